Context: an optimization exercise on an open-source flow, tuned for small area and a short achievable clock period. The choices shown serve that exercise and are no tape-out recipe. Where RTL was checked, it was by simulation tests only, not by an equivalence proof against the original. Runs are listed by start time; runs that overlapped did not see each other's results, and the first one shown may already differ from the original design. The series may have gaps, and a smaller design here may also do less where the tests do not look. The RTL of runs 1 to 10, 13 to 18, 30 and 31 was laid out without a check of its function.

--- flow/run.sh ---
#!/bin/bash
# synth_recipe.tcl (not shown) runs the flow's synth.tcl, then flattens the netlist and writes it again
# the make line also repeats each setting of config.mk as NAME=value (left out here)
make -C /OpenROAD-flow-scripts/flow DESIGN_CONFIG=/design/flow/config.mk WORK_HOME=/design/flow/orfs CLKGATE_MAP_FILE= SYNTH_SCRIPT=/design/flow/synth_recipe.tcl finish
--- flow/config.mk ---
export PLATFORM = sky130hd
export DESIGN_NAME = rgb565_pixel_alu_top
export DESIGN_NICKNAME = rgb565_pixel_alu_top
export VERILOG_FILES = /design/flow/design.v
export SDC_FILE = /design/flow/constraint.sdc
export NUM_CORES = 4
export LEC_CHECK = 0
export CAP_MARGIN = 20
export CORE_MARGIN = 2
export CORE_UTILIZATION = 40
export SETUP_SLACK_MARGIN = 3.0
export SLEW_MARGIN = 20
--- flow/constraint.sdc ---
create_clock -name core_clock -period 6.3 [get_ports {clk}]
set_input_delay 1.2600 -clock core_clock [delete_from_list [all_inputs] [get_ports {clk}]]
set_output_delay 1.2600 -clock core_clock [all_outputs]
set_load 0.01 [all_outputs]
--- flow/design.v ---
`timescale 1ns / 1ps
package rpa_pkg;
	localparam logic [2:0] OP_LERP  = 3'd0;
	localparam logic [2:0] OP_SCALE = 3'd1;
	localparam logic [2:0] OP_ADD   = 3'd2;
	localparam logic [2:0] OP_SUB   = 3'd3;
	localparam logic [2:0] OP_HALF  = 3'd4;
	localparam logic [2:0] OP_QUANT = 3'd5;
endpackage
`timescale 1ns / 1ps
import rpa_pkg::*;
module rpa_lane_dec #(
	parameter int unsigned Width = 5
) (
	input  logic [2:0]         op,
	input  logic               div,
	input  logic               lerp,
	input  logic [Width-1:0]   chan_a,
	input  logic [Width-1:0]   chan_b,
	input  logic               wide_w,
	input  logic [2:0]         depth,
	output logic [Width:0]     mul_x,
	output logic [Width-1:0]   base
);
	localparam logic [Width-1:0] ChanMax = '1;
	logic [2:0]       n_c;
	logic [Width-1:0] kept;
	logic [Width-1:0] quant;
	logic [Width:0]   sum;
	logic [Width-1:0] half;
	logic [Width-1:0] other;
	always_comb begin
		n_c = depth;
		if (depth == 3'd0) begin
			n_c = 3'd1;
		end else if (depth > 3'(Width)) begin
			n_c = 3'(Width);
		end
		kept = chan_a >> (3'(Width) - n_c);
		quant = '0;
		for (int nn = 1; nn <= Width; nn++) begin
			for (int kk = 0; kk < (1 << nn); kk++) begin
				if (n_c == 3'(nn) && kept == Width'(kk)) begin
					quant = Width'((kk * (2 ** Width - 1)) / ((1 << nn) - 1));
				end
			end
		end
	end
	assign sum  = {1'b0, chan_a} + {1'b0, chan_b};
	assign half = Width'(chan_a[Width-1:1]) + Width'(chan_b[Width-1:1]);
	always_comb begin
		case (op)
			OP_LERP:  other = wide_w ? chan_b : chan_a;
			OP_ADD:   other = sum[Width] ? ChanMax : sum[Width-1:0];
			OP_SUB:   other = (chan_a > chan_b) ? (chan_a - chan_b) : '0;
			OP_HALF:  other = half;
			OP_QUANT: other = quant;
			default:  other = chan_a;
		endcase
	end
	always_comb begin
		if (div) begin
			mul_x = {1'b0, chan_a};
		end else if (lerp) begin
			mul_x = {1'b0, chan_b} - {1'b0, chan_a};
		end else begin
			mul_x = '0;
		end
	end
	assign base = div ? '0 : other;
endmodule
module rpa_lane #(
	parameter int unsigned Width = 5
) (
	input  logic             clk,
	input  logic             en,
	input  logic [Width:0]   mul_x,
	input  logic [Width-1:0] base,
	input  logic [15:0]      mul_y,
	input  logic [15:0]      den_b,
	input  logic             div_b,
	input  logic [95:0]      den_n,
	input  logic [5:0]       div_k,
	output logic [Width-1:0] chan_out
);
	localparam int unsigned N  = Width + 16;
	localparam int unsigned NR = Width + 2;
	localparam int unsigned S0 = Width - 1;
	localparam logic [Width-1:0] ChanMax = '1;
	function automatic int rows_at(int level);
		int c;
		c = NR;
		for (int i = 0; i < level; i++) begin
			c = 2 * (c / 3) + c % 3;
		end
		rows_at = c;
	endfunction
	function automatic int levels(int rows);
		int l;
		int c;
		l = 0;
		c = rows;
		for (int i = 0; i < 8; i++) begin
			if (c > 2) begin
				c = 2 * (c / 3) + c % 3;
				l = l + 1;
			end
		end
		levels = l;
	endfunction
	localparam int unsigned NL = levels(NR);
	logic [(NL+1)*NR*N-1:0] lv;
	logic [N-1:0]           s_r, c_r;
	for (genvar i = 0; i < Width; i++) begin : g_pp
		assign lv[i*N +: N] = mul_x[i] ? (N'(mul_y) << i) : '0;
	end
	assign lv[Width*N +: N]     = mul_x[Width] ? ~(N'(mul_y) << Width) : '0;
	assign lv[(Width+1)*N +: N] = (N'(base) << 8) | N'(mul_x[Width]);
	for (genvar l = 0; l < NL; l++) begin : g_lvl
		localparam int C = rows_at(l);
		localparam int G = C / 3;
		for (genvar g = 0; g < G; g++) begin : g_csa
			logic [N-1:0] x, y, z;
			assign x = lv[(l*NR + 3*g)*N +: N];
			assign y = lv[(l*NR + 3*g + 1)*N +: N];
			assign z = lv[(l*NR + 3*g + 2)*N +: N];
			assign lv[((l+1)*NR + 2*g)*N +: N]     = x ^ y ^ z;
			assign lv[((l+1)*NR + 2*g + 1)*N +: N] = ((x & y) | (x & z) | (y & z)) << 1;
		end
		for (genvar r = 3 * G; r < C; r++) begin : g_pass
			assign lv[((l+1)*NR + 2*G + r - 3*G)*N +: N] = lv[(l*NR + r)*N +: N];
		end
	end
	always_ff @(posedge clk) begin
		if (en) begin
			s_r <= lv[(NL*NR)*N +: N];
			c_r <= lv[(NL*NR + 1)*N +: N];
		end
	end
	logic [N-1:0] prod;
	logic [N:0]   z_step;
	logic [N:0]   z_ovf;
	logic         hit0;
	assign prod   = s_r + c_r;
	assign z_step = {1'b0, s_r} + {1'b0, c_r} - {1'b0, N'(den_b) << S0};
	assign z_ovf  = {1'b0, s_r} + {1'b0, c_r} - {1'b0, N'(den_b) << Width};
	assign hit0   = div_b && !z_step[N];
	logic [N-1:0] st [0:Width-1];
	logic         ovf [0:Width-1];
	always_ff @(posedge clk) begin
		if (en) begin
			st[0]  <= {hit0 ? z_step[S0+15:S0] : prod[S0+15:S0], prod[S0-1:0], hit0};
			ovf[0] <= !z_ovf[N];
		end
	end
	for (genvar k = 1; k < Width; k++) begin : g_step
		logic [15:0]      t;
		logic [Width-1:0] lq;
		logic [16:0]      diff;
		logic             hit;
		logic [N-1:0]     nxt;
		assign t    = st[k-1][N-1:Width];
		assign lq   = st[k-1][Width-1:0];
		assign diff = {t, lq[Width-1]} + {1'b1, den_n[16*k +: 16]} + 17'd1;
		assign hit  = !diff[16];
		assign nxt  = {hit ? diff[15:0] : {t[14:0], lq[Width-1]}, lq[Width-2:0], hit};
		if (k < Width - 1) begin : g_reg
			always_ff @(posedge clk) begin
				if (en) begin
					st[k]  <= nxt;
					ovf[k] <= ovf[k-1];
				end
			end
		end else begin : g_last
			logic [Width-1:0] res;
			always_comb begin
				if (!div_k[k]) begin
					res = nxt[2*Width+7:Width+8];
				end else if (ovf[k-1]) begin
					res = ChanMax;
				end else begin
					res = nxt[Width-1:0];
				end
			end
			if (Width < 6) begin : g_hold
				always_ff @(posedge clk) begin
					if (en) begin
						chan_out <= res;
					end
				end
			end else begin : g_out
				assign chan_out = res;
			end
		end
	end
endmodule
`timescale 1ns / 1ps
import rpa_pkg::*;
module rpa_merge (
	input  logic        clk,
	input  logic        arst_n,
	input  logic        valid,
	input  logic [15:0] color,
	input  logic        out_ready,
	output logic        out_valid,
	output logic [15:0] color_out,
	output logic        advance
);
	assign advance = !out_valid || out_ready;
	always_ff @(posedge clk or negedge arst_n) begin
		if (!arst_n) begin
			out_valid <= 1'b0;
		end else if (advance) begin
			out_valid <= valid;
		end
	end
	always_ff @(posedge clk) begin
		if (advance) begin
			color_out <= color;
		end
	end
endmodule
`timescale 1ns / 1ps
import rpa_pkg::*;
module rgb565_pixel_alu_top (
	input  logic        clk,
	input  logic        arst_n,
	input  logic        in_valid,
	output logic        in_ready,
	input  logic [2:0]  in_op,
	input  logic [15:0] in_color_a,
	input  logic [15:0] in_color_b,
	input  logic [8:0]  in_weight,
	input  logic [15:0] in_scale_num,
	input  logic [15:0] in_scale_den,
	input  logic [2:0]  in_red_depth,
	input  logic [2:0]  in_green_depth,
	input  logic [2:0]  in_blue_depth,
	output logic        out_valid,
	input  logic        out_ready,
	output logic [15:0] out_color
);
	logic        advance;
	logic        div_c;
	logic        lerp_c;
	logic [15:0] y_c;
	logic [15:0] den_c;
	logic [5:0]  xr_c, xb_c;
	logic [6:0]  xg_c;
	logic [4:0]  br_c, bb_c;
	logic [5:0]  bg_c;
	logic        valid_d;
	logic        div_d;
	logic [15:0] y_d;
	logic [15:0] den_d;
	logic [5:0]  xr_d, xb_d;
	logic [6:0]  xg_d;
	logic [4:0]  br_d, bb_d;
	logic [5:0]  bg_d;
	logic        valid_a;
	logic        div_a;
	logic [15:0] den_a;
	logic [5:0]  valid_k;
	logic [5:0]  div_k;
	logic [95:0] den_n;
	logic [4:0]  red, blue;
	logic [5:0]  green;
	assign in_ready = advance;
	assign div_c  = (in_op == OP_SCALE) && (in_scale_den != 16'd0);
	assign lerp_c = (in_op == OP_LERP) && !in_weight[8];
	assign y_c    = div_c ? in_scale_num : {8'd0, in_weight[7:0]};
	assign den_c  = div_c ? in_scale_den : 16'hFFFF;
	rpa_lane_dec #(.Width(5)) u_dec_r (
		.op(in_op), .div(div_c), .lerp(lerp_c),
		.chan_a(in_color_a[15:11]), .chan_b(in_color_b[15:11]),
		.wide_w(in_weight[8]), .depth(in_red_depth), .mul_x(xr_c), .base(br_c));
	rpa_lane_dec #(.Width(6)) u_dec_g (
		.op(in_op), .div(div_c), .lerp(lerp_c),
		.chan_a(in_color_a[10:5]), .chan_b(in_color_b[10:5]),
		.wide_w(in_weight[8]), .depth(in_green_depth), .mul_x(xg_c), .base(bg_c));
	rpa_lane_dec #(.Width(5)) u_dec_b (
		.op(in_op), .div(div_c), .lerp(lerp_c),
		.chan_a(in_color_a[4:0]), .chan_b(in_color_b[4:0]),
		.wide_w(in_weight[8]), .depth(in_blue_depth), .mul_x(xb_c), .base(bb_c));
	always_ff @(posedge clk or negedge arst_n) begin
		if (!arst_n) begin
			valid_d <= 1'b0;
			valid_a <= 1'b0;
			valid_k <= '0;
		end else if (advance) begin
			valid_d <= in_valid;
			valid_a <= valid_d;
			valid_k <= {valid_k[4:1], valid_a, 1'b0};
		end
	end
	always_ff @(posedge clk) begin
		if (advance) begin
			div_d <= div_c;
			y_d   <= y_c;
			den_d <= den_c;
			xr_d  <= xr_c;
			xg_d  <= xg_c;
			xb_d  <= xb_c;
			br_d  <= br_c;
			bg_d  <= bg_c;
			bb_d  <= bb_c;
			div_a <= div_d;
			den_a <= den_d;
			div_k <= {div_k[4:1], div_a, 1'b0};
			den_n <= {den_n[79:16], ~den_a, 16'd0};
		end
	end
	rpa_lane #(.Width(5)) u_lane_r (
		.clk(clk), .en(advance), .mul_x(xr_d), .base(br_d), .mul_y(y_d),
		.den_b(den_a), .div_b(div_a), .den_n(den_n), .div_k(div_k), .chan_out(red));
	rpa_lane #(.Width(6)) u_lane_g (
		.clk(clk), .en(advance), .mul_x(xg_d), .base(bg_d), .mul_y(y_d),
		.den_b(den_a), .div_b(div_a), .den_n(den_n), .div_k(div_k), .chan_out(green));
	rpa_lane #(.Width(5)) u_lane_b (
		.clk(clk), .en(advance), .mul_x(xb_d), .base(bb_d), .mul_y(y_d),
		.den_b(den_a), .div_b(div_a), .den_n(den_n), .div_k(div_k), .chan_out(blue));
	rpa_merge u_merge (
		.clk      (clk),
		.arst_n   (arst_n),
		.valid    (valid_k[5]),
		.color    ({red, green, blue}),
		.out_ready(out_ready),
		.out_valid(out_valid),
		.color_out(out_color),
		.advance  (advance)
	);
endmodule
==> impl_metrics.yaml, run 1 <==
outcome:
  outcome: "complete, no violations"
finish:
  diodes: 0
  final_core_util_pct: 50.7
  drive_gt1_share_pct: 23.3
  layout-area-overhead-vs-synth_pct: 25.6
  nNetsFinal: 5763
clock_tree:
  clk_pin_slew_ns: 0.06
  cts_buffers: 74
  clk_latency_ns: 0.65
  cts_max_path_buffers: 3
  clockRootBuffer: "clkbuf_16"
  cts_sinks: 617
  cts_tree: "built"
  h-tree-depth: 3
logic_synthesis:
  syn_inst: 4481
  yosysTopAreaCell: "edfxtp_1"
  synth_area_per_cell_um2: 10.8
  synth_top_cell_area_share_pct: 37.7
  synth_edf_count: 609
  yosysMostFrequentCell: "edfxtp_1"
  synth_commonest_cells: "edfxtp_1 (609), ha_1 (484), inv_1 (411)"
  yosysWarnings: 10
  ys_ff_latch: 617
  seq_area_frac_synth_pct: 38.1
  synthFlopType: "edfxtp_1"
  synth_area_leaders: "edfxtp_1 (38%), ha_1 (12%), fa_1 (9.7%)"
  syn_area_um2: 48500
  async_flop_share_pct: 1.30
  yosysUniqueCellTypes: 97
  syn_nets: 5290
global_routing:
  grtUsageMet1_pct: 24.1
  grt_pass1_wl_um: 198000
  grt_pass1_vias: 35900
  grt_max_degree: 152
  grt_use_met3_pct: 2.06
  grt_most_used_layer: "met2"
  grt-ovfl-total: 0
  track_usage_pct: 19.9
  use_met2_pct: 35.7
  antenna_found_initial: 1
timing:
  hold_violations: 0
  tns_ns: 0
  finalCriticalPeriod_ns: 4.44
  setup_violations: 0
  fmax_ghz: 0.225
  tightest_slew_ns: 1.04
  maxSlewViolCount: 0
  fin_worst_skew_ns: 0.0273
  rsz0062_at_grt: "yes"
  max_slew_margin_pct: 30.8
  fin_crit_sh_pct: 70.5
placed_design:
  hpwl_um: 89400
  io_buffer_count: 106
  globalplace.congestion: 0.873
routing:
  vias: 35200
  dr.pass1.iters: 5
  drcViolationCount: 0
  vias_per_cell: 5.32
  wl_per_cell_um: 19.0
  finalWirelength_um: 126000
  drtAntennaViolNets: 0
  dr.first_iter.drc_count: 1973
critical_path:
  crit_arrival_ns: 4.83
  critical_path_class: "register to register"
  critical_path_required_ns: 6.69
  cp_max_fo: 8
  crit_path_end_kind: "register"
  worst_setup_path_start_kind: "register"
flow_run:
  drv_cap: 0
floorplanning:
  initial_core_util_pct: 40.4
  die_w_um: 352
  fp-row-count: 127
  die_h_um: 352
  ios: 107
  coreArea_um2: 120000
  dieArea_um2: 124000
min_path:
  hp-class: "register to register"
-- critical path: stages (launching register included) --
cell and delay, ns:
edfxtp_1 0.41, ha_4 0.28, and3_1 0.21, a221oi_4 0.31, or2b_1 0.29, xor2_2 0.21, ha_4 0.24, o21a_1 0.18
o31a_1 0.13, nor4_2 0.20, o21ai_2 0.12, o31ai_2 0.29, o21ai_2 0.10, o41a_1 0.35, nor3_2 0.19, o21ai_4 0.09
buf_6 0.18, inv_8 0.09, mux2_2 0.34
-- worst paths after layout --
check                                               startpoint                              to  slack (ns)  depth (start not counted)
worst max-delay path                 u_lane_g.s_r[5]$_DFFE_PP_    u_lane_g.st[0][10]$_DFFE_PP_        1.86                         18
worst min-delay path            u_lane_b.chan_out[1]$_DFFE_PP_  u_merge.color_out[1]$_DFFE_PP_        0.42                          0
worst max register to register       u_lane_g.s_r[5]$_DFFE_PP_    u_lane_g.st[0][10]$_DFFE_PP_        1.86                         18
worst min register to register  u_lane_b.chan_out[1]$_DFFE_PP_  u_merge.color_out[1]$_DFFE_PP_        0.42                          0
max in group asynchronous                               arst_n   u_merge.out_valid$_DFFE_PN0P_        5.14                          1
min in group asynchronous                               arst_n          valid_k[4]$_DFFE_PN0P_        0.90                          1
-- cells in the final DEF (no fill, tap or decap), types with 31 or more instances in the layout --
cell type,netlist,layout
clkdlybuf4s50_1,0,76
o21ai_0,160,132
a21oi_1,243,188
buf_12,1,43
mux2i_1,42,36
fa_1,236,217
o21a_1,47,43
mux2_4,16,180
nor2_1,307,293
xnor2_1,194,164
or3_1,32,31
o21bai_1,34,32
ha_1,484,430
a21o_1,87,86
inv_1,411,382
and2_1,248,239
nand3_1,99,96
nand2b_1,52,50
edfxtp_1,609,609
nand2_1,200,192
xor2_1,82,76
buf_6,1,72
and3_1,49,47
ha_4,0,42
buf_4,1,280
nor2b_1,42,38
a21oi_2,0,42
clkbuf_16,0,80
nor3_1,95,77
-- area by class of cell --
class	count	area [um^2]
flip-flops and latches	617	18500
clock buffers	83	1910
inverters	416	1620
repair buffers	509	4980
well taps	1612	2020
repair inverters	2	27.5
fillers	10600	59200
clock inverters	52	654
multi-input cells	3334	31200
-- flip-flops by register name, summed over array words and instances, names as in the netlist, 19 cells and up --
signal	count
u_lane_g.s_r	22
den_n	80
u_lane_g.st	110
u_lane_b.s_r	21
u_lane_r.c_r	19
u_lane_r.st	84
u_lane_g.c_r	20
u_lane_b.c_r	19
u_lane_b.st	84
u_lane_r.s_r	21
-- per-layer routing --
| metal | vias to the layer above | share of wire, % |
|---|---|---|
| met2 | 755 | 50 |
| li1 | 17000 | - |
| met3 | 249 | 3.2 |
| met1 | 17200 | 42 |
| met5 | - | 0 |
| met4 | 0 | 4.5 |
-- cell families after synthesis --
| group | Yosys count | synth area share (%) |
|---|---|---|
| buf+inv | 536 | 4.24 |
| xor+xnor | 277 | 5.04 |
| compound gates | 879 | 12.1 |
| simple gates | 1198 | 12.4 |
| flops | 617 | 38.1 |
| fa+ha+maj | 721 | 22.2 |
| mux | 253 | 5.91 |
-- metrics by stage --
step           setup WS, ns  hold WS, ns  std cells  area (um^2)
6_report               1.86        0.416       6625        60900
5_1_grt                1.63        0.422       6625        60900
4_1_cts                1.82        0.418       6525        59300
3_5_place_dp          0.870        0.405       6112        52200
3_3_place_gp          0.908        0.400       6112        52200
2_1_floorplan          1.88        0.400       4481        49500
-- what timing repair did --
action,CTS,global route
resized for setup,476,225
pin swaps,138,139
cloned,13,2
setup endpoints to repair,374,306
hold buffers,0,0
setup buffers,265,98
Power of run 1 is not shown: the default activity estimate is doubtful for this run.
==> run 2: changes to the inputs <==
--- a/flow/config.mk
+++ b/flow/config.mk
@@ -8,5 +8,4 @@
 export CAP_MARGIN = 20
 export CORE_MARGIN = 2
 export CORE_UTILIZATION = 40
-export SETUP_SLACK_MARGIN = 3.0
 export SLEW_MARGIN = 20
==> run 2 against run 1 <==
- largest cell class unchanged
- maximum frequency down 17%
- sequential share of layout area rose by 4.0 points
- design area fell by 12%
- worst setup slack lost 0.91 ns
- critical path depth increased by 2
- clock skew shrank 0.0018 ns
- count of clock-buffer cells in the layout grew 4
- cell count decreased by 5.7%
==> impl_metrics.yaml, run 2 <==
floorplanning:
  ios: 107
  initial_core_util_pct: 40.4
  die_w_um: 352
  die_h_um: 352
  dieArea_um2: 124000
  coreArea_um2: 120000
  fp-row-count: 127
timing:
  finalCriticalPeriod_ns: 5.36
  tightest_slew_ns: 1.06
  setup_violations: 0
  hold_violations: 0
  fin_worst_skew_ns: 0.0254
  whs_ns: 0.397
  tns_ns: 0
  fmax_ghz: 0.187
  max_slew_margin_pct: 29.1
  fin_crit_sh_pct: 85.0
  rsz0062_at_grt: "no"
  maxSlewViolCount: 0
global_routing:
  grt-ovfl-total: 0
  grt_max_degree: 143
  grt_use_met3_pct: 2.36
  grtUsageMet1_pct: 24.6
  antenna_found_initial: 1
  track_usage_pct: 18.8
  use_met2_pct: 32.1
  grt_pass1_vias: 33900
  grt_most_used_layer: "met2"
  grt_pass1_wl_um: 187000
finish:
  layout_commonest_cell: "edfxtp_1"
  multi_input_area_um2: 28100
  largest-register: "u_lane_g.st"
  layout-area-overhead-vs-synth_pct: 11.0
  fillCellCount: 11300
  final_cell_mix: "edfxtp_1 (609), ha_1 (484), inv_1 (411)"
  final_core_util_pct: 44.8
  nNetsFinal: 5388
  top_regs: "u_lane_g.st (110), u_lane_b.st (84), u_lane_r.st (84)"
  seqCellArea_um2: 18500
  drive_gt1_share_pct: 8.76
  fin_area_um2: 53800
  largest_reg_flops: 110
  diodes: 0
clock_tree:
  postCtsSetupRepairBufs: 0
  clk_pin_slew_ns: 0.06
  postCtsHoldBufs: 0
  ctsResizeCount: 0
  cts_buffers: 74
  cts_sinks: 617
  clk_latency_ns: 0.64
  cts_tree: "built"
  clockRootBuffer: "clkbuf_16"
  h-tree-depth: 3
  cts_max_path_buffers: 3
logic_synthesis:
  yosysTopAreaCell: "edfxtp_1"
  synthFlopType: "edfxtp_1"
  syn_area_um2: 48500
  synth_area_per_cell_um2: 10.8
  ys_ff_latch: 617
  synth_commonest_cells: "edfxtp_1 (609), ha_1 (484), inv_1 (411)"
  synth_area_leaders: "edfxtp_1 (38%), ha_1 (12%), fa_1 (9.7%)"
  syn_nets: 5290
  seq_area_frac_synth_pct: 38.1
  synth_top_cell_area_share_pct: 37.7
  async_flop_share_pct: 1.30
  yosysUniqueCellTypes: 97
  yosysMostFrequentCell: "edfxtp_1"
  syn_inst: 4481
  synth_edf_count: 609
  yosysWarnings: 10
routing:
  drtAntennaViolNets: 0
  drcViolationCount: 0
  dr.first_iter.drc_count: 1928
  dr.pass1.iters: 5
  wl_per_cell_um: 18.6
  vias: 33500
  finalWirelength_um: 116000
  vias_per_cell: 5.36
critical_path:
  reg2reg_slack_ns: 0.94
  critical_path_required_ns: 6.68
  cp_max_fo: 15
  crit_path_cell_trace: "ha_1 > inv_1 > fa_1 > nor2b_1 > o31ai_1 > or2b_1 > a21oi_1 > xnor2_1 > ha_1 > o21a_1 > o31a_1 > nor4_1 > o21ai_1 > o31ai_2 > o21ai_0 > o41a_1 > nor3_1 > o21ai_2 > inv_2 > mux2_2"
  slowest_stage: "o31ai_1"
  slowest_delay_ns: 0.43
  crit_path_frequent_cell: "ha_1"
  crit_path_end_kind: "register"
  worst_setup_path_start_kind: "register"
  crit_arrival_ns: 5.73
  critical_path_class: "register to register"
placed_design:
  globalplace.congestion: 0.897
  placed_area_um2: 51500
  hpwl_um: 90100
  io_buffer_count: 106
min_path:
  hp-class: "register to register"
outcome:
  outcome: "complete, no violations"
flow_run:
  drv_cap: 0
==> run 2: cell counts after synthesis <==
No cell type changed its count.
==> run 2: metal layers <==
metal / up-vias / wire (um)
met5: - / 0
met1: 16300 / 52200
met3: 174 / 4890
met4: 0 / 3740
met2: 677 / 55500
li1: 16300 / -
==> run 2: cell families (layout without fill, tap and decap cells) <==
| logic type | Yosys count | in the layout | synth area share, % |
|---|---|---|---|
| DFF | 617 | 617 | 38.1 |
| adders and majority gates | 721 | 721 | 22.2 |
| AOI/OAI and AO/OA | 879 | 879 | 12.1 |
| muxes | 253 | 253 | 5.91 |
| xor gates and xnor gates | 277 | 277 | 5.04 |
| buffers and inverters | 536 | 690 | 4.24 |
| and+or+nand+nor | 1198 | 1198 | 12.4 |
==> run 2: through the flow <==
step,cells,worst slack [ns]
3_3_place_gp,6113,0.727
5_1_grt,6247,0.708
4_1_cts,6247,1.04
2_1_floorplan,4481,1.15
6_report,6247,0.944
3_5_place_dp,6115,0.794
==> run 2: worst paths after layout <==
kind	start	endpoint	cells past startpoint
max	u_lane_g.c_r[2]$_DFFE_PP_	u_lane_g.st[0][21]$_DFFE_PP_	20
max in group asynchronous	arst_n	valid_k[1]$_DFFE_PN0P_	1
min reg2reg	den_d[4]$_SDFFCE_PN1P_	den_a[4]$_DFFE_PP_	0
max reg2reg	u_lane_g.c_r[2]$_DFFE_PP_	u_lane_g.st[0][21]$_DFFE_PP_	20
min in group asynchronous	arst_n	valid_d$_DFFE_PN0P_	1
min	den_d[4]$_SDFFCE_PN1P_	den_a[4]$_DFFE_PP_	0
==> run 2: area by class of cell <==
cell class                 instances  share of cell area (%)
multi-input combinational       3328                    52.2
tap                             1612                    3.75
timing repair buffer             142                    2.53
sequential                       617                    34.3
clock buffer                      87                    3.53
inverter                         416                    2.90
clock inverter                    45                   0.795
==> run 2: worst max-delay path, delay by kind of cell, from the launching register on <==
kind            cells  cell delay (ns)
compound gates      9             2.12
xor+xnor            1             0.21
fa+ha+maj           3             0.76
buf+inv             2             0.42
flops               1             0.36
mux                 1             0.38
simple gates        4             0.84
Power of run 2 is not shown: the default activity estimate is doubtful for this run.
==> run 3: changes to the inputs <==
--- a/flow/design.v
+++ b/flow/design.v
@@ -73,19 +73,16 @@
 	parameter int unsigned Width = 5
 ) (
 	input  logic             clk,
-	input  logic             en,
 	input  logic [Width:0]   mul_x,
 	input  logic [Width-1:0] base,
 	input  logic [15:0]      mul_y,
 	input  logic [15:0]      den_b,
-	input  logic             div_b,
-	input  logic [95:0]      den_n,
-	input  logic [5:0]       div_k,
+	input  logic [111:0]     den_k,
+	input  logic [6:0]       div_k,
 	output logic [Width-1:0] chan_out
 );
 	localparam int unsigned N  = Width + 16;
 	localparam int unsigned NR = Width + 2;
-	localparam int unsigned S0 = Width - 1;
 	localparam logic [Width-1:0] ChanMax = '1;
 	function automatic int rows_at(int level);
 		int c;
@@ -132,61 +129,48 @@
 		end
 	end
 	always_ff @(posedge clk) begin
-		if (en) begin
-			s_r <= lv[(NL*NR)*N +: N];
-			c_r <= lv[(NL*NR + 1)*N +: N];
-		end
+		s_r <= lv[(NL*NR)*N +: N];
+		c_r <= lv[(NL*NR + 1)*N +: N];
 	end
-	logic [N-1:0] prod;
-	logic [N:0]   z_step;
-	logic [N:0]   z_ovf;
-	logic         hit0;
-	assign prod   = s_r + c_r;
-	assign z_step = {1'b0, s_r} + {1'b0, c_r} - {1'b0, N'(den_b) << S0};
-	assign z_ovf  = {1'b0, s_r} + {1'b0, c_r} - {1'b0, N'(den_b) << Width};
-	assign hit0   = div_b && !z_step[N];
-	logic [N-1:0] st [0:Width-1];
-	logic         ovf [0:Width-1];
+	logic [N:0] z_ovf;
+	logic [N-1:0] st [0:Width];
+	logic         ovf [0:Width];
+	assign z_ovf = {1'b0, s_r} + {1'b0, c_r} - {1'b0, N'(den_b) << Width};
 	always_ff @(posedge clk) begin
-		if (en) begin
-			st[0]  <= {hit0 ? z_step[S0+15:S0] : prod[S0+15:S0], prod[S0-1:0], hit0};
-			ovf[0] <= !z_ovf[N];
-		end
+		st[0]  <= s_r + c_r;
+		ovf[0] <= !z_ovf[N];
 	end
-	for (genvar k = 1; k < Width; k++) begin : g_step
+	for (genvar j = 1; j <= Width; j++) begin : g_step
+		localparam int K = j;
 		logic [15:0]      t;
 		logic [Width-1:0] lq;
-		logic [16:0]      diff;
+		logic [17:0]      diff;
 		logic             hit;
 		logic [N-1:0]     nxt;
-		assign t    = st[k-1][N-1:Width];
-		assign lq   = st[k-1][Width-1:0];
-		assign diff = {t, lq[Width-1]} + {1'b1, den_n[16*k +: 16]} + 17'd1;
-		assign hit  = !diff[16];
+		assign t    = st[j-1][N-1:Width];
+		assign lq   = st[j-1][Width-1:0];
+		assign diff = {1'b0, t, lq[Width-1]} - {2'b0, den_k[16*K +: 16]};
+		assign hit  = !diff[17];
 		assign nxt  = {hit ? diff[15:0] : {t[14:0], lq[Width-1]}, lq[Width-2:0], hit};
-		if (k < Width - 1) begin : g_reg
+		if (j < Width) begin : g_reg
 			always_ff @(posedge clk) begin
-				if (en) begin
-					st[k]  <= nxt;
-					ovf[k] <= ovf[k-1];
-				end
+				st[j]  <= nxt;
+				ovf[j] <= ovf[j-1];
 			end
 		end else begin : g_last
 			logic [Width-1:0] res;
 			always_comb begin
-				if (!div_k[k]) begin
+				if (!div_k[K]) begin
 					res = nxt[2*Width+7:Width+8];
-				end else if (ovf[k-1]) begin
+				end else if (ovf[j-1]) begin
 					res = ChanMax;
 				end else begin
 					res = nxt[Width-1:0];
 				end
 			end
-			if (Width < 6) begin : g_hold
+			if (K < 6) begin : g_hold
 				always_ff @(posedge clk) begin
-					if (en) begin
-						chan_out <= res;
-					end
+					chan_out <= res;
 				end
 			end else begin : g_out
 				assign chan_out = res;
@@ -196,7 +180,9 @@
 endmodule
 `timescale 1ns / 1ps
 import rpa_pkg::*;
-module rpa_merge (
+module rpa_merge #(
+	parameter int unsigned Depth = 9
+) (
 	input  logic        clk,
 	input  logic        arst_n,
 	input  logic        valid,
@@ -204,19 +190,40 @@
 	input  logic        out_ready,
 	output logic        out_valid,
 	output logic [15:0] color_out,
-	output logic        advance
+	output logic        accept_ok
 );
-	assign advance = !out_valid || out_ready;
+	localparam int unsigned AW = $clog2(Depth);
+	logic [15:0] mem [0:Depth-1];
+	logic [AW-1:0] wr_ptr;
+	logic [AW-1:0] rd_ptr;
+	logic          take;
+	assign take      = out_valid && out_ready;
+	assign accept_ok = !out_valid || out_ready;
+	assign color_out = mem[rd_ptr];
 	always_ff @(posedge clk or negedge arst_n) begin
 		if (!arst_n) begin
+			wr_ptr    <= '0;
+			rd_ptr    <= '0;
 			out_valid <= 1'b0;
-		end else if (advance) begin
-			out_valid <= valid;
+		end else begin
+			if (valid) begin
+				wr_ptr <= (wr_ptr == AW'(Depth - 1)) ? '0 : wr_ptr + 1'b1;
+			end
+			if (take) begin
+				rd_ptr <= (rd_ptr == AW'(Depth - 1)) ? '0 : rd_ptr + 1'b1;
+			end
+			if (valid) begin
+				out_valid <= 1'b1;
+			end else if (take) begin
+				out_valid <= ((rd_ptr == AW'(Depth - 1)) ? '0 : rd_ptr + 1'b1) != wr_ptr;
+			end
 		end
 	end
-	always_ff @(posedge clk) begin
-		if (advance) begin
-			color_out <= color;
+	for (genvar i = 0; i < Depth; i++) begin : g_mem
+		always_ff @(posedge clk) begin
+			if (valid && wr_ptr == AW'(i)) begin
+				mem[i] <= color;
+			end
 		end
 	end
 endmodule
@@ -240,11 +247,10 @@
 	input  logic        out_ready,
 	output logic [15:0] out_color
 );
-	logic        advance;
+	logic        accept_ok;
 	logic        div_c;
 	logic        lerp_c;
 	logic [15:0] y_c;
-	logic [15:0] den_c;
 	logic [5:0]  xr_c, xb_c;
 	logic [6:0]  xg_c;
 	logic [4:0]  br_c, bb_c;
@@ -260,16 +266,15 @@
 	logic        valid_a;
 	logic        div_a;
 	logic [15:0] den_a;
-	logic [5:0]  valid_k;
-	logic [5:0]  div_k;
-	logic [95:0] den_n;
+	logic [6:0]   valid_k;
+	logic [6:0]   div_k;
+	logic [111:0] den_k;
 	logic [4:0]  red, blue;
 	logic [5:0]  green;
-	assign in_ready = advance;
+	assign in_ready = accept_ok;
 	assign div_c  = (in_op == OP_SCALE) && (in_scale_den != 16'd0);
 	assign lerp_c = (in_op == OP_LERP) && !in_weight[8];
-	assign y_c    = div_c ? in_scale_num : {8'd0, in_weight[7:0]};
-	assign den_c  = div_c ? in_scale_den : 16'hFFFF;
+	assign y_c    = (in_op == OP_SCALE) ? in_scale_num : {8'd0, in_weight[7:0]};
 	rpa_lane_dec #(.Width(5)) u_dec_r (
 		.op(in_op), .div(div_c), .lerp(lerp_c),
 		.chan_a(in_color_a[15:11]), .chan_b(in_color_b[15:11]),
@@ -287,46 +292,44 @@
 			valid_d <= 1'b0;
 			valid_a <= 1'b0;
 			valid_k <= '0;
-		end else if (advance) begin
-			valid_d <= in_valid;
+		end else begin
+			valid_d <= in_valid && accept_ok;
 			valid_a <= valid_d;
-			valid_k <= {valid_k[4:1], valid_a, 1'b0};
+			valid_k <= {valid_k[5:1], valid_a, 1'b0};
 		end
 	end
 	always_ff @(posedge clk) begin
-		if (advance) begin
-			div_d <= div_c;
-			y_d   <= y_c;
-			den_d <= den_c;
-			xr_d  <= xr_c;
-			xg_d  <= xg_c;
-			xb_d  <= xb_c;
-			br_d  <= br_c;
-			bg_d  <= bg_c;
-			bb_d  <= bb_c;
-			div_a <= div_d;
-			den_a <= den_d;
-			div_k <= {div_k[4:1], div_a, 1'b0};
-			den_n <= {den_n[79:16], ~den_a, 16'd0};
-		end
+		div_d <= div_c;
+		y_d   <= y_c;
+		den_d <= in_scale_den;
+		xr_d  <= xr_c;
+		xg_d  <= xg_c;
+		xb_d  <= xb_c;
+		br_d  <= br_c;
+		bg_d  <= bg_c;
+		bb_d  <= bb_c;
+		div_a <= div_d;
+		den_a <= div_d ? den_d : 16'hFFFF;
+		div_k <= {div_k[5:1], div_a, 1'b0};
+		den_k <= {den_k[95:16], den_a, 16'd0};
 	end
 	rpa_lane #(.Width(5)) u_lane_r (
-		.clk(clk), .en(advance), .mul_x(xr_d), .base(br_d), .mul_y(y_d),
-		.den_b(den_a), .div_b(div_a), .den_n(den_n), .div_k(div_k), .chan_out(red));
+		.clk(clk), .mul_x(xr_d), .base(br_d), .mul_y(y_d),
+		.den_b(den_a), .den_k(den_k), .div_k(div_k), .chan_out(red));
 	rpa_lane #(.Width(6)) u_lane_g (
-		.clk(clk), .en(advance), .mul_x(xg_d), .base(bg_d), .mul_y(y_d),
-		.den_b(den_a), .div_b(div_a), .den_n(den_n), .div_k(div_k), .chan_out(green));
+		.clk(clk), .mul_x(xg_d), .base(bg_d), .mul_y(y_d),
+		.den_b(den_a), .den_k(den_k), .div_k(div_k), .chan_out(green));
 	rpa_lane #(.Width(5)) u_lane_b (
-		.clk(clk), .en(advance), .mul_x(xb_d), .base(bb_d), .mul_y(y_d),
-		.den_b(den_a), .div_b(div_a), .den_n(den_n), .div_k(div_k), .chan_out(blue));
-	rpa_merge u_merge (
+		.clk(clk), .mul_x(xb_d), .base(bb_d), .mul_y(y_d),
+		.den_b(den_a), .den_k(den_k), .div_k(div_k), .chan_out(blue));
+	rpa_merge #(.Depth(9)) u_merge (
 		.clk      (clk),
 		.arst_n   (arst_n),
-		.valid    (valid_k[5]),
+		.valid    (valid_k[6]),
 		.color    ({red, green, blue}),
 		.out_ready(out_ready),
 		.out_valid(out_valid),
 		.color_out(out_color),
-		.advance  (advance)
+		.accept_ok(accept_ok)
 	);
 endmodule
--- a/flow/config.mk
+++ b/flow/config.mk
@@ -8,4 +8,5 @@
 export CAP_MARGIN = 20
 export CORE_MARGIN = 2
 export CORE_UTILIZATION = 40
+export SETUP_SLACK_MARGIN = 3.2
 export SLEW_MARGIN = 20
==> run 3 against run 2 <==
- still clean on timing, DRC and antenna
- critical path depth decreased by 11
- non-clock buffer count up 160
- routed wire length up 20%
- utilization rose by 3.0 points
- clock skew grew 0.012 ns
- highest routed layer is now met5
==> impl_metrics.yaml, run 3 <==
finish:
  fillCellCount: 11900
  largest_reg_flops: 144
  largest-register: "u_merge.mem"
  final_cell_mix: "inv_1 (706), dfxtp_1 (629), ha_1 (489)"
  diodes: 0
  multi_input_area_um2: 32000
  nNetsFinal: 6353
  layout-area-overhead-vs-synth_pct: 18.4
  top_regs: "u_merge.mem (144), u_lane_g.st (132)"
  seqCellArea_um2: 18400
  layout_commonest_cell: "inv_1"
  drive_gt1_share_pct: 16.8
logic_synthesis:
  syn_inst: 5208
  async_flop_share_pct: 2.03
  yosysUniqueCellTypes: 91
  seq_area_frac_synth_pct: 35.5
  yosysTopAreaCell: "dfxtp_1"
  synth_area_leaders: "dfxtp_1 (26%), ha_1 (12%), fa_1 (11%)"
  synth_top_cell_area_share_pct: 26.3
  synth_area_per_cell_um2: 9.90
  syn_area_um2: 51600
  synth_edf_count: 144
  synth_commonest_cells: "inv_1 (720), dfxtp_1 (677), ha_1 (513)"
  ys_ff_latch: 838
  yosysWarnings: 11
  syn_nets: 6094
  synthFlopType: "dfxtp_1"
  yosysMostFrequentCell: "inv_1"
critical_path:
  slowest_delay_ns: 0.42
  slowest_stage: "dfrtp_2"
  crit_path_cell_trace: "inv_4 > ha_4 > a2111o_1 > o21ai_4 > buf_6 > buf_6 > nand2_2 > nand4_1 > buf_2"
  critical_path_required_ns: 5.04
  r2r-end: "u_lane_r.st[2][11]$_DFF_P_"
  crit_arrival_ns: 2.50
  cp_max_fo: 7
  reg2regPathDepth: 12
  worst_setup_path_start_kind: "register"
  path_buf_inv: 4
  crit_path_end_kind: "primary output"
  crit_path_frequent_cell: "buf_6"
  reg2reg_slack_ns: 3.21
  critical_path_class: "register to primary output"
  crit_family: "compound AO/OA/AOI/OAI gates"
  r2r_start: "den_k[36]$_DFF_P_"
global_routing:
  grt_pass1_vias: 39100
  grt_max_degree: 32
  grt-ovfl-total: 0
  grt_pass1_wl_um: 216000
  antenna_found_initial: 4
  track_usage_pct: 20.9
floorplanning:
  dieArea_um2: 132000
  initial_core_util_pct: 40.3
  ios: 107
  coreArea_um2: 128000
  fp-row-count: 131
  die_h_um: 363
  die_w_um: 363
min_path:
  hp-class: "register to register"
  hold_depth: 0
  min_delay_worst_endpoint: "u_lane_r.ovf[2]$_DFF_P_"
  hp-start: "u_lane_r.ovf[1]$_DFF_P_"
timing:
  fin_crit_sh_pct: 59.7
  maxSlewViolCount: 0
  finalCriticalPeriod_ns: 3.76
  fmax_ghz: 0.266
  max_slew_margin_pct: 28.8
  hold_violations: 0
  tns_ns: 0
  tightest_slew_ns: 1.07
  rsz0062_at_grt: "yes"
  fin_worst_skew_ns: 0.0372
  setup_violations: 0
routing:
  vias: 37900
  vias_per_cell: 5.25
  wl_per_cell_um: 19.5
  drcViolationCount: 0
  finalWirelength_um: 140000
  dr.first_iter.drc_count: 1971
  drtAntennaViolNets: 0
  dr.pass1.iters: 6
placed_design:
  globalplace.congestion: 0.893
  io_buffer_count: 106
  hpwl_um: 105000
clock_tree:
  clockRootBuffer: "clkbuf_16"
  cts_buffers: 91
  clk_latency_ns: 0.69
  cts_sinks: 838
  cts_tree: "built"
  cts_max_path_buffers: 3
  postCtsHoldBufs: 0
  clk_pin_slew_ns: 0.07
  h-tree-depth: 3
flow_run:
  drv_cap: 0
outcome:
  outcome: "complete, no violations"
run 3: how the worst max path moves through the flow:
| stage | startpoint | end | slack (ns) | cells after the start |
|---|---|---|---|---|
| 2_1_floorplan | in_green_depth[2] | bg_d[0]$_SDFF_PP0_ | 2.37 | 14 |
| 3_3_place_gp | in_green_depth[2] | bg_d[0]$_SDFF_PP0_ | 1.0 | 12 |
| 3_5_place_dp | in_green_depth[1] | bg_d[0]$_SDFF_PP0_ | 1.06 | 12 |
| 4_1_cts | u_merge.rd_ptr[0]$_DFFE_PN0P_ | out_color[2] | 2.47 | 9 |
| 5_1_grt | u_merge.rd_ptr[0]$_DFFE_PN0P_ | out_color[2] | 2.43 | 9 |
| 6_report | u_merge.rd_ptr[0]$_DFFE_PN0P_ | out_color[2] | 2.54 | 9 |
run 3: stage by stage:
| step | hold slack [ns] | setup slack [ns] | cell area, um^2 | utilization (%) | instances |
|---|---|---|---|---|---|
| floorplan | 0.310 | 2.37 | 52100 | - | 5208 |
| global placement | 0.312 | 0.999 | 54800 | 42.9 | 6874 |
| detailed placement | 0.312 | 1.06 | 54800 | 42.9 | 6874 |
| CTS | 0.301 | 2.47 | 60100 | 47.0 | 7170 |
| global route | 0.304 | 2.43 | 61100 | 47.8 | 7207 |
| finish | 0.299 | 2.54 | 61100 | 47.8 | 7207 |
run 3: cell type report:
type	instances	area share [%]
Multi-Input combinational cell	3508	52.4
Sequential cell	838	30.1
Inverter	726	4.53
Timing Repair Buffer	302	4.28
Clock buffer	123	4.27
Tap cell	1662	3.41
Clock inverter	48	0.975
run 3: cells by family (layout without fill, tap and decap cells):
family                     Yosys count  in the layout  synth area share, %
and+or+nand+nor                   1261           1261                 13.0
AOI/OAI and AO/OA                 1000           1000                 13.2
buffers and inverters              862           1199                 6.32
DFF                                838            838                 35.5
adders and majority gates          797            797                 23.5
xor gates and xnor gates           243            243                 4.13
muxes                              207            207                 4.43
run 3: what timing repair did:
action | in CTS | in global routing
endpoints found under the hold margin | 0 | 0
gates resized for setup | 482 | 208
cloned | 6 | 3
pin swaps | 103 | 80
setup buffers | 119 | 33
setup endpoints to repair | 402 | 294
run 3: layer usage:
metal  track usage (%)  share of wire, %
met1              24.9                42
met2              37.7                50
met3              2.46               3.1
met4              9.10               4.8
met5                 0             0.019
Power of run 3 is not shown: the default activity estimate is doubtful for this run.
==> run 4: changes to the inputs <==
--- a/flow/config.mk
+++ b/flow/config.mk
@@ -8,5 +8,5 @@
 export CAP_MARGIN = 20
 export CORE_MARGIN = 2
 export CORE_UTILIZATION = 40
-export SETUP_SLACK_MARGIN = 3.2
+export SETUP_SLACK_MARGIN = 2.5
 export SLEW_MARGIN = 20
==> run 4 against run 3 <==
- global-route usage decreased by 0.50 points
- still clean on timing, DRC and antenna
- clock skew increased by 0.0049 ns
- sequential share of layout area increased by 1.2 points
- critical path depth increased by 1
- worst setup slack got worse by 0.16 ns
- cell count decreased by 1.7%
- highest routed layer is now met4
- critical path type unchanged
==> impl_metrics.yaml, run 4 <==
outcome:
  outcome: "complete, no violations"
logic_synthesis:
  seq_area_frac_synth_pct: 35.5
  syn_area_um2: 51600
  syn_nets: 6094
  synth_area_leaders: "dfxtp_1 (26%), ha_1 (12%), fa_1 (11%)"
  synth_top_cell_area_share_pct: 26.3
  synth_commonest_cells: "inv_1 (720), dfxtp_1 (677), ha_1 (513)"
  syn_inst: 5208
  yosysMostFrequentCell: "inv_1"
  ys_ff_latch: 838
  synthFlopType: "dfxtp_1"
  synth_area_per_cell_um2: 9.90
  yosysTopAreaCell: "dfxtp_1"
  synth_edf_count: 144
  yosysWarnings: 11
  async_flop_share_pct: 2.03
  yosysUniqueCellTypes: 91
critical_path:
  r2r-end: "u_lane_g.ovf[0]$_DFF_P_"
  reg2reg_slack_ns: 2.68
  crit_path_end_kind: "primary output"
  r2r_start: "den_a[3]$_SDFF_PN1_"
  critical_path.endpoint: "out_color[4]"
  slowest_delay_ns: 0.45
  critical_path_class: "register to primary output"
  critical_path_required_ns: 5.04
  crit_arrival_ns: 2.66
  worst_setup_path_start_kind: "register"
  cp_max_fo: 5
  critPathLaunch: "u_merge.rd_ptr[1]$_DFFE_PN0P_"
  reg2regPathDepth: 9
  crit_path_cell_trace: "inv_4 > ha_4 > a2111o_1 > o21ai_4 > buf_4 > buf_12 > buf_6 > nand2_2 > nand4_1 > buf_2"
  slowest_stage: "a2111o_1"
finish:
  layout-area-overhead-vs-synth_pct: 13.3
  layout_commonest_cell: "inv_1"
  nNetsFinal: 6232
  final_core_util_pct: 45.7
  largest_reg_flops: 144
  final_cell_mix: "inv_1 (717), dfxtp_1 (671), ha_1 (501)"
  top_regs: "u_merge.mem (144), u_lane_g.st (132)"
  drive_gt1_share_pct: 10.3
  largest-register: "u_merge.mem"
clock_tree:
  postCtsHoldBufs: 0
  h-tree-depth: 3
  clockRootBuffer: "clkbuf_16"
  cts_buffers: 90
  clk_pin_slew_ns: 0.06
  clk_latency_ns: 0.66
  cts_tree: "built"
  cts_max_path_buffers: 3
  cts_sinks: 838
routing:
  wl_per_cell_um: 19.1
  drcViolationCount: 0
  dr.pass1.iters: 5
  drtAntennaViolNets: 0
  dr.first_iter.drc_count: 2180
  vias: 37000
  vias_per_cell: 5.23
  finalWirelength_um: 135000
placed_design:
  hpwl_um: 105000
  globalplace.congestion: 0.899
  io_buffer_count: 106
min_path:
  hold_depth: 0
  hp-class: "register to register"
floorplanning:
  die_w_um: 363
  initial_core_util_pct: 40.3
  dieArea_um2: 132000
  die_h_um: 363
  ios: 107
  coreArea_um2: 128000
  fp-row-count: 131
timing:
  fin_worst_skew_ns: 0.0421
  maxSlewViolCount: 0
  fin_crit_sh_pct: 62.2
  max_slew_margin_pct: 28.1
  hold_violations: 0
  finalCriticalPeriod_ns: 3.92
  tns_ns: 0
  fmax_ghz: 0.255
  tightest_slew_ns: 1.07
  rsz0062_at_grt: "yes"
  setup_violations: 0
global_routing:
  track_usage_pct: 20.4
  grt_pass1_vias: 38500
  grt_max_degree: 33
  antenna_found_initial: 3
  grt_pass1_wl_um: 212000
  grt-ovfl-total: 0
flow_run:
  drv_cap: 0
[run 4: cell counts after synthesis]
No cell type changed its count.
[run 4: how the worst min path moves through the flow]
stage	slack (ns)	from	endpoint
6_report	0.29	u_lane_r.ovf[1]$_DFF_P_	u_lane_r.ovf[2]$_DFF_P_
4_1_cts	0.28	u_lane_r.ovf[1]$_DFF_P_	u_lane_r.ovf[2]$_DFF_P_
5_1_grt	0.30	u_lane_r.ovf[1]$_DFF_P_	u_lane_r.ovf[2]$_DFF_P_
3_3_place_gp	0.31	div_a$_DFF_P_	div_k[1]$_DFF_P_
3_5_place_dp	0.31	div_k[1]$_DFF_P_	div_k[2]$_DFF_P_
2_1_floorplan	0.31	div_a$_DFF_P_	div_k[1]$_DFF_P_
[run 4: stage by stage]
stage | cells | worst slack, ns | instance area [um^2] | hold WS (ns)
after global routing | 7080 | 2.29 | 58400 | 0.299
after global placement | 6879 | 1.04 | 54600 | 0.310
after floorplan | 5208 | 2.37 | 51700 | 0.310
final | 7081 | 2.38 | 58400 | 0.292
after CTS | 7072 | 2.28 | 58100 | 0.276
after detailed placement | 6879 | 1.13 | 54600 | 0.312
[run 4: kinds of logic after synthesis]
family	Yosys count	share of synthesized area, %
XOR/XNOR	243	4.13
multiplexers	207	4.43
AND/OR/NAND/NOR	1261	13.0
buffers and inverters	862	6.32
flip-flops	838	35.5
AO/OA/AOI/OAI	1000	13.2
adder cells (fa/ha/maj)	797	23.5
[run 4: worst max-delay path: cells and delay by family, from the launching register on]
kind	cells	cell delay (ns)
AOI/OAI and AO/OA	2	0.61
adders and majority gates	1	0.16
buffers and inverters	5	0.57
and+or+nand+nor	2	0.20
DFF	1	0.44
[run 4: final cells by class]
type                       count  area (um^2)
timing repair buffer         182         1650
multi-input combinational   3508        30600
inverter                     726         2740
clock buffer                 127         2600
clock inverter                37          474
fill                       12100        69400
antenna                        1         2.50
sequential                   838        18300
tap                         1662         2080
[run 4: what timing repair did]
action                     4_1_cts  5_1_grt
setup endpoints to repair       59      129
cloned                           1        0
pin swaps                       21        8
setup buffers                   28        6
resized for setup              144       72
[run 4: routing by layer]
layer	track usage, %	vias to the layer above	wire (um)
li1	-	18100	-
met1	24.6	18000	57900
met2	37.1	719	67500
met3	2.33	231	4240
met4	7.53	0	5210
met5	0	-	0
Power of run 4 is not shown: the default activity estimate is doubtful for this run.
==> run 5: changes to the inputs <==
--- a/flow/design.v
+++ b/flow/design.v
@@ -23,29 +23,23 @@
 	output logic [Width-1:0]   base
 );
 	localparam logic [Width-1:0] ChanMax = '1;
-	logic [2:0]       n_c;
-	logic [Width-1:0] kept;
 	logic [Width-1:0] quant;
 	logic [Width:0]   sum;
 	logic [Width-1:0] half;
 	logic [Width-1:0] other;
-	always_comb begin
-		n_c = depth;
-		if (depth == 3'd0) begin
-			n_c = 3'd1;
-		end else if (depth > 3'(Width)) begin
-			n_c = 3'(Width);
-		end
-		kept = chan_a >> (3'(Width) - n_c);
-		quant = '0;
-		for (int nn = 1; nn <= Width; nn++) begin
-			for (int kk = 0; kk < (1 << nn); kk++) begin
-				if (n_c == 3'(nn) && kept == Width'(kk)) begin
-					quant = Width'((kk * (2 ** Width - 1)) / ((1 << nn) - 1));
+	logic [Width-1:0] quant_d [0:7];
+	for (genvar d = 0; d < 8; d++) begin : g_quant
+		localparam int Nd = (d == 0) ? 1 : (d > Width) ? Width : d;
+		always_comb begin
+			quant_d[d] = '0;
+			for (int kk = 0; kk < (1 << Nd); kk++) begin
+				if ((chan_a >> (Width - Nd)) == Width'(kk)) begin
+					quant_d[d] = Width'((kk * (2 ** Width - 1)) / ((1 << Nd) - 1));
 				end
 			end
 		end
 	end
+	assign quant = quant_d[depth];
 	assign sum  = {1'b0, chan_a} + {1'b0, chan_b};
 	assign half = Width'(chan_a[Width-1:1]) + Width'(chan_b[Width-1:1]);
 	always_comb begin
@@ -181,7 +175,7 @@
 `timescale 1ns / 1ps
 import rpa_pkg::*;
 module rpa_merge #(
-	parameter int unsigned Depth = 9
+	parameter int unsigned Depth = 8
 ) (
 	input  logic        clk,
 	input  logic        arst_n,
@@ -193,35 +187,46 @@
 	output logic        accept_ok
 );
 	localparam int unsigned AW = $clog2(Depth);
-	logic [15:0] mem [0:Depth-1];
+	logic [15:0]   mem [0:Depth-1];
 	logic [AW-1:0] wr_ptr;
 	logic [AW-1:0] rd_ptr;
-	logic          take;
-	assign take      = out_valid && out_ready;
-	assign accept_ok = !out_valid || out_ready;
-	assign color_out = mem[rd_ptr];
+	logic [AW:0]   count;
+	logic          out_free;
+	logic          fifo_empty;
+	logic          pop;
+	logic          push;
+	assign accept_ok  = !out_valid || out_ready;
+	assign out_free   = accept_ok;
+	assign fifo_empty = (count == '0);
+	assign pop        = out_free && !fifo_empty;
+	assign push       = valid && !(out_free && fifo_empty);
 	always_ff @(posedge clk or negedge arst_n) begin
 		if (!arst_n) begin
 			wr_ptr    <= '0;
 			rd_ptr    <= '0;
+			count     <= '0;
 			out_valid <= 1'b0;
 		end else begin
-			if (valid) begin
-				wr_ptr <= (wr_ptr == AW'(Depth - 1)) ? '0 : wr_ptr + 1'b1;
+			if (push) begin
+				wr_ptr <= wr_ptr + 1'b1;
 			end
-			if (take) begin
-				rd_ptr <= (rd_ptr == AW'(Depth - 1)) ? '0 : rd_ptr + 1'b1;
+			if (pop) begin
+				rd_ptr <= rd_ptr + 1'b1;
 			end
-			if (valid) begin
-				out_valid <= 1'b1;
-			end else if (take) begin
-				out_valid <= ((rd_ptr == AW'(Depth - 1)) ? '0 : rd_ptr + 1'b1) != wr_ptr;
+			count <= count + (AW+1)'(push) - (AW+1)'(pop);
+			if (out_free) begin
+				out_valid <= valid || !fifo_empty;
 			end
 		end
 	end
+	always_ff @(posedge clk) begin
+		if (out_free) begin
+			color_out <= fifo_empty ? color : mem[rd_ptr];
+		end
+	end
 	for (genvar i = 0; i < Depth; i++) begin : g_mem
 		always_ff @(posedge clk) begin
-			if (valid && wr_ptr == AW'(i)) begin
+			if (push && wr_ptr == AW'(i)) begin
 				mem[i] <= color;
 			end
 		end
@@ -322,7 +327,7 @@
 	rpa_lane #(.Width(5)) u_lane_b (
 		.clk(clk), .mul_x(xb_d), .base(bb_d), .mul_y(y_d),
 		.den_b(den_a), .den_k(den_k), .div_k(div_k), .chan_out(blue));
-	rpa_merge #(.Depth(9)) u_merge (
+	rpa_merge #(.Depth(8)) u_merge (
 		.clk      (clk),
 		.arst_n   (arst_n),
 		.valid    (valid_k[6]),
--- a/flow/config.mk
+++ b/flow/config.mk
@@ -8,5 +8,5 @@
 export CAP_MARGIN = 20
 export CORE_MARGIN = 2
 export CORE_UTILIZATION = 40
-export SETUP_SLACK_MARGIN = 2.5
+export SETUP_SLACK_MARGIN = 3.0
 export SLEW_MARGIN = 20
==> run 5 against run 4 <==
- via count fell by 8.1%
- sequential share of layout area increased by 1.3 points
- design area shrank 3.8%
- register-to-register slack improved by 0.42 ns
- maximum frequency up 21%
- still clean on timing, DRC and antenna
- sequential cell count is 2 higher
- cell count fell by 4.3%
- global-route usage down 1.6 points
- non-clock buffer count down 49
- first-iteration DRC count decreased by 13%
==> impl_metrics.yaml, run 5 <==
timing:
  fmax_ghz: 0.310
  finalCriticalPeriod_ns: 3.23
  fin_worst_skew_ns: 0.0686
  fin_crit_sh_pct: 51.2
  rsz0062_at_grt: "yes"
  setup_violations: 0
  tightest_slew_ns: 1.04
  maxSlewViolCount: 0
  tns_ns: 0
  hold_violations: 0
  max_slew_margin_pct: 30.7
min_path:
  hp-class: "register to register"
  hold_depth: 0
routing:
  drtAntennaViolNets: 0
  dr.pass1.iters: 5
  vias: 34000
  drcViolationCount: 0
  vias_per_cell: 5.02
  dr.first_iter.drc_count: 1907
  wl_per_cell_um: 17.5
  finalWirelength_um: 118000
critical_path:
  reg2reg_slack_ns: 3.10
  critical_path_required_ns: 6.83
  crit_arrival_ns: 3.75
  reg2regPathDepth: 7
  worst_setup_path_start_kind: "input pin"
  critical_path_class: "input pin to register"
  crit_path_end_kind: "register"
  cp_max_fo: 6
logic_synthesis:
  synthSimpleGateAreaFrac_pct: 12.0
  yosysWarnings: 13
  yosysUniqueCellTypes: 78
  synthFlopType: "dfxtp_1"
  muxShareOfSynthArea_pct: 5.30
  synth_comb_area_leader: "adder cells"
  syn_inst: 4931
  seq_area_frac_synth_pct: 37.0
  ys_ff_latch: 840
  syn_nets: 5820
  synth_edf_count: 144
  synth_top_cell_area_share_pct: 27.3
  syn_area_um2: 49600
  synth_xor_area_share_pct: 4.71
  synthAdderAreaFrac_pct: 24.5
  async_flop_share_pct: 2.26
  synth_area_per_cell_um2: 10.1
  synth_area_leaders: "dfxtp_1 (27%), ha_1 (13%), fa_1 (11%)"
  synth_commonest_cells: "dfxtp_1 (677), inv_1 (677), ha_1 (515)"
  yosysTopAreaCell: "dfxtp_1"
  synth-compound-area-share_pct: 10.3
clock_tree:
  clk_pin_slew_ns: 0.06
  h-tree-depth: 3
  cts_sinks: 840
  cts_tree: "built"
  clockRootBuffer: "clkbuf_16"
  cts_max_path_buffers: 3
  cts_buffers: 95
  clk_latency_ns: 0.71
  postCtsHoldBufs: 0
floorplanning:
  die_w_um: 356
  ios: 107
  initial_core_util_pct: 40.2
  die_h_um: 356
  fp-row-count: 129
  dieArea_um2: 127000
  coreArea_um2: 123000
flow_run:
  drv_cap: 0
placed_design:
  hpwl_um: 92400
  io_buffer_count: 106
  globalplace.congestion: 0.847
finish:
  drive_gt1_share_pct: 6.41
  top_regs: "u_lane_g.st (132), u_merge.mem (128)"
  layout-area-overhead-vs-synth_pct: 13.3
  largest-register: "u_lane_g.st"
  fillCellCount: 11600
  nNetsFinal: 5944
  largest_reg_flops: 132
  layout_commonest_cell: "inv_1"
  final_cell_mix: "inv_1 (677), dfxtp_1 (663), ha_1 (509)"
global_routing:
  grt_pass1_vias: 35300
  grt_pass1_wl_um: 189000
  grt_use_met3_pct: 2.10
  grtUsageMet1_pct: 24.1
  grt-ovfl-total: 0
  grt_max_degree: 33
  grt_most_used_layer: "met2"
  antenna_found_initial: 1
  track_usage_pct: 18.8
  use_met2_pct: 33.1
outcome:
  outcome: "complete, no violations"
-- run 5: changes by cell type after synthesis, sizes merged, moves of 27 or more --
cell    before  now
a21oi      194  241
o21a        90   56
a22oi       54    6
nand2      156  218
a21boi      33    3
o21ai      194  224
clkbuf     112   85
nor2b       98   69
mux2       162  197
inv        723  694
-- run 5: timing repair --
item	CTS	global route
setup buffers	1	3
cloned	1	0
pin swaps	0	2
setup endpoints to repair	237	222
gates resized for setup	43	73
-- run 5: worst paths after layout --
check,start,endpoint
min in group asynchronous,arst_n,u_merge.rd_ptr[2]$_DFFE_PN0P_
max in group asynchronous,arst_n,valid_d$_DFF_PN0_
worst min-delay path,u_lane_b.st[3][1]$_DFF_P_,u_lane_b.st[4][2]$_DFF_P_
worst min register to register,u_lane_b.st[3][1]$_DFF_P_,u_lane_b.st[4][2]$_DFF_P_
worst max register to register,y_d[4]$_DFF_P_,u_lane_g.s_r[9]$_DFF_P_
worst max-delay path,in_color_b[5],bg_d[5]$_SDFF_PP0_
-- run 5: cell families after synthesis --
family          Yosys count
buf+inv                 804
flops                   840
compound gates          822
xor+xnor                267
mux                     238
simple gates           1160
fa+ha+maj               800
-- run 5: area by class of cell --
class,instances,area [um^2],area share (%)
multi-input combinational,3288,28600,50.8
antenna,3,7.51,0.0133
sequential,840,18400,32.7
clock buffer,128,2640,4.69
tap,1637,2050,3.64
clock inverter,48,744,1.32
inverter,697,2630,4.67
timing repair buffer,133,1270,2.26
-- run 5: metal layers --
metal / vias to the layer above / part of all wire, %
met5: - / 0
met4: 0 / 2.6
met3: 175 / 3.0
met2: 560 / 49
met1: 16500 / 46
li1: 16800 / -
-- run 5: metrics by stage --
stage / hold WS [ns] / utilization [%] / instances / cell area, um^2 / worst slack, ns
after detailed placement: 0.312 / 42.5 / 6590 / 52500 / 1.99
final: 0.300 / 45.6 / 6774 / 56300 / 3.07
after global placement: 0.310 / 42.5 / 6589 / 52500 / 1.37
after floorplan: 0.310 / - / 4931 / 49700 / 3.01
after global routing: 0.314 / 45.6 / 6771 / 56300 / 2.95
after CTS: 0.307 / 45.4 / 6768 / 56000 / 2.76
-- run 5: critical path, stage by stage --
cell             delay [ns]
clkdlybuf4s50_1        0.59
ha_1                   0.18
inv_1                  0.06
fa_1                   0.42
a21o_1                 0.22
a21oi_2                0.17
o21bai_1               0.08
a21oi_1                0.18
nor2_2                 0.11
a221o_1                0.31
nand2_1                0.09
a311oi_1               0.09
Power of run 5 is not shown: the default activity estimate is doubtful for this run.
==> run 6: changes to the inputs <==
--- a/flow/config.mk
+++ b/flow/config.mk
@@ -8,5 +8,5 @@
 export CAP_MARGIN = 20
 export CORE_MARGIN = 2
 export CORE_UTILIZATION = 40
-export SETUP_SLACK_MARGIN = 3.0
+export SETUP_SLACK_MARGIN = 2.5
 export SLEW_MARGIN = 20
==> run 6 against run 5 <==
- area after synthesis unchanged
- sequential share of layout area increased by 0.16 points
- routed wire length decreased by 0.76%
- largest cell class unchanged
- register-to-register slack got worse by 0.28 ns
- worst hold slack got worse by 0.021 ns
- highest routed layer unchanged
- critical endpoint unchanged
- clock skew increased by 0.018 ns
- sequential cell count unchanged
==> impl_metrics.yaml, run 6 <==
routing:
  vias: 34000
  dr.pass1.iters: 8
  drcViolationCount: 0
  dr.first_iter.drc_count: 1748
  finalWirelength_um: 118000
  vias_per_cell: 5.02
  wl_per_cell_um: 17.4
  drtAntennaViolNets: 0
finish:
  top_regs: "u_lane_g.st (132), u_merge.mem (128)"
  fillCellCount: 11600
  largest-register: "u_lane_g.st"
  fin_area_um2: 55900
  layout-area-overhead-vs-synth_pct: 12.7
  largest_reg_flops: 132
  final_cell_mix: "inv_1 (677), dfxtp_1 (677), ha_1 (515)"
  nNetsFinal: 5938
  drive_gt1_share_pct: 5.04
timing:
  tns_ns: 0
  hold_violations: 0
  tightest_slew_ns: 1.04
  max_slew_margin_pct: 30.5
  setup_violations: 0
  fmax_ghz: 0.278
  fin_crit_sh_pct: 57.2
  finalCriticalPeriod_ns: 3.60
  maxSlewViolCount: 0
  rsz0062_at_grt: "yes"
  fin_worst_skew_ns: 0.0863
logic_synthesis:
  synth_edf_count: 144
  synth_commonest_cells: "dfxtp_1 (677), inv_1 (677), ha_1 (515)"
  synth_area_leaders: "dfxtp_1 (27%), ha_1 (13%), fa_1 (11%)"
  yosysTopAreaCell: "dfxtp_1"
  synthSimpleGateAreaFrac_pct: 12.0
  syn_nets: 5820
  syn_inst: 4931
  seq_area_frac_synth_pct: 37.0
  synthFlopType: "dfxtp_1"
  synthAdderAreaFrac_pct: 24.5
  ys_ff_latch: 840
  synth_top_cell_area_share_pct: 27.3
  synth_comb_area_leader: "adder cells"
  synth-compound-area-share_pct: 10.3
  yosysWarnings: 13
  async_flop_share_pct: 2.26
  yosysUniqueCellTypes: 78
  syn_area_um2: 49600
  muxShareOfSynthArea_pct: 5.30
  synth_xor_area_share_pct: 4.71
  synth_area_per_cell_um2: 10.1
critical_path:
  reg2regPathDepth: 8
  cp_max_fo: 11
  reg2reg_slack_ns: 2.82
  critical_path_class: "input pin to register"
  worst_setup_path_start_kind: "input pin"
  crit_path_end_kind: "register"
  crit_arrival_ns: 4.18
  critPathLaunch: "in_color_a[7]"
  critical_path.endpoint: "bg_d[5]$_SDFF_PP0_"
  r2r-end: "u_lane_b.s_r[12]$_DFF_P_"
  r2r_start: "xb_d[5]$_SDFF_PP0_"
  critical_path_required_ns: 6.88
clock_tree:
  postCtsSetupRepairBufs: 0
  cts_buffers: 95
  clk_latency_ns: 0.75
  h-tree-depth: 3
  clk_pin_slew_ns: 0.06
  clockRootBuffer: "clkbuf_16"
  cts_sinks: 840
  postCtsHoldBufs: 0
  cts_max_path_buffers: 3
  cts_tree: "built"
  ctsResizeCount: 4
placed_design:
  hpwl_um: 91800
  io_buffer_count: 106
  globalplace.congestion: 0.842
  placed_area_um2: 52500
flow_run:
  drv_cap: 0
global_routing:
  grt-ovfl-total: 0
  track_usage_pct: 18.8
  grt_pass1_vias: 35500
  grt_pass1_wl_um: 190000
  grt_max_degree: 34
  antenna_found_initial: 1
floorplanning:
  initial_core_util_pct: 40.2
  dieArea_um2: 127000
  coreArea_um2: 123000
  die_h_um: 356
  fp-row-count: 129
  ios: 107
  die_w_um: 356
min_path:
  hp-class: "register to register"
outcome:
  outcome: "complete, no violations"
run 6: cell counts after synthesis:
No cell type changed its count.
run 6: layout make-up:
type / count / area, um^2 / share of cell area (%)
antenna: 1 / 2.50 / 0.00447
clock buffer: 126 / 2680 / 4.79
clock inverter: 45 / 699 / 1.25
inverter: 697 / 2620 / 4.69
multi-input combinational: 3287 / 28300 / 50.6
sequential: 840 / 18400 / 32.8
tap: 1637 / 2050 / 3.66
timing repair buffer: 128 / 1240 / 2.22
run 6: critical path, stage by stage:
cell             delay (ns)
clkdlybuf4s50_1        0.71
inv_1                  0.21
ha_1                   0.56
a21o_1                 0.17
a21oi_1                0.09
o21bai_1               0.15
a21oi_1                0.10
nor2_2                 0.32
inv_2                  0.07
o221ai_1               0.19
nand2_1                0.09
a311oi_1               0.26
run 6: logic make-up after synthesis:
family	Yosys count
and+or+nand+nor	1160
xor gates and xnor gates	267
buffers and inverters	804
adders and majority gates	800
DFF	840
AOI/OAI and AO/OA	822
muxes	238
run 6: metal layers:
metal,vias to the layer above,GRT usage [%],share of wire (%)
met5,-,0,0
met4,0,5.36,2.2
met3,144,2.47,3.5
met2,586,33.4,49
met1,16500,23.8,45
li1,16800,-,-
run 6: worst min-delay path by stage:
stage,start,to,slack [ns],cells after the start
2_1_floorplan,div_a$_DFF_P_,div_k[1]$_DFF_P_,0.31,0
3_3_place_gp,u_lane_g.st[4][2]$_DFF_P_,u_lane_g.st[5][3]$_DFF_P_,0.31,0
3_5_place_dp,div_k[2]$_DFF_P_,div_k[3]$_DFF_P_,0.31,0
4_1_cts,u_lane_g.st[1][0]$_DFF_P_,u_lane_g.st[2][1]$_DFF_P_,0.29,0
5_1_grt,u_lane_g.st[1][0]$_DFF_P_,u_lane_g.st[2][1]$_DFF_P_,0.29,0
6_report,u_lane_g.st[1][0]$_DFF_P_,u_lane_g.st[2][1]$_DFF_P_,0.28,0
run 6: through the flow:
step	setup slack (ns)	cells	hold slack [ns]	util, %
floorplan	2.92	4931	0.310	-
global placement	1.90	6589	0.310	42.5
detailed placement	1.92	6589	0.312	42.5
CTS	2.56	6760	0.285	45.3
global route	2.43	6760	0.287	45.3
finish	2.70	6761	0.280	45.3
Power of run 6 is not shown: the default activity estimate is doubtful for this run.
==> run 7: changes to the inputs <==
--- a/flow/config.mk
+++ b/flow/config.mk
@@ -8,5 +8,5 @@
 export CAP_MARGIN = 20
 export CORE_MARGIN = 2
 export CORE_UTILIZATION = 40
-export SETUP_SLACK_MARGIN = 2.5
+export SETUP_SLACK_MARGIN = 3.6
 export SLEW_MARGIN = 20
==> run 7 against run 6 <==
- utilization is 6.4 points higher
- non-clock buffer count up 329
- routed wire length up 12%
- design area up 14%
- worst setup slack better by 0.68 ns
- synthesized cell count unchanged
- maximum frequency up 23%
- worst hold slack better by 0.0026 ns
- sequential share of layout area down 3.7 points
- clock skew down 0.010 ns
- sequential cell count is the same
- critical endpoint is now in_ready
==> impl_metrics.yaml, run 7 <==
timing:
  fmax_ghz: 0.342
  max_slew_margin_pct: 28.6
  maxSlewViolCount: 0
  tightest_slew_ns: 1.07
  finalCriticalPeriod_ns: 2.92
  fin_crit_sh_pct: 46.4
  tns_ns: 0
  rsz0062_at_grt: "yes"
  hold_violations: 0
  setup_violations: 0
  fin_worst_skew_ns: 0.0763
finish:
  largest_reg_flops: 132
  largest-register: "u_lane_g.st"
  layout-area-overhead-vs-synth_pct: 28.5
  top_regs: "u_lane_g.st (132), u_merge.mem (128)"
  fillCellCount: 10800
  drive_gt1_share_pct: 27.8
  nNetsFinal: 6268
  layout_commonest_cell: "inv_1"
  final_cell_mix: "inv_1 (600), dfxtp_1 (591), ha_1 (396)"
routing:
  wl_per_cell_um: 18.6
  drcViolationCount: 0
  vias_per_cell: 5.02
  drtAntennaViolNets: 0
  dr.first_iter.drc_count: 1910
  vias: 35600
  finalWirelength_um: 132000
  dr.pass1.iters: 6
min_path:
  hp-class: "register to register"
  hp-start: "div_k[1]$_DFF_P_"
  hold_depth: 0
  min_delay_worst_endpoint: "div_k[2]$_DFF_P_"
logic_synthesis:
  synth-compound-area-share_pct: 10.3
  synth_comb_area_leader: "adder cells"
  synth_top_cell_area_share_pct: 27.3
  synth_area_leaders: "dfxtp_1 (27%), ha_1 (13%), fa_1 (11%)"
  synth_area_per_cell_um2: 10.1
  syn_nets: 5820
  synthFlopType: "dfxtp_1"
  yosysTopAreaCell: "dfxtp_1"
  yosysUniqueCellTypes: 78
  syn_area_um2: 49600
  seq_area_frac_synth_pct: 37.0
  async_flop_share_pct: 2.26
  muxShareOfSynthArea_pct: 5.30
  synth_xor_area_share_pct: 4.71
  synth_commonest_cells: "dfxtp_1 (677), inv_1 (677), ha_1 (515)"
  ys_ff_latch: 840
  synthAdderAreaFrac_pct: 24.5
  syn_inst: 4931
  synthSimpleGateAreaFrac_pct: 12.0
  yosysWarnings: 13
  synth_edf_count: 144
critical_path:
  cp_max_fo: 2
  crit_path_cell_trace: "buf_8 > nand2b_4 > buf_6"
  crit_arrival_ns: 1.66
  worst_setup_path_start_kind: "input pin"
  reg2regPathDepth: 8
  crit_path_end_kind: "primary output"
  slowest_stage: "nand2b_4"
  critical_path_class: "input pin to primary output"
  r2r_start: "y_d[6]$_DFF_P_"
  slowest_delay_ns: 0.17
  r2r-end: "u_lane_g.s_r[6]$_DFF_P_"
  critical_path_required_ns: 5.04
  reg2reg_slack_ns: 3.38
flow_run:
  drv_cap: 0
floorplanning:
  die_w_um: 356
  ios: 107
  initial_core_util_pct: 40.2
  dieArea_um2: 127000
  fp-row-count: 129
  coreArea_um2: 123000
  die_h_um: 356
clock_tree:
  postCtsHoldBufs: 0
  clk_pin_slew_ns: 0.06
  cts_buffers: 94
  cts_max_path_buffers: 3
  cts_sinks: 840
  h-tree-depth: 3
  clockRootBuffer: "clkbuf_16"
  clk_latency_ns: 0.73
  cts_tree: "built"
global_routing:
  track_usage_pct: 20.4
  antenna_found_initial: 1
  grt_pass1_vias: 37100
  grt_max_degree: 34
  grt-ovfl-total: 0
  grt_pass1_wl_um: 204000
placed_design:
  io_buffer_count: 106
  hpwl_um: 94200
  globalplace.congestion: 0.858
outcome:
  outcome: "complete, no violations"
[run 7: cell counts after synthesis]
No cell type changed its count.
[run 7: kinds of logic (layout without fill, tap and decap cells)]
group	Yosys count	count (layout)
AOI/OAI and AO/OA	822	822
other	0	1
adders and majority gates	800	800
xor gates and xnor gates	267	267
DFF	840	840
and+or+nand+nor	1160	1162
buffers and inverters	804	1329
muxes	238	238
[run 7: area by class of cell]
class	count	area (um^2)	area share, %
sequential	840	18600	29.1
clock buffer	119	2550	3.99
antenna	1	2.50	0.00392
tap	1637	2050	3.21
clock inverter	56	779	1.22
multi-input combinational	3289	32600	51.1
inverter	697	2710	4.25
timing repair buffer	457	4570	7.17
[run 7: worst max-delay path: cells and delay by family]
kind                   cells  cell delay (ns)
AND/OR/NAND/NOR            1             0.17
buffers and inverters      2             0.23
[run 7: worst max path at each step]
| stage | start | to | cells past startpoint |
|---|---|---|---|
| final | out_ready | in_ready | 3 |
| after CTS | u_lane_g.s_r[2]$_DFF_P_ | u_lane_g.st[0][20]$_DFF_P_ | 12 |
| after global placement | in_op[2] | br_d[1]$_SDFF_PP0_ | 6 |
| after floorplan | in_color_a[9] | bg_d[2]$_SDFF_PP0_ | 11 |
| after global routing | y_d[10]$_SDFF_PN0_ | u_lane_r.s_r[10]$_DFF_P_ | 8 |
| after detailed placement | in_op[2] | bb_d[3]$_SDFF_PP0_ | 7 |
[run 7: per-layer routing]
layer	share of wire [%]	GRT usage [%]	wire length [um]
met1	43	25.3	56400
met2	50	35.9	65800
met3	3.1	2.35	4020
met4	4.2	8.66	5480
met5	0	0	0
[run 7: repair_timing]
item	4_1_cts	5_1_grt
cloned	10	7
pin swaps	246	277
setup endpoints to repair	529	378
resized for setup	673	567
setup buffers	241	87
[run 7: per-stage QoR]
step | std cells | hold slack, ns | util, % | cell area, um^2 | setup WS, ns
floorplan | 4931 | 0.310 | - | 50800 | 3.32
detailed placement | 6575 | 0.312 | 43.0 | 53100 | 2.02
global placement | 6575 | 0.311 | 43.0 | 53100 | 2.09
finish | 7096 | 0.282 | 51.7 | 63800 | 3.38
CTS | 7001 | 0.276 | 49.4 | 61100 | 3.29
global route | 7095 | 0.290 | 51.7 | 63800 | 3.34
Power of run 7 is not shown: the default activity estimate is doubtful for this run.
==> run 8: changes to the inputs <==
--- a/flow/config.mk
+++ b/flow/config.mk
@@ -8,5 +8,5 @@
 export CAP_MARGIN = 20
 export CORE_MARGIN = 2
 export CORE_UTILIZATION = 40
-export SETUP_SLACK_MARGIN = 3.6
+export SETUP_SLACK_MARGIN = 3.3
 export SLEW_MARGIN = 20
==> run 8 against run 7 <==
- still clean
- global-route usage fell by 1.4 points
- maximum frequency decreased by 5.7%
- die area did not move
- sequential share of layout area increased by 2.7 points
- utilization down 4.7 points
- first-iteration DRC count down 12%
- clock skew fell by 0.027 ns
- non-clock buffer count is 212 lower
- synthesized cell count is the same
- area after synthesis stayed put
- largest cell class unchanged
- highest routed layer unchanged
==> impl_metrics.yaml, run 8 <==
outcome:
  outcome: "complete, no violations"
routing:
  dr.first_iter.drc_count: 1682
  vias_per_cell: 5.01
  wl_per_cell_um: 18.0
  drcViolationCount: 0
  finalWirelength_um: 124000
  drtAntennaViolNets: 0
  vias: 34500
  dr.pass1.iters: 6
critical_path:
  crit_arrival_ns: 1.84
  crit_path_cell_trace: "dlygate4sd2_1 > nand2b_4 > clkbuf_2"
  crit_path_end_kind: "primary output"
  reg2regPathDepth: 12
  slowest_delay_ns: 0.27
  slowest_stage: "dlygate4sd2_1"
  worst_setup_path_start_kind: "input pin"
  critical_path_required_ns: 5.04
  reg2reg_slack_ns: 3.29
  r2r-end: "u_lane_g.st[0][20]$_DFF_P_"
  cp_max_fo: 2
  r2r_start: "u_lane_g.c_r[2]$_DFF_P_"
  critPathLaunch: "out_ready"
  critical_path_class: "input pin to primary output"
floorplanning:
  initial_core_util_pct: 40.2
  dieArea_um2: 127000
  ios: 107
  fp-row-count: 129
  die_w_um: 356
  die_h_um: 356
  coreArea_um2: 123000
placed_design:
  pre_cts_ws_ns: 2.04
  hpwl_um: 92000
  io_buffer_count: 106
  globalplace.congestion: 0.831
  place_inst: 6590
  placed_area_um2: 52600
global_routing:
  grt_pass1_vias: 35600
  grt-ovfl-total: 0
  grt_pass1_wl_um: 191000
  grt_max_degree: 34
  track_usage_pct: 19.0
  antenna_found_initial: 0
logic_synthesis:
  yosysTopAreaCell: "dfxtp_1"
  syn_nets: 5820
  synth_edf_count: 144
  async_flop_share_pct: 2.26
  synthFlopType: "dfxtp_1"
  seq_area_frac_synth_pct: 37.0
  yosysUniqueCellTypes: 78
  synth_area_per_cell_um2: 10.1
  yosysWarnings: 13
  synth_commonest_cells: "dfxtp_1 (677), inv_1 (677), ha_1 (515)"
  ys_ff_latch: 840
  synth_top_cell_area_share_pct: 27.3
  synth_area_leaders: "dfxtp_1 (27%), ha_1 (13%), fa_1 (11%)"
  syn_area_um2: 49600
  syn_inst: 4931
clock_tree:
  cts_max_path_buffers: 3
  clk_latency_ns: 0.70
  clk_pin_slew_ns: 0.06
  h-tree-depth: 3
  cts_tree: "built"
  cts_buffers: 93
  cts_sinks: 840
  clockRootBuffer: "clkbuf_16"
finish:
  fin_area_um2: 58100
  fillCellCount: 11500
  layout_commonest_cell: "inv_1"
  nNetsFinal: 6055
  layout-area-overhead-vs-synth_pct: 17.0
  largest-register: "u_lane_g.st"
  final_cell_count_no_fill: 6879
  largest_reg_flops: 132
  top_regs: "u_lane_g.st (132), u_merge.mem (128)"
  drive_gt1_share_pct: 11.5
  final_cell_mix: "inv_1 (673), dfxtp_1 (633), ha_1 (498)"
  multi_input_area_um2: 29500
  seqCellArea_um2: 18500
min_path:
  hp-class: "register to register"
  hp-start: "u_lane_g.ovf[1]$_DFF_P_"
  hold_depth: 0
  min_delay_worst_endpoint: "u_lane_g.ovf[2]$_DFF_P_"
timing:
  finalCriticalPeriod_ns: 3.10
  fin_crit_sh_pct: 49.2
  tightest_slew_ns: 1.05
  maxSlewViolCount: 0
  max_slew_margin_pct: 29.7
  setup_violations: 0
  tns_ns: 0
  fmax_ghz: 0.322
  worst_slack_ns: 3.20
  rsz0062_at_grt: "yes"
  fin_worst_skew_ns: 0.0493
  hold_violations: 0
flow_run:
  drv_cap: 0
[run 8: cell counts after synthesis]
Identical to the previous run, type by type.
[run 8: how the worst max path moves through the flow]
stage,endpoint,cells after the start
floorplan,bg_d[2]$_SDFF_PP0_,11
global placement,br_d[1]$_SDFF_PP0_,6
detailed placement,bg_d[2]$_SDFF_PP0_,12
CTS,in_ready,3
global route,in_ready,3
finish,in_ready,3
[run 8: critical path, delay by kind of cell]
kind,cells,cell delay [ns]
buf+inv,2,0.40
simple gates,1,0.18
[run 8: per-stage QoR]
step                hold slack [ns]  util [%]
floorplan                     0.310         -
global placement              0.311      42.6
detailed placement            0.312      42.6
CTS                           0.280      45.8
global route                  0.297      47.0
finish                        0.282      47.0
[run 8: metal layers]
metal,track usage (%),up-vias,routed length (um)
met5,0,-,0
met4,4.95,0,3220
met3,2.46,180,4450
met2,33.9,610,61100
met1,24.3,16700,54800
li1,-,17000,-
[run 8: cells by family after synthesis]
| logic type | share of synthesized area, % |
|---|---|
| mux | 5.30 |
| xor+xnor | 4.71 |
| buf+inv | 6.18 |
| simple gates | 12.0 |
| flops | 37.0 |
| fa+ha+maj | 24.5 |
| compound gates | 10.3 |
[run 8: repair_timing]
item | 4_1_cts | 5_1_grt
resized for setup | 190 | 222
hold buffers | 0 | 0
pin swaps | 24 | 70
cloned | 4 | 9
endpoints found under the setup margin | 438 | 380
setup buffers | 24 | 81
[run 8: final cells by class]
class                           instances  area share, %
Clock buffer                          123           4.41
Antenna cell                            1        0.00431
Sequential cell                       840           31.8
Clock inverter                         47           1.09
Multi-Input combinational cell       3289           50.8
Tap cell                             1637           3.53
Timing Repair Buffer                  245           3.77
Inverter                              697           4.56
Power of run 8 is not shown: the default activity estimate is doubtful for this run.
==> run 9: changes to the inputs <==
--- a/flow/design.v
+++ b/flow/design.v
@@ -70,7 +70,6 @@
 	input  logic [Width:0]   mul_x,
 	input  logic [Width-1:0] base,
 	input  logic [15:0]      mul_y,
-	input  logic [15:0]      den_b,
 	input  logic [111:0]     den_k,
 	input  logic [6:0]       div_k,
 	output logic [Width-1:0] chan_out
@@ -126,13 +125,10 @@
 		s_r <= lv[(NL*NR)*N +: N];
 		c_r <= lv[(NL*NR + 1)*N +: N];
 	end
-	logic [N:0] z_ovf;
 	logic [N-1:0] st [0:Width];
-	logic         ovf [0:Width];
-	assign z_ovf = {1'b0, s_r} + {1'b0, c_r} - {1'b0, N'(den_b) << Width};
+	logic         ovf [1:Width];
 	always_ff @(posedge clk) begin
-		st[0]  <= s_r + c_r;
-		ovf[0] <= !z_ovf[N];
+		st[0] <= s_r + c_r;
 	end
 	for (genvar j = 1; j <= Width; j++) begin : g_step
 		localparam int K = j;
@@ -146,17 +142,23 @@
 		assign diff = {1'b0, t, lq[Width-1]} - {2'b0, den_k[16*K +: 16]};
 		assign hit  = !diff[17];
 		assign nxt  = {hit ? diff[15:0] : {t[14:0], lq[Width-1]}, lq[Width-2:0], hit};
+		logic ovf_in;
+		if (j == 1) begin : g_ovf
+			assign ovf_in = (t >= den_k[16*K +: 16]);
+		end else begin : g_novf
+			assign ovf_in = ovf[j-1];
+		end
 		if (j < Width) begin : g_reg
 			always_ff @(posedge clk) begin
 				st[j]  <= nxt;
-				ovf[j] <= ovf[j-1];
+				ovf[j] <= ovf_in;
 			end
 		end else begin : g_last
 			logic [Width-1:0] res;
 			always_comb begin
 				if (!div_k[K]) begin
 					res = nxt[2*Width+7:Width+8];
-				end else if (ovf[j-1]) begin
+				end else if (ovf_in) begin
 					res = ChanMax;
 				end else begin
 					res = nxt[Width-1:0];
@@ -320,13 +322,13 @@
 	end
 	rpa_lane #(.Width(5)) u_lane_r (
 		.clk(clk), .mul_x(xr_d), .base(br_d), .mul_y(y_d),
-		.den_b(den_a), .den_k(den_k), .div_k(div_k), .chan_out(red));
+		.den_k(den_k), .div_k(div_k), .chan_out(red));
 	rpa_lane #(.Width(6)) u_lane_g (
 		.clk(clk), .mul_x(xg_d), .base(bg_d), .mul_y(y_d),
-		.den_b(den_a), .den_k(den_k), .div_k(div_k), .chan_out(green));
+		.den_k(den_k), .div_k(div_k), .chan_out(green));
 	rpa_lane #(.Width(5)) u_lane_b (
 		.clk(clk), .mul_x(xb_d), .base(bb_d), .mul_y(y_d),
-		.den_b(den_a), .den_k(den_k), .div_k(div_k), .chan_out(blue));
+		.den_k(den_k), .div_k(div_k), .chan_out(blue));
 	rpa_merge #(.Depth(8)) u_merge (
 		.clk      (clk),
 		.arst_n   (arst_n),
--- a/flow/config.mk
+++ b/flow/config.mk
@@ -7,6 +7,6 @@
 export LEC_CHECK = 0
 export CAP_MARGIN = 20
 export CORE_MARGIN = 2
-export CORE_UTILIZATION = 40
+export CORE_UTILIZATION = 60
 export SETUP_SLACK_MARGIN = 3.3
 export SLEW_MARGIN = 20
==> run 9 against run 8 <==
- global-route usage rose by 8.9 points
- highest routed layer unchanged
- sequential cell count fell by 3
- count of clock-buffer cells in the layout fell by 17
- critical path depth rose by 8
- sequential share of layout area rose by 1.6 points
- utilization rose by 22 points
- worst hold slack improved by 0.033 ns
==> impl_metrics.yaml, run 9 <==
outcome:
  outcome: "complete, no violations"
critical_path:
  crit_arrival_ns: 3.41
  reg2regPathDepth: 11
  r2r_start: "den_k[103]$_DFF_P_"
  reg2reg_slack_ns: 3.31
  critical_path_class: "register to register"
  r2r-end: "u_merge.color_out[8]$_DFFE_PN_"
  cp_max_fo: 7
  critical_path_required_ns: 6.72
  worst_setup_path_start_kind: "register"
  crit_path_end_kind: "register"
  critical_path.endpoint: "u_merge.color_out[8]$_DFFE_PN_"
  critPathLaunch: "den_k[103]$_DFF_P_"
clock_tree:
  cts_buffers: 89
  postCtsHoldBufs: 0
  cts_tree: "built"
  cts_max_path_buffers: 3
  cts_sinks: 837
  clk_pin_slew_ns: 0.06
  h-tree-depth: 3
  clk_latency_ns: 0.66
  clockRootBuffer: "clkbuf_16"
logic_synthesis:
  seq_area_frac_synth_pct: 37.8
  syn_inst: 4705
  synth_top_cell_area_share_pct: 27.9
  synthFlopType: "dfxtp_1"
  synth_area_leaders: "dfxtp_1 (28%), ha_1 (13%), fa_1 (9.8%)"
  synth_commonest_cells: "dfxtp_1 (674), ha_1 (495), inv_1 (470)"
  yosysMostFrequentCell: "dfxtp_1"
  synth_edf_count: 144
  synth_area_per_cell_um2: 10.3
  async_flop_share_pct: 2.27
  yosysWarnings: 13
  yosysTopAreaCell: "dfxtp_1"
  yosysUniqueCellTypes: 85
  ys_ff_latch: 837
  syn_nets: 5526
  syn_area_um2: 48300
finish:
  layout_commonest_cell: "dfxtp_1"
  seqCellArea_um2: 18400
  final_cell_mix: "dfxtp_1 (632), ha_1 (480), inv_1 (460)"
  fillCellCount: 6232
  largest_reg_flops: 132
  fin_area_um2: 55000
  layout-area-overhead-vs-synth_pct: 13.8
  drive_gt1_share_pct: 13.2
  largest-register: "u_lane_g.st"
  nNetsFinal: 5663
  top_regs: "u_lane_g.st (132), u_merge.mem (128)"
  multi_input_area_um2: 28600
  diodes: 0
floorplanning:
  die_h_um: 288
  coreArea_um2: 80200
  initial_core_util_pct: 60.3
  ios: 107
  dieArea_um2: 82900
  fp-row-count: 104
  die_w_um: 288
routing:
  drtAntennaViolNets: 0
  wl_per_cell_um: 19.5
  dr.pass1.iters: 5
  vias_per_cell: 5.66
  drcViolationCount: 0
  dr.first_iter.drc_count: 1760
  vias: 33800
  finalWirelength_um: 117000
flow_run:
  drv_cap: 0
timing:
  setup_violations: 0
  fin_worst_skew_ns: 0.0481
  maxSlewViolCount: 0
  fmax_ghz: 0.334
  rsz0062_at_grt: "yes"
  tns_ns: 0
  fin_crit_sh_pct: 47.5
  max_slew_margin_pct: 36.1
  hold_violations: 0
  finalCriticalPeriod_ns: 2.99
  tightest_slew_ns: 0.959
placed_design:
  globalplace.congestion: 0.904
  hpwl_um: 88600
  io_buffer_count: 106
  placed_area_um2: 50300
global_routing:
  grt_max_degree: 36
  track_usage_pct: 27.9
  grt_pass1_vias: 34700
  antenna_found_initial: 4
  grt-ovfl-total: 0
  grt_pass1_wl_um: 182000
min_path:
  hp-class: "register to register"
-- run 9: worst min path at each step --
stage / to / cells past startpoint / slack [ns] / from
4_1_cts: u_lane_r.st[1][4]$_DFF_P_ / 0 / 0.32 / u_lane_r.st[0][3]$_DFF_P_
3_5_place_dp: div_k[4]$_DFF_P_ / 0 / 0.31 / div_k[3]$_DFF_P_
5_1_grt: u_lane_r.st[2][3]$_DFF_P_ / 0 / 0.32 / u_lane_r.st[1][2]$_DFF_P_
6_report: u_lane_g.st[4][4]$_DFF_P_ / 0 / 0.31 / u_lane_g.st[3][3]$_DFF_P_
3_3_place_gp: u_lane_g.st[3][2]$_DFF_P_ / 0 / 0.31 / u_lane_g.st[2][1]$_DFF_P_
2_1_floorplan: den_k[17]$_DFF_P_ / 0 / 0.31 / den_a[1]$_SDFF_PN1_
-- run 9: cell families (layout without fill, tap and decap cells) --
group                    count (synthesis)  in the layout  synth area share, %
buffers and inverters                  595            808                 4.97
flip-flops                             837            837                 37.8
AND/OR/NAND/NOR                       1208           1209                 12.5
AO/OA/AOI/OAI                          857            857                 12.4
XOR/XNOR                               248            248                 4.49
multiplexers                           228            228                 5.20
adder cells (fa/ha/maj)                732            732                 22.6
-- run 9: routing by layer --
layer | vias up | global-route usage [%] | share of wire [%]
li1 | 16500 | - | -
met1 | 16400 | 33.6 | 42
met2 | 715 | 51.1 | 51
met3 | 229 | 3.12 | 3.5
met4 | 0 | 10.2 | 3.6
met5 | - | 0 | 0
-- run 9: cell type report --
cell class,instances,share of cell area (%)
sequential,837,33.4
clock buffer,106,4.40
inverter,473,3.28
clock inverter,62,1.69
tap,1060,2.41
multi-input combinational,3274,52.0
timing repair buffer,167,2.80
-- run 9: stage by stage --
| stage | cells | hold WS (ns) | util, % | setup slack [ns] |
|---|---|---|---|---|
| 6_report | 5979 | 0.315 | 68.6 | 3.31 |
| 5_1_grt | 5979 | 0.318 | 68.6 | 3.21 |
| 4_1_cts | 5950 | 0.318 | 67.6 | 3.23 |
| 3_5_place_dp | 5763 | 0.312 | 62.7 | 1.97 |
| 3_3_place_gp | 5763 | 0.311 | 62.7 | 2.03 |
| 2_1_floorplan | 4705 | 0.310 | - | 3.31 |
-- run 9: worst max-delay path: stages (launching register included) --
cell	delay, ns
dfxtp_2	0.32
inv_2	0.04
ha_4	0.25
o21a_1	0.12
nor2_2	0.04
or4_4	0.60
a21boi_4	0.20
a311o_2	0.23
a21o_4	0.21
mux2i_4	0.31
a21oi_4	0.11
mux2_2	0.30
-- run 9: what timing repair did --
| action | CTS | global route |
|---|---|---|
| endpoints found under the setup margin | 424 | 341 |
| setup buffers | 18 | 28 |
| cloned | 1 | 1 |
| pin swaps | 13 | 44 |
| gates resized for setup | 165 | 172 |
Power of run 9 is not shown: the default activity estimate is doubtful for this run.
==> run 10: changes to the inputs <==
--- a/flow/config.mk
+++ b/flow/config.mk
@@ -7,6 +7,6 @@
 export LEC_CHECK = 0
 export CAP_MARGIN = 20
 export CORE_MARGIN = 2
-export CORE_UTILIZATION = 60
+export CORE_UTILIZATION = 40
 export SETUP_SLACK_MARGIN = 3.3
 export SLEW_MARGIN = 20
==> run 10 against run 9 <==
- count of clock-buffer cells in the layout increased by 20
- largest cell class unchanged
- sequential cell count unchanged
- non-clock buffer count decreased by 18
- die area increased by 49%
- still clean
- highest routed layer unchanged
- routed wire length increased by 0.90%
- worst hold slack got worse by 0.016 ns
- register-to-register slack improved by 0.05 ns
- via count decreased by 0.71%
- design area increased by 0.73%
==> impl_metrics.yaml, run 10 <==
timing:
  tns_ns: 0
  setup_violations: 0
  fin_worst_skew_ns: 0.0652
  finalCriticalPeriod_ns: 3.00
  maxSlewViolCount: 0
  max_slew_margin_pct: 28.2
  tightest_slew_ns: 1.08
  rsz0062_at_grt: "yes"
  fmax_ghz: 0.334
  fin_crit_sh_pct: 47.6
  hold_violations: 0
routing:
  dr.pass1.iters: 6
  drcViolationCount: 0
  drtAntennaViolNets: 0
  vias_per_cell: 5.16
  dr.first_iter.drc_count: 1873
  wl_per_cell_um: 18.1
  finalWirelength_um: 118000
  vias: 33600
critical_path:
  path_buf_inv: 2
  slowest_delay_ns: 0.75
  crit_path_cell_trace: "clkdlybuf4s50_1 > nor4_1 > nand4_1 > nand2_1 > buf_4 > o21ai_0 > a31oi_1"
  crit_cells: 7
  critical_path_class: "input pin to register"
  reg2reg_slack_ns: 3.36
  cp_max_fo: 32
  reg2regPathDepth: 8
  crit_arrival_ns: 3.59
  crit_path_end_kind: "register"
  critical_path_required_ns: 6.89
  r2r_start: "xr_d[2]$_DFF_P_"
  critPathLaunch: "in_scale_den[9]"
  worst_setup_path_start_kind: "input pin"
  r2r-end: "u_lane_r.s_r[12]$_DFF_P_"
  slowest_stage: "nor4_1"
  critical_path.endpoint: "bg_d[3]$_SDFF_PP0_"
  crit_family: "simple AND/OR/NAND/NOR gates"
outcome:
  outcome: "complete, no violations"
floorplanning:
  die_w_um: 352
  die_h_um: 352
  coreArea_um2: 120000
  ios: 107
  fp-row-count: 127
  dieArea_um2: 124000
  initial_core_util_pct: 40.3
logic_synthesis:
  syn_area_um2: 48300
  syn_nets: 5526
  yosysTopAreaCell: "dfxtp_1"
  yosysWarnings: 13
  ys_ff_latch: 837
  yosysUniqueCellTypes: 85
  synth_area_per_cell_um2: 10.3
  synth_edf_count: 144
  syn_inst: 4705
  synth_top_cell_area_share_pct: 27.9
  seq_area_frac_synth_pct: 37.8
  async_flop_share_pct: 2.27
  synthFlopType: "dfxtp_1"
  yosysMostFrequentCell: "dfxtp_1"
  synth_commonest_cells: "dfxtp_1 (674), ha_1 (495), inv_1 (470)"
  synth_area_leaders: "dfxtp_1 (28%), ha_1 (13%), fa_1 (9.8%)"
finish:
  fillCellCount: 11200
  drive_gt1_share_pct: 12.4
  largest-register: "u_lane_g.st"
  layout-area-overhead-vs-synth_pct: 14.6
  top_regs: "u_lane_g.st (132), u_merge.mem (128)"
  largest_reg_flops: 132
  layout_commonest_cell: "dfxtp_1"
  nNetsFinal: 5649
  final_cell_mix: "dfxtp_1 (633), ha_1 (480), inv_1 (463)"
global_routing:
  grt_pass1_vias: 34900
  grt_pass1_wl_um: 187000
  antenna_found_initial: 5
  track_usage_pct: 19.2
  grt-ovfl-total: 0
  grt_max_degree: 36
clock_tree:
  cts_max_path_buffers: 3
  h-tree-depth: 3
  clk_pin_slew_ns: 0.06
  clk_latency_ns: 0.70
  clockRootBuffer: "clkbuf_16"
  cts_buffers: 92
  cts_tree: "built"
  cts_sinks: 837
placed_design:
  hpwl_um: 89600
  io_buffer_count: 106
  globalplace.congestion: 0.882
flow_run:
  drv_cap: 0
min_path:
  hp-class: "register to register"
## run 10: cell types whose count changed in the layout (fill, tap and decap cells not counted), moves of 5 or more
cell | before | now
clkinv_2 | 16 | 10
mux2_2 | 176 | 181
clkbuf_1 | 4 | 16
clkinvlp_4 | 10 | 3
buf_4 | 53 | 39
a2111oi_0 | 18 | 23
bufinv_16 | 16 | 11
mux2_4 | 6 | 1
dfxtp_2 | 27 | 21
dfxtp_4 | 15 | 20
## run 10: final cells by class
cell class              instances  area, um^2  area share (%)
clock buffers                 126        2620            4.73
multi-input cells            3275       28500            51.4
inverters                     473        1800            3.26
clock inverters                39         662            1.19
repair buffers                149        1400            2.52
flip-flops and latches        837       18400            33.2
diodes                          1        2.50         0.00452
well taps                    1612        2020            3.64
## run 10: kinds of logic (layout without fill, tap and decap cells)
family	count (synthesis)	in the layout	share of synthesized area [%]
buffers and inverters	595	787	4.97
adders and majority gates	732	732	22.6
AOI/OAI and AO/OA	857	858	12.4
and+or+nand+nor	1208	1209	12.5
xor gates and xnor gates	248	248	4.49
other	0	1	0
muxes	228	228	5.20
DFF	837	837	37.8
## run 10: worst min-delay path by stage
stage | start | slack (ns) | end | cells after the start
3_3_place_gp | u_lane_g.st[4][1]$_DFF_P_ | 0.31 | u_lane_g.st[5][2]$_DFF_P_ | 0
2_1_floorplan | den_a[1]$_SDFF_PN1_ | 0.31 | den_k[17]$_DFF_P_ | 0
4_1_cts | u_lane_b.ovf[1]$_DFF_P_ | 0.29 | u_lane_b.ovf[2]$_DFF_P_ | 0
5_1_grt | u_lane_b.ovf[1]$_DFF_P_ | 0.31 | u_lane_b.ovf[2]$_DFF_P_ | 0
6_report | u_lane_b.ovf[1]$_DFF_P_ | 0.30 | u_lane_b.ovf[2]$_DFF_P_ | 0
3_5_place_dp | div_k[4]$_DFF_P_ | 0.31 | div_k[5]$_DFF_P_ | 0
## run 10: repair_timing
item	in CTS	in global routing
gates cloned	3	0
gates resized for setup	159	144
endpoints found under the hold margin	0	0
pin swaps	15	37
setup buffers	13	16
hold buffers	0	0
endpoints found under the setup margin	428	339
## run 10: per-layer routing
| metal | part of all wire [%] | GRT usage (%) |
|---|---|---|
| met1 | 46 | 25.0 |
| met2 | 48 | 33.2 |
| met3 | 3.4 | 2.23 |
| met4 | 2.6 | 5.61 |
| met5 | 0 | 0 |
## run 10: worst register-to-register path: stages (launching register included)
cell and delay [ns]:
dfxtp_2 0.58, nand2_1 0.16, fa_1 0.54, inv_1 0.05, fa_1 0.47, inv_1 0.05
fa_1 0.47, inv_1 0.05, fa_1 0.42
## run 10: stage by stage
| stage | setup WS, ns | hold WS [ns] | area, um^2 | cells | util [%] |
|---|---|---|---|---|---|
| finish | 3.30 | 0.298 | 55400 | 6512 | 46.2 |
| global route | 3.24 | 0.310 | 55400 | 6511 | 46.2 |
| CTS | 3.20 | 0.293 | 54800 | 6495 | 45.7 |
| detailed placement | 1.92 | 0.312 | 50900 | 6314 | 42.5 |
| global placement | 1.89 | 0.310 | 50900 | 6314 | 42.5 |
| floorplan | 3.31 | 0.310 | 48400 | 4705 | - |
Power of run 10 is not shown: the default activity estimate is doubtful for this run.
==> run 11: changes to the inputs <==
--- a/flow/design.v
+++ b/flow/design.v
@@ -188,7 +188,17 @@
 	output logic [15:0] color_out,
 	output logic        accept_ok
 );
-	localparam int unsigned AW = $clog2(Depth);
+	function automatic int addr_bits(int n);
+		int b;
+		b = 1;
+		for (int i = 1; i < 16; i++) begin
+			if ((1 << i) < n) begin
+				b = i + 1;
+			end
+		end
+		addr_bits = b;
+	endfunction
+	localparam int unsigned AW = addr_bits(Depth);
 	logic [15:0]   mem [0:Depth-1];
 	logic [AW-1:0] wr_ptr;
 	logic [AW-1:0] rd_ptr;
==> run 11 against run 10 <==
- still clean
- area after synthesis unchanged
- routed wire length unchanged
- worst setup slack unchanged
- cell count unchanged
- design area unchanged
- utilization unchanged
- non-clock buffer count unchanged
- first-iteration DRC count unchanged
- global-route usage unchanged
- sequential share of layout area unchanged
==> impl_metrics.yaml, run 11 <==
finish:
  final_cell_count_no_fill: 6512
  top_regs: "u_lane_g.st (132), u_merge.mem (128)"
  nNetsFinal: 5649
  final_cell_mix: "dfxtp_1 (633), ha_1 (480), inv_1 (463)"
  drive_gt1_share_pct: 12.4
  layout_commonest_cell: "dfxtp_1"
  largest-register: "u_lane_g.st"
  largest_reg_flops: 132
  layout-area-overhead-vs-synth_pct: 14.6
critical_path:
  critPathLaunch: "in_scale_den[9]"
  worst_setup_path_start_kind: "input pin"
  slowest_stage: "nor4_1"
  crit_path_cell_trace: "clkdlybuf4s50_1 > nor4_1 > nand4_1 > nand2_1 > buf_4 > o21ai_0 > a31oi_1"
  crit_arrival_ns: 3.59
  r2r_start: "xr_d[2]$_DFF_P_"
  critical_path_class: "input pin to register"
  crit_family: "simple AND/OR/NAND/NOR gates"
  critical_path_required_ns: 6.89
  slowest_delay_ns: 0.75
  path_buf_inv: 2
  crit_path_end_kind: "register"
  cp_max_fo: 32
logic_synthesis:
  synth_area_per_cell_um2: 10.3
  syn_inst: 4705
  muxShareOfSynthArea_pct: 5.20
  yosysWarnings: 13
  syn_nets: 5526
  seq_area_frac_synth_pct: 37.8
  synthSimpleGateAreaFrac_pct: 12.5
  async_flop_share_pct: 2.27
  synth_comb_area_leader: "adder cells"
  synthAdderAreaFrac_pct: 22.6
  synth_top_cell_area_share_pct: 27.9
  synth_commonest_cells: "dfxtp_1 (674), ha_1 (495), inv_1 (470)"
  yosysTopAreaCell: "dfxtp_1"
  yosysMostFrequentCell: "dfxtp_1"
  synthFlopType: "dfxtp_1"
  synth-compound-area-share_pct: 12.4
  yosysUniqueCellTypes: 85
  syn_area_um2: 48300
  ys_ff_latch: 837
  synth_xor_area_share_pct: 4.49
  synth_area_leaders: "dfxtp_1 (28%), ha_1 (13%), fa_1 (9.8%)"
  synth_edf_count: 144
clock_tree:
  clk_latency_ns: 0.70
  cts_sinks: 837
  cts_buffers: 92
  postCtsHoldBufs: 0
  clk_pin_slew_ns: 0.06
  h-tree-depth: 3
  cts_max_path_buffers: 3
  clockRootBuffer: "clkbuf_16"
  cts_tree: "built"
timing:
  max_slew_margin_pct: 28.2
  whs_ns: 0.298
  rsz0062_at_grt: "yes"
  fin_worst_skew_ns: 0.0652
  hold_violations: 0
  tns_ns: 0
  fmax_ghz: 0.334
  worst_slack_ns: 3.30
  setup_violations: 0
  fin_crit_sh_pct: 47.6
  tightest_slew_ns: 1.08
  finalCriticalPeriod_ns: 3.00
  maxSlewViolCount: 0
placed_design:
  pre_cts_ws_ns: 1.92
  io_buffer_count: 106
  place_inst: 6314
  globalplace.congestion: 0.882
  hpwl_um: 89600
floorplanning:
  coreArea_um2: 120000
  dieArea_um2: 124000
  initial_core_util_pct: 40.3
  die_w_um: 352
  ios: 107
  fp-row-count: 127
  die_h_um: 352
routing:
  dr.pass1.iters: 6
  finalWirelength_um: 118000
  drcViolationCount: 0
  dr.first_iter.drc_count: 1873
  wl_per_cell_um: 18.1
  drtAntennaViolNets: 0
  vias: 33600
  vias_per_cell: 5.16
global_routing:
  track_usage_pct: 19.2
  grt_pass1_wl_um: 187000
  grt_pass1_vias: 34900
  antenna_found_initial: 5
  grt-ovfl-total: 0
  grt_max_degree: 36
min_path:
  hp-class: "register to register"
  hp-start: "u_lane_b.ovf[1]$_DFF_P_"
flow_run:
  drv_cap: 0
outcome:
  outcome: "complete, no violations"
-- run 11: final timing paths --
path	endpoint	slack [ns]	cells past startpoint
worst max-delay path	bg_d[3]$_SDFF_PP0_	3.30	7
worst min-delay path	u_lane_b.ovf[2]$_DFF_P_	0.30	0
worst max register to register	u_lane_r.s_r[12]$_DFF_P_	3.36	8
worst min register to register	u_lane_b.ovf[2]$_DFF_P_	0.30	0
max in group asynchronous	u_merge.out_valid$_DFFE_PN0N_	4.71	1
min in group asynchronous	u_merge.rd_ptr[2]$_DFFE_PN0P_	1.02	1
-- run 11: worst reg2reg max path, cell delays in order (launching register included) --
cell	delay, ns
dfxtp_2	0.58
nand2_1	0.16
fa_1	0.54
inv_1	0.05
fa_1	0.47
inv_1	0.05
fa_1	0.47
inv_1	0.05
fa_1	0.42
-- run 11: per-layer routing --
layer  vias up  global-route usage (%)  part of all wire, %
li1      16500                       -                    -
met1     16300                    25.0                   46
met2       620                    33.2                   48
met3       184                    2.23                  3.4
met4         0                    5.61                  2.6
met5         -                       0                    0
-- run 11: per-stage QoR --
| step | area, um^2 | utilization [%] |
|---|---|---|
| global placement | 50900 | 42.5 |
| global route | 55400 | 46.2 |
| finish | 55400 | 46.2 |
| floorplan | 48400 | - |
| detailed placement | 50900 | 42.5 |
| CTS | 54800 | 45.7 |
-- run 11: logic make-up after synthesis --
kind of cell,Yosys count
mux,228
xor+xnor,248
simple gates,1208
buf+inv,595
compound gates,857
flops,837
fa+ha+maj,732
-- run 11: area by class of cell --
cell class              instances  area [um^2]
fillers                     11200        64600
multi-input cells            3275        28500
flip-flops and latches        837        18400
clock buffers                 126         2620
well taps                    1612         2020
inverters                     473         1800
repair buffers                149         1400
clock inverters                39          662
diodes                          1         2.50
-- run 11: repair_timing --
item                       CTS  global route
setup buffers               13            16
gates cloned                 3             0
pin swaps                   15            37
resized for setup          159           144
setup endpoints to repair  428           339
Power of run 11 is not shown: the default activity estimate is doubtful for this run.
==> run 12: changes to the inputs <==
--- a/flow/config.mk
+++ b/flow/config.mk
@@ -8,5 +8,5 @@
 export CAP_MARGIN = 20
 export CORE_MARGIN = 2
 export CORE_UTILIZATION = 40
-export SETUP_SLACK_MARGIN = 3.3
+export SETUP_SLACK_MARGIN = 3.5
 export SLEW_MARGIN = 20
==> run 12 against run 11 <==
- count of clock-buffer cells in the layout down 1
- area after synthesis did not move
- sequential cell count unchanged
- global-route usage increased by 0.50 points
- via count increased by 3.4%
- non-clock buffer count up 158
- die area stayed put
- utilization up 2.8 points
- clock skew is 0.019 ns higher
- maximum frequency up 2.8%
- worst setup slack improved by 0.082 ns
- register-to-register slack better by 0.04 ns
- highest routed layer unchanged
==> impl_metrics.yaml, run 12 <==
finish:
  largest_reg_flops: 132
  layout-area-overhead-vs-synth_pct: 21.4
  final_cell_mix: "dfxtp_1 (617), ha_1 (436), inv_1 (433)"
  multi_input_area_um2: 30100
  nNetsFinal: 5818
  largest-register: "u_lane_g.st"
  fillCellCount: 10800
  drive_gt1_share_pct: 20.9
  top_regs: "u_lane_g.st (132), u_merge.mem (128)"
  layout_commonest_cell: "dfxtp_1"
  seqCellArea_um2: 18500
logic_synthesis:
  yosysUniqueCellTypes: 85
  synth_area_leaders: "dfxtp_1 (28%), ha_1 (13%), fa_1 (9.8%)"
  syn_inst: 4705
  synth_top_cell_area_share_pct: 27.9
  seq_area_frac_synth_pct: 37.8
  syn_area_um2: 48300
  async_flop_share_pct: 2.27
  synth_area_per_cell_um2: 10.3
  synth_edf_count: 144
  yosysWarnings: 13
  synthFlopType: "dfxtp_1"
  yosysMostFrequentCell: "dfxtp_1"
  synth_commonest_cells: "dfxtp_1 (674), ha_1 (495), inv_1 (470)"
  yosysTopAreaCell: "dfxtp_1"
  ys_ff_latch: 837
  syn_nets: 5526
min_path:
  hp-start: "u_lane_b.st[2][2]$_DFF_P_"
  hp-class: "register to register"
  hold_depth: 0
clock_tree:
  clockRootBuffer: "clkbuf_16"
  cts_max_path_buffers: 3
  cts_buffers: 93
  clk_pin_slew_ns: 0.06
  cts_tree: "built"
  h-tree-depth: 3
  cts_sinks: 837
  clk_latency_ns: 0.73
critical_path:
  cp_max_fo: 2
  critical_path_class: "input pin to primary output"
  slowest_delay_ns: 0.17
  r2r_start: "y_d[7]$_DFF_P_"
  slowest_stage: "nand2b_4"
  crit_family: "buffers and inverters"
  crit_path_end_kind: "primary output"
  reg2regPathDepth: 8
  crit_cells: 3
  worst_setup_path_start_kind: "input pin"
  crit_path_cell_trace: "buf_8 > nand2b_4 > buf_6"
  critPathLaunch: "out_ready"
  crit_arrival_ns: 1.65
  path_buf_inv: 2
  critical_path_required_ns: 5.04
floorplanning:
  initial_core_util_pct: 40.3
  coreArea_um2: 120000
  dieArea_um2: 124000
  fp-row-count: 127
  die_h_um: 352
  die_w_um: 352
  ios: 107
timing:
  tightest_slew_ns: 1.09
  fmax_ghz: 0.343
  fin_crit_sh_pct: 46.2
  setup_violations: 0
  tns_ns: 0
  fin_worst_skew_ns: 0.0837
  maxSlewViolCount: 0
  max_slew_margin_pct: 27.2
  hold_violations: 0
  rsz0062_at_grt: "yes"
  finalCriticalPeriod_ns: 2.91
placed_design:
  globalplace.congestion: 0.882
  io_buffer_count: 106
  hpwl_um: 89400
global_routing:
  grt-ovfl-total: 0
  track_usage_pct: 19.7
  grt_pass1_vias: 35200
  grt_pass1_wl_um: 192000
  grt_max_degree: 36
  antenna_found_initial: 3
routing:
  dr.first_iter.drc_count: 1808
  finalWirelength_um: 126000
  wl_per_cell_um: 18.8
  vias: 34700
  dr.pass1.iters: 9
  vias_per_cell: 5.19
  drcViolationCount: 0
  drtAntennaViolNets: 0
flow_run:
  drv_cap: 0
outcome:
  outcome: "complete, no violations"
## run 12: changes by cell type in the layout (fill, tap and decap cells not counted), moves of 27 or more
cell	previous run	this run
and2_1	256	213
inv_1	463	433
ha_1	480	436
fa_1	236	207
buf_4	39	149
buf_6	2	29
and2_4	0	42
ha_4	6	51
fa_2	1	30
## run 12: path summary, 6_finish.rpt
check	endpoint	slack (ns)
max reg2reg	u_lane_r.s_r[10]$_DFF_P_	3.40
max	in_ready	3.39
min	u_lane_b.st[3][3]$_DFF_P_	0.32
max in group asynchronous	u_merge.out_valid$_DFFE_PN0N_	4.63
min in group asynchronous	u_merge.rd_ptr[0]$_DFFE_PN0P_	1.06
min reg2reg	u_lane_b.st[3][3]$_DFF_P_	0.32
## run 12: layout make-up
cell class / instances / share of cell area (%)
Inverter: 473 / 3.11
Clock buffer: 125 / 4.55
Sequential cell: 837 / 31.5
Timing Repair Buffer: 307 / 4.97
Clock inverter: 50 / 1.15
Timing Repair inverter: 1 / 0.0149
Antenna cell: 2 / 0.00853
Tap cell: 1612 / 3.44
Multi-Input combinational cell: 3284 / 51.3
## run 12: cell families (layout without fill, tap and decap cells)
kind of cell             after synthesis  count (layout)  share of synthesized area, %
adder cells (fa/ha/maj)              732             732                          22.6
XOR/XNOR                             248             248                          4.49
buffers and inverters                595             956                          4.97
flip-flops                           837             837                          37.8
multiplexers                         228             228                          5.20
AO/OA/AOI/OAI                        857             867                          12.4
AND/OR/NAND/NOR                     1208            1209                          12.5
other                                  0               2                             0
## run 12: repair_timing
item	in CTS	in global routing
pin swaps	83	164
setup endpoints to repair	455	363
cloned	6	10
setup buffers	94	86
hold buffers	0	0
gates resized for setup	369	346
## run 12: per-layer routing
layer / track usage (%) / wire length (um) / vias to the layer above
met5: 0 / 0 / -
met4: 7.01 / 4450 / 0
li1: - / - / 16900
met2: 34.1 / 61100 / 729
met3: 2.33 / 4710 / 237
met1: 25.1 / 55900 / 16900
## run 12: metrics by stage
stage	setup WS (ns)	cells	utilization (%)	hold WS, ns	instance area (um^2)
after global placement	2.29	6318	42.6	0.310	51100
after global routing	3.32	6689	48.9	0.326	58700
final	3.39	6691	48.9	0.316	58700
after CTS	3.37	6593	47.1	0.311	56500
after floorplan	3.45	4705	-	0.309	48600
after detailed placement	2.25	6318	42.6	0.312	51100
Power of run 12 is not shown: the default activity estimate is doubtful for this run.
==> run 13: changes to the inputs <==
--- a/flow/design.v
+++ b/flow/design.v
@@ -13,7 +13,6 @@
 	parameter int unsigned Width = 5
 ) (
 	input  logic [2:0]         op,
-	input  logic               div,
 	input  logic               lerp,
 	input  logic [Width-1:0]   chan_a,
 	input  logic [Width-1:0]   chan_b,
@@ -53,7 +52,7 @@
 		endcase
 	end
 	always_comb begin
-		if (div) begin
+		if (op == OP_SCALE) begin
 			mul_x = {1'b0, chan_a};
 		end else if (lerp) begin
 			mul_x = {1'b0, chan_b} - {1'b0, chan_a};
@@ -61,7 +60,7 @@
 			mul_x = '0;
 		end
 	end
-	assign base = div ? '0 : other;
+	assign base = other;
 endmodule
 module rpa_lane #(
 	parameter int unsigned Width = 5
@@ -70,6 +69,8 @@
 	input  logic [Width:0]   mul_x,
 	input  logic [Width-1:0] base,
 	input  logic [15:0]      mul_y,
+	input  logic             div_d,
+	input  logic             scale_zero_d,
 	input  logic [111:0]     den_k,
 	input  logic [6:0]       div_k,
 	output logic [Width-1:0] chan_out
@@ -101,11 +102,15 @@
 	localparam int unsigned NL = levels(NR);
 	logic [(NL+1)*NR*N-1:0] lv;
 	logic [N-1:0]           s_r, c_r;
+	logic [Width:0]   x;
+	logic [Width-1:0] add;
+	assign x   = scale_zero_d ? '0 : mul_x;
+	assign add = div_d ? '0 : base;
 	for (genvar i = 0; i < Width; i++) begin : g_pp
-		assign lv[i*N +: N] = mul_x[i] ? (N'(mul_y) << i) : '0;
+		assign lv[i*N +: N] = x[i] ? (N'(mul_y) << i) : '0;
 	end
-	assign lv[Width*N +: N]     = mul_x[Width] ? ~(N'(mul_y) << Width) : '0;
-	assign lv[(Width+1)*N +: N] = (N'(base) << 8) | N'(mul_x[Width]);
+	assign lv[Width*N +: N]     = x[Width] ? ~(N'(mul_y) << Width) : '0;
+	assign lv[(Width+1)*N +: N] = (N'(add) << 8) | N'(x[Width]);
 	for (genvar l = 0; l < NL; l++) begin : g_lvl
 		localparam int C = rows_at(l);
 		localparam int G = C / 3;
@@ -274,6 +279,7 @@
 	logic [5:0]  bg_c;
 	logic        valid_d;
 	logic        div_d;
+	logic        scale_zero_d;
 	logic [15:0] y_d;
 	logic [15:0] den_d;
 	logic [5:0]  xr_d, xb_d;
@@ -293,15 +299,15 @@
 	assign lerp_c = (in_op == OP_LERP) && !in_weight[8];
 	assign y_c    = (in_op == OP_SCALE) ? in_scale_num : {8'd0, in_weight[7:0]};
 	rpa_lane_dec #(.Width(5)) u_dec_r (
-		.op(in_op), .div(div_c), .lerp(lerp_c),
+		.op(in_op), .lerp(lerp_c),
 		.chan_a(in_color_a[15:11]), .chan_b(in_color_b[15:11]),
 		.wide_w(in_weight[8]), .depth(in_red_depth), .mul_x(xr_c), .base(br_c));
 	rpa_lane_dec #(.Width(6)) u_dec_g (
-		.op(in_op), .div(div_c), .lerp(lerp_c),
+		.op(in_op), .lerp(lerp_c),
 		.chan_a(in_color_a[10:5]), .chan_b(in_color_b[10:5]),
 		.wide_w(in_weight[8]), .depth(in_green_depth), .mul_x(xg_c), .base(bg_c));
 	rpa_lane_dec #(.Width(5)) u_dec_b (
-		.op(in_op), .div(div_c), .lerp(lerp_c),
+		.op(in_op), .lerp(lerp_c),
 		.chan_a(in_color_a[4:0]), .chan_b(in_color_b[4:0]),
 		.wide_w(in_weight[8]), .depth(in_blue_depth), .mul_x(xb_c), .base(bb_c));
 	always_ff @(posedge clk or negedge arst_n) begin
@@ -317,6 +323,7 @@
 	end
 	always_ff @(posedge clk) begin
 		div_d <= div_c;
+		scale_zero_d <= (in_op == OP_SCALE) && (in_scale_den == 16'd0);
 		y_d   <= y_c;
 		den_d <= in_scale_den;
 		xr_d  <= xr_c;
@@ -332,12 +339,15 @@
 	end
 	rpa_lane #(.Width(5)) u_lane_r (
 		.clk(clk), .mul_x(xr_d), .base(br_d), .mul_y(y_d),
+		.div_d(div_d), .scale_zero_d(scale_zero_d),
 		.den_k(den_k), .div_k(div_k), .chan_out(red));
 	rpa_lane #(.Width(6)) u_lane_g (
 		.clk(clk), .mul_x(xg_d), .base(bg_d), .mul_y(y_d),
+		.div_d(div_d), .scale_zero_d(scale_zero_d),
 		.den_k(den_k), .div_k(div_k), .chan_out(green));
 	rpa_lane #(.Width(5)) u_lane_b (
 		.clk(clk), .mul_x(xb_d), .base(bb_d), .mul_y(y_d),
+		.div_d(div_d), .scale_zero_d(scale_zero_d),
 		.den_k(den_k), .div_k(div_k), .chan_out(blue));
 	rpa_merge #(.Depth(8)) u_merge (
 		.clk      (clk),
--- a/flow/config.mk
+++ b/flow/config.mk
@@ -8,5 +8,5 @@
 export CAP_MARGIN = 20
 export CORE_MARGIN = 2
 export CORE_UTILIZATION = 40
-export SETUP_SLACK_MARGIN = 3.5
+export SETUP_SLACK_MARGIN = 3.3
 export SLEW_MARGIN = 20
==> run 13 against run 12 <==
- still clean on timing, DRC and antenna
- synthesized cell count shrank 1.0%
- maximum frequency shrank 9.1%
- routed wire length shrank 1.3%
- register-to-register slack lost 0.31 ns
- design area shrank 5.2%
- sequential cell count grew 1
- non-clock buffer count shrank 116
- count of clock-buffer cells in the layout is the same
- global-route usage grew 0.45 points
- die area shrank 1.6%
- utilization shrank 1.8 points
- highest routed layer unchanged
==> impl_metrics.yaml, run 13 <==
global_routing:
  grt_pass1_vias: 34800
  track_usage_pct: 20.1
  antenna_found_initial: 7
  grt_pass1_wl_um: 192000
  grt-ovfl-total: 0
  grt_max_degree: 34
timing:
  rsz0062_at_grt: "yes"
  setup_violations: 0
  fin_worst_skew_ns: 0.0403
  fmax_ghz: 0.312
  hold_violations: 0
  max_slew_margin_pct: 14.4
  worst_slack_ns: 3.09
  finalCriticalPeriod_ns: 3.21
  fin_crit_sh_pct: 50.9
  tightest_slew_ns: 1.27
  maxSlewViolCount: 0
  tns_ns: 0
logic_synthesis:
  synth_commonest_cells: "dfxtp_1 (675), ha_1 (491), inv_1 (426)"
  yosysTopAreaCell: "dfxtp_1"
  synth_xor_area_share_pct: 4.73
  yosysUniqueCellTypes: 79
  muxShareOfSynthArea_pct: 3.40
  synth-compound-area-share_pct: 14.0
  synth_comb_area_leader: "adder cells"
  synthSimpleGateAreaFrac_pct: 12.1
  synth_edf_count: 144
  synthAdderAreaFrac_pct: 22.9
  synth_area_per_cell_um2: 10.2
  syn_nets: 5475
  yosysWarnings: 13
  synth_area_leaders: "dfxtp_1 (28%), ha_1 (13%), fa_1 (10%)"
  syn_inst: 4658
  yosysMostFrequentCell: "dfxtp_1"
  seq_area_frac_synth_pct: 38.5
  ys_ff_latch: 838
  async_flop_share_pct: 2.27
  synth_top_cell_area_share_pct: 28.4
  synthFlopType: "dfxtp_1"
  syn_area_um2: 47600
finish:
  nNetsFinal: 5670
  layout-area-overhead-vs-synth_pct: 17.0
  drive_gt1_share_pct: 12.7
  largest-register: "u_lane_g.st"
  final_cell_count_no_fill: 6462
  diodes: 0
  final_cell_mix: "dfxtp_1 (651), ha_1 (473), inv_1 (420)"
  largest_reg_flops: 132
  layout_commonest_cell: "dfxtp_1"
  top_regs: "u_lane_g.st (132), u_merge.mem (128)"
min_path:
  hp-start: "u_lane_b.st[1][0]$_DFF_P_"
  min_delay_worst_endpoint: "u_lane_b.st[2][1]$_DFF_P_"
  hold_depth: 0
  hp-class: "register to register"
routing:
  vias: 33900
  dr.first_iter.drc_count: 1827
  drtAntennaViolNets: 0
  wl_per_cell_um: 19.3
  drcViolationCount: 0
  dr.pass1.iters: 6
  vias_per_cell: 5.25
  finalWirelength_um: 124000
floorplanning:
  coreArea_um2: 118000
  die_w_um: 349
  initial_core_util_pct: 40.3
  ios: 107
  dieArea_um2: 122000
  fp-row-count: 126
  die_h_um: 349
placed_design:
  hpwl_um: 88200
  place_inst: 6201
  io_buffer_count: 106
  globalplace.congestion: 0.832
  pre_cts_ws_ns: 2.15
clock_tree:
  cts_buffers: 92
  cts_max_path_buffers: 3
  clk_latency_ns: 0.70
  h-tree-depth: 3
  clockRootBuffer: "clkbuf_16"
  cts_tree: "built"
  cts_sinks: 838
  clk_pin_slew_ns: 0.06
critical_path:
  r2r-end: "u_lane_g.s_r[6]$_DFF_P_"
  crit_arrival_ns: 3.77
  crit_path_end_kind: "register"
  critical_path_required_ns: 6.86
  critical_path_class: "register to register"
  cp_max_fo: 10
  reg2reg_slack_ns: 3.09
  reg2regPathDepth: 9
  r2r_start: "scale_zero_d$_DFF_P_"
  worst_setup_path_start_kind: "register"
outcome:
  outcome: "complete, no violations"
flow_run:
  drv_cap: 0
[run 13: cell count changes after synthesis, sizes merged, moves of 29 or more]
| cell | previous run | this run |
|---|---|---|
| nor3 | 118 | 65 |
| a21oi | 238 | 317 |
| inv | 470 | 426 |
| mux2 | 186 | 118 |
| o31a | 3 | 44 |
| nor2 | 352 | 381 |
| xor2 | 49 | 91 |
| nand2b | 49 | 95 |
| xnor2 | 199 | 166 |
| o21a | 101 | 62 |
| o21ai | 130 | 209 |
| a2111oi | 36 | 6 |
| nand2 | 188 | 143 |
[run 13: worst max-delay path by stage]
stage          cells after the start  slack (ns)                        to                  from
6_report                           9        3.09   u_lane_g.s_r[6]$_DFF_P_  scale_zero_d$_DFF_P_
3_5_place_dp                      11        2.15           bb_d[1]$_DFF_P_         in_color_a[2]
2_1_floorplan                     11        3.16  u_lane_b.s_r[10]$_DFF_P_  scale_zero_d$_DFF_P_
5_1_grt                            9        3.00   u_lane_g.s_r[6]$_DFF_P_  scale_zero_d$_DFF_P_
4_1_cts                           11        3.12  u_lane_r.s_r[12]$_DFF_P_  scale_zero_d$_DFF_P_
3_3_place_gp                      11        2.18           br_d[3]$_DFF_P_        in_color_a[13]
[run 13: worst max-delay path, cell delays in order (launching register included)]
cell	delay, ns
dfxtp_4	0.45
buf_12	0.18
nor2b_2	0.11
and2_1	0.19
fa_1	0.50
inv_1	0.05
fa_1	0.53
inv_1	0.06
fa_1	0.51
fa_1	0.50
[run 13: repair_timing]
| item | CTS | global route |
|---|---|---|
| gates resized for setup | 184 | 149 |
| pin swaps | 38 | 44 |
| hold buffers | 0 | 0 |
| setup buffers | 38 | 23 |
| endpoints found under the setup margin | 450 | 328 |
| gates cloned | 18 | 14 |
[run 13: metal layers]
layer	GRT usage (%)	wire length, um	up-vias	part of all wire, %
met2	36.3	63300	634	51
met1	24.3	52600	16500	42
li1	-	-	16500	-
met4	7.64	4670	0	3.8
met5	0	0	-	0
met3	2.46	3950	241	3.2
[run 13: logic make-up (layout without fill, tap and decap cells)]
group / Yosys count / in the layout
and+or+nand+nor: 1150 / 1157
AOI/OAI and AO/OA: 991 / 1015
DFF: 838 / 838
adders and majority gates: 728 / 728
buffers and inverters: 548 / 785
xor gates and xnor gates: 257 / 257
muxes: 146 / 146
[run 13: area by class of cell]
class	count	area (um^2)
fillers	10900	62400
multi-input cells	3303	28800
flip-flops and latches	838	18400
clock buffers	125	2570
well taps	1536	1920
repair buffers	191	1770
inverters	427	1610
clock inverters	42	634
[run 13: per-stage QoR]
step	utilization [%]	instance area [um^2]	hold WS, ns
after CTS	46.3	54700	0.294
after detailed placement	42.6	50300	0.312
final	47.1	55700	0.294
after global routing	47.1	55700	0.304
after floorplan	-	47800	0.310
after global placement	42.6	50300	0.310
Power of run 13 is not shown: the default activity estimate is doubtful for this run.
==> run 14: changes to the inputs <==
--- a/flow/config.mk
+++ b/flow/config.mk
@@ -8,5 +8,6 @@
 export CAP_MARGIN = 20
 export CORE_MARGIN = 2
 export CORE_UTILIZATION = 40
+export CTS_BUF_LIST = sky130_fd_sc_hd__clkbuf_4 sky130_fd_sc_hd__clkbuf_8
 export SETUP_SLACK_MARGIN = 3.3
 export SLEW_MARGIN = 20
==> run 14 against run 13 <==
- still clean
- cell count grew 2.2%
- global-route usage grew 0.50 points
- critical path depth grew 2
- sequential share of layout area shrank 0.50 points
- maximum frequency shrank 0.31%
- routed wire length grew 1.2%
- sequential cell count is the same
- non-clock buffer count grew 36
- register-to-register slack is essentially flat
- critical path type unchanged
- largest cell class unchanged
==> impl_metrics.yaml, run 14 <==
floorplanning:
  dieArea_um2: 122000
  fp-row-count: 126
  coreArea_um2: 118000
  ios: 107
  initial_core_util_pct: 40.3
  die_w_um: 349
  die_h_um: 349
logic_synthesis:
  yosysWarnings: 13
  synthFlopType: "dfxtp_1"
  synth_area_leaders: "dfxtp_1 (28%), ha_1 (13%), fa_1 (10%)"
  syn_nets: 5475
  yosysMostFrequentCell: "dfxtp_1"
  yosysTopAreaCell: "dfxtp_1"
  syn_area_um2: 47600
  synth_top_cell_area_share_pct: 28.4
  synth_area_per_cell_um2: 10.2
  yosysUniqueCellTypes: 79
  synth_edf_count: 144
  synth_commonest_cells: "dfxtp_1 (675), ha_1 (491), inv_1 (426)"
  async_flop_share_pct: 2.27
  ys_ff_latch: 838
  syn_inst: 4658
  seq_area_frac_synth_pct: 38.5
routing:
  dr.first_iter.drc_count: 1636
  vias_per_cell: 5.22
  drtAntennaViolNets: 0
  finalWirelength_um: 126000
  wl_met1_um: 52900
  drcViolationCount: 0
  routed.top_layer: "met4"
  wl_per_cell_um: 19.1
  vias: 34400
  dr.pass1.iters: 6
  dr_wl_met2_um: 62400
  wl_met3_um: 4660
global_routing:
  grt-ovfl-total: 0
  grt_pass1_wl_um: 195000
  antenna_found_initial: 5
  grt_max_degree: 34
  track_usage_pct: 20.6
  grt_pass1_vias: 35500
timing:
  tightest_slew_ns: 1.31
  setup_violations: 0
  fmax_ghz: 0.311
  fin_crit_sh_pct: 51.0
  fin_worst_skew_ns: 0.0404
  max_slew_margin_pct: 11.7
  hold_violations: 0
  finalCriticalPeriod_ns: 3.22
  rsz0062_at_grt: "yes"
  tns_ns: 0
  maxSlewViolCount: 0
critical_path:
  reg2regPathDepth: 11
  r2r_start: "scale_zero_d$_DFF_P_"
  r2r-end: "u_lane_g.s_r[14]$_DFF_P_"
  cp_max_fo: 6
  crit_arrival_ns: 4.01
  critical_path_class: "register to register"
  worst_setup_path_start_kind: "register"
  crit_path_end_kind: "register"
  critical_path_required_ns: 7.10
  reg2reg_slack_ns: 3.08
finish:
  top_regs: "u_lane_g.st (132), u_merge.mem (128)"
  layout-area-overhead-vs-synth_pct: 18.8
  multi_input_area_um2: 29000
  fillCellCount: 10800
  seqCellArea_um2: 18400
  final_cell_mix: "dfxtp_1 (650), ha_1 (466), inv_1 (399)"
  nNetsFinal: 5760
  drive_gt1_share_pct: 17.2
  largest-register: "u_lane_g.st"
  layout_commonest_cell: "dfxtp_1"
  largest_reg_flops: 132
clock_tree:
  clockRootBuffer: "clkbuf_8"
  h-tree-depth: 4
  cts_max_path_buffers: 3
  cts_buffers: 148
  clk_pin_slew_ns: 0.05
  cts_sinks: 838
  postCtsHoldBufs: 0
  clk_latency_ns: 0.88
  cts_tree: "built"
flow_run:
  drv_cap: 0
outcome:
  outcome: "complete, no violations"
min_path:
  min_delay_worst_endpoint: "u_lane_g.st[0][0]$_DFF_P_"
  hp-class: "register to register"
  hold_depth: 0
  hp-start: "u_lane_g.s_r[0]$_DFF_P_"
placed_design:
  hpwl_um: 88200
  io_buffer_count: 106
  globalplace.congestion: 0.832
==> run 14: cell families (layout without fill, tap and decap cells) <==
group / Yosys count / after routing / synth area share, %
compound gates: 991 / 1012 / 14.0
xor+xnor: 257 / 257 / 4.73
fa+ha+maj: 728 / 728 / 22.9
buf+inv: 548 / 924 / 4.40
flops: 838 / 838 / 38.5
mux: 146 / 146 / 3.40
other cells: 0 / 3 / 0
simple gates: 1150 / 1158 / 12.1
==> run 14: cell type report <==
type                       instances  share of cell area, %
antenna                            3                 0.0133
clock buffer                     228                   5.11
clock inverter                    42                  0.967
inverter                         427                   2.85
multi-input combinational       3301                   51.3
sequential                       838                   32.5
tap                             1536                   3.40
timing repair buffer             227                   3.84
==> run 14: worst max-delay path by stage <==
stage	start	to	slack, ns
floorplan	scale_zero_d$_DFF_P_	u_lane_b.s_r[10]$_DFF_P_	3.16
global placement	in_color_a[13]	br_d[3]$_DFF_P_	2.18
detailed placement	in_color_a[2]	bb_d[1]$_DFF_P_	2.15
CTS	scale_zero_d$_DFF_P_	u_lane_r.s_r[12]$_DFF_P_	3.11
global route	scale_zero_d$_DFF_P_	u_lane_g.s_r[8]$_DFF_P_	3.03
finish	scale_zero_d$_DFF_P_	u_lane_g.s_r[14]$_DFF_P_	3.08
==> run 14: through the flow <==
stage / area [um^2] / worst slack [ns] / hold slack [ns] / cells / utilization [%]
after detailed placement: 50300 / 2.15 / 0.312 / 6201 / 42.6
after global placement: 50300 / 2.18 / 0.310 / 6201 / 42.6
after floorplan: 47800 / 3.16 / 0.310 / 4658 / -
after CTS: 55200 / 3.11 / 0.296 / 6549 / 46.8
final: 56500 / 3.08 / 0.297 / 6602 / 47.9
after global routing: 56500 / 3.03 / 0.312 / 6601 / 47.9
==> run 14: timing repair <==
action | in CTS | in global routing
gates cloned | 26 | 8
setup endpoints to repair | 427 | 338
pin swaps | 65 | 87
setup buffers | 52 | 42
resized for setup | 224 | 212
==> run 14: layer usage <==
| metal | vias up | global-route usage [%] |
|---|---|---|
| met5 | - | 0 |
| met2 | 715 | 36.6 |
| met3 | 299 | 3.27 |
| met1 | 16700 | 24.4 |
| li1 | 16700 | - |
| met4 | 0 | 9.25 |
==> run 14: worst max-delay path: stages, from the launching register on <==
cell and delay [ns]:
dfxtp_4 0.40, buf_8 0.15, buf_6 0.13, nor2b_4 0.26, buf_6 0.15, and2_4 0.13, fa_1 0.40, inv_1 0.07
fa_1 0.43, fa_1 0.49, inv_1 0.05, fa_2 0.50
Power of run 14 is not shown: the default activity estimate is doubtful for this run.
==> run 15: changes to the inputs <==
--- a/flow/design.v
+++ b/flow/design.v
@@ -13,6 +13,7 @@
 	parameter int unsigned Width = 5
 ) (
 	input  logic [2:0]         op,
+	input  logic               div,
 	input  logic               lerp,
 	input  logic [Width-1:0]   chan_a,
 	input  logic [Width-1:0]   chan_b,
@@ -52,7 +53,7 @@
 		endcase
 	end
 	always_comb begin
-		if (op == OP_SCALE) begin
+		if (div) begin
 			mul_x = {1'b0, chan_a};
 		end else if (lerp) begin
 			mul_x = {1'b0, chan_b} - {1'b0, chan_a};
@@ -70,7 +71,6 @@
 	input  logic [Width-1:0] base,
 	input  logic [15:0]      mul_y,
 	input  logic             div_d,
-	input  logic             scale_zero_d,
 	input  logic [111:0]     den_k,
 	input  logic [6:0]       div_k,
 	output logic [Width-1:0] chan_out
@@ -102,15 +102,11 @@
 	localparam int unsigned NL = levels(NR);
 	logic [(NL+1)*NR*N-1:0] lv;
 	logic [N-1:0]           s_r, c_r;
-	logic [Width:0]   x;
-	logic [Width-1:0] add;
-	assign x   = scale_zero_d ? '0 : mul_x;
-	assign add = div_d ? '0 : base;
 	for (genvar i = 0; i < Width; i++) begin : g_pp
-		assign lv[i*N +: N] = x[i] ? (N'(mul_y) << i) : '0;
+		assign lv[i*N +: N] = mul_x[i] ? (N'(mul_y) << i) : '0;
 	end
-	assign lv[Width*N +: N]     = x[Width] ? ~(N'(mul_y) << Width) : '0;
-	assign lv[(Width+1)*N +: N] = (N'(add) << 8) | N'(x[Width]);
+	assign lv[Width*N +: N]     = mul_x[Width] ? ~(N'(mul_y) << Width) : '0;
+	assign lv[(Width+1)*N +: N] = (N'(div_d ? '0 : base) << 8) | N'(mul_x[Width]);
 	for (genvar l = 0; l < NL; l++) begin : g_lvl
 		localparam int C = rows_at(l);
 		localparam int G = C / 3;
@@ -144,8 +140,13 @@
 		logic [N-1:0]     nxt;
 		assign t    = st[j-1][N-1:Width];
 		assign lq   = st[j-1][Width-1:0];
-		assign diff = {1'b0, t, lq[Width-1]} - {2'b0, den_k[16*K +: 16]};
-		assign hit  = !diff[17];
+		rpa_sub #(.NB(17)) u_sub (
+			.a        ({t, lq[Width-1]}),
+			.b        ({1'b0, den_k[16*K +: 16]}),
+			.diff     (diff[16:0]),
+			.no_borrow(hit)
+		);
+		assign diff[17] = 1'b0;
 		assign nxt  = {hit ? diff[15:0] : {t[14:0], lq[Width-1]}, lq[Width-2:0], hit};
 		logic ovf_in;
 		if (j == 1) begin : g_ovf
@@ -179,6 +180,45 @@
 		end
 	end
 endmodule
+module rpa_sub #(
+	parameter int unsigned NB = 17
+) (
+	input  logic [NB-1:0] a,
+	input  logic [NB-1:0] b,
+	output logic [NB-1:0] diff,
+	output logic          no_borrow
+);
+	function automatic int levels(int n);
+		int l;
+		l = 0;
+		for (int i = 0; i < 8; i++) begin
+			if ((1 << l) < n) begin
+				l = l + 1;
+			end
+		end
+		levels = l;
+	endfunction
+	localparam int unsigned NP = NB + 1;
+	localparam int unsigned L  = levels(NP);
+	logic [NP-1:0] g [0:L];
+	logic [NP-1:0] p [0:L];
+	assign g[0] = {a & ~b, 1'b1};
+	assign p[0] = {a ^ ~b, 1'b0};
+	for (genvar l = 0; l < L; l++) begin : g_lvl
+		for (genvar i = 0; i < NP; i++) begin : g_bit
+			if (((i >> l) & 1) == 1) begin : g_join
+				localparam int J = ((i >> l) << l) - 1;
+				assign g[l+1][i] = g[l][i] | (p[l][i] & g[l][J]);
+				assign p[l+1][i] = p[l][i] & p[l][J];
+			end else begin : g_keep
+				assign g[l+1][i] = g[l][i];
+				assign p[l+1][i] = p[l][i];
+			end
+		end
+	end
+	assign diff      = p[0][NB:1] ^ g[L][NB-1:0];
+	assign no_borrow = g[L][NB];
+endmodule
 `timescale 1ns / 1ps
 import rpa_pkg::*;
 module rpa_merge #(
@@ -279,7 +319,6 @@
 	logic [5:0]  bg_c;
 	logic        valid_d;
 	logic        div_d;
-	logic        scale_zero_d;
 	logic [15:0] y_d;
 	logic [15:0] den_d;
 	logic [5:0]  xr_d, xb_d;
@@ -299,15 +338,15 @@
 	assign lerp_c = (in_op == OP_LERP) && !in_weight[8];
 	assign y_c    = (in_op == OP_SCALE) ? in_scale_num : {8'd0, in_weight[7:0]};
 	rpa_lane_dec #(.Width(5)) u_dec_r (
-		.op(in_op), .lerp(lerp_c),
+		.op(in_op), .div(div_c), .lerp(lerp_c),
 		.chan_a(in_color_a[15:11]), .chan_b(in_color_b[15:11]),
 		.wide_w(in_weight[8]), .depth(in_red_depth), .mul_x(xr_c), .base(br_c));
 	rpa_lane_dec #(.Width(6)) u_dec_g (
-		.op(in_op), .lerp(lerp_c),
+		.op(in_op), .div(div_c), .lerp(lerp_c),
 		.chan_a(in_color_a[10:5]), .chan_b(in_color_b[10:5]),
 		.wide_w(in_weight[8]), .depth(in_green_depth), .mul_x(xg_c), .base(bg_c));
 	rpa_lane_dec #(.Width(5)) u_dec_b (
-		.op(in_op), .lerp(lerp_c),
+		.op(in_op), .div(div_c), .lerp(lerp_c),
 		.chan_a(in_color_a[4:0]), .chan_b(in_color_b[4:0]),
 		.wide_w(in_weight[8]), .depth(in_blue_depth), .mul_x(xb_c), .base(bb_c));
 	always_ff @(posedge clk or negedge arst_n) begin
@@ -323,7 +362,6 @@
 	end
 	always_ff @(posedge clk) begin
 		div_d <= div_c;
-		scale_zero_d <= (in_op == OP_SCALE) && (in_scale_den == 16'd0);
 		y_d   <= y_c;
 		den_d <= in_scale_den;
 		xr_d  <= xr_c;
@@ -338,16 +376,13 @@
 		den_k <= {den_k[95:16], den_a, 16'd0};
 	end
 	rpa_lane #(.Width(5)) u_lane_r (
-		.clk(clk), .mul_x(xr_d), .base(br_d), .mul_y(y_d),
-		.div_d(div_d), .scale_zero_d(scale_zero_d),
+		.clk(clk), .mul_x(xr_d), .base(br_d), .mul_y(y_d), .div_d(div_d),
 		.den_k(den_k), .div_k(div_k), .chan_out(red));
 	rpa_lane #(.Width(6)) u_lane_g (
-		.clk(clk), .mul_x(xg_d), .base(bg_d), .mul_y(y_d),
-		.div_d(div_d), .scale_zero_d(scale_zero_d),
+		.clk(clk), .mul_x(xg_d), .base(bg_d), .mul_y(y_d), .div_d(div_d),
 		.den_k(den_k), .div_k(div_k), .chan_out(green));
 	rpa_lane #(.Width(5)) u_lane_b (
-		.clk(clk), .mul_x(xb_d), .base(bb_d), .mul_y(y_d),
-		.div_d(div_d), .scale_zero_d(scale_zero_d),
+		.clk(clk), .mul_x(xb_d), .base(bb_d), .mul_y(y_d), .div_d(div_d),
 		.den_k(den_k), .div_k(div_k), .chan_out(blue));
 	rpa_merge #(.Depth(8)) u_merge (
 		.clk      (clk),
--- a/flow/config.mk
+++ b/flow/config.mk
@@ -8,6 +8,5 @@
 export CAP_MARGIN = 20
 export CORE_MARGIN = 2
 export CORE_UTILIZATION = 40
-export CTS_BUF_LIST = sky130_fd_sc_hd__clkbuf_4 sky130_fd_sc_hd__clkbuf_8
 export SETUP_SLACK_MARGIN = 3.3
 export SLEW_MARGIN = 20
==> run 15 against run 14 <==
- still clean
- cell count decreased by 1.5%
- register-to-register slack improved by 0.25 ns
- count of clock-buffer cells in the layout decreased by 116
- maximum frequency increased by 8.4%
- area after synthesis decreased by 0.87%
- non-clock buffer count decreased by 26
- critical path depth increased by 2
- first-iteration DRC count increased by 8.3%
- sequential cell count decreased by 1
- worst setup slack improved by 0.25 ns
- clock skew increased by 0.066 ns
- worst hold slack got worse by 0.0091 ns
- critical path type unchanged
- critical endpoint is now u_lane_b.st[1][14]$_DFF_P_
- largest cell class unchanged
- highest routed layer unchanged
==> impl_metrics.yaml, run 15 <==
outcome:
  outcome: "complete, no violations"
routing:
  finalWirelength_um: 119000
  vias: 33600
  vias_per_cell: 5.16
  dr.first_iter.drc_count: 1771
  drtAntennaViolNets: 0
  drcViolationCount: 0
  dr.pass1.iters: 5
  wl_per_cell_um: 18.3
finish:
  final_cell_mix: "dfxtp_1 (631), inv_1 (546), ha_1 (481)"
  nNetsFinal: 5744
  drive_gt1_share_pct: 10.6
  largest_reg_flops: 132
  seqCellArea_um2: 18400
  top_regs: "u_lane_g.st (132), u_merge.mem (128)"
  largest-register: "u_lane_g.st"
  layout-area-overhead-vs-synth_pct: 17.1
  fillCellCount: 10600
  layout_commonest_cell: "dfxtp_1"
  diodes: 0
  multi_input_area_um2: 27400
critical_path:
  worst_setup_path_start_kind: "register"
  critical_path_class: "register to register"
  crit_path_cell_trace: "clkinvlp_4 > ha_4 > o21ai_0 > nand2b_1 > and4_4 > o41ai_4 > buf_4 > a211o_1 > o22ai_4 > buf_12 > o21ai_4 > a211oi_2 > a21o_1"
  slowest_delay_ns: 0.39
  r2r_start: "den_k[21]$_DFF_P_"
  crit_path_end_kind: "register"
  r2r-end: "u_lane_b.st[1][14]$_DFF_P_"
  crit_arrival_ns: 3.60
  path_buf_inv: 3
  reg2regPathDepth: 13
  slowest_stage: "dfxtp_4"
  reg2reg_slack_ns: 3.33
  crit_family: "compound AO/OA/AOI/OAI gates"
  critical_path_required_ns: 6.94
  cp_max_fo: 7
logic_synthesis:
  synth_top_cell_area_share_pct: 28.6
  syn_area_um2: 47200
  seq_area_frac_synth_pct: 38.8
  synth_edf_count: 144
  yosysMostFrequentCell: "dfxtp_1"
  yosysUniqueCellTypes: 76
  yosysTopAreaCell: "dfxtp_1"
  async_flop_share_pct: 2.27
  yosysWarnings: 16
  synth_commonest_cells: "dfxtp_1 (674), inv_1 (559), ha_1 (495)"
  ys_ff_latch: 837
  synth_area_leaders: "dfxtp_1 (29%), ha_1 (13%), fa_1 (11%)"
  syn_inst: 4701
  syn_nets: 5548
  synth_area_per_cell_um2: 10.0
  synthFlopType: "dfxtp_1"
clock_tree:
  clk_latency_ns: 0.73
  cts_sinks: 837
  clk_pin_slew_ns: 0.06
  h-tree-depth: 3
  cts_tree: "built"
  cts_buffers: 93
  cts_max_path_buffers: 3
  clockRootBuffer: "clkbuf_16"
global_routing:
  grt_pass1_vias: 34700
  grt-ovfl-total: 0
  antenna_found_initial: 1
  grt_max_degree: 34
  track_usage_pct: 19.8
  grt_pass1_wl_um: 189000
floorplanning:
  ios: 107
  initial_core_util_pct: 40.5
  die_w_um: 347
  fp-row-count: 125
  coreArea_um2: 117000
  die_h_um: 347
  dieArea_um2: 121000
timing:
  rsz0062_at_grt: "yes"
  maxSlewViolCount: 0
  tightest_slew_ns: 1.10
  fmax_ghz: 0.337
  tns_ns: 0
  fin_crit_sh_pct: 47.1
  hold_violations: 0
  finalCriticalPeriod_ns: 2.97
  whs_ns: 0.288
  max_slew_margin_pct: 26.2
  fin_worst_skew_ns: 0.107
  setup_violations: 0
placed_design:
  hpwl_um: 86100
  globalplace.congestion: 0.870
  io_buffer_count: 106
flow_run:
  drv_cap: 0
min_path:
  hold_depth: 0
  min_delay_worst_endpoint: "u_lane_g.st[3][2]$_DFF_P_"
  hp-class: "register to register"
  hp-start: "u_lane_g.st[2][1]$_DFF_P_"
run 15: cell count changes after synthesis, sizes merged, moves of 71 or more:
| cell | previous run | this run |
|---|---|---|
| nor2 | 381 | 271 |
| nand2 | 143 | 310 |
| xnor2 | 166 | 95 |
| mux2 | 118 | 25 |
| a21oi | 317 | 215 |
| inv | 426 | 559 |
run 15: layout make-up:
cell class | instances | share of cell area, %
clock buffer | 112 | 4.58
sequential | 837 | 33.3
multi-input combinational | 3202 | 49.7
timing repair buffer | 201 | 3.48
clock inverter | 63 | 1.59
inverter | 562 | 3.87
tap | 1524 | 3.45
run 15: cell families after synthesis:
family	Yosys count	synth area share (%)
compound gates	928	12.8
xor+xnor	192	3.57
fa+ha+maj	759	24.3
buf+inv	682	5.50
flops	837	38.8
mux	89	1.96
simple gates	1214	13.0
run 15: worst max-delay path by stage:
stage / cells past startpoint / start / endpoint
floorplan: 12 / in_color_a[5] / bg_d[0]$_DFF_P_
global placement: 12 / in_color_a[8] / bg_d[0]$_DFF_P_
detailed placement: 10 / den_k[17]$_DFF_P_ / u_lane_b.st[1][15]$_DFF_P_
CTS: 1 / u_merge.out_valid$_DFFE_PN0N_ / out_valid
global route: 9 / y_d[12]$_SDFF_PN0_ / u_lane_r.s_r[12]$_DFF_P_
finish: 13 / den_k[21]$_DFF_P_ / u_lane_b.st[1][14]$_DFF_P_
run 15: worst reg2reg max path, stage by stage, from the launching register on:
cell	delay, ns
dfxtp_4	0.39
clkinvlp_4	0.21
ha_4	0.34
o21ai_0	0.08
nand2b_1	0.13
and4_4	0.26
o41ai_4	0.07
buf_4	0.17
a211o_1	0.29
o22ai_4	0.34
buf_12	0.15
o21ai_4	0.11
a211oi_2	0.27
a21o_1	0.10
run 15: stage by stage:
| step | cell area [um^2] | util [%] | setup WS, ns | cells |
|---|---|---|---|---|
| floorplan | 47200 | - | 3.30 | 4701 |
| global placement | 49900 | 42.8 | 2.13 | 6234 |
| detailed placement | 49900 | 42.8 | 2.10 | 6234 |
| CTS | 54400 | 46.7 | 3.24 | 6458 |
| global route | 55200 | 47.4 | 3.21 | 6501 |
| finish | 55200 | 47.4 | 3.33 | 6501 |
run 15: what timing repair did:
item | CTS | global route
pin swaps | 30 | 56
gates cloned | 20 | 1
hold buffers | 0 | 0
setup endpoints to repair | 473 | 271
setup buffers | 29 | 42
gates resized for setup | 165 | 166
run 15: routing by layer:
metal / vias up / track usage, % / share of wire, %
met5: - / 0 / 0
li1: 16500 / - / -
met4: 0 / 7.91 / 3.8
met3: 219 / 2.44 / 3.6
met1: 16200 / 24.6 / 44
met2: 655 / 34.7 / 49
Power of run 15 is not shown: the default activity estimate is doubtful for this run.
==> run 16: changes to the inputs <==
--- a/flow/design.v
+++ b/flow/design.v
@@ -140,13 +140,8 @@
 		logic [N-1:0]     nxt;
 		assign t    = st[j-1][N-1:Width];
 		assign lq   = st[j-1][Width-1:0];
-		rpa_sub #(.NB(17)) u_sub (
-			.a        ({t, lq[Width-1]}),
-			.b        ({1'b0, den_k[16*K +: 16]}),
-			.diff     (diff[16:0]),
-			.no_borrow(hit)
-		);
-		assign diff[17] = 1'b0;
+		assign diff = {1'b0, t, lq[Width-1]} - {2'b0, den_k[16*K +: 16]};
+		assign hit  = !diff[17];
 		assign nxt  = {hit ? diff[15:0] : {t[14:0], lq[Width-1]}, lq[Width-2:0], hit};
 		logic ovf_in;
 		if (j == 1) begin : g_ovf
@@ -180,45 +175,6 @@
 		end
 	end
 endmodule
-module rpa_sub #(
-	parameter int unsigned NB = 17
-) (
-	input  logic [NB-1:0] a,
-	input  logic [NB-1:0] b,
-	output logic [NB-1:0] diff,
-	output logic          no_borrow
-);
-	function automatic int levels(int n);
-		int l;
-		l = 0;
-		for (int i = 0; i < 8; i++) begin
-			if ((1 << l) < n) begin
-				l = l + 1;
-			end
-		end
-		levels = l;
-	endfunction
-	localparam int unsigned NP = NB + 1;
-	localparam int unsigned L  = levels(NP);
-	logic [NP-1:0] g [0:L];
-	logic [NP-1:0] p [0:L];
-	assign g[0] = {a & ~b, 1'b1};
-	assign p[0] = {a ^ ~b, 1'b0};
-	for (genvar l = 0; l < L; l++) begin : g_lvl
-		for (genvar i = 0; i < NP; i++) begin : g_bit
-			if (((i >> l) & 1) == 1) begin : g_join
-				localparam int J = ((i >> l) << l) - 1;
-				assign g[l+1][i] = g[l][i] | (p[l][i] & g[l][J]);
-				assign p[l+1][i] = p[l][i] & p[l][J];
-			end else begin : g_keep
-				assign g[l+1][i] = g[l][i];
-				assign p[l+1][i] = p[l][i];
-			end
-		end
-	end
-	assign diff      = p[0][NB:1] ^ g[L][NB-1:0];
-	assign no_borrow = g[L][NB];
-endmodule
 `timescale 1ns / 1ps
 import rpa_pkg::*;
 module rpa_merge #(
==> run 16 against run 15 <==
- sequential cell count did not move
- routed wire length decreased by 0.23%
- sequential share of layout area decreased by 0.48 points
- register-to-register slack better by 0.02 ns
- maximum frequency rose by 0.51%
- still clean on timing, DRC and antenna
==> impl_metrics.yaml, run 16 <==
routing:
  dr.first_iter.drc_count: 1783
  vias_per_cell: 5.14
  drcViolationCount: 0
  dr.pass1.iters: 7
  vias: 33700
  wl_per_cell_um: 18.1
  drtAntennaViolNets: 0
  finalWirelength_um: 119000
global_routing:
  grt_pass1_vias: 34800
  use_met2_pct: 33.7
  grt_use_met3_pct: 2.27
  grt_most_used_layer: "met2"
  grt-ovfl-total: 0
  grtUsageMet1_pct: 24.9
  antenna_found_initial: 3
  grt_pass1_wl_um: 188000
  grt_max_degree: 31
  track_usage_pct: 19.2
timing:
  finalCriticalPeriod_ns: 2.95
  fin_crit_sh_pct: 46.9
  tns_ns: 0
  hold_violations: 0
  setup_violations: 0
  worst_slack_ns: 3.35
  tightest_slew_ns: 1.03
  rsz0062_at_grt: "yes"
  fin_worst_skew_ns: 0.0718
  maxSlewViolCount: 0
  fmax_ghz: 0.339
  max_slew_margin_pct: 31.1
critical_path:
  crit_cells: 12
  slowest_stage: "o31a_1"
  crit_path_frequent_cell: "buf_4"
  critical_path_required_ns: 6.74
  r2r_start: "u_lane_g.st[5][6]$_DFF_P_"
  crit_family: "compound AO/OA/AOI/OAI gates"
  slowest_delay_ns: 0.34
  reg2regPathDepth: 12
  crit_path_end_kind: "register"
  worst_setup_path_start_kind: "register"
  r2r-end: "u_merge.color_out[9]$_DFFE_PN_"
  critical_path_class: "register to register"
  path_buf_inv: 3
  critical_path.endpoint: "u_merge.color_out[9]$_DFFE_PN_"
  crit_arrival_ns: 3.40
  cp_max_fo: 8
  reg2reg_slack_ns: 3.35
  critPathLaunch: "u_lane_g.st[5][6]$_DFF_P_"
  crit_path_cell_trace: "ha_4 > a2111oi_4 > buf_4 > o32ai_4 > buf_4 > o31a_1 > nor2_4 > mux2i_2 > nor4_4 > a211oi_4 > buf_12 > o21a_1"
floorplanning:
  initial_core_util_pct: 40.3
  coreArea_um2: 120000
  ios: 107
  die_h_um: 352
  die_w_um: 352
  dieArea_um2: 124000
  fp-row-count: 127
logic_synthesis:
  synth_area_per_cell_um2: 10.3
  yosysUniqueCellTypes: 84
  seq_area_frac_synth_pct: 37.9
  synth_top_cell_area_share_pct: 27.9
  synth_xor_area_share_pct: 4.51
  yosysWarnings: 13
  synth-compound-area-share_pct: 11.9
  synth_edf_count: 144
  synthAdderAreaFrac_pct: 22.6
  syn_nets: 5525
  yosysTopAreaCell: "dfxtp_1"
  ys_ff_latch: 837
  synthFlopType: "dfxtp_1"
  syn_area_um2: 48300
  synth_area_leaders: "dfxtp_1 (28%), ha_1 (13%), fa_1 (9.8%)"
  muxShareOfSynthArea_pct: 5.44
  async_flop_share_pct: 2.27
  syn_inst: 4704
  yosysMostFrequentCell: "dfxtp_1"
  synth_commonest_cells: "dfxtp_1 (674), ha_1 (495), inv_1 (457)"
  synthSimpleGateAreaFrac_pct: 12.9
  synth_comb_area_leader: "adder cells"
clock_tree:
  clockRootBuffer: "clkbuf_16"
  cts_max_path_buffers: 3
  clk_pin_slew_ns: 0.06
  cts_tree: "built"
  clk_latency_ns: 0.70
  h-tree-depth: 3
  cts_buffers: 93
  cts_sinks: 837
finish:
  layout_commonest_cell: "dfxtp_1"
  drive_gt1_share_pct: 13.8
  largest-register: "u_lane_g.st"
  top_regs: "u_lane_g.st (132), u_merge.mem (128)"
  seqCellArea_um2: 18400
  largest_reg_flops: 132
  final_cell_mix: "dfxtp_1 (624), ha_1 (480), inv_1 (443)"
  layout-area-overhead-vs-synth_pct: 16.1
  final_core_util_pct: 46.8
  nNetsFinal: 5682
  final_cell_count_no_fill: 6553
  fillCellCount: 11200
  multi_input_area_um2: 28800
placed_design:
  pre_cts_ws_ns: 2.14
  globalplace.congestion: 0.866
  place_inst: 6312
  hpwl_um: 89800
  io_buffer_count: 106
outcome:
  outcome: "complete, no violations"
flow_run:
  drv_cap: 0
min_path:
  hp-class: "register to register"
  hp-start: "u_lane_g.ovf[2]$_DFF_P_"
==> run 16: cell count changes after synthesis, sizes merged, moves of 45 or more <==
cell,delta
xnor2,+100
o21a,+45
o21ai,-109
inv,-102
mux2,+168
nor3,+58
nor2,+86
nand2,-125
==> run 16: repair_timing <==
item	4_1_cts	5_1_grt
pin swaps	24	52
resized for setup	187	184
gates cloned	2	2
hold endpoints to repair	0	0
setup buffers	27	35
hold buffers	0	0
setup endpoints to repair	414	354
==> run 16: cell type report <==
| type | instances | area share, % |
|---|---|---|
| clock inverter | 45 | 1.22 |
| antenna | 2 | 0.00892 |
| sequential | 837 | 32.9 |
| clock buffer | 128 | 4.73 |
| inverter | 462 | 3.14 |
| timing repair buffer | 186 | 3.11 |
| tap | 1612 | 3.60 |
| multi-input combinational | 3281 | 51.4 |
==> run 16: layer usage <==
metal  vias to the layer above  routed length (um)
met5                         -                   0
met4                         0                3320
met3                       191                3470
met2                       586               57500
met1                     16400               54500
li1                      16500                   -
==> run 16: worst register-to-register path, delay by kind of cell, from the launching register on <==
family	cells	cell delay [ns]
AOI/OAI and AO/OA	5	1.07
buffers and inverters	3	0.50
and+or+nand+nor	2	0.47
DFF	1	0.33
adders and majority gates	1	0.24
muxes	1	0.10
==> run 16: kinds of logic (layout without fill, tap and decap cells) <==
group                      count (synthesis)  after routing
and+or+nand+nor                         1229           1230
DFF                                      837            837
AOI/OAI and AO/OA                        832            832
adders and majority gates                732            732
buffers and inverters                    587            821
xor gates and xnor gates                 249            249
muxes                                    238            238
other                                      0              2
==> run 16: worst min path at each step <==
stage / to / cells after the start
CTS: u_lane_g.ovf[3]$_DFF_P_ / 0
finish: u_lane_g.ovf[3]$_DFF_P_ / 0
global placement: u_lane_g.ovf[3]$_DFF_P_ / 0
detailed placement: den_k[18]$_DFF_P_ / 0
global route: u_lane_g.ovf[3]$_DFF_P_ / 0
floorplan: den_k[17]$_DFF_P_ / 0
==> run 16: through the flow <==
step | hold slack, ns | area (um^2)
6_report | 0.259 | 56100
5_1_grt | 0.276 | 56100
4_1_cts | 0.259 | 55200
3_5_place_dp | 0.312 | 51000
3_3_place_gp | 0.310 | 51000
2_1_floorplan | 0.310 | 48400
Power of run 16 is not shown: the default activity estimate is doubtful for this run.
==> run 17: changes to the inputs <==
--- a/flow/design.v
+++ b/flow/design.v
@@ -140,8 +140,13 @@
 		logic [N-1:0]     nxt;
 		assign t    = st[j-1][N-1:Width];
 		assign lq   = st[j-1][Width-1:0];
-		assign diff = {1'b0, t, lq[Width-1]} - {2'b0, den_k[16*K +: 16]};
-		assign hit  = !diff[17];
+		rpa_sub #(.NB(17)) u_sub (
+			.a        ({t, lq[Width-1]}),
+			.b        ({1'b0, den_k[16*K +: 16]}),
+			.diff     (diff[16:0]),
+			.no_borrow(hit)
+		);
+		assign diff[17] = 1'b0;
 		assign nxt  = {hit ? diff[15:0] : {t[14:0], lq[Width-1]}, lq[Width-2:0], hit};
 		logic ovf_in;
 		if (j == 1) begin : g_ovf
@@ -175,6 +180,45 @@
 		end
 	end
 endmodule
+module rpa_sub #(
+	parameter int unsigned NB = 17
+) (
+	input  logic [NB-1:0] a,
+	input  logic [NB-1:0] b,
+	output logic [NB-1:0] diff,
+	output logic          no_borrow
+);
+	function automatic int levels(int n);
+		int l;
+		l = 0;
+		for (int i = 0; i < 8; i++) begin
+			if ((1 << l) < n) begin
+				l = l + 1;
+			end
+		end
+		levels = l;
+	endfunction
+	localparam int unsigned NP = NB + 1;
+	localparam int unsigned L  = levels(NP);
+	logic [NP-1:0] g [0:L];
+	logic [NP-1:0] p [0:L];
+	assign g[0] = {a & ~b, 1'b1};
+	assign p[0] = {a ^ ~b, 1'b0};
+	for (genvar l = 0; l < L; l++) begin : g_lvl
+		for (genvar i = 0; i < NP; i++) begin : g_bit
+			if (((i >> l) & 1) == 1) begin : g_join
+				localparam int J = ((i >> l) << l) - 1;
+				assign g[l+1][i] = g[l][i] | (p[l][i] & g[l][J]);
+				assign p[l+1][i] = p[l][i] & p[l][J];
+			end else begin : g_keep
+				assign g[l+1][i] = g[l][i];
+				assign p[l+1][i] = p[l][i];
+			end
+		end
+	end
+	assign diff      = p[0][NB:1] ^ g[L][NB-1:0];
+	assign no_borrow = g[L][NB];
+endmodule
 `timescale 1ns / 1ps
 import rpa_pkg::*;
 module rpa_merge #(
--- a/flow/config.mk
+++ b/flow/config.mk
@@ -8,5 +8,5 @@
 export CAP_MARGIN = 20
 export CORE_MARGIN = 2
 export CORE_UTILIZATION = 40
-export SETUP_SLACK_MARGIN = 3.3
+export SETUP_SLACK_MARGIN = 3.2
 export SLEW_MARGIN = 20
==> run 17 against run 16 <==
- synthesized cell count hardly changed
- worst setup slack lost 0.13 ns
- design area fell by 3.0%
- first-iteration DRC count shrank 3.8%
- utilization down 0.10 points
- largest cell class unchanged
==> impl_metrics.yaml, run 17 <==
outcome:
  outcome: "complete, no violations"
global_routing:
  grt_pass1_vias: 34300
  grt_max_degree: 34
  grt-ovfl-total: 0
  grt_pass1_wl_um: 186000
  track_usage_pct: 19.4
  antenna_found_initial: 2
floorplanning:
  ios: 107
  initial_core_util_pct: 40.5
  coreArea_um2: 117000
  dieArea_um2: 121000
  die_w_um: 347
  die_h_um: 347
  fp-row-count: 125
timing:
  finalCriticalPeriod_ns: 3.08
  max_slew_margin_pct: 29.2
  maxSlewViolCount: 0
  rsz0062_at_grt: "yes"
  hold_violations: 0
  fin_crit_sh_pct: 48.9
  fmax_ghz: 0.324
  fin_worst_skew_ns: 0.0589
  tns_ns: 0
  tightest_slew_ns: 1.06
  setup_violations: 0
logic_synthesis:
  syn_inst: 4701
  syn_area_um2: 47200
  synth_commonest_cells: "dfxtp_1 (674), inv_1 (559), ha_1 (495)"
  yosysTopAreaCell: "dfxtp_1"
  synth_top_cell_area_share_pct: 28.6
  syn_nets: 5548
  synthFlopType: "dfxtp_1"
  synth_area_per_cell_um2: 10.0
  seq_area_frac_synth_pct: 38.8
  yosysWarnings: 16
  synth_area_leaders: "dfxtp_1 (29%), ha_1 (13%), fa_1 (11%)"
  ys_ff_latch: 837
  yosysUniqueCellTypes: 76
  yosysMostFrequentCell: "dfxtp_1"
  synth_edf_count: 144
  async_flop_share_pct: 2.27
critical_path:
  reg2reg_slack_ns: 3.31
  reg2regPathDepth: 7
  worst_setup_path_start_kind: "input pin"
  critical_path_required_ns: 5.04
  critical_path_class: "input pin to primary output"
  r2r-end: "u_lane_b.s_r[9]$_DFF_P_"
  crit_path_end_kind: "primary output"
  crit_arrival_ns: 1.82
  cp_max_fo: 2
  r2r_start: "y_d[9]$_SDFF_PN0_"
finish:
  top_regs: "u_lane_g.st (132), u_merge.mem (128)"
  drive_gt1_share_pct: 8.78
  layout-area-overhead-vs-synth_pct: 15.4
  largest_reg_flops: 132
  largest-register: "u_lane_g.st"
  final_cell_mix: "dfxtp_1 (637), inv_1 (556), ha_1 (486)"
  diodes: 0
  layout_commonest_cell: "dfxtp_1"
  nNetsFinal: 5699
routing:
  finalWirelength_um: 116000
  drtAntennaViolNets: 0
  dr.first_iter.drc_count: 1716
  vias_per_cell: 5.14
  dr.pass1.iters: 8
  wl_per_cell_um: 18.0
  drcViolationCount: 0
  vias: 33200
clock_tree:
  clockRootBuffer: "clkbuf_16"
  clk_pin_slew_ns: 0.06
  postCtsHoldBufs: 0
  clk_latency_ns: 0.70
  cts_tree: "built"
  h-tree-depth: 3
  cts_max_path_buffers: 3
  cts_sinks: 837
  cts_buffers: 92
min_path:
  hold_depth: 0
  min_delay_worst_endpoint: "u_lane_r.ovf[2]$_DFF_P_"
  hp-start: "u_lane_r.ovf[1]$_DFF_P_"
  hp-class: "register to register"
placed_design:
  hpwl_um: 86100
  io_buffer_count: 106
  globalplace.congestion: 0.863
flow_run:
  drv_cap: 0
[run 17: cell types whose count changed after synthesis, sizes merged, moves of 43 or more]
cell   change
nor2      -86
inv      +102
o31ai     +43
mux2     -168
nor3      -58
o21ai    +109
nand2    +125
o21a      -45
xnor2    -100
xor2      +43
[run 17: what timing repair did]
item,in CTS,in global routing
setup buffers,20,12
endpoints found under the hold margin,0,0
gates cloned,13,0
pin swaps,25,15
setup endpoints to repair,397,267
resized for setup,131,116
[run 17: cells by family after synthesis]
group / count (synthesis) / synth area share (%)
compound gates: 928 / 12.8
xor+xnor: 192 / 3.57
fa+ha+maj: 759 / 24.3
buf+inv: 682 / 5.50
flops: 837 / 38.8
mux: 89 / 1.96
simple gates: 1214 / 13.0
[run 17: worst max path at each step]
stage / from / endpoint / slack (ns)
2_1_floorplan: in_color_a[9] / bg_d[0]$_DFF_P_ / 3.20
3_3_place_gp: in_color_a[8] / bg_d[0]$_DFF_P_ / 2.00
3_5_place_dp: in_color_a[8] / bg_d[0]$_DFF_P_ / 2.00
4_1_cts: den_k[81]$_DFF_P_ / u_lane_g.st[5][21]$_DFF_P_ / 3.20
5_1_grt: den_k[81]$_DFF_P_ / u_lane_b.chan_out[4]$_DFF_P_ / 3.15
6_report: out_ready / in_ready / 3.22
[run 17: layout make-up]
type	instances	area [um^2]
clock buffers	124	2690
clock inverters	50	631
fillers	10800	62100
inverters	562	2130
multi-input cells	3195	27200
flip-flops and latches	837	18400
well taps	1524	1910
repair buffers	164	1540
[run 17: critical path, stage by stage]
cell	delay, ns
clkdlybuf4s15_1	0.22
nand2b_4	0.20
buf_6	0.13
[run 17: per-stage QoR]
stage | util (%) | setup WS (ns) | hold WS [ns] | cell area [um^2] | instances
2_1_floorplan | - | 3.20 | 0.310 | 47200 | 4701
5_1_grt | 46.7 | 3.15 | 0.295 | 54400 | 6456
4_1_cts | 46.4 | 3.20 | 0.291 | 54000 | 6444
3_3_place_gp | 42.8 | 2.00 | 0.310 | 49900 | 6237
6_report | 46.7 | 3.22 | 0.289 | 54400 | 6456
3_5_place_dp | 42.8 | 2.00 | 0.312 | 49900 | 6237
[run 17: per-layer routing]
metal,global-route usage [%],routed length [um],up-vias
li1,-,-,16300
met1,23.9,50600,16000
met2,34.7,57300,672
met3,2.38,4090,188
met4,6.91,4050,0
met5,0,0,-
Power of run 17 is not shown: the default activity estimate is doubtful for this run.
==> run 18: changes to the inputs <==
--- a/flow/config.mk
+++ b/flow/config.mk
@@ -8,5 +8,5 @@
 export CAP_MARGIN = 20
 export CORE_MARGIN = 2
 export CORE_UTILIZATION = 40
-export SETUP_SLACK_MARGIN = 3.2
+export SETUP_SLACK_MARGIN = 3.4
 export SLEW_MARGIN = 20
==> run 18 against run 17 <==
- design area grew 4.6%
- register-to-register slack about the same
- sequential cell count stayed put
- still clean
- synthesized cell count did not move
- routed wire length up 8.3%
- critical path depth up 5
- clock skew is 0.027 ns lower
- count of clock-buffer cells in the layout increased by 4
- die area is the same
- non-clock buffer count rose by 117
- worst setup slack better by 0.093 ns
- worst hold slack better by 0.029 ns
==> impl_metrics.yaml, run 18 <==
min_path:
  hp-class: "register to register"
finish:
  nNetsFinal: 5827
  layout-area-overhead-vs-synth_pct: 20.7
  fillCellCount: 10500
  drive_gt1_share_pct: 15.7
  diodes: 0
  layout_commonest_cell: "dfxtp_1"
  largest-register: "u_lane_g.st"
  top_regs: "u_lane_g.st (132), u_merge.mem (128)"
  largest_reg_flops: 132
  final_cell_mix: "dfxtp_1 (623), inv_1 (511), ha_1 (470)"
logic_synthesis:
  synth_commonest_cells: "dfxtp_1 (674), inv_1 (559), ha_1 (495)"
  syn_area_um2: 47200
  async_flop_share_pct: 2.27
  seq_area_frac_synth_pct: 38.8
  synthFlopType: "dfxtp_1"
  ys_ff_latch: 837
  synth_area_per_cell_um2: 10.0
  synth_area_leaders: "dfxtp_1 (29%), ha_1 (13%), fa_1 (11%)"
  yosysMostFrequentCell: "dfxtp_1"
  syn_inst: 4701
  yosysUniqueCellTypes: 76
  syn_nets: 5548
  synth_edf_count: 144
  yosysWarnings: 16
  synth_top_cell_area_share_pct: 28.6
  yosysTopAreaCell: "dfxtp_1"
critical_path:
  cp_max_fo: 7
  crit_path_end_kind: "register"
  critical_path_required_ns: 6.84
  worst_setup_path_start_kind: "register"
  slowest_stage: "fa_1"
  crit_arrival_ns: 3.53
  slowest_delay_ns: 0.56
  crit_path_cell_trace: "buf_6 > and2_1 > fa_1 > inv_1 > fa_1 > inv_2 > fa_2 > fa_2"
  critical_path_class: "register to register"
clock_tree:
  h-tree-depth: 3
  postCtsHoldBufs: 0
  clk_latency_ns: 0.68
  cts_tree: "built"
  cts_max_path_buffers: 3
  clockRootBuffer: "clkbuf_16"
  cts_sinks: 837
  clk_pin_slew_ns: 0.06
  cts_buffers: 93
timing:
  maxSlewViolCount: 0
  tns_ns: 0
  finalCriticalPeriod_ns: 2.99
  setup_violations: 0
  fmax_ghz: 0.334
  rsz0062_at_grt: "yes"
  fin_worst_skew_ns: 0.0320
  tightest_slew_ns: 1.09
  max_slew_margin_pct: 26.3
  hold_violations: 0
  fin_crit_sh_pct: 47.5
floorplanning:
  initial_core_util_pct: 40.5
  die_w_um: 347
  ios: 107
  dieArea_um2: 121000
  fp-row-count: 125
  coreArea_um2: 117000
  die_h_um: 347
routing:
  wl_met3_um: 4470
  dr.pass1.iters: 6
  finalWirelength_um: 126000
  drcViolationCount: 0
  vias_per_cell: 5.19
  wl_per_cell_um: 19.1
  dr_wl_met2_um: 62600
  vias: 34100
  wl_met1_um: 53000
  dr.first_iter.drc_count: 1768
  routed.top_layer: "met4"
  drtAntennaViolNets: 0
placed_design:
  globalplace.congestion: 0.856
  hpwl_um: 86200
  io_buffer_count: 106
global_routing:
  antenna_found_initial: 1
  grt-ovfl-total: 0
  grt_max_degree: 34
  track_usage_pct: 20.7
  grt_pass1_vias: 35500
  grt_pass1_wl_um: 196000
outcome:
  outcome: "complete, no violations"
flow_run:
  drv_cap: 0
[run 18: changes by cell type in the layout (fill, tap and decap cells not counted), sizes merged, moves of 2 or more]
cell,previous run,this run
dlygate4sd2,3,8
clkdlybuf4s50,88,78
clkinv,32,26
o21ai,252,262
clkdlybuf4s15,3,8
clkbuf,131,133
bufinv,6,10
buf,59,176
[run 18: final timing paths]
check / startpoint / end / slack (ns) / cells past startpoint
worst max register to register: y_d[11]$_SDFF_PN0_ / u_lane_b.s_r[11]$_DFF_P_ / 3.31 / 8
min in group asynchronous: arst_n / u_merge.rd_ptr[0]$_DFFE_PN0P_ / 1.06 / 1
max in group asynchronous: arst_n / u_merge.out_valid$_DFFE_PN0N_ / 4.66 / 1
worst min-delay path: u_lane_r.st[0][1]$_DFF_P_ / u_lane_r.st[1][2]$_DFF_P_ / 0.32 / 0
worst min register to register: u_lane_r.st[0][1]$_DFF_P_ / u_lane_r.st[1][2]$_DFF_P_ / 0.32 / 0
worst max-delay path: y_d[11]$_SDFF_PN0_ / u_lane_b.s_r[11]$_DFF_P_ / 3.31 / 8
[run 18: logic make-up after synthesis]
| kind of cell | count (synthesis) | share of synthesized area, % |
|---|---|---|
| AO/OA/AOI/OAI | 928 | 12.8 |
| XOR/XNOR | 192 | 3.57 |
| adder cells (fa/ha/maj) | 759 | 24.3 |
| flip-flops | 837 | 38.8 |
| buffers and inverters | 682 | 5.50 |
| AND/OR/NAND/NOR | 1214 | 13.0 |
| multiplexers | 89 | 1.96 |
[run 18: layout make-up]
| type | instances | area [um^2] | area share, % |
|---|---|---|---|
| Clock buffer | 128 | 2700 | 4.73 |
| Clock inverter | 46 | 616 | 1.08 |
| Inverter | 562 | 2170 | 3.81 |
| Multi-Input combinational cell | 3205 | 28200 | 49.5 |
| Sequential cell | 837 | 18500 | 32.4 |
| Tap cell | 1524 | 1910 | 3.35 |
| Timing Repair Buffer | 281 | 2910 | 5.11 |
[run 18: routing by layer]
| layer | up-vias | track usage, % |
|---|---|---|
| li1 | 16600 | - |
| met4 | 0 | 8.45 |
| met3 | 254 | 2.61 |
| met2 | 733 | 37.4 |
| met5 | - | 0 |
| met1 | 16500 | 24.9 |
[run 18: per-stage QoR]
stage	worst slack, ns	cell area, um^2	cells	hold slack (ns)	util [%]
after floorplan	3.37	47400	4701	0.310	-
after global placement	2.25	50000	6227	0.310	42.9
after detailed placement	2.16	50000	6227	0.312	42.9
after CTS	3.21	55700	6532	0.309	47.8
after global routing	3.23	56900	6583	0.322	48.9
final	3.31	56900	6583	0.317	48.9
[run 18: what timing repair did]
action | 4_1_cts | 5_1_grt
cloned | 26 | 1
endpoints found under the setup margin | 528 | 340
pin swaps | 127 | 126
setup buffers | 105 | 50
gates resized for setup | 350 | 227
[run 18: worst max-delay path, delay by kind of cell (launching register included)]
family                     cells  cell delay (ns)
adders and majority gates      4             2.04
DFF                            1             0.37
buffers and inverters          3             0.28
and+or+nand+nor                1             0.18
Power of run 18 is not shown: the default activity estimate is doubtful for this run.
==> run 19: changes to the inputs <==
--- a/flow/design.v
+++ b/flow/design.v
@@ -128,8 +128,14 @@
 	end
 	logic [N-1:0] st [0:Width];
 	logic         ovf [1:Width];
+	logic [N-1:0] prod;
+	rpa_add #(.NB(N)) u_add (
+		.a  (s_r),
+		.b  (c_r),
+		.sum(prod)
+	);
 	always_ff @(posedge clk) begin
-		st[0] <= s_r + c_r;
+		st[0] <= prod;
 	end
 	for (genvar j = 1; j <= Width; j++) begin : g_step
 		localparam int K = j;
@@ -150,7 +156,12 @@
 		assign nxt  = {hit ? diff[15:0] : {t[14:0], lq[Width-1]}, lq[Width-2:0], hit};
 		logic ovf_in;
 		if (j == 1) begin : g_ovf
-			assign ovf_in = (t >= den_k[16*K +: 16]);
+			rpa_sub #(.NB(16)) u_ovf (
+				.a        (t),
+				.b        (den_k[16*K +: 16]),
+				.diff     (),
+				.no_borrow(ovf_in)
+			);
 		end else begin : g_novf
 			assign ovf_in = ovf[j-1];
 		end
@@ -219,6 +230,42 @@
 	assign diff      = p[0][NB:1] ^ g[L][NB-1:0];
 	assign no_borrow = g[L][NB];
 endmodule
+module rpa_add #(
+	parameter int unsigned NB = 22
+) (
+	input  logic [NB-1:0] a,
+	input  logic [NB-1:0] b,
+	output logic [NB-1:0] sum
+);
+	function automatic int levels(int n);
+		int l;
+		l = 0;
+		for (int i = 0; i < 8; i++) begin
+			if ((1 << l) < n) begin
+				l = l + 1;
+			end
+		end
+		levels = l;
+	endfunction
+	localparam int unsigned L = levels(NB);
+	logic [NB-1:0] g [0:L];
+	logic [NB-1:0] p [0:L];
+	assign g[0] = a & b;
+	assign p[0] = a ^ b;
+	for (genvar l = 0; l < L; l++) begin : g_lvl
+		for (genvar i = 0; i < NB; i++) begin : g_bit
+			if (((i >> l) & 1) == 1) begin : g_join
+				localparam int J = ((i >> l) << l) - 1;
+				assign g[l+1][i] = g[l][i] | (p[l][i] & g[l][J]);
+				assign p[l+1][i] = p[l][i] & p[l][J];
+			end else begin : g_keep
+				assign g[l+1][i] = g[l][i];
+				assign p[l+1][i] = p[l][i];
+			end
+		end
+	end
+	assign sum = p[0] ^ {g[L][NB-2:0], 1'b0};
+endmodule
 `timescale 1ns / 1ps
 import rpa_pkg::*;
 module rpa_merge #(
--- a/flow/config.mk
+++ b/flow/config.mk
@@ -8,5 +8,7 @@
 export CAP_MARGIN = 20
 export CORE_MARGIN = 2
 export CORE_UTILIZATION = 40
-export SETUP_SLACK_MARGIN = 3.4
+export CTS_CLUSTER_DIAMETER = 150
+export CTS_CLUSTER_SIZE = 24
+export SETUP_SLACK_MARGIN = 3.3
 export SLEW_MARGIN = 20
==> run 19 against run 18 <==
- still clean
- sequential cell count unchanged
- sequential share of layout area grew 2.8 points
- register-to-register slack got worse by 0.04 ns
- cell count is 6.7% lower
- routed wire length is 7.2% lower
- synthesized cell count shrank 4.2%
- critical path depth unchanged
- utilization shrank 3.8 points
==> impl_metrics.yaml, run 19 <==
outcome:
  outcome: "complete, no violations"
timing:
  whs_ns: 0.304
  finalCriticalPeriod_ns: 3.03
  fin_worst_skew_ns: 0.0425
  tightest_slew_ns: 1.06
  fin_crit_sh_pct: 48.1
  hold_violations: 0
  tns_ns: 0
  maxSlewViolCount: 0
  max_slew_margin_pct: 29.1
  fmax_ghz: 0.330
  setup_violations: 0
  rsz0062_at_grt: "yes"
clock_tree:
  cts_sinks: 837
  postCtsHoldBufs: 0
  cts_max_path_buffers: 3
  h-tree-depth: 2
  clockRootBuffer: "clkbuf_16"
  clk_latency_ns: 0.65
  cts_buffers: 40
  cts_tree: "built"
  clk_pin_slew_ns: 0.10
finish:
  fillCellCount: 11100
  seqCellArea_um2: 18400
  layout_commonest_cell: "dfxtp_1"
  largest-register: "u_lane_g.st"
  layout-area-overhead-vs-synth_pct: 11.4
  largest_reg_flops: 132
  drive_gt1_share_pct: 11.4
  top_regs: "u_lane_g.st (132), u_merge.mem (128)"
  nNetsFinal: 5455
  multi_input_area_um2: 27300
  final_cell_mix: "dfxtp_1 (621), inv_1 (474), ha_1 (474)"
floorplanning:
  dieArea_um2: 120000
  coreArea_um2: 116000
  fp-row-count: 125
  initial_core_util_pct: 40.4
  die_w_um: 347
  ios: 107
  die_h_um: 347
logic_synthesis:
  seq_area_frac_synth_pct: 38.9
  syn_inst: 4504
  yosysWarnings: 25
  synth_edf_count: 144
  synth_commonest_cells: "dfxtp_1 (674), inv_1 (490), ha_1 (489)"
  synthFlopType: "dfxtp_1"
  yosysMostFrequentCell: "dfxtp_1"
  syn_nets: 5354
  synth_area_leaders: "dfxtp_1 (29%), ha_1 (13%), fa_1 (12%)"
  async_flop_share_pct: 2.27
  yosysUniqueCellTypes: 81
  synth_area_per_cell_um2: 10.4
  yosysTopAreaCell: "dfxtp_1"
  synth_top_cell_area_share_pct: 28.7
  syn_area_um2: 47100
  ys_ff_latch: 837
placed_design:
  io_buffer_count: 106
  hpwl_um: 83800
  globalplace.congestion: 0.874
global_routing:
  grt-ovfl-total: 0
  antenna_found_initial: 5
  grt_pass1_vias: 32700
  grt_max_degree: 33
  grt_pass1_wl_um: 181000
  track_usage_pct: 18.9
routing:
  vias: 31600
  dr.first_iter.drc_count: 1733
  drcViolationCount: 0
  vias_per_cell: 5.14
  dr.pass1.iters: 7
  wl_per_cell_um: 19.0
  drtAntennaViolNets: 0
  finalWirelength_um: 117000
critical_path:
  cp_max_fo: 7
  critical_path_required_ns: 6.86
  crit_arrival_ns: 3.59
  crit_path_end_kind: "register"
  reg2regPathDepth: 8
  worst_setup_path_start_kind: "register"
  critical_path_class: "register to register"
min_path:
  hp-class: "register to register"
  hold_depth: 0
flow_run:
  drv_cap: 0
run 19: changes by cell type after synthesis, sizes merged, moves of 27 or more:
cell    before  now
nand2      310  109
inv        559  491
o31ai       52    9
nor2       271  340
or2         10   44
mux2        25   60
o21ai      240  153
a21oi      215  292
or3         16   43
nand2b      70  102
mux2i       64   12
run 19: logic make-up after synthesis:
kind of cell	after synthesis	share of synthesized area [%]
compound gates	860	12.3
xor+xnor	231	4.30
fa+ha+maj	761	24.6
buf+inv	629	5.61
flops	837	38.9
mux	72	1.98
simple gates	1114	12.4
run 19: layer usage:
layer | vias to the layer above | part of all wire, % | GRT usage [%]
li1 | 15400 | - | -
met1 | 15300 | 43 | 23.8
met2 | 662 | 50 | 33.8
met3 | 189 | 3.4 | 1.63
met4 | 0 | 3.8 | 6.41
met5 | - | 0 | 0
run 19: timing repair:
action	4_1_cts	5_1_grt
gates cloned	15	7
pin swaps	28	67
setup buffers	20	28
resized for setup	237	163
setup endpoints to repair	478	262
run 19: per-stage QoR:
step	area, um^2	instances	setup WS [ns]	utilization [%]
3_3_place_gp	49500	6017	1.92	42.5
6_report	52400	6143	3.27	45.0
4_1_cts	51600	6105	3.20	44.3
5_1_grt	52400	6141	3.16	45.0
3_5_place_dp	49500	6017	1.96	42.5
2_1_floorplan	47200	4504	3.21	-
run 19: area by class of cell:
cell class | instances | share of cell area (%)
inverter | 494 | 3.62
tap | 1524 | 3.64
timing repair buffer | 174 | 3.36
clock inverter | 4 | 0.136
clock buffer | 49 | 1.97
antenna | 3 | 0.0143
sequential | 837 | 35.2
multi-input combinational | 3058 | 52.1
run 19: final timing paths:
path	startpoint	to	slack, ns
max in group asynchronous	arst_n	u_merge.out_valid$_DFFE_PN0N_	4.59
max	y_d[6]$_DFF_P_	u_lane_r.s_r[9]$_DFF_P_	3.27
min reg2reg	div_a$_DFF_P_	div_k[1]$_DFF_P_	0.30
max reg2reg	y_d[6]$_DFF_P_	u_lane_r.s_r[9]$_DFF_P_	3.27
min in group asynchronous	arst_n	u_merge.rd_ptr[0]$_DFFE_PN0P_	1.10
min	div_a$_DFF_P_	div_k[1]$_DFF_P_	0.30
run 19: worst max-delay path: stages, from the launching register on:
cell,delay [ns]
dfxtp_4,0.43
buf_12,0.17
and2_4,0.14
fa_1,0.53
inv_1,0.05
fa_1,0.47
inv_1,0.05
fa_1,0.48
fa_2,0.60
Power of run 19 is not shown: the default activity estimate is doubtful for this run.
==> run 20: changes to the inputs <==
--- a/flow/config.mk
+++ b/flow/config.mk
@@ -9,6 +9,6 @@
 export CORE_MARGIN = 2
 export CORE_UTILIZATION = 40
 export CTS_CLUSTER_DIAMETER = 150
-export CTS_CLUSTER_SIZE = 24
+export CTS_CLUSTER_SIZE = 30
 export SETUP_SLACK_MARGIN = 3.3
 export SLEW_MARGIN = 20
==> run 20 against run 19 <==
- sequential share of layout area is 0.23 points higher
- design area is 0.63% lower
- critical endpoint unchanged
- synthesized cell count stayed put
- largest cell class unchanged
- area after synthesis stayed put
- maximum frequency is 1.1% higher
- critical path depth stayed put
- global-route usage is 0.22 points lower
- routed wire length is 0.65% lower
- sequential cell count stayed put
- utilization is 0.28 points lower
- worst setup slack better by 0.033 ns
- highest routed layer unchanged
==> impl_metrics.yaml, run 20 <==
routing:
  dr.pass1.iters: 5
  drcViolationCount: 0
  wl_per_cell_um: 18.9
  drtAntennaViolNets: 0
  dr.first_iter.drc_count: 1909
  finalWirelength_um: 116000
  vias: 31500
  vias_per_cell: 5.14
timing:
  tns_ns: 0
  fin_worst_skew_ns: 0.0307
  fmax_ghz: 0.334
  finalCriticalPeriod_ns: 3.00
  setup_violations: 0
  tightest_slew_ns: 1.05
  rsz0062_at_grt: "yes"
  hold_violations: 0
  fin_crit_sh_pct: 47.6
  max_slew_margin_pct: 29.6
  maxSlewViolCount: 0
floorplanning:
  fp-row-count: 125
  coreArea_um2: 116000
  die_w_um: 347
  ios: 107
  initial_core_util_pct: 40.4
  dieArea_um2: 120000
  die_h_um: 347
finish:
  layout_commonest_cell: "dfxtp_1"
  largest-register: "u_lane_g.st"
  top_regs: "u_lane_g.st (132), u_merge.mem (128)"
  final_cell_mix: "dfxtp_1 (620), inv_1 (480), ha_1 (476)"
  drive_gt1_share_pct: 10.7
  layout-area-overhead-vs-synth_pct: 10.7
  final_core_util_pct: 44.7
  nNetsFinal: 5445
  largest_reg_flops: 132
placed_design:
  hpwl_um: 83800
  globalplace.congestion: 0.874
  io_buffer_count: 106
critical_path:
  worst_setup_path_start_kind: "register"
  crit_path_cell_trace: "buf_12 > and2_1 > fa_1 > inv_1 > fa_1 > inv_1 > fa_1 > fa_1"
  crit_path_frequent_cell: "fa_1"
  reg2regPathDepth: 8
  critPathLaunch: "y_d[7]$_DFF_P_"
  r2r_start: "y_d[7]$_DFF_P_"
  critical_path_required_ns: 6.86
  crit_arrival_ns: 3.56
  critical_path_class: "register to register"
  cp_max_fo: 7
  crit_path_end_kind: "register"
  slowest_stage: "fa_1"
  slowest_delay_ns: 0.53
clock_tree:
  h-tree-depth: 1
  clk_pin_slew_ns: 0.12
  cts_buffers: 31
  cts_tree: "built"
  postCtsHoldBufs: 0
  cts_max_path_buffers: 3
  clockRootBuffer: "clkbuf_16"
  cts_sinks: 837
  clk_latency_ns: 0.70
logic_synthesis:
  syn_nets: 5354
  yosysTopAreaCell: "dfxtp_1"
  synth_area_leaders: "dfxtp_1 (29%), ha_1 (13%), fa_1 (12%)"
  seq_area_frac_synth_pct: 38.9
  async_flop_share_pct: 2.27
  synth_edf_count: 144
  syn_area_um2: 47100
  synth_top_cell_area_share_pct: 28.7
  synthFlopType: "dfxtp_1"
  ys_ff_latch: 837
  syn_inst: 4504
  yosysMostFrequentCell: "dfxtp_1"
  yosysWarnings: 25
  synth_commonest_cells: "dfxtp_1 (674), inv_1 (490), ha_1 (489)"
  yosysUniqueCellTypes: 81
  synth_area_per_cell_um2: 10.4
min_path:
  hold_depth: 0
  hp-start: "u_lane_b.st[1][2]$_DFF_P_"
  hp-class: "register to register"
global_routing:
  track_usage_pct: 18.6
  grt_max_degree: 33
  grt_pass1_wl_um: 179000
  grt-ovfl-total: 0
  grt_pass1_vias: 32500
  antenna_found_initial: 6
flow_run:
  drv_cap: 0
outcome:
  outcome: "complete, no violations"
## run 20: changes by cell type in the layout (fill, tap and decap cells not counted), sizes merged, moves of 2 or more
cell | previous run | this run
clkbuf | 59 | 49
clkdlybuf4s15 | 6 | 4
diode | 3 | 1
dlygate4sd2 | 3 | 5
clkinv | 4 | 2
## run 20: critical path, delay by kind of cell, from the launching register on
kind	cells	cell delay, ns
fa+ha+maj	4	2.03
buf+inv	3	0.27
flops	1	0.41
simple gates	1	0.15
## run 20: cell families (layout without fill, tap and decap cells)
group | count (synthesis) | count (layout) | share of synthesized area [%]
AOI/OAI and AO/OA | 860 | 861 | 12.3
and+or+nand+nor | 1114 | 1132 | 12.4
xor gates and xnor gates | 231 | 231 | 4.30
DFF | 837 | 837 | 38.9
other | 0 | 1 | 0
adders and majority gates | 761 | 761 | 24.6
muxes | 72 | 72 | 1.98
buffers and inverters | 629 | 709 | 5.61
## run 20: per-stage QoR
| step | cells | area (um^2) | worst slack (ns) | hold WS, ns |
|---|---|---|---|---|
| 6_report | 6128 | 52100 | 3.30 | 0.321 |
| 2_1_floorplan | 4504 | 47200 | 3.21 | 0.310 |
| 3_3_place_gp | 6017 | 49500 | 1.92 | 0.311 |
| 3_5_place_dp | 6017 | 49500 | 1.96 | 0.312 |
| 5_1_grt | 6127 | 52100 | 3.22 | 0.336 |
| 4_1_cts | 6091 | 51300 | 3.20 | 0.337 |
## run 20: final timing paths
check                      slack (ns)                            end
max                              3.30        u_lane_r.s_r[9]$_DFF_P_
min                              0.32      u_lane_b.st[2][3]$_DFF_P_
max reg2reg                      3.30        u_lane_r.s_r[9]$_DFF_P_
min reg2reg                      0.32      u_lane_b.st[2][3]$_DFF_P_
max in group asynchronous        4.64  u_merge.out_valid$_DFFE_PN0N_
min in group asynchronous        1.05  u_merge.rd_ptr[1]$_DFFE_PN0P_
## run 20: layout make-up
class                      count  area, um^2
sequential                   837       18400
antenna                        1        2.50
timing repair buffer         174        1730
fill                       11100       64300
clock buffer                  39         806
multi-input combinational   3057       27300
tap                         1524        1910
clock inverter                 2        25.0
inverter                     494        1900
## run 20: timing repair
item	in CTS	in global routing
resized for setup	229	139
cloned	11	9
pin swaps	22	54
endpoints found under the setup margin	480	260
endpoints found under the hold margin	0	0
setup buffers	22	27
## run 20: routing by layer
layer	part of all wire, %	track usage [%]	vias to the layer above	wire [um]
met5	0	0	-	0
met4	4.5	7.01	0	5180
met3	3.4	1.50	192	3910
met2	49	33.1	627	56600
met1	43	23.6	15300	50300
li1	-	-	15400	-
Power of run 20 is not shown: the default activity estimate is doubtful for this run.
==> run 21: changes to the inputs <==
--- a/flow/design.v
+++ b/flow/design.v
@@ -172,9 +172,11 @@
 			end
 		end else begin : g_last
 			logic [Width-1:0] res;
+			logic [N-1:0]     kept;
+			assign kept = {t[14:0], lq, 1'b0};
 			always_comb begin
 				if (!div_k[K]) begin
-					res = nxt[2*Width+7:Width+8];
+					res = kept[2*Width+7:Width+8];
 				end else if (ovf_in) begin
 					res = ChanMax;
 				end else begin
--- a/flow/config.mk
+++ b/flow/config.mk
@@ -9,6 +9,6 @@
 export CORE_MARGIN = 2
 export CORE_UTILIZATION = 40
 export CTS_CLUSTER_DIAMETER = 150
-export CTS_CLUSTER_SIZE = 30
+export CTS_CLUSTER_SIZE = 24
 export SETUP_SLACK_MARGIN = 3.3
 export SLEW_MARGIN = 20
==> run 21 against run 20 <==
- still clean
- global-route usage shrank 0.59 points
- register-to-register slack is essentially flat
- non-clock buffer count grew 29
- worst hold slack gained 0.0086 ns
- clock skew grew 0.022 ns
- die area shrank 0.46%
- critical path depth grew 2
- design area is essentially flat
- highest routed layer unchanged
==> impl_metrics.yaml, run 21 <==
logic_synthesis:
  synth_commonest_cells: "dfxtp_1 (674), ha_1 (491), inv_1 (484)"
  syn_nets: 5327
  synth_area_per_cell_um2: 10.5
  synthFlopType: "dfxtp_1"
  yosysUniqueCellTypes: 73
  synth_top_cell_area_share_pct: 28.8
  yosysTopAreaCell: "dfxtp_1"
  synth_area_leaders: "dfxtp_1 (29%), ha_1 (13%), fa_1 (12%)"
  yosysWarnings: 25
  yosysMostFrequentCell: "dfxtp_1"
  async_flop_share_pct: 2.27
  seq_area_frac_synth_pct: 39.1
  syn_area_um2: 46800
  ys_ff_latch: 837
  synth_edf_count: 144
  syn_inst: 4475
finish:
  largest_reg_flops: 132
  diodes: 0
  top_regs: "u_lane_g.st (132), u_merge.mem (128)"
  nNetsFinal: 5441
  final_cell_mix: "dfxtp_1 (622), ha_1 (478), inv_1 (469)"
  largest-register: "u_lane_g.st"
  layout_commonest_cell: "dfxtp_1"
  seqCellArea_um2: 18500
  drive_gt1_share_pct: 11.9
  fillCellCount: 10900
  layout-area-overhead-vs-synth_pct: 11.1
  multi_input_area_um2: 26800
clock_tree:
  postCtsHoldBufs: 0
  cts_max_path_buffers: 3
  clockRootBuffer: "clkbuf_16"
  clk_pin_slew_ns: 0.10
  cts_tree: "built"
  clk_latency_ns: 0.67
  h-tree-depth: 2
  cts_sinks: 837
  cts_buffers: 40
critical_path:
  cp_max_fo: 13
  crit_arrival_ns: 3.54
  critical_path_required_ns: 6.84
  reg2regPathDepth: 10
  critical_path_class: "register to register"
  worst_setup_path_start_kind: "register"
  crit_path_end_kind: "register"
routing:
  drtAntennaViolNets: 0
  wl_per_cell_um: 17.8
  dr.first_iter.drc_count: 1695
  finalWirelength_um: 109000
  dr.pass1.iters: 5
  drcViolationCount: 0
  vias_per_cell: 5.05
  vias: 30900
floorplanning:
  die_h_um: 346
  fp-row-count: 125
  dieArea_um2: 120000
  initial_core_util_pct: 40.3
  die_w_um: 346
  ios: 107
  coreArea_um2: 116000
placed_design:
  globalplace.congestion: 0.837
  io_buffer_count: 106
  hpwl_um: 81400
global_routing:
  grt-ovfl-total: 0
  grt_most_used_layer: "met2"
  antenna_found_initial: 1
  grtUsageMet1_pct: 23.0
  use_met2_pct: 32.4
  track_usage_pct: 18.1
  grt_use_met3_pct: 1.64
  grt_max_degree: 38
  grt_pass1_wl_um: 174000
  grt_pass1_vias: 32200
timing:
  fin_worst_skew_ns: 0.0522
  tightest_slew_ns: 1.01
  rsz0062_at_grt: "yes"
  hold_violations: 0
  fin_crit_sh_pct: 47.7
  setup_violations: 0
  maxSlewViolCount: 0
  max_slew_margin_pct: 32.7
  finalCriticalPeriod_ns: 3.01
  fmax_ghz: 0.333
  tns_ns: 0
outcome:
  outcome: "complete, no violations"
min_path:
  hold_depth: 0
  hp-class: "register to register"
flow_run:
  drv_cap: 0
run 21: changes by cell type after synthesis, sizes merged, moves of 8 or more:
cell | before | now
xnor2 | 109 | 98
a211oi | 28 | 37
nand2 | 109 | 128
and2 | 274 | 261
a221oi | 22 | 10
nand3 | 24 | 16
run 21: path summary, 6_finish.rpt:
check / from / to / slack (ns)
max in group asynchronous: arst_n / u_merge.out_valid$_DFFE_PN0N_ / 4.55
max reg2reg: den_k[65]$_DFF_P_ / u_lane_g.st[4][18]$_DFF_P_ / 3.29
min: den_a[0]$_SDFF_PN1_ / den_k[16]$_DFF_P_ / 0.33
min reg2reg: den_a[0]$_SDFF_PN1_ / den_k[16]$_DFF_P_ / 0.33
max: den_k[65]$_DFF_P_ / u_lane_g.st[4][18]$_DFF_P_ / 3.29
min in group asynchronous: arst_n / u_merge.rd_ptr[1]$_DFFE_PN0P_ / 1.11
run 21: kinds of logic (layout without fill, tap and decap cells):
group           Yosys count  count (layout)  synth area share, %
flops                   837             837                 39.1
mux                      66              66                 1.88
xor+xnor                216             216                 4.04
simple gates           1115            1123                 12.4
fa+ha+maj               763             763                 24.7
compound gates          853             853                 12.3
buf+inv                 625             743                 5.61
run 21: layout make-up:
| cell class | count | share of cell area (%) |
|---|---|---|
| Clock inverter | 4 | 0.144 |
| Clock buffer | 50 | 2.00 |
| Tap cell | 1524 | 3.66 |
| Multi-Input combinational cell | 3021 | 51.5 |
| Timing Repair Buffer | 203 | 3.69 |
| Inverter | 486 | 3.58 |
| Sequential cell | 837 | 35.5 |
run 21: critical path, cell delays in order, from the launching register on:
cell	delay (ns)
dfxtp_2	0.43
inv_1	0.11
ha_1	0.30
nand2b_1	0.10
a21oi_1	0.13
o211ai_2	0.30
a311oi_2	0.22
o311a_4	0.44
or3_2	0.66
nor2_1	0.15
a21oi_1	0.06
run 21: stage by stage:
stage / instances / worst slack (ns) / utilization (%) / hold slack [ns] / area, um^2
2_1_floorplan: 4475 / 3.26 / - / 0.310 / 47000
3_3_place_gp: 5987 / 1.95 / 42.4 / 0.310 / 49300
3_5_place_dp: 5989 / 1.91 / 42.4 / 0.312 / 49300
4_1_cts: 6081 / 3.24 / 44.1 / 0.323 / 51300
5_1_grt: 6125 / 3.21 / 44.8 / 0.334 / 52000
6_report: 6125 / 3.29 / 44.8 / 0.330 / 52000
run 21: per-layer routing:
layer / wire length (um) / part of all wire, %
met2: 54200 / 50
met3: 3030 / 2.8
met5: 0 / 0
met4: 3040 / 2.8
met1: 48800 / 45
run 21: what timing repair did:
| item | 4_1_cts | 5_1_grt |
|---|---|---|
| setup buffers | 33 | 41 |
| setup endpoints to repair | 334 | 167 |
| resized for setup | 207 | 136 |
| endpoints found under the hold margin | 0 | 0 |
| cloned | 5 | 3 |
| pin swaps | 21 | 63 |
Power of run 21 is not shown: the default activity estimate is doubtful for this run.
==> run 22: changes to the inputs <==
--- a/flow/config.mk
+++ b/flow/config.mk
@@ -10,5 +10,6 @@
 export CORE_UTILIZATION = 40
 export CTS_CLUSTER_DIAMETER = 150
 export CTS_CLUSTER_SIZE = 24
+export GPL_ROUTABILITY_DRIVEN = 0
 export SETUP_SLACK_MARGIN = 3.3
 export SLEW_MARGIN = 20
==> run 22 against run 21 <==
- still clean on timing, DRC and antenna
- sequential cell count is the same
- register-to-register slack hardly changed
- cell count shrank 0.28%
- utilization decreased by 0.23 points
- global-route usage shrank 0.55 points
- first-iteration DRC count is 10% lower
- critical path type unchanged
==> impl_metrics.yaml, run 22 <==
finish:
  fin_area_um2: 51800
  seqCellArea_um2: 18400
  fillCellCount: 10900
  nNetsFinal: 5424
  largest_reg_flops: 132
  final_cell_mix: "dfxtp_1 (620), inv_1 (477), ha_1 (477)"
  layout-area-overhead-vs-synth_pct: 10.5
  largest-register: "u_lane_g.st"
  drive_gt1_share_pct: 11.0
  diodes: 0
  multi_input_area_um2: 26600
  layout_commonest_cell: "dfxtp_1"
  top_regs: "u_lane_g.st (132), u_merge.mem (128)"
routing:
  wl_per_cell_um: 17.2
  dr.first_iter.drc_count: 1524
  wl_met1_um: 47200
  finalWirelength_um: 105000
  drtAntennaViolNets: 0
  vias: 30600
  dr.pass1.iters: 7
  vias_per_cell: 5.02
  drcViolationCount: 0
  dr_wl_met2_um: 51700
  routed.top_layer: "met4"
  wl_met3_um: 3080
logic_synthesis:
  yosysWarnings: 25
  seq_area_frac_synth_pct: 39.1
  synth_area_per_cell_um2: 10.5
  syn_area_um2: 46800
  async_flop_share_pct: 2.27
  ys_ff_latch: 837
  yosysTopAreaCell: "dfxtp_1"
  syn_nets: 5327
  synthFlopType: "dfxtp_1"
  synth_edf_count: 144
  synth_area_leaders: "dfxtp_1 (29%), ha_1 (13%), fa_1 (12%)"
  yosysMostFrequentCell: "dfxtp_1"
  synth_top_cell_area_share_pct: 28.8
  synth_commonest_cells: "dfxtp_1 (674), ha_1 (491), inv_1 (484)"
  syn_inst: 4475
  yosysUniqueCellTypes: 73
timing:
  rsz0062_at_grt: "yes"
  setup_violations: 0
  tightest_slew_ns: 1.02
  tns_ns: 0
  hold_violations: 0
  max_slew_margin_pct: 31.8
  worst_slack_ns: 3.30
  maxSlewViolCount: 0
  fmax_ghz: 0.333
  whs_ns: 0.323
  fin_worst_skew_ns: 0.0453
  fin_crit_sh_pct: 47.7
  finalCriticalPeriod_ns: 3.00
outcome:
  outcome: "complete, no violations"
critical_path:
  critical_path_required_ns: 6.91
  worst_setup_path_start_kind: "register"
  slowest_delay_ns: 0.59
  crit_arrival_ns: 3.61
  crit_path_frequent_cell: "fa_1"
  r2r_start: "y_d[9]$_SDFF_PN0_"
  crit_path_end_kind: "register"
  critPathLaunch: "y_d[9]$_SDFF_PN0_"
  cp_max_fo: 16
  r2r-end: "u_lane_g.s_r[10]$_DFF_P_"
  reg2reg_slack_ns: 3.30
  reg2regPathDepth: 7
  crit_path_cell_trace: "and2_1 > fa_1 > inv_1 > fa_1 > fa_1 > inv_1 > fa_1"
  critical_path_class: "register to register"
  slowest_stage: "fa_1"
clock_tree:
  cts_max_path_buffers: 3
  cts_buffers: 40
  cts_tree: "built"
  h-tree-depth: 2
  clk_pin_slew_ns: 0.11
  clockRootBuffer: "clkbuf_16"
  postCtsHoldBufs: 0
  cts_sinks: 837
  clk_latency_ns: 0.67
flow_run:
  drv_cap: 0
min_path:
  hp-class: "register to register"
  min_delay_worst_endpoint: "div_k[4]$_DFF_P_"
  hold_depth: 0
  hp-start: "div_k[3]$_DFF_P_"
global_routing:
  grt_max_degree: 46
  grt_pass1_vias: 31500
  antenna_found_initial: 3
  grt_pass1_wl_um: 168000
  track_usage_pct: 17.5
  grt-ovfl-total: 0
floorplanning:
  die_w_um: 346
  die_h_um: 346
  dieArea_um2: 120000
  fp-row-count: 125
  coreArea_um2: 116000
  ios: 107
  initial_core_util_pct: 40.3
placed_design:
  pre_cts_ws_ns: 2.23
  placed_area_um2: 49300
  hpwl_um: 79800
  io_buffer_count: 106
run 22: how the worst max path moves through the flow:
| stage | cells after the start | slack [ns] | end |
|---|---|---|---|
| after floorplan | 12 | 3.26 | bg_d[1]$_DFF_P_ |
| after global placement | 4 | 2.27 | in_ready |
| after detailed placement | 10 | 2.23 | bb_d[4]$_DFF_P_ |
| after CTS | 7 | 3.17 | u_lane_g.s_r[12]$_DFF_P_ |
| after global routing | 10 | 3.20 | bg_d[5]$_DFF_P_ |
| final | 7 | 3.30 | u_lane_g.s_r[10]$_DFF_P_ |
run 22: per-stage QoR:
| stage | util, % | cells |
|---|---|---|
| 2_1_floorplan | - | 4475 |
| 3_3_place_gp | 42.4 | 5990 |
| 3_5_place_dp | 42.4 | 5990 |
| 4_1_cts | 43.9 | 6069 |
| 5_1_grt | 44.6 | 6108 |
| 6_report | 44.6 | 6108 |
run 22: kinds of logic (layout without fill, tap and decap cells):
group,after synthesis,after routing,share of synthesized area [%]
DFF,837,837,39.1
and+or+nand+nor,1115,1119,12.4
muxes,66,66,1.88
buffers and inverters,625,730,5.61
AOI/OAI and AO/OA,853,853,12.3
adders and majority gates,763,763,24.7
xor gates and xnor gates,216,216,4.04
run 22: critical path, delay by kind of cell (launching register included):
kind	cells	cell delay, ns
buffers and inverters	2	0.14
and+or+nand+nor	1	0.20
DFF	1	0.43
adders and majority gates	4	2.17
run 22: metal layers:
metal	vias up	GRT usage, %
met5	-	0
met4	0	5.10
met3	144	1.96
met2	468	31.2
met1	14800	22.3
li1	15300	-
run 22: repair_timing:
action | in CTS | in global routing
endpoints found under the setup margin | 337 | 189
cloned | 2 | 2
setup buffers | 23 | 37
resized for setup | 168 | 114
pin swaps | 13 | 29
hold endpoints to repair | 0 | 0
run 22: cell type report:
| cell class | count | share of cell area (%) |
|---|---|---|
| timing repair buffer | 190 | 3.46 |
| clock buffer | 50 | 2.01 |
| clock inverter | 4 | 0.145 |
| tap | 1524 | 3.68 |
| sequential | 837 | 35.6 |
| multi-input combinational | 3017 | 51.5 |
| inverter | 486 | 3.60 |
Power of run 22 is not shown: the default activity estimate is doubtful for this run.
==> run 23: changes to the inputs <==
--- a/flow/config.mk
+++ b/flow/config.mk
@@ -7,9 +7,9 @@
 export LEC_CHECK = 0
 export CAP_MARGIN = 20
 export CORE_MARGIN = 2
-export CORE_UTILIZATION = 40
+export CORE_UTILIZATION = 65
 export CTS_CLUSTER_DIAMETER = 150
-export CTS_CLUSTER_SIZE = 24
-export GPL_ROUTABILITY_DRIVEN = 0
+export CTS_CLUSTER_SIZE = 30
+export PLACE_DENSITY = 0.72
 export SETUP_SLACK_MARGIN = 3.3
 export SLEW_MARGIN = 20
==> run 23 against run 22 <==
- still clean
- worst setup slack gained 0.0017 ns
- routed wire length grew 2.6%
- count of clock-buffer cells in the layout shrank 8
- cell count shrank 9.5%
- clock skew shrank 0.0027 ns
- area after synthesis is the same
- worst hold slack gained 0.0082 ns
- die area shrank 38%
- maximum frequency is essentially flat
- sequential share of layout area grew 0.68 points
==> impl_metrics.yaml, run 23 <==
outcome:
  outcome: "complete, no violations"
routing:
  dr.pass1.iters: 6
  dr.first_iter.drc_count: 1714
  wl_met1_um: 44400
  finalWirelength_um: 108000
  drcViolationCount: 0
  wl_per_cell_um: 19.5
  wl_met3_um: 3640
  routed.top_layer: "met4"
  dr_wl_met2_um: 56300
  vias_per_cell: 5.70
  vias: 31500
  drtAntennaViolNets: 0
floorplanning:
  coreArea_um2: 71400
  die_w_um: 272
  die_h_um: 272
  dieArea_um2: 74200
  initial_core_util_pct: 65.6
  ios: 107
  fp-row-count: 98
timing:
  fmax_ghz: 0.333
  setup_violations: 0
  maxSlewViolCount: 0
  fin_worst_skew_ns: 0.0426
  rsz0062_at_grt: "yes"
  tns_ns: 0
  fin_crit_sh_pct: 47.6
  finalCriticalPeriod_ns: 3.00
  hold_violations: 0
  max_slew_margin_pct: 30.6
  tightest_slew_ns: 1.04
clock_tree:
  cts_buffers: 31
  cts_tree: "built"
  h-tree-depth: 1
  postCtsHoldBufs: 0
  cts_sinks: 837
  clk_latency_ns: 0.66
  cts_max_path_buffers: 3
  clockRootBuffer: "clkbuf_16"
  clk_pin_slew_ns: 0.12
critical_path:
  worst_setup_path_start_kind: "register"
  critical_path_class: "register to register"
  cp_max_fo: 4
  r2r_start: "y_d[6]$_DFF_P_"
  crit_arrival_ns: 3.62
  reg2reg_slack_ns: 3.30
  critPathLaunch: "y_d[6]$_DFF_P_"
  critical_path_required_ns: 6.92
  crit_path_end_kind: "register"
min_path:
  hp-class: "register to register"
  hp-start: "den_a[4]$_SDFF_PN1_"
logic_synthesis:
  yosysWarnings: 25
  syn_inst: 4475
  async_flop_share_pct: 2.27
  synth_top_cell_area_share_pct: 28.8
  synth_edf_count: 144
  yosysTopAreaCell: "dfxtp_1"
  synth_area_leaders: "dfxtp_1 (29%), ha_1 (13%), fa_1 (12%)"
  seq_area_frac_synth_pct: 39.1
  synthFlopType: "dfxtp_1"
  syn_area_um2: 46800
  ys_ff_latch: 837
  yosysUniqueCellTypes: 73
  synth_area_per_cell_um2: 10.5
  yosysMostFrequentCell: "dfxtp_1"
  synth_commonest_cells: "dfxtp_1 (674), ha_1 (491), inv_1 (484)"
  syn_nets: 5327
finish:
  fin_area_um2: 50800
  drive_gt1_share_pct: 10.9
  nNetsFinal: 5420
  fillCellCount: 5418
  largest_reg_flops: 132
  layout_commonest_cell: "dfxtp_1"
  layout-area-overhead-vs-synth_pct: 8.50
  largest-register: "u_lane_g.st"
  top_regs: "u_lane_g.st (132), u_merge.mem (128)"
  final_cell_mix: "dfxtp_1 (620), ha_1 (475), inv_1 (474)"
global_routing:
  grt_pass1_wl_um: 169000
  grt_max_degree: 36
  grt-ovfl-total: 0
  track_usage_pct: 28.7
  grt_pass1_vias: 32100
  antenna_found_initial: 5
placed_design:
  hpwl_um: 81600
  globalplace.congestion: 0.899
  placed_area_um2: 48600
  io_buffer_count: 106
flow_run:
  drv_cap: 0
[run 23: layout make-up]
class	count	area [um^2]	share of cell area [%]
diodes	1	2.50	0.00492
clock buffers	42	827	1.63
clock inverters	1	20.0	0.0394
inverters	486	1860	3.67
multi-input cells	3017	26600	52.3
flip-flops and latches	837	18400	36.3
well taps	950	1190	2.34
repair buffers	195	1880	3.70
[run 23: path summary, 6_finish.rpt]
kind,endpoint,cells past startpoint
setup / recovery,u_lane_r.s_r[8]$_DFF_P_,9
hold / removal,den_k[20]$_DFF_P_,0
setup reg to reg,u_lane_r.s_r[8]$_DFF_P_,9
hold reg to reg,den_k[20]$_DFF_P_,0
max in group asynchronous,u_merge.out_valid$_DFFE_PN0N_,1
min in group asynchronous,u_merge.rd_ptr[1]$_DFFE_PN0P_,1
[run 23: per-layer routing]
| metal | up-vias | GRT usage, % |
|---|---|---|
| met5 | - | 0 |
| met4 | 0 | 8.99 |
| met3 | 175 | 2.09 |
| met2 | 650 | 53.7 |
| met1 | 15400 | 35.2 |
| li1 | 15300 | - |
[run 23: timing repair]
action                     4_1_cts  5_1_grt
gates resized for setup        163      144
setup endpoints to repair      321      205
setup buffers                   12       52
gates cloned                     2        3
pin swaps                       14       32
[run 23: worst max-delay path, cell delays in order, from the launching register on]
cell	delay [ns]
dfxtp_4	0.39
buf_12	0.13
buf_4	0.14
and2_1	0.14
fa_1	0.47
inv_1	0.05
fa_1	0.53
inv_1	0.05
fa_1	0.51
fa_1	0.54
[run 23: cell families (layout without fill, tap and decap cells)]
logic type	Yosys count	count (layout)	share of synthesized area [%]
adder cells (fa/ha/maj)	763	763	24.7
AND/OR/NAND/NOR	1115	1119	12.4
flip-flops	837	837	39.1
XOR/XNOR	216	216	4.04
buffers and inverters	625	724	5.61
other	0	1	0
AO/OA/AOI/OAI	853	853	12.3
multiplexers	66	66	1.88
[run 23: through the flow]
step | instances | hold WS [ns] | setup WS (ns) | utilization [%]
2_1_floorplan | 4475 | 0.310 | 3.26 | -
3_3_place_gp | 5416 | 0.310 | 2.10 | 68.0
3_5_place_dp | 5416 | 0.312 | 2.13 | 68.0
4_1_cts | 5473 | 0.332 | 3.25 | 69.9
5_1_grt | 5529 | 0.335 | 3.24 | 71.2
6_report | 5529 | 0.331 | 3.30 | 71.2
Power of run 23 is not shown: the default activity estimate is doubtful for this run.
==> run 24: changes to the inputs <==
--- a/flow/config.mk
+++ b/flow/config.mk
@@ -9,7 +9,8 @@
 export CORE_MARGIN = 2
 export CORE_UTILIZATION = 65
 export CTS_CLUSTER_DIAMETER = 150
-export CTS_CLUSTER_SIZE = 30
+export CTS_CLUSTER_SIZE = 24
+export GPL_ROUTABILITY_DRIVEN = 0
 export PLACE_DENSITY = 0.72
 export SETUP_SLACK_MARGIN = 3.3
 export SLEW_MARGIN = 20
==> run 24 against run 23 <==
- register-to-register slack is essentially flat
- die area is the same
- maximum frequency is essentially flat
- critical path type unchanged
- cell count is essentially flat
- worst hold slack lost 0.014 ns
- worst setup slack lost 0.0019 ns
- area after synthesis is the same
- clock skew shrank 0.021 ns
- count of clock-buffer cells in the layout grew 9
- via count shrank 0.52%
- non-clock buffer count shrank 16
- routed wire length shrank 2.6%
==> impl_metrics.yaml, run 24 <==
logic_synthesis:
  synth_area_leaders: "dfxtp_1 (29%), ha_1 (13%), fa_1 (12%)"
  synthFlopType: "dfxtp_1"
  synth_top_cell_area_share_pct: 28.8
  synth-compound-area-share_pct: 12.3
  async_flop_share_pct: 2.27
  yosysMostFrequentCell: "dfxtp_1"
  yosysUniqueCellTypes: 73
  synth_xor_area_share_pct: 4.04
  synth_edf_count: 144
  muxShareOfSynthArea_pct: 1.88
  yosysWarnings: 25
  synth_comb_area_leader: "adder cells"
  yosysTopAreaCell: "dfxtp_1"
  ys_ff_latch: 837
  syn_area_um2: 46800
  synth_commonest_cells: "dfxtp_1 (674), ha_1 (491), inv_1 (484)"
  syn_nets: 5327
  seq_area_frac_synth_pct: 39.1
  synthSimpleGateAreaFrac_pct: 12.4
  synthAdderAreaFrac_pct: 24.7
  synth_area_per_cell_um2: 10.5
  syn_inst: 4475
critical_path:
  reg2reg_slack_ns: 3.30
  crit_arrival_ns: 3.57
  worst_setup_path_start_kind: "register"
  critical_path_class: "register to register"
  r2r-end: "u_lane_r.s_r[11]$_DFF_P_"
  reg2regPathDepth: 9
  crit_path_end_kind: "register"
  cp_max_fo: 9
  r2r_start: "y_d[6]$_DFF_P_"
  critical_path_required_ns: 6.86
finish:
  top_regs: "u_lane_g.st (132), u_merge.mem (128)"
  drive_gt1_share_pct: 10.9
  final_cell_mix: "dfxtp_1 (626), inv_1 (474), ha_1 (473)"
  nNetsFinal: 5417
  fillCellCount: 5446
  layout_commonest_cell: "dfxtp_1"
  diodes: 0
  largest_reg_flops: 132
  largest-register: "u_lane_g.st"
  layout-area-overhead-vs-synth_pct: 8.88
clock_tree:
  cts_sinks: 837
  clockRootBuffer: "clkbuf_16"
  cts_max_path_buffers: 3
  cts_buffers: 40
  cts_tree: "built"
  postCtsHoldBufs: 0
  clk_latency_ns: 0.62
  h-tree-depth: 2
  clk_pin_slew_ns: 0.09
placed_design:
  io_buffer_count: 106
  pre_cts_ws_ns: 2.07
  hpwl_um: 78900
timing:
  fin_crit_sh_pct: 47.7
  max_slew_margin_pct: 31.0
  fmax_ghz: 0.333
  fin_worst_skew_ns: 0.0218
  maxSlewViolCount: 0
  worst_slack_ns: 3.30
  tns_ns: 0
  hold_violations: 0
  tightest_slew_ns: 1.04
  setup_violations: 0
  rsz0062_at_grt: "yes"
  finalCriticalPeriod_ns: 3.00
  whs_ns: 0.317
floorplanning:
  ios: 107
  die_w_um: 272
  dieArea_um2: 74200
  fp-row-count: 98
  initial_core_util_pct: 65.6
  die_h_um: 272
  coreArea_um2: 71400
routing:
  vias_per_cell: 5.67
  finalWirelength_um: 105000
  drtAntennaViolNets: 0
  drcViolationCount: 0
  wl_per_cell_um: 19.0
  dr.pass1.iters: 6
  vias: 31300
  dr.first_iter.drc_count: 1614
global_routing:
  track_usage_pct: 28.0
  grt_max_degree: 36
  grt_pass1_vias: 32000
  antenna_found_initial: 0
  grt-ovfl-total: 0
  grt_pass1_wl_um: 166000
min_path:
  hp-class: "register to register"
  hp-start: "den_a[1]$_SDFF_PN1_"
  hold_depth: 0
  min_delay_worst_endpoint: "den_k[17]$_DFF_P_"
flow_run:
  drv_cap: 0
outcome:
  outcome: "complete, no violations"
run 24: cell counts after synthesis:
Identical to the previous run, type by type.
run 24: cells by family (layout without fill, tap and decap cells):
group | count (synthesis) | after routing
compound gates | 853 | 853
mux | 66 | 66
buf+inv | 625 | 720
fa+ha+maj | 763 | 763
simple gates | 1115 | 1123
flops | 837 | 837
xor+xnor | 216 | 216
run 24: timing repair:
item,in CTS,in global routing
resized for setup,182,141
pin swaps,8,36
endpoints found under the setup margin,347,201
setup buffers,7,44
gates cloned,2,6
run 24: area by class of cell:
type | instances | area, um^2 | area share [%]
well taps | 950 | 1190 | 2.33
multi-input cells | 3021 | 26700 | 52.4
repair buffers | 179 | 1700 | 3.34
flip-flops and latches | 837 | 18400 | 36.1
clock inverters | 4 | 50.0 | 0.0981
inverters | 486 | 1860 | 3.65
clock buffers | 51 | 1040 | 2.04
run 24: routing by layer:
| layer | vias to the layer above | wire length [um] | GRT usage [%] |
|---|---|---|---|
| li1 | 15200 | - | - |
| met4 | 0 | 4000 | 9.85 |
| met1 | 15300 | 43500 | 34.1 |
| met5 | - | 0 | 0 |
| met2 | 605 | 54000 | 51.5 |
| met3 | 200 | 3500 | 2.77 |
run 24: worst max-delay path by stage:
stage                                from                       end
after floorplan             in_color_a[8]           bg_d[1]$_DFF_P_
after global placement           in_op[1]           bg_d[1]$_DFF_P_
after detailed placement         in_op[1]           xr_d[2]$_DFF_P_
after CTS                       out_ready                  in_ready
after global routing      xr_d[0]$_DFF_P_   u_lane_r.s_r[8]$_DFF_P_
final                      y_d[6]$_DFF_P_  u_lane_r.s_r[11]$_DFF_P_
run 24: through the flow:
stage | util, % | cells | cell area (um^2)
final | 71.5 | 5528 | 51000
after global routing | 71.5 | 5528 | 51000
after CTS | 70.3 | 5478 | 50100
after detailed placement | 68.0 | 5414 | 48500
after global placement | 68.0 | 5414 | 48500
after floorplan | - | 4475 | 47000
run 24: worst max-delay path, stage by stage, from the launching register on:
cell and delay (ns):
dfxtp_4 0.43, buf_4 0.22, buf_4 0.14, nor2_1 0.05
fa_1 0.49, inv_1 0.05, fa_1 0.47, inv_1 0.05
fa_1 0.51, fa_1 0.54
Power of run 24 is not shown: the default activity estimate is doubtful for this run.
==> run 25: changes to the inputs <==
--- a/flow/config.mk
+++ b/flow/config.mk
@@ -10,7 +10,6 @@
 export CORE_UTILIZATION = 65
 export CTS_CLUSTER_DIAMETER = 150
 export CTS_CLUSTER_SIZE = 24
-export GPL_ROUTABILITY_DRIVEN = 0
 export PLACE_DENSITY = 0.72
 export SETUP_SLACK_MARGIN = 3.3
 export SLEW_MARGIN = 20
==> run 25 against run 24 <==
- critical path depth is the same
- utilization up 0.18 points
- global-route usage rose by 0.91 points
- routed wire length grew 3.3%
- synthesized cell count unchanged
- die area unchanged
- count of clock-buffer cells in the layout up 2
- first-iteration DRC count up 12%
==> impl_metrics.yaml, run 25 <==
outcome:
  outcome: "complete, no violations"
clock_tree:
  postCtsHoldBufs: 0
  clockRootBuffer: "clkbuf_16"
  cts_tree: "built"
  h-tree-depth: 2
  cts_max_path_buffers: 3
  clk_pin_slew_ns: 0.10
  cts_buffers: 40
  clk_latency_ns: 0.61
  cts_sinks: 837
global_routing:
  grt_pass1_wl_um: 170000
  grt-ovfl-total: 0
  grt_pass1_vias: 32200
  antenna_found_initial: 5
  grt_max_degree: 36
  track_usage_pct: 28.9
logic_synthesis:
  yosysUniqueCellTypes: 73
  synth_xor_area_share_pct: 4.04
  synth_area_leaders: "dfxtp_1 (29%), ha_1 (13%), fa_1 (12%)"
  async_flop_share_pct: 2.27
  synth_area_per_cell_um2: 10.5
  synthAdderAreaFrac_pct: 24.7
  synthSimpleGateAreaFrac_pct: 12.4
  ys_ff_latch: 837
  synth_commonest_cells: "dfxtp_1 (674), ha_1 (491), inv_1 (484)"
  syn_inst: 4475
  yosysMostFrequentCell: "dfxtp_1"
  synth_comb_area_leader: "adder cells"
  synth_top_cell_area_share_pct: 28.8
  syn_area_um2: 46800
  muxShareOfSynthArea_pct: 1.88
  synthFlopType: "dfxtp_1"
  seq_area_frac_synth_pct: 39.1
  synth-compound-area-share_pct: 12.3
  syn_nets: 5327
  synth_edf_count: 144
  yosysWarnings: 25
  yosysTopAreaCell: "dfxtp_1"
timing:
  tightest_slew_ns: 1.03
  finalCriticalPeriod_ns: 2.98
  fin_crit_sh_pct: 47.4
  hold_violations: 0
  max_slew_margin_pct: 31.5
  fin_worst_skew_ns: 0.0266
  setup_violations: 0
  rsz0062_at_grt: "yes"
  maxSlewViolCount: 0
  fmax_ghz: 0.335
  tns_ns: 0
placed_design:
  place_inst: 5416
  globalplace.congestion: 0.899
  io_buffer_count: 106
  hpwl_um: 81600
min_path:
  hp-class: "register to register"
routing:
  dr.pass1.iters: 5
  drtAntennaViolNets: 0
  finalWirelength_um: 108000
  wl_per_cell_um: 19.6
  dr.first_iter.drc_count: 1812
  vias: 31600
  vias_per_cell: 5.70
  drcViolationCount: 0
floorplanning:
  die_h_um: 272
  coreArea_um2: 71400
  initial_core_util_pct: 65.6
  fp-row-count: 98
  die_w_um: 272
  dieArea_um2: 74200
  ios: 107
flow_run:
  drv_cap: 0
critical_path:
  crit_path_end_kind: "register"
  critical_path_required_ns: 6.86
  worst_setup_path_start_kind: "register"
  reg2reg_slack_ns: 3.32
  crit_arrival_ns: 3.54
  cp_max_fo: 4
  critical_path_class: "register to register"
finish:
  final_cell_mix: "dfxtp_1 (623), ha_1 (473), inv_1 (471)"
  layout-area-overhead-vs-synth_pct: 9.14
  top_regs: "u_lane_g.st (132), u_merge.mem (128)"
  final_cell_count_no_fill: 5542
  drive_gt1_share_pct: 11.3
  largest-register: "u_lane_g.st"
  nNetsFinal: 5429
  largest_reg_flops: 132
  layout_commonest_cell: "dfxtp_1"
  fillCellCount: 5357
-- run 25: through the flow --
step / hold slack, ns / area, um^2 / utilization (%) / setup slack (ns)
after floorplan: 0.310 / 47000 / - / 3.26
after detailed placement: 0.312 / 48600 / 68.0 / 2.13
after global placement: 0.310 / 48600 / 68.0 / 2.10
after global routing: 0.328 / 51100 / 71.6 / 3.26
final: 0.322 / 51100 / 71.6 / 3.32
after CTS: 0.318 / 50100 / 70.3 / 3.25
-- run 25: what timing repair did --
item                       4_1_cts  5_1_grt
hold endpoints to repair         0        0
resized for setup              175      154
setup endpoints to repair      327      221
pin swaps                       14       42
gates cloned                     2        4
setup buffers                   11       52
-- run 25: logic make-up after synthesis --
group                    after synthesis
flip-flops                           837
AND/OR/NAND/NOR                     1115
adder cells (fa/ha/maj)              763
multiplexers                          66
AO/OA/AOI/OAI                        853
XOR/XNOR                             216
buffers and inverters                625
-- run 25: worst paths after layout --
check	start	to	cells after the start
max	y_d[6]$_DFF_P_	u_lane_r.s_r[8]$_DFF_P_	9
min	u_lane_b.st[1][3]$_DFF_P_	u_lane_b.st[2][4]$_DFF_P_	0
max reg2reg	y_d[6]$_DFF_P_	u_lane_r.s_r[8]$_DFF_P_	9
min reg2reg	u_lane_b.st[1][3]$_DFF_P_	u_lane_b.st[2][4]$_DFF_P_	0
max in group asynchronous	arst_n	u_merge.rd_ptr[2]$_DFFE_PN0P_	1
min in group asynchronous	arst_n	u_merge.rd_ptr[2]$_DFFE_PN0P_	1
-- run 25: worst max-delay path, cell delays in order (launching register included) --
cell and delay, ns:
dfxtp_4 0.38, buf_12 0.13, buf_4 0.14, and2_1 0.14
fa_1 0.47, inv_1 0.05, fa_1 0.53, inv_1 0.05
fa_1 0.49, fa_1 0.54
-- run 25: area by class of cell --
cell class              count  area [um^2]  area share, %
diodes                      1         2.50        0.00490
clock buffers              53         1060           2.07
clock inverters             3         45.0         0.0881
inverters                 486         1860           3.64
multi-input cells        3017        26600           52.1
flip-flops and latches    837        18500           36.1
well taps                 950         1190           2.33
repair buffers            195         1880           3.67
-- run 25: metal layers --
layer	vias to the layer above	GRT usage [%]	part of all wire, %
met5	-	0	0
met4	0	9.56	3.5
met3	183	2.57	3.1
met2	604	53.9	52
met1	15500	35.0	41
li1	15300	-	-
Power of run 25 is not shown: the default activity estimate is doubtful for this run.
==> run 26: changes to the inputs <==
--- a/flow/config.mk
+++ b/flow/config.mk
@@ -7,9 +7,9 @@
 export LEC_CHECK = 0
 export CAP_MARGIN = 20
 export CORE_MARGIN = 2
-export CORE_UTILIZATION = 65
+export CORE_UTILIZATION = 75
 export CTS_CLUSTER_DIAMETER = 150
 export CTS_CLUSTER_SIZE = 24
-export PLACE_DENSITY = 0.72
+export PLACE_DENSITY = 0.82
 export SETUP_SLACK_MARGIN = 3.3
 export SLEW_MARGIN = 20
==> run 26 against run 25 <==
- still clean on timing, DRC and antenna
- first-iteration DRC count up 27%
- maximum frequency down 1.1%
- global-route usage up 5.2 points
- critical endpoint is now u_lane_g.s_r[11]$_DFF_P_
==> impl_metrics.yaml, run 26 <==
logic_synthesis:
  synth_area_leaders: "dfxtp_1 (29%), ha_1 (13%), fa_1 (12%)"
  yosysMostFrequentCell: "dfxtp_1"
  syn_inst: 4475
  yosysUniqueCellTypes: 73
  synth_area_per_cell_um2: 10.5
  ys_ff_latch: 837
  yosysWarnings: 25
  synth_edf_count: 144
  syn_area_um2: 46800
  synth_commonest_cells: "dfxtp_1 (674), ha_1 (491), inv_1 (484)"
  async_flop_share_pct: 2.27
  synthFlopType: "dfxtp_1"
  synth_top_cell_area_share_pct: 28.8
  seq_area_frac_synth_pct: 39.1
  yosysTopAreaCell: "dfxtp_1"
  syn_nets: 5327
finish:
  final_cell_mix: "dfxtp_1 (623), ha_1 (476), inv_1 (474)"
  layout_commonest_cell: "dfxtp_1"
  nNetsFinal: 5418
  top_regs: "u_lane_g.st (132), u_merge.mem (128)"
  largest_reg_flops: 132
  layout-area-overhead-vs-synth_pct: 8.40
  drive_gt1_share_pct: 10.9
  largest-register: "u_lane_g.st"
floorplanning:
  dieArea_um2: 64500
  die_h_um: 254
  ios: 107
  die_w_um: 254
  initial_core_util_pct: 75.9
  fp-row-count: 91
  coreArea_um2: 61700
timing:
  setup_violations: 0
  rsz0062_at_grt: "yes"
  tightest_slew_ns: 1.17
  hold_violations: 0
  tns_ns: 0
  fmax_ghz: 0.331
  fin_crit_sh_pct: 47.9
  max_slew_margin_pct: 21.5
  fin_worst_skew_ns: 0.0174
  maxSlewViolCount: 0
  finalCriticalPeriod_ns: 3.02
clock_tree:
  cts_buffers: 40
  clk_latency_ns: 0.61
  h-tree-depth: 2
  cts_sinks: 837
  cts_tree: "built"
  clk_pin_slew_ns: 0.10
  clockRootBuffer: "clkbuf_16"
  cts_max_path_buffers: 3
placed_design:
  globalplace.congestion: 0.912
  hpwl_um: 81700
  io_buffer_count: 106
global_routing:
  grt_pass1_wl_um: 172000
  grt_max_degree: 36
  antenna_found_initial: 3
  track_usage_pct: 34.1
  grt_pass1_vias: 33600
  grt-ovfl-total: 0
routing:
  finalWirelength_um: 112000
  dr.first_iter.drc_count: 2302
  drcViolationCount: 0
  vias_per_cell: 6.00
  dr.pass1.iters: 7
  wl_per_cell_um: 20.7
  vias: 32500
  drtAntennaViolNets: 0
critical_path:
  cp_max_fo: 16
  worst_setup_path_start_kind: "register"
  critical_path_class: "register to register"
  crit_path_end_kind: "register"
  crit_arrival_ns: 3.50
  critical_path_required_ns: 6.78
min_path:
  hp-class: "register to register"
outcome:
  outcome: "complete, no violations"
flow_run:
  drv_cap: 0
-- run 26: changes by cell type in the layout (fill, tap and decap cells not counted), moves of 5 or more --
cell,delta
buf_12,-6
buf_6,-6
dfxtp_2,+5
dfxtp_4,-5
or3_4,+6
-- run 26: critical path: stages, from the launching register on --
cell     delay, ns
dfxtp_2       0.61
and2_1        0.23
fa_1          0.42
inv_1         0.08
fa_1          0.44
fa_1          0.55
inv_1         0.06
fa_1          0.48
-- run 26: through the flow --
| stage | instances | hold slack [ns] | utilization, % | area (um^2) | setup WS [ns] |
|---|---|---|---|---|---|
| floorplan | 4475 | 0.310 | - | 47000 | 3.26 |
| global placement | 5297 | 0.310 | 78.4 | 48400 | 2.20 |
| detailed placement | 5297 | 0.312 | 78.4 | 48400 | 2.21 |
| CTS | 5360 | 0.330 | 80.8 | 49900 | 3.25 |
| global route | 5416 | 0.335 | 82.3 | 50800 | 3.19 |
| finish | 5418 | 0.326 | 82.3 | 50800 | 3.28 |
-- run 26: timing repair --
| action | in CTS | in global routing |
|---|---|---|
| setup buffers | 4 | 51 |
| cloned | 4 | 5 |
| gates resized for setup | 170 | 132 |
| endpoints found under the setup margin | 323 | 208 |
| pin swaps | 12 | 29 |
| hold buffers | 0 | 0 |
-- run 26: cell type report --
class                           instances  area (um^2)
Multi-Input combinational cell       3022        26700
Timing Repair Buffer                  179         1630
Sequential cell                       837        18400
Tap cell                              837         1050
Inverter                              486         1860
Clock inverter                          4         50.0
Fill cell                            3635        10900
Antenna cell                            2         5.00
Clock buffer                           51         1040
-- run 26: routing by layer --
layer / vias to the layer above / GRT usage [%] / part of all wire [%]
met4: 0 / 14.9 / 4.7
met1: 15900 / 40.5 / 39
met3: 298 / 4.05 / 5.3
li1: 15300 / - / -
met5: - / 0 / 0
met2: 1102 / 62.1 / 51
-- run 26: cells by family (layout without fill, tap and decap cells) --
family | after synthesis | in the layout | share of synthesized area [%]
multiplexers | 66 | 66 | 1.88
buffers and inverters | 625 | 720 | 5.61
AO/OA/AOI/OAI | 853 | 853 | 12.3
AND/OR/NAND/NOR | 1115 | 1124 | 12.4
adder cells (fa/ha/maj) | 763 | 763 | 24.7
other | 0 | 2 | 0
XOR/XNOR | 216 | 216 | 4.04
flip-flops | 837 | 837 | 39.1
-- run 26: path summary, 6_finish.rpt --
check | endpoint | start | slack [ns] | cells after the start
worst max-delay path | u_lane_g.s_r[11]$_DFF_P_ | xg_d[5]$_DFF_P_ | 3.28 | 7
worst min-delay path | den_k[25]$_DFF_P_ | den_a[9]$_SDFF_PN1_ | 0.33 | 0
worst max register to register | u_lane_g.s_r[11]$_DFF_P_ | xg_d[5]$_DFF_P_ | 3.28 | 7
worst min register to register | den_k[25]$_DFF_P_ | den_a[9]$_SDFF_PN1_ | 0.33 | 0
max in group asynchronous | u_merge.rd_ptr[2]$_DFFE_PN0P_ | arst_n | 4.49 | 1
min in group asynchronous | u_merge.rd_ptr[2]$_DFFE_PN0P_ | arst_n | 1.17 | 1
Power of run 26 is not shown: the default activity estimate is doubtful for this run.
==> run 27: changes to the inputs <==
--- a/flow/config.mk
+++ b/flow/config.mk
@@ -7,9 +7,9 @@
 export LEC_CHECK = 0
 export CAP_MARGIN = 20
 export CORE_MARGIN = 2
-export CORE_UTILIZATION = 75
+export CORE_UTILIZATION = 65
 export CTS_CLUSTER_DIAMETER = 150
 export CTS_CLUSTER_SIZE = 24
-export PLACE_DENSITY = 0.82
-export SETUP_SLACK_MARGIN = 3.3
+export PLACE_DENSITY = 0.72
+export SETUP_SLACK_MARGIN = 3.25
 export SLEW_MARGIN = 20
==> run 27 against run 26 <==
- still clean
- worst hold slack lost 0.0047 ns
- count of clock-buffer cells in the layout unchanged
- worst setup slack gained 0.0021 ns
- maximum frequency hardly changed
- area after synthesis stayed put
- global-route usage is 5.9 points lower
- sequential cell count did not move
- design area down 0.53%
- routed wire length fell by 6.3%
- non-clock buffer count decreased by 22
- clock skew increased by 0.025 ns
- sequential share of layout area up 0.11 points
- highest routed layer unchanged
==> impl_metrics.yaml, run 27 <==
outcome:
  outcome: "complete, no violations"
global_routing:
  grt-ovfl-total: 0
  antenna_found_initial: 5
  track_usage_pct: 28.2
  grt_pass1_wl_um: 166000
  grt_pass1_vias: 31800
  grt_max_degree: 36
logic_synthesis:
  seq_area_frac_synth_pct: 39.1
  yosysMostFrequentCell: "dfxtp_1"
  ys_ff_latch: 837
  synth_edf_count: 144
  yosysTopAreaCell: "dfxtp_1"
  async_flop_share_pct: 2.27
  syn_inst: 4475
  yosysUniqueCellTypes: 73
  synth_area_leaders: "dfxtp_1 (29%), ha_1 (13%), fa_1 (12%)"
  synthFlopType: "dfxtp_1"
  synth_commonest_cells: "dfxtp_1 (674), ha_1 (491), inv_1 (484)"
  syn_nets: 5327
  synth_top_cell_area_share_pct: 28.8
  syn_area_um2: 46800
  synth_area_per_cell_um2: 10.5
  yosysWarnings: 25
finish:
  layout-area-overhead-vs-synth_pct: 7.82
  top_regs: "u_lane_g.st (132), u_merge.mem (128)"
  drive_gt1_share_pct: 9.82
  final_cell_count_no_fill: 5503
  largest_reg_flops: 132
  final_cell_mix: "dfxtp_1 (627), ha_1 (480), inv_1 (477)"
  layout_commonest_cell: "dfxtp_1"
  fillCellCount: 5359
  largest-register: "u_lane_g.st"
  nNetsFinal: 5390
timing:
  fin_worst_skew_ns: 0.0423
  rsz0062_at_grt: "yes"
  hold_violations: 0
  fmax_ghz: 0.332
  setup_violations: 0
  tightest_slew_ns: 1.01
  finalCriticalPeriod_ns: 3.02
  maxSlewViolCount: 0
  fin_crit_sh_pct: 47.9
  max_slew_margin_pct: 32.4
  tns_ns: 0
critical_path:
  worst_setup_path_start_kind: "register"
  crit_family: "simple AND/OR/NAND/NOR gates"
  crit_arrival_ns: 3.50
  critical_path_class: "register to register"
  crit_path_frequent_cell: "or3_4"
  critical_path_required_ns: 6.79
  cp_max_fo: 21
  crit_path_end_kind: "register"
  crit_path_cell_trace: "clkinvlp_4 > ha_1 > or3_4 > o211ai_4 > a311oi_4 > o311a_1 > or3_4 > buf_6 > mux2_4"
  slowest_delay_ns: 0.43
  path_buf_inv: 2
  slowest_stage: "or3_4"
floorplanning:
  initial_core_util_pct: 65.6
  die_w_um: 272
  fp-row-count: 98
  dieArea_um2: 74200
  die_h_um: 272
  coreArea_um2: 71400
  ios: 107
clock_tree:
  cts_max_path_buffers: 3
  clockRootBuffer: "clkbuf_16"
  clk_latency_ns: 0.63
  postCtsHoldBufs: 0
  cts_sinks: 837
  cts_tree: "built"
  clk_pin_slew_ns: 0.09
  cts_buffers: 40
  h-tree-depth: 2
flow_run:
  drv_cap: 0
placed_design:
  hpwl_um: 81000
  io_buffer_count: 106
  globalplace.congestion: 0.894
  place_inst: 5412
routing:
  wl_per_cell_um: 19.1
  dr.first_iter.drc_count: 1638
  dr.pass1.iters: 8
  drtAntennaViolNets: 0
  drcViolationCount: 0
  vias_per_cell: 5.65
  finalWirelength_um: 105000
  vias: 31100
min_path:
  hp-class: "register to register"
-- run 27: metal layers --
metal | share of wire [%] | GRT usage [%] | routed length, um
met2 | 52 | 52.9 | 54800
met4 | 3.4 | 8.76 | 3560
met1 | 41 | 34.2 | 43500
met5 | 0 | 0 | 0
met3 | 3.1 | 2.56 | 3270
-- run 27: kinds of logic (layout without fill, tap and decap cells) --
logic type,count (synthesis),after routing,share of synthesized area [%]
AOI/OAI and AO/OA,853,854,12.3
other,0,2,0
adders and majority gates,763,763,24.7
buffers and inverters,625,698,5.61
DFF,837,837,39.1
muxes,66,66,1.88
xor gates and xnor gates,216,216,4.04
and+or+nand+nor,1115,1117,12.4
-- run 27: metrics by stage --
| stage | utilization, % | hold WS (ns) | setup WS, ns | area [um^2] |
|---|---|---|---|---|
| after global routing | 70.8 | 0.325 | 3.17 | 50500 |
| after detailed placement | 67.9 | 0.312 | 2.13 | 48500 |
| after global placement | 67.9 | 0.310 | 2.17 | 48500 |
| after floorplan | - | 0.310 | 3.21 | 46900 |
| after CTS | 70.0 | 0.317 | 3.24 | 50000 |
| final | 70.8 | 0.321 | 3.28 | 50500 |
-- run 27: final timing paths --
path                                      from                       endpoint  slack, ns  cells past startpoint
setup reg to reg             den_k[19]$_DFF_P_     u_lane_r.st[1][10]$_DFF_P_       3.28                      9
max in group asynchronous               arst_n  u_merge.rd_ptr[2]$_DFFE_PN0P_       4.59                      1
min in group asynchronous               arst_n  u_merge.rd_ptr[2]$_DFFE_PN0P_       1.12                      1
hold / removal             den_a[0]$_SDFF_PN1_              den_k[16]$_DFF_P_       0.32                      0
setup / recovery             den_k[19]$_DFF_P_     u_lane_r.st[1][10]$_DFF_P_       3.28                      9
hold reg to reg            den_a[0]$_SDFF_PN1_              den_k[16]$_DFF_P_       0.32                      0
-- run 27: area by class of cell --
class	instances	area (um^2)	share of cell area, %
inverters	486	1850	3.65
repair buffers	157	1460	2.89
clock buffers	51	1040	2.06
multi-input cells	3016	26500	52.5
well taps	950	1190	2.35
diodes	2	5.00	0.00991
flip-flops and latches	837	18400	36.4
clock inverters	4	71.3	0.141
-- run 27: worst register-to-register path, delay by kind of cell, from the launching register on --
kind | cells | cell delay [ns]
AND/OR/NAND/NOR | 2 | 0.84
AO/OA/AOI/OAI | 3 | 0.79
flip-flops | 1 | 0.40
buffers and inverters | 2 | 0.32
multiplexers | 1 | 0.32
adder cells (fa/ha/maj) | 1 | 0.23
-- run 27: what timing repair did --
item,CTS,global route
gates cloned,0,3
setup buffers,5,26
resized for setup,159,100
pin swaps,4,10
setup endpoints to repair,324,156
Power of run 27 is not shown: the default activity estimate is doubtful for this run.
==> run 28: changes to the inputs <==
--- a/flow/config.mk
+++ b/flow/config.mk
@@ -9,7 +9,7 @@
 export CORE_MARGIN = 2
 export CORE_UTILIZATION = 65
 export CTS_CLUSTER_DIAMETER = 150
-export CTS_CLUSTER_SIZE = 24
+export CTS_CLUSTER_SIZE = 20
 export PLACE_DENSITY = 0.72
-export SETUP_SLACK_MARGIN = 3.25
+export SETUP_SLACK_MARGIN = 3.3
 export SLEW_MARGIN = 20
==> run 28 against run 27 <==
- critical path type unchanged
- critical path depth is the same
- maximum frequency is 1.1% higher
- register-to-register slack better by 0.03 ns
- synthesized cell count is the same
- still clean on timing, DRC and antenna
- via count is 1.4% higher
- count of clock-buffer cells in the layout is 8 higher
- global-route usage rose by 0.84 points
- worst setup slack improved by 0.032 ns
- critical endpoint is now u_lane_r.s_r[8]$_DFF_P_
- highest routed layer unchanged
==> impl_metrics.yaml, run 28 <==
timing:
  tightest_slew_ns: 1.03
  fin_crit_sh_pct: 47.4
  tns_ns: 0
  finalCriticalPeriod_ns: 2.98
  setup_violations: 0
  maxSlewViolCount: 0
  fin_worst_skew_ns: 0.0189
  max_slew_margin_pct: 31.1
  fmax_ghz: 0.335
  rsz0062_at_grt: "yes"
  hold_violations: 0
global_routing:
  antenna_found_initial: 5
  grt_pass1_vias: 32200
  grt_max_degree: 36
  grt_pass1_wl_um: 170000
  grt-ovfl-total: 0
  track_usage_pct: 29.1
logic_synthesis:
  yosysWarnings: 25
  synth_area_per_cell_um2: 10.5
  ys_ff_latch: 837
  syn_area_um2: 46800
  synth_commonest_cells: "dfxtp_1 (674), ha_1 (491), inv_1 (484)"
  synth_area_leaders: "dfxtp_1 (29%), ha_1 (13%), fa_1 (12%)"
  synthFlopType: "dfxtp_1"
  syn_nets: 5327
  async_flop_share_pct: 2.27
  syn_inst: 4475
  yosysTopAreaCell: "dfxtp_1"
  yosysMostFrequentCell: "dfxtp_1"
  seq_area_frac_synth_pct: 39.1
  synth_edf_count: 144
  yosysUniqueCellTypes: 73
  synth_top_cell_area_share_pct: 28.8
finish:
  final_cell_mix: "dfxtp_1 (623), ha_1 (475), inv_1 (473)"
  top_regs: "u_lane_g.st (132), u_merge.mem (128)"
  drive_gt1_share_pct: 11.1
  largest_reg_flops: 132
  layout-area-overhead-vs-synth_pct: 9.31
  largest-register: "u_lane_g.st"
  nNetsFinal: 5428
  final_core_util_pct: 71.7
  fin_area_um2: 51200
  fillCellCount: 5350
  layout_commonest_cell: "dfxtp_1"
floorplanning:
  die_h_um: 272
  coreArea_um2: 71400
  dieArea_um2: 74200
  die_w_um: 272
  ios: 107
  fp-row-count: 98
  initial_core_util_pct: 65.6
placed_design:
  globalplace.congestion: 0.899
  io_buffer_count: 106
  hpwl_um: 81600
  placed_area_um2: 48600
critical_path:
  crit_family: "adder cells"
  critical_path_required_ns: 6.80
  path_buf_inv: 4
  worst_setup_path_start_kind: "register"
  r2r-end: "u_lane_r.s_r[8]$_DFF_P_"
  reg2regPathDepth: 9
  crit_arrival_ns: 3.49
  crit_path_end_kind: "register"
  critical_path_class: "register to register"
  cp_max_fo: 4
  slowest_stage: "fa_1"
  crit_path_cell_trace: "buf_12 > buf_4 > and2_1 > fa_1 > inv_1 > fa_1 > inv_1 > fa_1 > fa_1"
  r2r_start: "y_d[6]$_DFF_P_"
  slowest_delay_ns: 0.53
  reg2reg_slack_ns: 3.32
  crit_path_frequent_cell: "fa_1"
clock_tree:
  cts_buffers: 47
  clk_latency_ns: 0.63
  h-tree-depth: 2
  cts_sinks: 837
  postCtsHoldBufs: 0
  cts_max_path_buffers: 3
  clk_pin_slew_ns: 0.09
  clockRootBuffer: "clkbuf_16"
  cts_tree: "built"
flow_run:
  drv_cap: 0
min_path:
  hp-class: "register to register"
  hold_depth: 0
  min_delay_worst_endpoint: "den_k[20]$_DFF_P_"
  hp-start: "den_a[4]$_SDFF_PN1_"
routing:
  vias: 31500
  drtAntennaViolNets: 0
  dr.pass1.iters: 6
  wl_per_cell_um: 19.6
  dr.first_iter.drc_count: 1812
  vias_per_cell: 5.69
  finalWirelength_um: 108000
  drcViolationCount: 0
outcome:
  outcome: "complete, no violations"
## run 28: cell counts after synthesis
Identical to the previous run, type by type.
## run 28: worst max-delay path by stage
stage	startpoint	end	cells past startpoint
2_1_floorplan	in_color_a[8]	bg_d[1]$_DFF_P_	12
3_3_place_gp	in_color_a[7]	bg_d[3]$_DFF_P_	11
3_5_place_dp	in_color_a[7]	bg_d[3]$_DFF_P_	11
4_1_cts	out_ready	in_ready	4
5_1_grt	y_d[6]$_DFF_P_	u_lane_g.s_r[9]$_DFF_P_	8
6_report	y_d[6]$_DFF_P_	u_lane_r.s_r[8]$_DFF_P_	9
## run 28: cell families after synthesis
family,count (synthesis),synth area share (%)
AND/OR/NAND/NOR,1115,12.4
AO/OA/AOI/OAI,853,12.3
flip-flops,837,39.1
adder cells (fa/ha/maj),763,24.7
buffers and inverters,625,5.61
XOR/XNOR,216,4.04
multiplexers,66,1.88
## run 28: metrics by stage
stage          hold WS (ns)  cells  worst slack (ns)
4_1_cts               0.325   5493              3.25
3_3_place_gp          0.310   5416              2.10
3_5_place_dp          0.312   5416              2.13
2_1_floorplan         0.310   4475              3.26
5_1_grt               0.333   5541              3.24
6_report              0.325   5541              3.32
## run 28: cell type report
| type | count | area, um^2 | area share [%] |
|---|---|---|---|
| diodes | 1 | 2.50 | 0.00489 |
| clock inverters | 4 | 60.1 | 0.117 |
| repair buffers | 187 | 1790 | 3.49 |
| inverters | 486 | 1860 | 3.64 |
| multi-input cells | 3017 | 26600 | 52.0 |
| well taps | 950 | 1190 | 2.32 |
| clock buffers | 59 | 1220 | 2.39 |
| flip-flops and latches | 837 | 18400 | 36.0 |
## run 28: timing repair
item / in CTS / in global routing
gates cloned: 2 / 3
setup buffers: 12 / 44
setup endpoints to repair: 324 / 221
pin swaps: 13 / 36
resized for setup: 171 / 142
## run 28: worst register-to-register path, stage by stage, from the launching register on
cell and delay [ns]:
dfxtp_4 0.37, buf_12 0.13, buf_4 0.14, and2_1 0.14, fa_1 0.47, inv_1 0.05
fa_1 0.53, inv_1 0.05, fa_1 0.49, fa_1 0.48
## run 28: routing by layer
layer	vias up	routed length [um]	track usage, %
met4	0	3610	9.30
met5	-	0	0
li1	15300	-	-
met2	623	56600	54.1
met3	192	3520	2.79
met1	15400	44800	35.3
Power of run 28 is not shown: the default activity estimate is doubtful for this run.
==> run 29: changes to the inputs <==
--- a/flow/config.mk
+++ b/flow/config.mk
@@ -7,9 +7,9 @@
 export LEC_CHECK = 0
 export CAP_MARGIN = 20
 export CORE_MARGIN = 2
-export CORE_UTILIZATION = 65
+export CORE_UTILIZATION = 55
 export CTS_CLUSTER_DIAMETER = 150
-export CTS_CLUSTER_SIZE = 20
-export PLACE_DENSITY = 0.72
+export CTS_CLUSTER_SIZE = 24
+export PLACE_DENSITY = 0.66
 export SETUP_SLACK_MARGIN = 3.3
 export SLEW_MARGIN = 20
==> run 29 against run 28 <==
- still clean
- sequential share of layout area down 0.17 points
- design area up 0.45%
- synthesized cell count is the same
- worst setup slack improved by 0.0067 ns
- first-iteration DRC count down 6.1%
- clock skew rose by 0.0052 ns
- highest routed layer is now met5
- count of clock-buffer cells in the layout fell by 8
- sequential cell count unchanged
- routed wire length is 1.8% higher
- via count is 0.94% lower
==> impl_metrics.yaml, run 29 <==
critical_path:
  crit_path_end_kind: "register"
  worst_setup_path_start_kind: "register"
  cp_max_fo: 9
  critical_path_required_ns: 6.86
  r2r_start: "y_d[8]$_SDFF_PN0_"
  critical_path_class: "register to register"
  critPathLaunch: "y_d[8]$_SDFF_PN0_"
  crit_arrival_ns: 3.54
routing:
  wl_per_cell_um: 19.3
  finalWirelength_um: 110000
  vias_per_cell: 5.45
  vias: 31200
  dr.pass1.iters: 6
  dr.first_iter.drc_count: 1702
  drtAntennaViolNets: 0
  drcViolationCount: 0
logic_synthesis:
  yosysUniqueCellTypes: 73
  syn_inst: 4475
  async_flop_share_pct: 2.27
  synth_top_cell_area_share_pct: 28.8
  synth_commonest_cells: "dfxtp_1 (674), ha_1 (491), inv_1 (484)"
  seq_area_frac_synth_pct: 39.1
  ys_ff_latch: 837
  yosysWarnings: 25
  syn_nets: 5327
  synthFlopType: "dfxtp_1"
  yosysTopAreaCell: "dfxtp_1"
  synth_edf_count: 144
  synth_area_leaders: "dfxtp_1 (29%), ha_1 (13%), fa_1 (12%)"
  yosysMostFrequentCell: "dfxtp_1"
  synth_area_per_cell_um2: 10.5
  syn_area_um2: 46800
finish:
  fillCellCount: 7241
  drive_gt1_share_pct: 11.4
  largest-register: "u_lane_g.st"
  nNetsFinal: 5429
  top_regs: "u_lane_g.st (132), u_merge.mem (128)"
  layout-area-overhead-vs-synth_pct: 9.80
  final_cell_mix: "dfxtp_1 (621), ha_1 (479), inv_1 (474)"
  largest_reg_flops: 132
  final_core_util_pct: 60.7
  layout_commonest_cell: "dfxtp_1"
floorplanning:
  dieArea_um2: 87500
  initial_core_util_pct: 55.3
  coreArea_um2: 84700
  fp-row-count: 107
  die_h_um: 296
  die_w_um: 296
  ios: 107
timing:
  finalCriticalPeriod_ns: 2.98
  hold_violations: 0
  fin_crit_sh_pct: 47.3
  maxSlewViolCount: 0
  fmax_ghz: 0.336
  rsz0062_at_grt: "yes"
  whs_ns: 0.323
  tightest_slew_ns: 1.01
  setup_violations: 0
  worst_slack_ns: 3.32
  fin_worst_skew_ns: 0.0241
  max_slew_margin_pct: 32.6
  tns_ns: 0
global_routing:
  grt_max_degree: 46
  grt_pass1_wl_um: 172000
  track_usage_pct: 25.1
  grt-ovfl-total: 0
  grt_pass1_vias: 31700
  antenna_found_initial: 8
clock_tree:
  cts_buffers: 40
  cts_tree: "built"
  cts_max_path_buffers: 3
  clockRootBuffer: "clkbuf_16"
  h-tree-depth: 2
  postCtsHoldBufs: 0
  clk_pin_slew_ns: 0.11
  cts_sinks: 837
  clk_latency_ns: 0.63
placed_design:
  pre_cts_ws_ns: 2.19
  globalplace.congestion: 0.863
  io_buffer_count: 106
  hpwl_um: 82400
flow_run:
  drv_cap: 0
outcome:
  outcome: "complete, no violations"
min_path:
  hp-class: "register to register"
  hp-start: "u_lane_b.st[2][1]$_DFF_P_"
[run 29: cell counts after synthesis]
Identical to the previous run, type by type.
[run 29: cell families after synthesis]
group	Yosys count	share of synthesized area (%)
fa+ha+maj	763	24.7
flops	837	39.1
mux	66	1.88
simple gates	1115	12.4
xor+xnor	216	4.04
compound gates	853	12.3
buf+inv	625	5.61
[run 29: final timing paths]
| kind | end | slack (ns) | cells after the start |
|---|---|---|---|
| worst max-delay path | u_lane_r.s_r[9]$_DFF_P_ | 3.32 | 8 |
| worst min-delay path | u_lane_b.st[3][2]$_DFF_P_ | 0.32 | 0 |
| worst min register to register | u_lane_b.st[3][2]$_DFF_P_ | 0.32 | 0 |
| max in group asynchronous | u_merge.out_valid$_DFFE_PN0N_ | 4.53 | 1 |
| min in group asynchronous | u_merge.rd_ptr[1]$_DFFE_PN0P_ | 1.14 | 1 |
| worst max register to register | u_lane_r.s_r[9]$_DFF_P_ | 3.32 | 8 |
[run 29: critical path, cell delays in order (launching register included)]
cell	delay, ns
dfxtp_4	0.38
clkbuf_8	0.18
and2_1	0.16
fa_1	0.49
inv_1	0.06
fa_1	0.53
inv_1	0.06
fa_1	0.50
fa_1	0.54
[run 29: metrics by stage]
stage,instances,area [um^2]
after global routing,5734,51400
after detailed placement,5611,48800
after CTS,5689,50600
final,5735,51400
after global placement,5609,48800
after floorplan,4475,47000
[run 29: cell type report]
cell class	instances	area [um^2]	area share (%)
multi-input combinational	3019	26700	51.9
sequential	837	18400	35.9
inverter	486	1860	3.63
timing repair buffer	193	1860	3.61
tap	1144	1430	2.78
clock buffer	51	1040	2.03
clock inverter	4	81.3	0.158
antenna	1	2.50	0.00487
[run 29: timing repair]
| item | CTS | global route |
|---|---|---|
| setup endpoints to repair | 343 | 207 |
| endpoints found under the hold margin | 0 | 0 |
| resized for setup | 190 | 129 |
| setup buffers | 21 | 41 |
| gates cloned | 2 | 4 |
| pin swaps | 13 | 49 |
[run 29: layer usage]
| layer | vias up | part of all wire [%] | global-route usage, % |
|---|---|---|---|
| met1 | 15300 | 44 | 32.4 |
| met3 | 127 | 3.0 | 2.05 |
| met2 | 533 | 51 | 45.5 |
| li1 | 15300 | - | - |
| met4 | 2 | 2.4 | 5.93 |
| met5 | - | 0.012 | 0 |
Power of run 29 is not shown: the default activity estimate is doubtful for this run.
==> run 30: changes to the inputs <==
--- a/flow/design.v
+++ b/flow/design.v
@@ -71,8 +71,9 @@
 	input  logic [Width-1:0] base,
 	input  logic [15:0]      mul_y,
 	input  logic             div_d,
-	input  logic [111:0]     den_k,
-	input  logic [6:0]       div_k,
+	input  logic [95:0]      den_k,
+	input  logic [17:0]      den3,
+	input  logic [5:0]       div_k,
 	output logic [Width-1:0] chan_out
 );
 	localparam int unsigned N  = Width + 16;
@@ -126,8 +127,8 @@
 		s_r <= lv[(NL*NR)*N +: N];
 		c_r <= lv[(NL*NR + 1)*N +: N];
 	end
-	logic [N-1:0] st [0:Width];
-	logic         ovf [1:Width];
+	logic [N-1:0] st [0:4];
+	logic         ovf [1:4];
 	logic [N-1:0] prod;
 	rpa_add #(.NB(N)) u_add (
 		.a  (s_r),
@@ -137,23 +138,20 @@
 	always_ff @(posedge clk) begin
 		st[0] <= prod;
 	end
-	for (genvar j = 1; j <= Width; j++) begin : g_step
+	for (genvar j = 1; j <= 4; j++) begin : g_step
 		localparam int K = j;
 		logic [15:0]      t;
 		logic [Width-1:0] lq;
-		logic [17:0]      diff;
+		logic [16:0]      diff;
 		logic             hit;
-		logic [N-1:0]     nxt;
-		assign t    = st[j-1][N-1:Width];
-		assign lq   = st[j-1][Width-1:0];
+		assign t  = st[j-1][N-1:Width];
+		assign lq = st[j-1][Width-1:0];
 		rpa_sub #(.NB(17)) u_sub (
 			.a        ({t, lq[Width-1]}),
 			.b        ({1'b0, den_k[16*K +: 16]}),
-			.diff     (diff[16:0]),
+			.diff     (diff),
 			.no_borrow(hit)
 		);
-		assign diff[17] = 1'b0;
-		assign nxt  = {hit ? diff[15:0] : {t[14:0], lq[Width-1]}, lq[Width-2:0], hit};
 		logic ovf_in;
 		if (j == 1) begin : g_ovf
 			rpa_sub #(.NB(16)) u_ovf (
@@ -165,31 +163,59 @@
 		end else begin : g_novf
 			assign ovf_in = ovf[j-1];
 		end
-		if (j < Width) begin : g_reg
-			always_ff @(posedge clk) begin
-				st[j]  <= nxt;
-				ovf[j] <= ovf_in;
-			end
-		end else begin : g_last
-			logic [Width-1:0] res;
-			logic [N-1:0]     kept;
-			assign kept = {t[14:0], lq, 1'b0};
-			always_comb begin
-				if (!div_k[K]) begin
-					res = kept[2*Width+7:Width+8];
-				end else if (ovf_in) begin
-					res = ChanMax;
-				end else begin
-					res = nxt[Width-1:0];
-				end
-			end
-			if (K < 6) begin : g_hold
-				always_ff @(posedge clk) begin
-					chan_out <= res;
-				end
-			end else begin : g_out
-				assign chan_out = res;
-			end
+		always_ff @(posedge clk) begin
+			st[j]  <= {hit ? diff[15:0] : {t[14:0], lq[Width-1]}, lq[Width-2:0], hit};
+			ovf[j] <= ovf_in;
+		end
+	end
+	localparam int unsigned R = Width - 4;
+	logic [15:0]      t5;
+	logic [Width-1:0] lq5;
+	logic [N-1:0]     kept;
+	logic [Width-1:0] quo;
+	assign t5   = st[4][N-1:Width];
+	assign lq5  = st[4][Width-1:0];
+	assign kept = {st[4][N-1-R:0], {R{1'b0}}};
+	if (R == 1) begin : g_r2
+		logic hit;
+		rpa_sub #(.NB(17)) u_cmp (
+			.a        ({t5, lq5[Width-1]}),
+			.b        ({1'b0, den_k[16*5 +: 16]}),
+			.diff     (),
+			.no_borrow(hit)
+		);
+		assign quo = {lq5[Width-2:0], hit};
+	end else begin : g_r4
+		logic [17:0] h;
+		logic        ge1, ge2, ge3;
+		assign h = {t5, lq5[Width-1:Width-2]};
+		rpa_sub #(.NB(18)) u_cmp1 (
+			.a        (h),
+			.b        ({2'b0, den_k[16*5 +: 16]}),
+			.diff     (),
+			.no_borrow(ge1)
+		);
+		rpa_sub #(.NB(18)) u_cmp2 (
+			.a        (h),
+			.b        ({1'b0, den_k[16*5 +: 16], 1'b0}),
+			.diff     (),
+			.no_borrow(ge2)
+		);
+		rpa_sub #(.NB(18)) u_cmp3 (
+			.a        (h),
+			.b        (den3),
+			.diff     (),
+			.no_borrow(ge3)
+		);
+		assign quo = {lq5[Width-3:0], ge2, ge3 | (ge1 & !ge2)};
+	end
+	always_comb begin
+		if (!div_k[5]) begin
+			chan_out = kept[2*Width+7:Width+8];
+		end else if (ovf[4]) begin
+			chan_out = ChanMax;
+		end else begin
+			chan_out = quo;
 		end
 	end
 endmodule
@@ -314,10 +340,10 @@
 			out_valid <= 1'b0;
 		end else begin
 			if (push) begin
-				wr_ptr <= wr_ptr + 1'b1;
+				wr_ptr <= (wr_ptr == AW'(Depth - 1)) ? '0 : wr_ptr + 1'b1;
 			end
 			if (pop) begin
-				rd_ptr <= rd_ptr + 1'b1;
+				rd_ptr <= (rd_ptr == AW'(Depth - 1)) ? '0 : rd_ptr + 1'b1;
 			end
 			count <= count + (AW+1)'(push) - (AW+1)'(pop);
 			if (out_free) begin
@@ -377,9 +403,10 @@
 	logic        valid_a;
 	logic        div_a;
 	logic [15:0] den_a;
-	logic [6:0]   valid_k;
-	logic [6:0]   div_k;
-	logic [111:0] den_k;
+	logic [5:0]   valid_k;
+	logic [5:0]   div_k;
+	logic [95:0]  den_k;
+	logic [17:0]  den3;
 	logic [4:0]  red, blue;
 	logic [5:0]  green;
 	assign in_ready = accept_ok;
@@ -406,7 +433,7 @@
 		end else begin
 			valid_d <= in_valid && accept_ok;
 			valid_a <= valid_d;
-			valid_k <= {valid_k[5:1], valid_a, 1'b0};
+			valid_k <= {valid_k[4:1], valid_a, 1'b0};
 		end
 	end
 	always_ff @(posedge clk) begin
@@ -421,22 +448,23 @@
 		bb_d  <= bb_c;
 		div_a <= div_d;
 		den_a <= div_d ? den_d : 16'hFFFF;
-		div_k <= {div_k[5:1], div_a, 1'b0};
-		den_k <= {den_k[95:16], den_a, 16'd0};
+		div_k <= {div_k[4:1], div_a, 1'b0};
+		den_k <= {den_k[79:16], den_a, 16'd0};
+		den3  <= 18'(den_k[79:64]) + {1'b0, den_k[79:64], 1'b0};
 	end
 	rpa_lane #(.Width(5)) u_lane_r (
 		.clk(clk), .mul_x(xr_d), .base(br_d), .mul_y(y_d), .div_d(div_d),
-		.den_k(den_k), .div_k(div_k), .chan_out(red));
+		.den_k(den_k), .den3(den3), .div_k(div_k), .chan_out(red));
 	rpa_lane #(.Width(6)) u_lane_g (
 		.clk(clk), .mul_x(xg_d), .base(bg_d), .mul_y(y_d), .div_d(div_d),
-		.den_k(den_k), .div_k(div_k), .chan_out(green));
+		.den_k(den_k), .den3(den3), .div_k(div_k), .chan_out(green));
 	rpa_lane #(.Width(5)) u_lane_b (
 		.clk(clk), .mul_x(xb_d), .base(bb_d), .mul_y(y_d), .div_d(div_d),
-		.den_k(den_k), .div_k(div_k), .chan_out(blue));
-	rpa_merge #(.Depth(8)) u_merge (
+		.den_k(den_k), .den3(den3), .div_k(div_k), .chan_out(blue));
+	rpa_merge #(.Depth(7)) u_merge (
 		.clk      (clk),
 		.arst_n   (arst_n),
-		.valid    (valid_k[6]),
+		.valid    (valid_k[5]),
 		.color    ({red, green, blue}),
 		.out_ready(out_ready),
 		.out_valid(out_valid),
--- a/flow/config.mk
+++ b/flow/config.mk
@@ -7,9 +7,9 @@
 export LEC_CHECK = 0
 export CAP_MARGIN = 20
 export CORE_MARGIN = 2
-export CORE_UTILIZATION = 55
+export CORE_UTILIZATION = 65
 export CTS_CLUSTER_DIAMETER = 150
 export CTS_CLUSTER_SIZE = 24
-export PLACE_DENSITY = 0.66
+export PLACE_DENSITY = 0.72
 export SETUP_SLACK_MARGIN = 3.3
 export SLEW_MARGIN = 20
==> run 30 against run 29 <==
- sequential share of layout area fell by 2.7 points
- still clean
- highest routed layer unchanged
- global-route usage rose by 4.7 points
- area after synthesis fell by 1.5%
- worst setup slack got worse by 0.024 ns
==> impl_metrics.yaml, run 30 <==
timing:
  tns_ns: 0
  hold_violations: 0
  setup_violations: 0
  finalCriticalPeriod_ns: 3.00
  fin_worst_skew_ns: 0.0341
  maxSlewViolCount: 0
  worst_slack_ns: 3.30
  fin_crit_sh_pct: 47.7
  tightest_slew_ns: 0.861
  fmax_ghz: 0.333
  rsz0062_at_grt: "yes"
  max_slew_margin_pct: 42.6
finish:
  largest-register: "u_merge.mem"
  fillCellCount: 5009
  top_regs: "u_merge.mem (112), u_lane_g.st (110)"
  layout-area-overhead-vs-synth_pct: 12.9
  layout_commonest_cell: "dfxtp_1"
  fin_area_um2: 52100
  final_core_util_pct: 74.3
  seqCellArea_um2: 17300
  nNetsFinal: 5545
  multi_input_area_um2: 27700
  drive_gt1_share_pct: 16.2
  final_cell_mix: "dfxtp_1 (582), ha_1 (476), inv_1 (458)"
  largest_reg_flops: 112
routing:
  drtAntennaViolNets: 0
  drcViolationCount: 0
  vias_per_cell: 5.71
  dr.first_iter.drc_count: 1798
  vias: 32100
  finalWirelength_um: 114000
  dr.pass1.iters: 5
  wl_per_cell_um: 20.2
critical_path:
  crit_arrival_ns: 3.51
  r2r-end: "u_lane_g.st[1][10]$_DFF_P_"
  reg2reg_slack_ns: 3.30
  worst_setup_path_start_kind: "register"
  cp_max_fo: 14
  r2r_start: "den_k[17]$_DFF_P_"
  crit_path_end_kind: "register"
  critical_path_required_ns: 6.81
  critical_path_class: "register to register"
  reg2regPathDepth: 14
clock_tree:
  cts_tree: "built"
  clockRootBuffer: "clkbuf_16"
  cts_sinks: 787
  clk_latency_ns: 0.61
  cts_buffers: 38
  h-tree-depth: 2
  cts_max_path_buffers: 3
  clk_pin_slew_ns: 0.09
logic_synthesis:
  syn_nets: 5347
  synth_area_per_cell_um2: 10.3
  synth_area_leaders: "dfxtp_1 (28%), ha_1 (14%), fa_1 (12%)"
  seq_area_frac_synth_pct: 37.1
  synth_commonest_cells: "dfxtp_1 (641), ha_1 (513), inv_1 (483)"
  yosysTopAreaCell: "dfxtp_1"
  yosysMostFrequentCell: "dfxtp_1"
  synth_edf_count: 128
  yosysUniqueCellTypes: 82
  async_flop_share_pct: 2.29
  ys_ff_latch: 787
  syn_area_um2: 46100
  synthFlopType: "dfxtp_1"
  yosysWarnings: 28
  synth_top_cell_area_share_pct: 27.8
  syn_inst: 4475
placed_design:
  globalplace.congestion: 0.906
  hpwl_um: 82300
  placed_area_um2: 48000
  io_buffer_count: 106
  pre_cts_ws_ns: 2.02
min_path:
  hp-start: "den_a[5]$_SDFF_PN1_"
  min_delay_worst_endpoint: "den_k[21]$_DFF_P_"
  hp-class: "register to register"
  hold_depth: 0
outcome:
  outcome: "complete, no violations"
floorplanning:
  die_h_um: 270
  initial_core_util_pct: 65.8
  fp-row-count: 97
  dieArea_um2: 73100
  coreArea_um2: 70100
  die_w_um: 270
  ios: 107
global_routing:
  grt_max_degree: 35
  track_usage_pct: 29.8
  grt-ovfl-total: 0
  grt_pass1_wl_um: 173000
  antenna_found_initial: 3
  grt_pass1_vias: 32600
flow_run:
  drv_cap: 0
run 30: worst max path at each step:
stage / from / cells past startpoint / endpoint / slack, ns
floorplan: in_color_a[8] / 12 / bg_d[0]$_DFF_P_ / 3.30
global placement: in_op[1] / 5 / xg_d[1]$_DFF_P_ / 2.07
detailed placement: in_op[1] / 5 / xg_d[1]$_DFF_P_ / 2.02
CTS: out_ready / 3 / in_ready / 2.92
global route: xg_d[0]$_DFF_P_ / 8 / u_lane_g.s_r[14]$_DFF_P_ / 3.22
finish: den_k[17]$_DFF_P_ / 14 / u_lane_g.st[1][10]$_DFF_P_ / 3.30
run 30: per-stage QoR:
stage | hold WS [ns] | std cells
finish | 0.312 | 5625
detailed placement | 0.312 | 5417
floorplan | 0.310 | 4475
CTS | 0.315 | 5548
global route | 0.319 | 5624
global placement | 0.310 | 5417
run 30: cell type report:
cell class | count | area share [%]
inverters | 489 | 3.62
repair buffers | 284 | 5.68
diodes | 1 | 0.00480
well taps | 940 | 2.26
clock buffers | 48 | 1.94
multi-input cells | 3073 | 53.2
clock inverters | 3 | 0.0696
flip-flops and latches | 787 | 33.2
run 30: worst max-delay path: stages, from the launching register on:
cell	delay (ns)
dfxtp_4	0.37
clkinvlp_4	0.14
buf_4	0.18
ha_4	0.15
nor2_1	0.13
a21oi_2	0.10
o41ai_4	0.34
a21oi_2	0.11
o21a_2	0.25
o41ai_4	0.27
buf_4	0.18
o211ai_1	0.15
buf_4	0.20
buf_6	0.17
a21oi_2	0.17
run 30: per-layer routing:
layer  wire length [um]  track usage, %  up-vias
li1                   -               -    15500
met1              45200            35.6    15600
met2              58900            55.4      776
met3               4180            2.86      278
met4               5320            11.1        4
met5                 21               0        -
run 30: repair_timing:
| item | 4_1_cts | 5_1_grt |
|---|---|---|
| endpoints found under the setup margin | 422 | 219 |
| resized for setup | 234 | 252 |
| cloned | 8 | 9 |
| hold buffers | 0 | 0 |
| pin swaps | 49 | 94 |
| setup buffers | 72 | 66 |
run 30: cells by family (layout without fill, tap and decap cells):
logic type      count (synthesis)  in the layout  synth area share [%]
buf+inv                       616            824                  5.48
simple gates                 1110           1111                  12.6
compound gates                890            890                  13.2
xor+xnor                      215            215                  4.08
flops                         787            787                  37.1
mux                            74             74                  1.94
other cells                     0              1                     0
fa+ha+maj                     783            783                  25.6
Power of run 30 is not shown: the default activity estimate is doubtful for this run.
==> run 31: changes to the inputs <==
--- a/flow/config.mk
+++ b/flow/config.mk
@@ -7,9 +7,9 @@
 export LEC_CHECK = 0
 export CAP_MARGIN = 20
 export CORE_MARGIN = 2
-export CORE_UTILIZATION = 65
+export CORE_UTILIZATION = 55
 export CTS_CLUSTER_DIAMETER = 150
 export CTS_CLUSTER_SIZE = 24
-export PLACE_DENSITY = 0.72
+export PLACE_DENSITY = 0.66
 export SETUP_SLACK_MARGIN = 3.3
 export SLEW_MARGIN = 20
==> run 31 against run 30 <==
- count of clock-buffer cells in the layout decreased by 1
- worst hold slack improved by 0.0026 ns
- synthesized cell count unchanged
- utilization decreased by 12 points
- clock skew decreased by 0.0096 ns
- sequential share of layout area increased by 0.19 points
- die area increased by 18%
- first-iteration DRC count decreased by 10%
- via count decreased by 1.9%
- critical endpoint is now u_lane_b.s_r[11]$_DFF_P_
- largest cell class unchanged
==> impl_metrics.yaml, run 31 <==
outcome:
  outcome: "complete, no violations"
logic_synthesis:
  async_flop_share_pct: 2.29
  syn_inst: 4475
  ys_ff_latch: 787
  yosysMostFrequentCell: "dfxtp_1"
  synth_area_leaders: "dfxtp_1 (28%), ha_1 (14%), fa_1 (12%)"
  yosysWarnings: 28
  synth_commonest_cells: "dfxtp_1 (641), ha_1 (513), inv_1 (483)"
  synth_area_per_cell_um2: 10.3
  yosysTopAreaCell: "dfxtp_1"
  syn_nets: 5347
  yosysUniqueCellTypes: 82
  synth_top_cell_area_share_pct: 27.8
  syn_area_um2: 46100
  synthFlopType: "dfxtp_1"
  synth_edf_count: 128
  seq_area_frac_synth_pct: 37.1
critical_path:
  path_buf_inv: 3
  crit_family: "adder cells"
  critical_path_class: "register to register"
  slowest_stage: "fa_2"
  reg2reg_slack_ns: 3.30
  crit_path_end_kind: "register"
  slowest_delay_ns: 0.58
  crit_arrival_ns: 3.51
  crit_path_frequent_cell: "fa_1"
  crit_path_cell_trace: "clkbuf_16 > and2_1 > fa_1 > inv_1 > fa_1 > inv_1 > fa_2 > fa_1"
  worst_setup_path_start_kind: "register"
  critical_path_required_ns: 6.80
  cp_max_fo: 7
timing:
  fmax_ghz: 0.333
  fin_worst_skew_ns: 0.0245
  tns_ns: 0
  hold_violations: 0
  worst_slack_ns: 3.30
  finalCriticalPeriod_ns: 3.00
  setup_violations: 0
  fin_crit_sh_pct: 47.7
  rsz0062_at_grt: "yes"
  maxSlewViolCount: 0
  max_slew_margin_pct: 27.1
  tightest_slew_ns: 1.09
finish:
  layout-area-overhead-vs-synth_pct: 12.2
  final_cell_mix: "dfxtp_1 (585), ha_1 (486), inv_1 (460)"
  largest_reg_flops: 112
  top_regs: "u_merge.mem (112), u_lane_g.st (110)"
  nNetsFinal: 5521
  final_cell_count_no_fill: 5741
  drive_gt1_share_pct: 14.9
  largest-register: "u_merge.mem"
  layout_commonest_cell: "dfxtp_1"
floorplanning:
  ios: 107
  fp-row-count: 106
  coreArea_um2: 83300
  initial_core_util_pct: 55.4
  dieArea_um2: 86200
  die_h_um: 294
  die_w_um: 294
flow_run:
  drv_cap: 0
clock_tree:
  cts_buffers: 38
  postCtsHoldBufs: 0
  cts_sinks: 787
  cts_tree: "built"
  clk_latency_ns: 0.62
  h-tree-depth: 2
  clockRootBuffer: "clkbuf_16"
  cts_max_path_buffers: 3
  clk_pin_slew_ns: 0.11
placed_design:
  pre_cts_ws_ns: 2.12
  globalplace.congestion: 0.912
  hpwl_um: 84400
  place_inst: 5561
  io_buffer_count: 106
routing:
  drtAntennaViolNets: 0
  vias: 31500
  dr.pass1.iters: 5
  finalWirelength_um: 116000
  wl_per_cell_um: 20.2
  vias_per_cell: 5.49
  drcViolationCount: 0
  dr.first_iter.drc_count: 1610
global_routing:
  grt-ovfl-total: 0
  track_usage_pct: 26.3
  antenna_found_initial: 2
  grt_pass1_vias: 32400
  grt_max_degree: 34
  grt_pass1_wl_um: 178000
min_path:
  hp-class: "register to register"
==> run 31: cell counts after synthesis <==
Identical to the previous run, type by type.
==> run 31: per-layer routing <==
layer	share of wire, %	track usage, %	wire length (um)
met1	42	32.1	48500
met5	0.012	0	14
met4	4.1	7.75	4690
met3	2.8	2.26	3260
met2	51	49.3	59200
==> run 31: final timing paths <==
| path | start | cells after the start | end |
|---|---|---|---|
| setup / recovery | y_d[11]$_SDFF_PN0_ | 8 | u_lane_b.s_r[11]$_DFF_P_ |
| hold / removal | u_lane_r.st[3][2]$_DFF_P_ | 0 | u_lane_r.st[4][3]$_DFF_P_ |
| setup reg to reg | y_d[11]$_SDFF_PN0_ | 8 | u_lane_b.s_r[11]$_DFF_P_ |
| hold reg to reg | u_lane_r.st[3][2]$_DFF_P_ | 0 | u_lane_r.st[4][3]$_DFF_P_ |
| max in group asynchronous | arst_n | 1 | u_merge.rd_ptr[0]$_DFFE_PN0P_ |
| min in group asynchronous | arst_n | 1 | u_merge.rd_ptr[2]$_DFFE_PN0P_ |
==> run 31: logic make-up (layout without fill, tap and decap cells) <==
logic type,Yosys count,after routing,synth area share [%]
compound gates,890,891,13.2
simple gates,1110,1118,12.6
mux,74,74,1.94
buf+inv,616,792,5.48
flops,787,787,37.1
fa+ha+maj,783,783,25.6
xor+xnor,215,215,4.08
other cells,0,1,0
==> run 31: per-stage QoR <==
step / util, % / area [um^2] / hold WS, ns
3_3_place_gp: 57.8 / 48200 / 0.310
5_1_grt: 62.2 / 51800 / 0.327
4_1_cts: 60.8 / 50600 / 0.313
6_report: 62.2 / 51800 / 0.314
3_5_place_dp: 57.8 / 48200 / 0.312
2_1_floorplan: - / 46300 / 0.310
==> run 31: cell type report <==
class | count | area (um^2)
fill | 6937 | 31500
clock buffer | 47 | 985
antenna | 1 | 2.50
sequential | 787 | 17300
timing repair buffer | 252 | 2540
multi-input combinational | 3081 | 27700
inverter | 489 | 1890
clock inverter | 4 | 63.8
tap | 1080 | 1350
==> run 31: repair_timing <==
item | in CTS | in global routing
pin swaps | 40 | 83
resized for setup | 232 | 200
setup buffers | 75 | 35
cloned | 12 | 6
endpoints found under the hold margin | 0 | 0
setup endpoints to repair | 409 | 208
Power of run 31 is not shown: the default activity estimate is doubtful for this run.
==> run 32: changes to the inputs <==
==> flow/design.v: back to that of run 21 <==
--- a/flow/config.mk
+++ b/flow/config.mk
@@ -5,11 +5,12 @@
 export SDC_FILE = /design/flow/constraint.sdc
 export NUM_CORES = 4
 export LEC_CHECK = 0
+export ABC_AREA = 1
 export CAP_MARGIN = 20
 export CORE_MARGIN = 2
-export CORE_UTILIZATION = 55
+export CORE_UTILIZATION = 65
 export CTS_CLUSTER_DIAMETER = 150
 export CTS_CLUSTER_SIZE = 24
-export PLACE_DENSITY = 0.66
+export PLACE_DENSITY = 0.72
 export SETUP_SLACK_MARGIN = 3.3
 export SLEW_MARGIN = 20
==> run 32 against run 31 <==
- still clean
- register-to-register slack gained 0.07 ns
- die area down 8.2%
- maximum frequency grew 1.3%
- non-clock buffer count is 99 lower
- utilization is 8.2 points higher
- global-route usage up 5.3 points
- area after synthesis increased by 8.4%
- worst hold slack improved by 0.010 ns
- first-iteration DRC count grew 40%
- critical endpoint is now in_ready
==> impl_metrics.yaml, run 32 <==
critical_path:
  crit_path_frequent_cell: "buf_6"
  slowest_delay_ns: 0.17
  reg2reg_slack_ns: 3.37
  crit_path_end_kind: "primary output"
  slowest_stage: "nor2_4"
  critical_path.endpoint: "in_ready"
  reg2regPathDepth: 8
  critPathLaunch: "out_ready"
  critical_path_required_ns: 5.04
  crit_path_cell_trace: "buf_6 > nor2_4 > inv_8 > buf_6"
  worst_setup_path_start_kind: "input pin"
  critical_path_class: "input pin to primary output"
  crit_arrival_ns: 1.71
  cp_max_fo: 2
  r2r_start: "y_d[7]$_DFF_P_"
  r2r-end: "u_lane_g.s_r[7]$_DFF_P_"
clock_tree:
  h-tree-depth: 2
  clockRootBuffer: "clkbuf_16"
  clk_latency_ns: 0.63
  clk_pin_slew_ns: 0.10
  cts_max_path_buffers: 3
  cts_buffers: 40
  cts_tree: "built"
  postCtsHoldBufs: 0
  cts_sinks: 837
placed_design:
  hpwl_um: 98200
  io_buffer_count: 106
  globalplace.congestion: 0.928
logic_synthesis:
  yosysUniqueCellTypes: 48
  yosysMostFrequentCell: "nand2_1"
  synth_area_per_cell_um2: 8.18
  synth_area_leaders: "dfxtp_1 (27%), nand2_1 (13%), ha_1 (12%)"
  syn_nets: 6961
  async_flop_share_pct: 2.27
  synth_edf_count: 144
  yosysWarnings: 25
  synthFlopType: "dfxtp_1"
  ys_ff_latch: 837
  yosysTopAreaCell: "dfxtp_1"
  syn_area_um2: 50000
  synth_commonest_cells: "nand2_1 (1695), inv_1 (1058), dfxtp_1 (674)"
  seq_area_frac_synth_pct: 36.6
  synth_top_cell_area_share_pct: 27.0
  syn_inst: 6109
global_routing:
  grt_pass1_wl_um: 197000
  grt_most_used_layer: "met2"
  grt_use_met3_pct: 3.42
  grtUsageMet1_pct: 36.9
  use_met2_pct: 58.7
  grt-ovfl-total: 0
  grt_max_degree: 33
  track_usage_pct: 31.7
  antenna_found_initial: 1
  grt_pass1_vias: 38300
timing:
  maxSlewViolCount: 0
  setup_violations: 0
  tns_ns: 0
  whs_ns: 0.324
  fin_crit_sh_pct: 47.1
  rsz0062_at_grt: "yes"
  max_slew_margin_pct: 30.1
  hold_violations: 0
  finalCriticalPeriod_ns: 2.97
  fmax_ghz: 0.337
  fin_worst_skew_ns: 0.0361
  tightest_slew_ns: 1.05
floorplanning:
  fp-row-count: 101
  die_h_um: 281
  coreArea_um2: 76100
  ios: 107
  dieArea_um2: 79100
  initial_core_util_pct: 65.7
  die_w_um: 281
finish:
  largest-register: "u_lane_g.st"
  nNetsFinal: 7013
  top_regs: "u_lane_g.st (132), u_merge.mem (128)"
  largest_reg_flops: 132
  layout-area-overhead-vs-synth_pct: 7.02
  layout_commonest_cell: "nand2_1"
  final_cell_mix: "nand2_1 (1691), inv_1 (1053), dfxtp_1 (639)"
  final_core_util_pct: 70.3
  diodes: 0
  drive_gt1_share_pct: 5.59
flow_run:
  drv_cap: 0
min_path:
  hp-class: "register to register"
routing:
  vias_per_cell: 5.35
  wl_per_cell_um: 17.2
  dr.first_iter.drc_count: 2248
  finalWirelength_um: 124000
  drtAntennaViolNets: 0
  dr.pass1.iters: 7
  vias: 38600
  drcViolationCount: 0
outcome:
  outcome: "complete, no violations"
## run 32: cell families after synthesis
family | synth area share [%]
AND/OR/NAND/NOR | 23.1
adder cells (fa/ha/maj) | 23.2
XOR/XNOR | 1.93
AO/OA/AOI/OAI | 5.69
flip-flops | 36.6
buffers and inverters | 9.47
## run 32: metal layers
layer	routed length (um)	share of wire [%]
met4	6150	5.0
met1	49700	40
met3	5380	4.3
met5	14	0.011
met2	63000	51
## run 32: timing repair
action | CTS | global route
cloned | 1 | 2
gates resized for setup | 65 | 70
setup buffers | 8 | 20
pin swaps | 1 | 2
setup endpoints to repair | 227 | 161
## run 32: cell type report
cell class | instances | area, um^2
clock buffers | 52 | 1050
clock inverters | 4 | 50.0
fillers | 6209 | 22600
inverters | 1068 | 4050
multi-input cells | 4059 | 27200
flip-flops and latches | 837 | 18400
well taps | 1030 | 1290
repair buffers | 153 | 1500
repair inverters | 2 | 10.0
## run 32: worst min-delay path by stage
stage,to,depth (start not counted),startpoint,slack (ns)
4_1_cts,u_lane_r.st[2][3]$_DFF_P_,0,u_lane_r.st[1][2]$_DFF_P_,0.32
6_report,den_k[27]$_DFF_P_,0,den_a[11]$_SDFF_PN1_,0.32
5_1_grt,u_lane_r.st[2][3]$_DFF_P_,0,u_lane_r.st[1][2]$_DFF_P_,0.33
3_3_place_gp,den_k[19]$_DFF_P_,0,den_a[3]$_SDFF_PN1_,0.31
3_5_place_dp,u_lane_g.st[1][4]$_DFF_P_,0,u_lane_g.st[0][3]$_DFF_P_,0.31
2_1_floorplan,den_k[16]$_DFF_P_,0,den_a[0]$_SDFF_PN1_,0.31
## run 32: through the flow
step           setup WS, ns  area (um^2)  instances
3_3_place_gp           2.32        51800       7117
5_1_grt                3.27        53500       7205
3_5_place_dp           2.27        51800       7117
4_1_cts                3.10        53100       7182
2_1_floorplan          3.30        50100       6109
6_report               3.33        53500       7205
## run 32: critical path: cells and delay by family
kind | cells | cell delay, ns
and+or+nand+nor | 1 | 0.17
buffers and inverters | 3 | 0.27
Power of run 32 is not shown: the default activity estimate is doubtful for this run.

separate check: timing with driven ports:
The results above use ideal ports. As a check the final layouts listed here were re-extracted and re-timed, cells and wires unchanged. Step 1 (the two cells are an assumption about what drives the block):
set clk [get_ports {clk}]
set_driving_cell -lib_cell sky130_fd_sc_hd__clkbuf_16 $clk
set_driving_cell -lib_cell sky130_fd_sc_hd__buf_2 [delete_from_list [all_inputs] $clk]
Step 2 times the ports against the registers' clock, not the clock port: input delays grow and output delays shrink by t, the midpoint of the rising clock arrivals with the driver on. Three values: ideal, step 1, step 2; two values: the first two.
run	t (ns)	setup slack, ns	cell pins on the clock port's net
run 1	0.699	1.856 / 1.856 / 1.856	1
run 2	0.699	0.944 / 0.944 / 0.785	1
run 3	0.746	2.539 / 2.470 / 2.075	1
run 4	0.718	2.381 / 2.307 / 1.836	1
run 5	0.753	3.072 / 3.096 / 2.370	1
run 6	0.783	2.697 / 2.709 / 1.953	1
run 7	0.776	3.375 / 3.336 / 2.907	1
run 8	0.754	3.197 / 3.181 / 2.660	1
run 9	0.721	3.310 / 3.299 / 2.748	1
run 10	0.742	3.304 / 3.303 / 2.602	1
run 11	0.742	3.304 / 3.303 / 2.602	1
run 12	0.758	3.386 / 3.346 / 2.819	1
run 13	0.750	3.094 / 3.094 / 2.706	1
run 14	0.917	3.085 / 3.085 / 2.465	1
run 15	0.752	3.333 / 3.333 / 2.670	1
run 16	0.731	3.348 / 3.348 / 2.665	1
run 17	0.747	3.216 / 3.191 / 2.601	1
run 18	0.746	3.309 / 3.309 / 2.679	1
run 19	0.708	3.270 / 3.270 / 2.692	1
run 20	0.758	3.303 / 3.295 / 2.642	1
run 21	0.712	3.295 / 3.271 / 2.660	1
run 22	0.716	3.297 / 3.297 / 2.713	1
run 23	0.712	3.298 / 3.295 / 2.696	1
run 24	0.671	3.296 / 3.296 / 2.737	1
run 25	0.669	3.316 / 3.276 / 2.781	1
run 26	0.672	3.282 / 3.282 / 2.650	1
run 27	0.675	3.284 / 3.259 / 2.667	1
run 28	0.685	3.316 / 3.262 / 2.722	1
run 29	0.685	3.322 / 3.322 / 2.748	1
run 30	0.661	3.298 / 3.298 / 2.760	1
run 31	0.673	3.295 / 3.295 / 2.682	1
run 32	0.684	3.333 / 3.300 / 2.768	1
After both steps setup and hold are still met in every run listed. For run 6, which loses most, drivers alone change the setup slack by +0.012 ns; drivers and shift together by -0.744 ns.
